Context: an optimization exercise on an open-source flow, tuned for small area and a short achievable clock period. The choices shown serve that exercise and are no tape-out recipe.
At most, simulation tests tie the RTL to the original design; equivalence was not proved.
Order is by start time. A run may have started before the one above it ended, and the first run may already hold edits.
Some runs may be left out. An edit can pass the tests and still lose a function that they never use.
The RTL of runs 1, 3 to 8 and 15 to 18 was laid out without a check of its function.

### flow/run.sh
#!/bin/bash
# synth_recipe.tcl (not shown) runs the flow's synth.tcl, then flattens the netlist and writes it again
# the make line also repeats each setting of config.mk as NAME=value (left out here)
make -C /OpenROAD-flow-scripts/flow DESIGN_CONFIG=/design/flow/config.mk WORK_HOME=/design/flow/orfs CLKGATE_MAP_FILE= SYNTH_SCRIPT=/design/flow/synth_recipe.tcl finish
### flow/config.mk
export PLATFORM = sky130hd
export DESIGN_NAME = viterbi_decoder
export DESIGN_NICKNAME = viterbi_decoder
export VERILOG_FILES = /design/flow/design.v
export SDC_FILE = /design/flow/constraint.sdc
export NUM_CORES = 4
export LEC_CHECK = 0
export CAP_MARGIN = 20
export CORE_MARGIN = 2
export CORE_UTILIZATION = 40
export SLEW_MARGIN = 20
### flow/constraint.sdc
create_clock -name core_clock -period 5.0 [get_ports {clk}]
set_input_delay 1.0000 -clock core_clock [delete_from_list [all_inputs] [get_ports {clk}]]
set_output_delay 1.0000 -clock core_clock [all_outputs]
set_load 0.01 [all_outputs]
### flow/design.v
`default_nettype none
package viterbi_code_pkg;
   localparam int STATE_W    = 3;
   localparam int NUM_STATES = 8;
   localparam logic [3:0] GEN0 = 4'b1111;
   localparam logic [3:0] GEN1 = 4'b1101;
   typedef logic [1:0]            symbol_t;     
   typedef logic [1:0]            bm_t;         
   typedef logic [STATE_W-1:0]    state_t;      
   typedef logic [NUM_STATES-1:0] decision_t;   
   function automatic symbol_t code_symbol(input logic b, input state_t s);
      logic [3:0] sr;
      sr = {b, s};
      code_symbol = {^(sr & GEN0), ^(sr & GEN1)};
   endfunction
   function automatic bm_t hamming(input symbol_t a, input symbol_t b);
      symbol_t diff;
      diff = a ^ b;
      hamming = bm_t'(diff[1]) + bm_t'(diff[0]);
   endfunction
endpackage
`default_nettype wire
`default_nettype none
package viterbi_mem_pkg;
   localparam int NUM_BANKS = 4;
   typedef logic [$clog2(NUM_BANKS)-1:0] bank_idx_t;
   localparam bank_idx_t TRAIN_OFS  = 2'd3;   
   localparam bank_idx_t DECODE_OFS = 2'd1;   
   typedef enum logic [1:0] {
      TB_IDLE,
      TB_TRAIN,
      TB_DECODE
   } tb_phase_e;
endpackage
`default_nettype wire
`timescale 1ns/1ps
`default_nettype none
module branch_metric (
   input  wire                                 clk,
   input  wire                                 rst,
   input  wire                                 enable_i,
   input  wire  viterbi_code_pkg::symbol_t     symbol_i,
   output viterbi_code_pkg::bm_t [viterbi_code_pkg::NUM_STATES-1:0] bm0_o,
   output viterbi_code_pkg::bm_t [viterbi_code_pkg::NUM_STATES-1:0] bm1_o,
   output logic                                bm_valid_o
);
   localparam int NS = viterbi_code_pkg::NUM_STATES;
   viterbi_code_pkg::bm_t [NS-1:0] bm0_d;
   viterbi_code_pkg::bm_t [NS-1:0] bm1_d;
   always_comb begin
      viterbi_code_pkg::state_t s;
      for (int i = 0; i < NS; i++) begin
         s        = viterbi_code_pkg::state_t'(i);
         bm0_d[i] = viterbi_code_pkg::hamming(viterbi_code_pkg::code_symbol(1'b0, s),
                                              symbol_i);
         bm1_d[i] = viterbi_code_pkg::hamming(viterbi_code_pkg::code_symbol(1'b1, s),
                                              symbol_i);
      end
   end
   always_ff @(posedge clk) begin
      bm0_o <= bm0_d;
      bm1_o <= bm1_d;
   end
   always_ff @(posedge clk or negedge rst) begin
      if (!rst)
         bm_valid_o <= 1'b0;
      else
         bm_valid_o <= enable_i;   
   end
endmodule
`default_nettype wire
`timescale 1ns/1ps
`default_nettype none
module acs_array #(
   parameter int PM_W = 8
) (
   input  wire                                 clk,
   input  wire                                 rst,
   input  wire                                 enable_i,
   input  wire  viterbi_code_pkg::bm_t [viterbi_code_pkg::NUM_STATES-1:0] bm0_i,
   input  wire  viterbi_code_pkg::bm_t [viterbi_code_pkg::NUM_STATES-1:0] bm1_i,
   input  wire                                 bm_valid_i,
   output viterbi_code_pkg::decision_t         dec_o,
   output logic                                dec_valid_o
);
   localparam int NS = viterbi_code_pkg::NUM_STATES;
   logic [PM_W-1:0]             pm_q [NS];   
   logic [PM_W-1:0]             pm_d [NS];
   logic [NS-1:0]               valid_q;     
   logic [NS-1:0]               valid_d;
   logic [NS-1:0]               msb;
   logic                        norm;
   viterbi_code_pkg::decision_t dec_d;
   always_comb begin
      for (int n = 0; n < NS; n++)
         msb[n] = pm_q[n][PM_W-1];
   end
   assign norm = &msb;   
   always_comb begin
      viterbi_code_pkg::state_t s;
      viterbi_code_pkg::state_t p0;
      viterbi_code_pkg::state_t p1;
      logic [PM_W-1:0]          base0;
      logic [PM_W-1:0]          base1;
      logic [PM_W-1:0]          sum0;
      logic [PM_W-1:0]          sum1;
      logic                     sel;
      for (int n = 0; n < NS; n++) begin
         s  = viterbi_code_pkg::state_t'(n);
         p0 = {s[1:0], 1'b0};
         p1 = {s[1:0], 1'b1};
         base0 = norm ? {1'b0, pm_q[p0][PM_W-2:0]} : pm_q[p0];
         base1 = norm ? {1'b0, pm_q[p1][PM_W-2:0]} : pm_q[p1];
         sum0 = base0 + PM_W'(s[2] ? bm1_i[p0] : bm0_i[p0]);
         sum1 = base1 + PM_W'(s[2] ? bm1_i[p1] : bm0_i[p1]);
         sel = valid_q[p1] && (!valid_q[p0] || (sum1 < sum0));
         dec_d[n]   = sel;
         pm_d[n]    = sel ? sum1 : sum0;
         valid_d[n] = valid_q[p0] | valid_q[p1];
      end
   end
   always_ff @(posedge clk or negedge rst) begin
      if (!rst) begin
         valid_q     <= NS'(1);   
         for (int n = 0; n < NS; n++)
            pm_q[n] <= '0;
         dec_valid_o <= 1'b0;
      end else if (!enable_i) begin
         valid_q     <= NS'(1);
         for (int n = 0; n < NS; n++)
            pm_q[n] <= '0;
         dec_valid_o <= 1'b0;
      end else begin
         dec_valid_o <= bm_valid_i;
         if (bm_valid_i) begin
            valid_q <= valid_d;
            for (int n = 0; n < NS; n++)
               pm_q[n] <= pm_d[n];
         end
      end
   end
   always_ff @(posedge clk) begin
      if (bm_valid_i)
         dec_o <= dec_d;
   end
endmodule
`default_nettype wire
`timescale 1ns/1ps
`default_nettype none
module survivor_mem #(
   parameter int TB_LEN = 16
) (
   input  wire                                 clk,
   input  wire                                 rst,
   input  wire                                 enable_i,
   input  wire  viterbi_code_pkg::decision_t   dec_i,
   input  wire                                 dec_valid_i,
   output logic                                start0_o,
   output logic                                start1_o,
   output viterbi_code_pkg::decision_t         word0_o,
   output viterbi_code_pkg::decision_t         word1_o,
   output logic                                word_valid0_o,
   output logic                                word_valid1_o
);
   localparam int CNT_W = $clog2(TB_LEN);
   localparam int NB    = viterbi_mem_pkg::NUM_BANKS;
   viterbi_code_pkg::decision_t bank_q [NB][TB_LEN];
   logic [CNT_W-1:0]           wr_cnt;       
   logic [CNT_W-1:0]           rd_cnt;       
   viterbi_mem_pkg::bank_idx_t wr_bank;
   viterbi_mem_pkg::bank_idx_t trn_bank;
   viterbi_mem_pkg::bank_idx_t dec_bank;
   logic                       blk_end;
   logic                       first_done;   
   logic                       start;
   logic                       turn;         
   logic                       have_train;
   logic                       have_dec;
   assign blk_end  = dec_valid_i && (wr_cnt == CNT_W'(TB_LEN - 1));
   assign start    = blk_end && first_done;
   assign trn_bank = wr_bank + viterbi_mem_pkg::TRAIN_OFS;
   assign dec_bank = wr_bank + viterbi_mem_pkg::DECODE_OFS;
   always_ff @(posedge clk) begin
      if (dec_valid_i)
         bank_q[wr_bank][wr_cnt] <= dec_i;
   end
   always_ff @(posedge clk or negedge rst) begin
      if (!rst) begin
         wr_cnt     <= '0;
         rd_cnt     <= CNT_W'(TB_LEN - 1);
         wr_bank    <= '0;
         first_done <= 1'b0;
         turn       <= 1'b0;
         have_train <= 1'b0;
         have_dec   <= 1'b0;
      end else if (!enable_i) begin
         wr_cnt     <= '0;
         rd_cnt     <= CNT_W'(TB_LEN - 1);
         wr_bank    <= '0;
         first_done <= 1'b0;
         turn       <= 1'b0;
         have_train <= 1'b0;
         have_dec   <= 1'b0;
      end else begin
         if (dec_valid_i) begin
            wr_cnt <= wr_cnt + 1'b1;
            rd_cnt <= rd_cnt - 1'b1;
         end
         if (blk_end) begin
            wr_bank    <= wr_bank + 1'b1;
            first_done <= 1'b1;
         end
         if (start) begin
            turn       <= ~turn;
            have_train <= 1'b1;
            have_dec   <= have_train;   
         end
      end
   end
   always_ff @(posedge clk or negedge rst) begin
      if (!rst) begin
         start0_o      <= 1'b0;
         start1_o      <= 1'b0;
         word_valid0_o <= 1'b0;
         word_valid1_o <= 1'b0;
      end else if (!enable_i) begin
         start0_o      <= 1'b0;
         start1_o      <= 1'b0;
         word_valid0_o <= 1'b0;
         word_valid1_o <= 1'b0;
      end else begin
         start0_o      <= start && !turn;
         start1_o      <= start && turn;
         word_valid0_o <= dec_valid_i && (turn ? have_train : have_dec);
         word_valid1_o <= dec_valid_i && (turn ? have_dec : have_train);
      end
   end
   always_ff @(posedge clk) begin
      word0_o <= turn ? bank_q[trn_bank][rd_cnt] : bank_q[dec_bank][rd_cnt];
      word1_o <= turn ? bank_q[dec_bank][rd_cnt] : bank_q[trn_bank][rd_cnt];
   end
endmodule
`default_nettype wire
`timescale 1ns/1ps
`default_nettype none
module traceback_unit #(
   parameter int TB_LEN = 16
) (
   input  wire                                 clk,
   input  wire                                 rst,
   input  wire                                 enable_i,
   input  wire                                 start_i,
   input  wire  viterbi_code_pkg::decision_t   word_i,
   input  wire                                 word_valid_i,
   output logic                                bit_o,
   output logic                                bit_valid_o
);
   localparam int CNT_W = $clog2(TB_LEN);
   viterbi_mem_pkg::tb_phase_e phase_q;
   viterbi_code_pkg::state_t   state_q;   
   logic [CNT_W-1:0]           cnt_q;     
   logic                       step;
   logic                       last;
   assign step = word_valid_i && (phase_q != viterbi_mem_pkg::TB_IDLE);
   assign last = (cnt_q == CNT_W'(TB_LEN - 1));
   always_ff @(posedge clk or negedge rst) begin
      if (!rst) begin
         phase_q     <= viterbi_mem_pkg::TB_IDLE;
         state_q     <= '0;
         cnt_q       <= '0;
         bit_valid_o <= 1'b0;
      end else if (!enable_i) begin
         phase_q     <= viterbi_mem_pkg::TB_IDLE;
         state_q     <= '0;
         cnt_q       <= '0;
         bit_valid_o <= 1'b0;
      end else begin
         bit_valid_o <= word_valid_i && (phase_q == viterbi_mem_pkg::TB_DECODE);
         if (start_i) begin
            phase_q <= viterbi_mem_pkg::TB_TRAIN;
            state_q <= '0;   
            cnt_q   <= '0;
         end else if (step) begin
            state_q <= {state_q[1:0], word_i[state_q]};   
            cnt_q   <= cnt_q + 1'b1;
            if (last) begin
               if (phase_q == viterbi_mem_pkg::TB_TRAIN)
                  phase_q <= viterbi_mem_pkg::TB_DECODE;
               else
                  phase_q <= viterbi_mem_pkg::TB_IDLE;
            end
         end
      end
   end
   always_ff @(posedge clk) begin
      if (word_valid_i)
         bit_o <= state_q[2];
   end
endmodule
`default_nettype wire
`timescale 1ns/1ps
`default_nettype none
module output_reorder #(
   parameter int TB_LEN = 16
) (
   input  wire  clk,
   input  wire  rst,
   input  wire  enable_i,
   input  wire  bit0_i,
   input  wire  bit_valid0_i,
   input  wire  bit1_i,
   input  wire  bit_valid1_i,
   output logic d_out_o,
   output logic d_valid_o
);
   localparam int CNT_W = $clog2(TB_LEN);
   logic [TB_LEN-1:0] half_q [2];   
   logic              fill_half;    
   logic [CNT_W-1:0]  wr_addr;      
   logic [CNT_W-1:0]  rd_addr;      
   logic              rd_active;
   logic              in_bit;
   logic              in_vld;
   logic              half_done;
   assign in_vld    = bit_valid0_i | bit_valid1_i;
   assign in_bit    = bit_valid0_i ? bit0_i : bit1_i;
   assign half_done = in_vld && (wr_addr == '0);
   always_ff @(posedge clk) begin
      if (in_vld)
         half_q[fill_half][wr_addr] <= in_bit;
   end
   always_ff @(posedge clk or negedge rst) begin
      if (!rst) begin
         fill_half <= 1'b0;
         wr_addr   <= CNT_W'(TB_LEN - 1);
         rd_addr   <= '0;
         rd_active <= 1'b0;
      end else if (!enable_i) begin
         fill_half <= 1'b0;
         wr_addr   <= CNT_W'(TB_LEN - 1);
         rd_addr   <= '0;
         rd_active <= 1'b0;
      end else begin
         if (in_vld)
            wr_addr <= wr_addr - 1'b1;
         if (half_done) begin
            fill_half <= ~fill_half;   
            rd_addr   <= '0;
            rd_active <= 1'b1;
         end else if (rd_active) begin
            rd_addr <= rd_addr + 1'b1;
            if (rd_addr == CNT_W'(TB_LEN - 1))
               rd_active <= 1'b0;      
         end
      end
   end
   assign d_out_o   = half_q[~fill_half][rd_addr];
   assign d_valid_o = rd_active;
endmodule
`default_nettype wire
`timescale 1ns/1ps
`default_nettype none
module viterbi_decoder #(
   parameter int TB_LEN = 16,
   parameter int PM_W   = 8
) (
   input  wire                             clk,
   input  wire                             rst,
   input  wire                             enable_i,
   input  wire  viterbi_code_pkg::symbol_t symbol_i,
   output logic                            d_out_o,
   output logic                            d_valid_o
);
   localparam int NS = viterbi_code_pkg::NUM_STATES;
   viterbi_code_pkg::bm_t [NS-1:0] bm0;
   viterbi_code_pkg::bm_t [NS-1:0] bm1;
   logic                           bm_valid;
   viterbi_code_pkg::decision_t    dec;
   logic                           dec_valid;
   logic                           start0;
   logic                           start1;
   viterbi_code_pkg::decision_t    word0;
   viterbi_code_pkg::decision_t    word1;
   logic                           word_valid0;
   logic                           word_valid1;
   logic                           bit0;
   logic                           bit1;
   logic                           bit_valid0;
   logic                           bit_valid1;
   branch_metric u_bm (
      .clk        (clk),
      .rst        (rst),
      .enable_i   (enable_i),
      .symbol_i   (symbol_i),
      .bm0_o      (bm0),
      .bm1_o      (bm1),
      .bm_valid_o (bm_valid)
   );
   acs_array #(.PM_W(PM_W)) u_acs (
      .clk         (clk),
      .rst         (rst),
      .enable_i    (enable_i),
      .bm0_i       (bm0),
      .bm1_i       (bm1),
      .bm_valid_i  (bm_valid),
      .dec_o       (dec),
      .dec_valid_o (dec_valid)
   );
   survivor_mem #(.TB_LEN(TB_LEN)) u_smem (
      .clk           (clk),
      .rst           (rst),
      .enable_i      (enable_i),
      .dec_i         (dec),
      .dec_valid_i   (dec_valid),
      .start0_o      (start0),
      .start1_o      (start1),
      .word0_o       (word0),
      .word1_o       (word1),
      .word_valid0_o (word_valid0),
      .word_valid1_o (word_valid1)
   );
   traceback_unit #(.TB_LEN(TB_LEN)) u_tbu_0 (
      .clk          (clk),
      .rst          (rst),
      .enable_i     (enable_i),
      .start_i      (start0),
      .word_i       (word0),
      .word_valid_i (word_valid0),
      .bit_o        (bit0),
      .bit_valid_o  (bit_valid0)
   );
   traceback_unit #(.TB_LEN(TB_LEN)) u_tbu_1 (
      .clk          (clk),
      .rst          (rst),
      .enable_i     (enable_i),
      .start_i      (start1),
      .word_i       (word1),
      .word_valid_i (word_valid1),
      .bit_o        (bit1),
      .bit_valid_o  (bit_valid1)
   );
   output_reorder #(.TB_LEN(TB_LEN)) u_reorder (
      .clk          (clk),
      .rst          (rst),
      .enable_i     (enable_i),
      .bit0_i       (bit0),
      .bit_valid0_i (bit_valid0),
      .bit1_i       (bit1),
      .bit_valid1_i (bit_valid1),
      .d_out_o      (d_out_o),
      .d_valid_o    (d_valid_o)
   );
endmodule
`default_nettype wire
==> results of run 1 <==
worst register-to-register path: cells and delay by family, from the launching register on:
family | cells | cell delay, ps
flops | 1 | 690
fa+ha+maj | 2 | 610
xor+xnor | 1 | 180
compound gates | 5 | 1450
simple gates | 2 | 510
cell families (layout without fill, tap and decap cells):
group / after synthesis / after routing / share of synthesized area (%)
and+or+nand+nor: 552 / 552 / 8.50
adders and majority gates: 114 / 114 / 4.85
DFF: 694 / 694 / 62.8
other: 0 / 1 / 0
AOI/OAI and AO/OA: 355 / 355 / 8.14
muxes: 233 / 233 / 10.4
xor gates and xnor gates: 116 / 116 / 3.18
buffers and inverters: 153 / 193 / 2.09
layer usage:
metal / GRT usage (%) / routed length, µm
met5: 0 / 0
met4: 5.13 / 1920
met3: 2.70 / 3740
met2: 30.0 / 36100
met1: 25.4 / 33200
worst min path at each step:
stage	end	slack (ps)	start
2_1_floorplan	u_tbu_0.phase_q[0]$_DFFE_PN0P_	450	u_smem.start0_o$_DFF_PN0_
3_3_place_gp	u_smem.first_done$_DFFE_PN0P_	470	u_smem.first_done$_DFFE_PN0P_
3_5_place_dp	u_smem.first_done$_DFFE_PN0P_	480	u_smem.first_done$_DFFE_PN0P_
4_1_cts	u_reorder.rd_addr[2]$_DFFE_PN0P_	350	rst
5_1_grt	u_acs.pm_q[7][0]$_DFFE_PN0P_	370	rst
6_report	u_reorder.rd_addr[2]$_DFFE_PN0P_	360	rst
state kept, by name (all words and copies together) (netlist names), 6 cells and up:
name,flops
u_acs.pm_q,64
u_smem.bank_q,512
u_acs.dec_o,8
u_smem.word1_o,8
u_smem.word0_o,8
u_bm.bm0_o,6
u_reorder.half_q,32
final cells by class:
| type | count | share of cell area, % |
|---|---|---|
| diodes | 1 | 0.00709 |
| clock buffers | 100 | 5.78 |
| clock inverters | 36 | 0.822 |
| inverters | 24 | 0.255 |
| multi-input cells | 1370 | 31.8 |
| flip-flops and latches | 694 | 56.8 |
| well taps | 1050 | 3.72 |
| repair buffers | 33 | 0.794 |
per-stage QoR:
stage               hold WS [ps]  util [%]  instance area [µm²]  instances
CTS                          354      44.7                35300       3306
floorplan                    454         -                31900       2217
global route                 375      44.7                35300       3307
finish                       362      44.7                35300       3308
global placement             470      41.7                33000       3170
detailed placement           481      41.7                33000       3170
cell usage in the layout, fill, tap and decap left out, drive strengths merged, types with 5 or more instances in the layout:
| cell | netlist | layout |
|---|---|---|
| edfxtp | 554 | 554 |
| mux2i | 136 | 136 |
| nor2 | 128 | 128 |
| nand2 | 124 | 124 |
| dfrtp | 109 | 109 |
| nand3 | 101 | 101 |
| clkbuf | 89 | 101 |
| ha | 98 | 98 |
| a22oi | 96 | 96 |
| mux4 | 78 | 78 |
| xnor2 | 66 | 66 |
| o21ai | 60 | 60 |
| xor2 | 50 | 50 |
| o32ai | 46 | 46 |
| nand4 | 42 | 42 |
| nor3 | 39 | 39 |
| a21oi | 37 | 37 |
| and2 | 35 | 35 |
| a21boi | 34 | 34 |
| buf | 40 | 28 |
| clkinv | 1 | 28 |
| inv | 23 | 27 |
| and3 | 25 | 25 |
| dfxtp | 22 | 22 |
| a31oi | 20 | 20 |
| mux2 | 19 | 19 |
| nor2b | 17 | 17 |
| a21o | 16 | 16 |
| fa | 16 | 16 |
| and4 | 10 | 10 |
| nand2b | 9 | 9 |
| dfstp | 9 | 9 |
| o211ai | 8 | 8 |
| a211o | 6 | 6 |
| o21a | 6 | 6 |
| or3 | 5 | 5 |
==> impl_results.md, run 1 <==
- Number of clock sinks: 694
- Pin count of the biggest net entering global routing: 79
- Area of the multi-input gates: 0.0112 mm²
- Row count: 103
- Number of global-route vias before repair: 19100
- Smallest setup slack after layout: 739 ps
- Result of the run: timing/DRC/antenna clean
- Share of the clock period used by the worst path after layout: 85.2%
- Start of the worst register-to-register path: u_bm.bm0_o[11]$_DFF_P_
- CP peak stage delay: 830 ps
- Crit Path Class: flop to output port
- Via total after detailed routing: 18900
- Clock Root Buffer: sky130_fd_sc_hd__clkbuf_16
- Most common cell on crit path: sky130_fd_sc_hd__mux4_2
- DRT Pass-1 Iters: 6
- Main flop type after synthesis: sky130_fd_sc_hd__edfxtp_1
- Worst reg2reg path depth: 10
- Hold buffer count at cts: 0
- Cell with the most instances after synthesis: sky130_fd_sc_hd__edfxtp_1
- All-layer global routing usage: 18.3%
- Cell family with most CP delay: multiplexers
- Routed wirelength normalized by instance count: 22.7 µm
- Post-synthesis async set-or-reset flop share: 17.0%
- Library cell contributing the largest single delay on the critical path: sky130_fd_sc_hd__dfrtp_1
- Count of different cell masters after synthesis: 70
- Bufs and invs on worst path: 1
- TritonCTS clock tree: built
- Unrepaired setup endpoints after global routing: no
- Synthesis Warnings: 7
- Number of max-capacitance violations reported: 0
- Die extent in x: 286 µm
- Worst Clk Skew: 21.9 ps
- Clk latency of the worst-skew pair: 620 ps
- Number of setup buffers added after CTS: 0
- # nets final: 2317
- Capturing element of the worst setup path: d_out_o
- Post-Route Setup TNS: 0 ps
- Reg2Reg Capture Point: u_acs.pm_q[0][5]$_DFFE_PN0P_
- Post-DP HPWL: 47700 µm
- Area enclosed by the die boundary: 0.0821 mm²
- Antenna violations before repair: 0
- Crit Path Max Fanout: 19
- Max-slew violation total from the final report: 0
- Starting DRC count in detailed routing: 1768
- Post-synthesis area per instance: 14.4 µm²
- Worst slew pin tran: 1060 ps
- Placement-stage worst setup slack: 1330 ps
- Final Hold Vio Count: 0
- Placer congestion estimate: 0.868
- Leading cell types by count after synthesis: 554 x sky130_fd_sc_hd__edfxtp_1, 136 x sky130_fd_sc_hd__mux2i_1, 128 x sky130_fd_sc_hd__nor2_1, 124 x sky130_fd_sc_hd__nand2_1, 109 x sky130_fd_sc_hd__dfrtp_1
- Setup-failing EPs final: 0
- Post-synthesis register bit count: 694
- Core area: 0.0790 mm²
- Die Ht: 286 µm
- Number of instances in the synthesized netlist: 2217
- Nature of the critical path startpoint: flop
- Share of post-route cells with drive strength above 1: 11.7%
- Buffers added on ports: 6
- Global-route wire length before repair: 115000 µm
- Data required time of the worst path: 4000 ps
- Top area cells in the synthesized netlist: sky130_fd_sc_hd__edfxtp_1 52%, sky130_fd_sc_hd__dfrtp_1 8.5%, sky130_fd_sc_hd__mux4_2 5.5%
- Share of the synthesized area in the top cell type: 52.1%
- Starting density of the core: 40.4%
- Number of remaining DRC errors: 0
- Inserted Clock Buffers: 75
- Post-cts gate resize count: 0
- Class of the tightest hold or removal check: primary input to async pin
- Cells along the critical path: mux4_2 -> mux4_2 -> mux2_2 -> clkdlybuf4s50_1
- Cell type contributing the most total cell area after synthesis: sky130_fd_sc_hd__edfxtp_1
- Number of flops mapped to enable cells by yosys: 554
- Combined area of all synthesized cells: 0.0319 mm²
- Area of all sequential standard cells: 0.0200 mm²
- Arr. time, crit path: 3260 ps
- Minimum setup slack among reg-to-reg paths: 1440 ps
- Global route overflow: 0
- Number of buffers between clock root and the deepest sink: 3
- Net count after synthesis: 2336
- Final min period: 4260 ps
- Per-cell via count in the routed design: 5.71
- Timing startpoint of the critical path: u_reorder.fill_half$_DFFE_PN0P_
- Io pins: 7
- Clock edge transition at the registers on the reported setup and hold paths: 60 ps
- Highest Clock Rate: 235 MHz
- H-tree levels: 3
- Type of destination of the critical path: output port
- Total number of cells along the worst setup path: 4
- Area grow syn2layout: 10.6%
- Residual antenna-violating net count after detailed routing: 0
- Fillers: 6935
- Final wirelength: 75000 µm
- Max transition margin: 29.0%
- Share of the yosys chip area belonging to registers: 62.8%
Power of run 1 is not shown: the default activity estimate is doubtful for this run.
==> run 2, diff against run 1 <==
==> flow/design.v (replaced) <==
`timescale 1ns/1ps
`default_nettype none
module viterbi_decoder (
   input  wire       clk,
   input  wire       rst,
   input  wire       enable_i,
   input  wire [1:0] symbol_i,
   output wire       d_out_o,
   output wire       d_valid_o
);
   reg [1:0] sym_q;
   reg       frc_q;    
   reg [3:0] ph_q;     
   reg [2:0] bc_q;     
   reg       vld_q;
   always @(posedge clk) begin
      sym_q <= symbol_i;
      frc_q <= (bc_q == 3'd0) && (ph_q < 4'd3);
   end
   always @(posedge clk or negedge rst) begin
      if (!rst) begin
         ph_q  <= 4'd0;
         bc_q  <= 3'd0;
         vld_q <= 1'b0;
      end else if (!enable_i) begin
         ph_q  <= 4'd0;
         bc_q  <= 3'd0;
         vld_q <= 1'b0;
      end else begin
         ph_q <= ph_q + 4'd1;
         if (ph_q == 4'd15 && !bc_q[2])
            bc_q <= bc_q + 3'd1;
         vld_q <= vld_q | (bc_q[2] & (ph_q >= 4'd3));
      end
   end
   reg [3:0] pm [0:7];
   reg [7:0] dec_q;
   genvar j;
   generate
      for (j = 0; j < 4; j = j + 1) begin : g_bf
         localparam [2:0] P0 = 2 * j;
         localparam [1:0] C  = {^(P0 & 3'b111), ^(P0 & 3'b101)};
         wire [1:0] d  = sym_q ^ C;
         wire [3:0] x  = {3'd0, d[1]} + {3'd0, d[0]};
         wire [3:0] xc = 4'd2 - x;
         wire [3:0] a0 = pm[2*j];
         wire [3:0] a1 = pm[2*j+1];
         wire [3:0] s0l = a0 + x;
         wire [3:0] s1l = a1 + xc;
         wire [3:0] s0h = a0 + xc;
         wire [3:0] s1h = a1 + x;
         wire [3:0] dlo = s1l - s0l;
         wire [3:0] dhi = s1h - s0h;
         wire       sl  = !frc_q && dlo[3];   
         wire       sh  = !frc_q && dhi[3];
         always @(posedge clk) begin
            pm[j]      <= sl ? s1l : s0l;
            pm[j+4]    <= sh ? s1h : s0h;
            dec_q[j]   <= sl;
            dec_q[j+4] <= sh;
         end
      end
   endgenerate
   reg [32:4] r [0:7];
   genvar n;
   generate
      for (n = 0; n < 8; n = n + 1) begin : g_re
         localparam integer Q0 = (n % 4) * 2;
         always @(posedge clk)
            r[n] <= {(dec_q[n] ? r[Q0+1][31:4] : r[Q0][31:4]), dec_q[n]};
      end
   endgenerate
   reg [15:0] sr_q;
   reg [32:0] dl_q;
   integer    b;
   always @(posedge clk) begin
      if (ph_q == 4'd2) begin
         for (b = 0; b < 16; b = b + 1)
            sr_q[b] <= r[0][32-b];
      end else begin
         sr_q <= {r[0][17], sr_q[15:1]};   
      end
      dl_q <= {dl_q[31:0], sr_q[0]};
   end
   assign d_out_o   = dl_q[32];
   assign d_valid_o = vld_q;
endmodule
`default_nettype wire
==> impl_results.md, run 2 <==
- Global-route wire length before repair: 33700 µm
- Area grow syn2layout: 14.3%
- Final Hold Vio Count: 0
- Post-cts gate resize count: 0
- Placer congestion estimate: 0.749
- Post-synthesis register bit count: 315
- Count of different cell masters after synthesis: 44
- Fillers: 2672
- Cell with the most instances after synthesis: sky130_fd_sc_hd__dfxtp_1
- Share of post-route cells with drive strength above 1: 31.8%
- Global route overflow: 0
- Area of the multi-input gates: 0.00532 mm²
- Number of setup buffers added after CTS: 0
- Final wirelength: 20100 µm
- Type of destination of the critical path: flop
- Top area cells in the synthesized netlist: sky130_fd_sc_hd__dfxtp_1 51%, sky130_fd_sc_hd__mux2_2 21%, sky130_fd_sc_hd__ha_1 7.1%
- Post-Route Setup TNS: 0 ps
- Arr. time, crit path: 4340 ps
- Pin count of the biggest net entering global routing: 30
- Antenna violations before repair: 0
- Nature of the critical path startpoint: flop
- Post-synthesis adder-cell area fraction: 7.79%
- Hold Worst Slack: 326 ps
- Hold buffer count at cts: 0
- Setup-failing EPs final: 0
- Final core utilization: 46.2%
- Max FFs per register: 215
- H-tree levels: 2
- Clk latency of the worst-skew pair: 510 ps
- Area of all sequential standard cells: 0.00635 mm²
- Final min period: 3950 ps
- Per-cell via count in the routed design: 4.67
- Data required time of the worst path: 5390 ps
- Number of max-capacitance violations reported: 0
- Worst Clk Skew: 11.7 ps
- Core area: 0.0296 mm²
- Number of clock sinks: 315
- Buffers added on ports: 6
- Area enclosed by the die boundary: 0.0313 mm²
- Largest regs: r x215, dl_q x33, pm x32
- Result of the run: timing/DRC/antenna clean
- Net count after synthesis: 987
- Combined area of all synthesized cells: 0.0119 mm²
- Crit Path Class: flop to flop
- Share of the clock period used by the worst path after layout: 79.1%
- Number of remaining DRC errors: 0
- Final std cells w/o fill: 1349
- Max-slew violation total from the final report: 0
- Class of the tightest hold or removal check: flop to flop
- Synthesis Warnings: 3
- Multiplexer fraction of the synthesized cell area: 23.6%
- Diode insertion count for antenna repair: 0
- Clock edge transition at the registers on the reported setup and hold paths: 60 ps
- Main flop type after synthesis: sky130_fd_sc_hd__dfxtp_1
- Simple-gate share of the synthesized area: 3.72%
- Post-synthesis area per instance: 13.1 µm²
- Die extent in x: 177 µm
- Starting density of the core: 40.4%
- Share of the synthesized area in the top cell type: 51.4%
- Top register by number of flip-flops: r
- Cell type contributing the most total cell area after synthesis: sky130_fd_sc_hd__dfxtp_1
- Max transition margin: 58.7%
- Worst slew pin tran: 618 ps
- Most common library cell in the layout ignoring fill and taps: sky130_fd_sc_hd__dfxtp_1
- Routed wirelength normalized by instance count: 14.9 µm
- Row count: 63
- Starting DRC count in detailed routing: 205
- Inserted Clock Buffers: 35
- TritonCTS clock tree: built
- Number of instances in the synthesized netlist: 910
- Commonest cells after routing, fill and taps aside: 307 x sky130_fd_sc_hd__dfxtp_1, 222 x sky130_fd_sc_hd__mux2_2, 68 x sky130_fd_sc_hd__ha_1
- Unrepaired setup endpoints after global routing: no
- Main combinational cell family by area after synthesis: multiplexers
- Number of global-route vias before repair: 6575
- Share of the yosys chip area belonging to registers: 53.1%
- Number of flops mapped to enable cells by yosys: 0
- XOR/XNOR share of the synthesized area: 5.04%
- Via total after detailed routing: 6300
- Post-DP HPWL: 12800 µm
- Share of the synthesized area in compound gates (AO/OA/AOI/OAI): 4.32%
- Io pins: 7
- Highest Clock Rate: 253 MHz
- DRT Pass-1 Iters: 4
- Die Ht: 177 µm
- # nets final: 1012
- Leading cell types by count after synthesis: 307 x sky130_fd_sc_hd__dfxtp_1, 222 x sky130_fd_sc_hd__mux2_2, 68 x sky130_fd_sc_hd__ha_1, 48 x sky130_fd_sc_hd__inv_1, 27 x sky130_fd_sc_hd__xnor2_1
- Post-synthesis async set-or-reset flop share: 2.54%
- Clock Root Buffer: sky130_fd_sc_hd__clkbuf_16
- Number of buffers between clock root and the deepest sink: 3
- Number of instances in the placed design: 1288
- All-layer global routing usage: 13.5%
- Residual antenna-violating net count after detailed routing: 0
- Crit Path Max Fanout: 13
-- run 2: cell count changes in the layout (fill, tap and decap cells not counted), sizes merged, moves of 119 or more --
cell	change
edfxtp	-554
dfxtp	+285
nor2	-119
nand2	-120
mux2i	-119
mux2	+215
-- run 2: path summary, 6_finish.rpt --
kind / start / endpoint / slack, ps / cells after the start
max: sym_q[0]$_DFF_P_ / pm[3][0]$_DFF_P_ / 1050 / 13
min: dl_q[13]$_DFF_P_ / dl_q[14]$_DFF_P_ / 330 / 0
max reg2reg: sym_q[0]$_DFF_P_ / pm[3][0]$_DFF_P_ / 1050 / 13
min reg2reg: dl_q[13]$_DFF_P_ / dl_q[14]$_DFF_P_ / 330 / 0
max in group asynchronous: rst / bc_q[1]$_DFFE_PN0P_ / 3950 / 1
min in group asynchronous: rst / ph_q[2]$_DFF_PN0_ / 770 / 1
-- run 2: logic make-up (layout without fill, tap and decap cells) --
logic type,Yosys count,in the layout
simple gates,62,62
mux,251,251
compound gates,78,78
xor+xnor,55,55
flops,315,315
buf+inv,77,126
fa+ha+maj,72,72
-- run 2: cell type report --
| type | instances | share of cell area, % |
|---|---|---|
| clock buffer | 49 | 7.46 |
| clock inverter | 12 | 1.27 |
| inverter | 49 | 1.35 |
| multi-input combinational | 518 | 38.9 |
| sequential | 315 | 46.5 |
| tap | 390 | 3.57 |
| timing repair buffer | 16 | 0.989 |
-- run 2: layer usage --
layer | vias to the layer above | track usage [%] | part of all wire, %
met1 | 2987 | 17.8 | 49
li1 | 3212 | - | -
met2 | 65 | 22.0 | 46
met3 | 36 | 2.66 | 3.1
met4 | 0 | 4.55 | 2.3
met5 | - | 0 | 0
-- run 2: worst max-delay path, cell delays in order, from the launching register on --
cell and delay, ps:
sky130_fd_sc_hd__dfxtp_1 410, sky130_fd_sc_hd__inv_1 130, sky130_fd_sc_hd__ha_1 670, sky130_fd_sc_hd__inv_1 330, sky130_fd_sc_hd__ha_1 290, sky130_fd_sc_hd__inv_1 70
sky130_fd_sc_hd__fa_1 430, sky130_fd_sc_hd__inv_1 70, sky130_fd_sc_hd__ha_1 220, sky130_fd_sc_hd__a21o_1 160, sky130_fd_sc_hd__a21o_1 180, sky130_fd_sc_hd__xor3_1 400
sky130_fd_sc_hd__nor2_4 160, sky130_fd_sc_hd__mux2_1 340
-- run 2: per-stage QoR --
stage                     worst slack (ps)  cell area, µm²
after floorplan                       1440           11900
after global placement                1120           12500
after detailed placement              1020           12500
after CTS                             1020           13700
after global routing                   775           13700
final                                 1050           13700
Power of run 2 is not shown: the default activity estimate is doubtful for this run.
==> run 3, diff against run 2 <==
--- a/flow/design.v
+++ b/flow/design.v
@@ -40,22 +40,25 @@
       for (j = 0; j < 4; j = j + 1) begin : g_bf
          localparam [2:0] P0 = 2 * j;
          localparam [1:0] C  = {^(P0 & 3'b111), ^(P0 & 3'b101)};
-         wire [1:0] d  = sym_q ^ C;
-         wire [3:0] x  = {3'd0, d[1]} + {3'd0, d[0]};
-         wire [3:0] xc = 4'd2 - x;
-         wire [3:0] a0 = pm[2*j];
-         wire [3:0] a1 = pm[2*j+1];
-         wire [3:0] s0l = a0 + x;
-         wire [3:0] s1l = a1 + xc;
-         wire [3:0] s0h = a0 + xc;
-         wire [3:0] s1h = a1 + x;
-         wire [3:0] dlo = s1l - s0l;
-         wire [3:0] dhi = s1h - s0h;
-         wire       sl  = !frc_q && dlo[3];   
-         wire       sh  = !frc_q && dhi[3];
+         wire       up  = (sym_q == C);     
+         wire       dn  = (sym_q == ~C);    
+         wire [3:0] a0  = pm[2*j];
+         wire [3:0] a1  = pm[2*j+1];
+         wire [3:0] d   = a1 - a0;
+         wire [3:0] dp2 = d + 4'd2;
+         wire [3:0] dm2 = d - 4'd2;
+         wire       lm2 = dp2[3];           
+         wire       l0  = d[3];             
+         wire       l2  = dm2[3];           
+         wire       sl  = !frc_q && (up ? lm2 : dn ? l2 : l0);
+         wire       sh  = !frc_q && (up ? l2 : dn ? lm2 : l0);
+         wire [3:0] a0p = a0 + 4'd1;
+         wire [3:0] a0m = a0 - 4'd1;
+         wire [3:0] a1p = a1 + 4'd1;
+         wire [3:0] a1m = a1 - 4'd1;
          always @(posedge clk) begin
-            pm[j]      <= sl ? s1l : s0l;
-            pm[j+4]    <= sh ? s1h : s0h;
+            pm[j]      <= sl ? (up ? a1p : dn ? a1m : a1) : (up ? a0m : dn ? a0p : a0);
+            pm[j+4]    <= sh ? (up ? a1m : dn ? a1p : a1) : (up ? a0p : dn ? a0m : a0);
             dec_q[j]   <= sl;
             dec_q[j+4] <= sh;
          end
@@ -67,7 +70,7 @@
       for (n = 0; n < 8; n = n + 1) begin : g_re
          localparam integer Q0 = (n % 4) * 2;
          always @(posedge clk)
-            r[n] <= {(dec_q[n] ? r[Q0+1][31:4] : r[Q0][31:4]), dec_q[n]};
+            r[n] <= {~(dec_q[n] ? r[Q0+1][31:4] : r[Q0][31:4]), dec_q[n]};
       end
    endgenerate
    reg [15:0] sr_q;
@@ -76,7 +79,7 @@
    always @(posedge clk) begin
       if (ph_q == 4'd2) begin
          for (b = 0; b < 16; b = b + 1)
-            sr_q[b] <= r[0][32-b];
+            sr_q[b] <= r[0][32-b] ^ b[0];
       end else begin
          sr_q <= {r[0][17], sr_q[15:1]};   
       end
==> impl_results.md, run 3 <==
- Result of the run: timing/DRC/antenna clean
- H-tree levels: 2
- Main flop type after synthesis: sky130_fd_sc_hd__dfxtp_1
- Reg2Reg Capture Point: pm[1][1]$_DFF_P_
- Post-DP HPWL: 12200 µm
- Post-synthesis register bit count: 315
- Data required time of the worst path: 5380 ps
- Routed wirelength normalized by instance count: 14.6 µm
- Post-synthesis area per instance: 12.3 µm²
- Setup-failing EPs final: 0
- Inserted Clock Buffers: 36
- Number of clock sinks: 315
- Starting DRC count in detailed routing: 373
- Final wirelength: 19500 µm
- Io pins: 7
- Synthesis Warnings: 3
- Max FFs per register: 215
- Class of the tightest hold or removal check: flop to flop
- Area grow syn2layout: 13.2%
- Final min period: 3050 ps
- Number of setup buffers added after CTS: 0
- Number of buffers between clock root and the deepest sink: 3
- Buffers added on ports: 6
- Hold wc startpoint: dl_q[14]$_DFF_P_
- Number of remaining DRC errors: 0
- Crit Path Max Fanout: 25
- Max transition margin: 28.5%
- Post-synthesis async set-or-reset flop share: 2.54%
- Core area: 0.0279 mm²
- Diode insertion count for antenna repair: 0
- Minimum setup slack among reg-to-reg paths: 1950 ps
- Number of global-route vias before repair: 6319
- Type of destination of the critical path: flop
- Highest Clock Rate: 328 MHz
- Global-route wire length before repair: 32000 µm
- Largest regs: r x215, dl_q x33, pm x32
- Per-cell via count in the routed design: 4.81
- Clock edge transition at the registers on the reported setup and hold paths: 60 ps
- # nets final: 973
- Number of instances in the synthesized netlist: 928
- Top register by number of flip-flops: r
- Share of post-route cells with drive strength above 1: 9.20%
- Commonest cells after routing, fill and taps aside: 291 x sky130_fd_sc_hd__dfxtp_1, 230 x sky130_fd_sc_hd__mux2i_1, 36 x sky130_fd_sc_hd__clkbuf_16
- Pin count of the biggest net entering global routing: 30
- Hold buffer count at cts: 0
- Residual antenna-violating net count after detailed routing: 0
- Net count after synthesis: 969
- Nature of the critical path startpoint: flop
- Row count: 61
- Crit Path Class: flop to flop
- Clk latency of the worst-skew pair: 510 ps
- Number of max-capacitance violations reported: 0
- Starting density of the core: 40.9%
- Cell family with most CP delay: multiplexers
- Die Ht: 173 µm
- Library cell contributing the largest single delay on the critical path: sky130_fd_sc_hd__ha_1
- Hold EP: dl_q[15]$_DFF_P_
- DRT Pass-1 Iters: 6
- Fillers: 2601
- Max-slew violation total from the final report: 0
- Cell with the most instances after synthesis: sky130_fd_sc_hd__dfxtp_1
- Die extent in x: 173 µm
- Worst slew pin tran: 1070 ps
- Combined area of all synthesized cells: 0.0114 mm²
- Post-Route Setup TNS: 0 ps
- Clock Root Buffer: sky130_fd_sc_hd__clkbuf_16
- Start of the worst register-to-register path: sym_q[1]$_DFF_P_
- Worst reg2reg path depth: 7
- Share of the yosys chip area belonging to registers: 56.2%
- TritonCTS clock tree: built
- Number of flops mapped to enable cells by yosys: 8
- Unrepaired setup endpoints after global routing: no
- Cells along the critical path: inv_1 -> ha_1 -> or3b_2 -> mux2_2 -> xnor3_1 -> or2_1 -> mux4_2
- Area enclosed by the die boundary: 0.0299 mm²
- Placer congestion estimate: 0.814
- Count of different cell masters after synthesis: 50
- Hold Worst Slack: 322 ps
- Global route overflow: 0
- Most common library cell in the layout ignoring fill and taps: sky130_fd_sc_hd__dfxtp_1
- Share of the clock period used by the worst path after layout: 60.9%
- Worst hold stages: 0
- Final core utilization: 46.3%
- Cell type contributing the most total cell area after synthesis: sky130_fd_sc_hd__dfxtp_1
- All-layer global routing usage: 13.1%
- Via total after detailed routing: 6415
- Post-cts gate resize count: 0
- Bufs and invs on worst path: 1
- Final Hold Vio Count: 0
- Arr. time, crit path: 3430 ps
- Share of the synthesized area in the top cell type: 52.4%
- Worst Clk Skew: 19.9 ps
- Antenna violations before repair: 0
- CP peak stage delay: 740 ps
- Top area cells in the synthesized netlist: sky130_fd_sc_hd__dfxtp_1 52%, sky130_fd_sc_hd__mux2i_1 20%, sky130_fd_sc_hd__ha_1 3.5%
- Leading cell types by count after synthesis: 299 x sky130_fd_sc_hd__dfxtp_1, 230 x sky130_fd_sc_hd__mux2i_1, 35 x sky130_fd_sc_hd__inv_1, 34 x sky130_fd_sc_hd__o21ai_0
==> run 3: metal layers <==
layer	track usage, %	up-vias	share of wire, %
met4	4.98	0	2.6
met3	2.57	35	3.2
met5	0	-	0
li1	-	3242	-
met2	20.8	85	45
met1	17.7	3053	49
==> run 3: layout make-up <==
| cell class | count | area [µm²] | share of cell area [%] |
|---|---|---|---|
| timing repair buffer | 8 | 75.1 | 0.580 |
| clock buffer | 50 | 983 | 7.60 |
| sequential | 315 | 6440 | 49.8 |
| clock inverter | 13 | 153 | 1.18 |
| multi-input combinational | 536 | 4680 | 36.2 |
| tap | 378 | 473 | 3.66 |
| inverter | 35 | 131 | 1.02 |
==> run 3: metrics by stage <==
stage / setup WS, ps / instance area (µm²) / cells
CTS: 1930 / 12900 / 1335
detailed placement: 1940 / 11800 / 1272
global route: 1620 / 12900 / 1335
floorplan: 2250 / 11400 / 928
global placement: 2000 / 11800 / 1272
finish: 1950 / 12900 / 1335
==> run 3: worst max path at each step <==
stage,slack (ps),start,endpoint,cells past startpoint
after floorplan,2250,pm[7][0]$_DFFE_PP_,pm[3][0]$_DFF_P_,9
after global placement,2000,sym_q[1]$_DFF_P_,pm[1][1]$_DFF_P_,7
after detailed placement,1940,sym_q[1]$_DFF_P_,pm[1][0]$_DFF_P_,8
after CTS,1930,sym_q[1]$_DFF_P_,pm[1][0]$_DFF_P_,8
after global routing,1620,sym_q[1]$_DFF_P_,pm[5][0]$_DFF_P_,8
final,1950,sym_q[1]$_DFF_P_,pm[1][1]$_DFF_P_,7
==> run 3: worst reg2reg max path, stage by stage (launching register included) <==
cell	delay, ps
sky130_fd_sc_hd__dfxtp_1	320
sky130_fd_sc_hd__inv_1	80
sky130_fd_sc_hd__ha_1	740
sky130_fd_sc_hd__or3b_2	500
sky130_fd_sc_hd__mux2_2	270
sky130_fd_sc_hd__xnor3_1	220
sky130_fd_sc_hd__or2_1	250
sky130_fd_sc_hd__mux4_2	530
==> run 3: kinds of logic (layout without fill, tap and decap cells) <==
family / count (synthesis) / count (layout) / share of synthesized area (%)
xor+xnor: 59 / 59 / 5.12
fa+ha+maj: 36 / 36 / 4.20
simple gates: 101 / 101 / 4.58
buf+inv: 77 / 106 / 2.80
flops: 315 / 315 / 56.2
compound gates: 96 / 96 / 5.33
mux: 244 / 244 / 21.7
Power of run 3 is not shown: the default activity estimate is doubtful for this run.
==> run 4, diff against run 3 <==
--- a/flow/config.mk
+++ b/flow/config.mk
@@ -8,4 +8,5 @@
 export CAP_MARGIN = 20
 export CORE_MARGIN = 2
 export CORE_UTILIZATION = 40
+export SETUP_SLACK_MARGIN = 3.2
 export SLEW_MARGIN = 20
==> impl_results.md, run 4 <==
- Class of the tightest hold or removal check: flop to flop
- Hold buffer count at cts: 0
- Count of different cell masters after synthesis: 50
- Library cell contributing the largest single delay on the critical path: sky130_fd_sc_hd__fa_2
- Max transition margin: 31.4%
- Number of buffers between clock root and the deepest sink: 3
- Unrepaired setup endpoints after global routing: yes
- Hold wc startpoint: dl_q[11]$_DFF_P_
- Cell with the most instances after synthesis: sky130_fd_sc_hd__dfxtp_1
- Worst Clk Skew: 12.6 ps
- Share of post-route cells with drive strength above 1: 21.4%
- Capturing element of the worst setup path: pm[1][1]$_DFF_P_
- Pin count of the biggest net entering global routing: 30
- Crit Path Class: flop to flop
- TritonCTS clock tree: built
- Top register by number of flip-flops: r
- CP peak stage delay: 420 ps
- Worst slew pin tran: 1030 ps
- Arr. time, crit path: 2980 ps
- Reg2Reg Capture Point: pm[1][1]$_DFF_P_
- Number of max-capacitance violations reported: 0
- Number of flops mapped to enable cells by yosys: 8
- Global-route wire length before repair: 33600 µm
- Largest regs: r x215, dl_q x33, pm x32
- Number of instances in the synthesized netlist: 928
- Number of clock sinks: 315
- Per-cell via count in the routed design: 4.81
- Data required time of the worst path: 5440 ps
- Number of instances in the placed design: 1271
- Cell type contributing the most total cell area after synthesis: sky130_fd_sc_hd__dfxtp_1
- Via total after detailed routing: 6574
- Post-synthesis area per instance: 12.3 µm²
- Type of destination of the critical path: flop
- Final wirelength: 20100 µm
- Global route overflow: 0
- Clock edge transition at the registers on the reported setup and hold paths: 60 ps
- Area grow syn2layout: 19.5%
- Final min period: 2550 ps
- Synthesis Warnings: 3
- Cells along the critical path: nand2b_4 -> fa_2 -> or3b_4 -> mux2_4 -> xnor3_1 -> or2_4 -> mux4_2
- All-layer global routing usage: 13.5%
- Combined area of all synthesized cells: 0.0114 mm²
- Result of the run: timing/DRC/antenna clean
- Die Ht: 173 µm
- Timing startpoint of the critical path: pm[3][0]$_DFF_P_
- Antenna violations before repair: 0
- Clock Root Buffer: sky130_fd_sc_hd__clkbuf_16
- Worst reg2reg path depth: 7
- Placer congestion estimate: 0.775
- Post-Route Setup TNS: 0 ps
- Core area: 0.0279 mm²
- Net count after synthesis: 969
- # nets final: 1007
- Max FFs per register: 215
- Final std cells w/o fill: 1368
- Start of the worst register-to-register path: pm[3][0]$_DFF_P_
- Clk latency of the worst-skew pair: 560 ps
- Share of the clock period used by the worst path after layout: 50.9%
- Die extent in x: 173 µm
- DRT Pass-1 Iters: 4
- Row count: 61
- Number of global-route vias before repair: 6759
- Commonest cells after routing, fill and taps aside: 277 x sky130_fd_sc_hd__dfxtp_1, 227 x sky130_fd_sc_hd__mux2i_1, 32 x sky130_fd_sc_hd__clkbuf_16
- Share of the synthesized area in the top cell type: 52.4%
- Crit Path Max Fanout: 2
- Buffers added on ports: 6
- Main flop type after synthesis: sky130_fd_sc_hd__dfxtp_1
- H-tree levels: 1
- Routed wirelength normalized by instance count: 14.7 µm
- Residual antenna-violating net count after detailed routing: 0
- Nature of the critical path startpoint: flop
- Final Hold Vio Count: 0
- Setup-failing EPs final: 0
- Inserted Clock Buffers: 31
- Most common library cell in the layout ignoring fill and taps: sky130_fd_sc_hd__dfxtp_1
- Post-DP HPWL: 12200 µm
- Leading cell types by count after synthesis: 299 x sky130_fd_sc_hd__dfxtp_1, 230 x sky130_fd_sc_hd__mux2i_1, 35 x sky130_fd_sc_hd__inv_1, 34 x sky130_fd_sc_hd__o21ai_0
- Max-slew violation total from the final report: 0
- Share of the yosys chip area belonging to registers: 56.2%
- Highest Clock Rate: 393 MHz
- Minimum setup slack among reg-to-reg paths: 2450 ps
- Starting density of the core: 40.9%
- Starting DRC count in detailed routing: 188
- Number of remaining DRC errors: 0
- Post-synthesis async set-or-reset flop share: 2.54%
- Diode insertion count for antenna repair: 0
- Hold Worst Slack: 325 ps
- Post-synthesis register bit count: 315
- Top area cells in the synthesized netlist: sky130_fd_sc_hd__dfxtp_1 52%, sky130_fd_sc_hd__mux2i_1 20%, sky130_fd_sc_hd__ha_1 3.5%
- Io pins: 7
- Area enclosed by the die boundary: 0.0299 mm²
## run 4: cell count changes in the layout (fill, tap and decap cells not counted), moves of 8 or more
cell and delta:
sky130_fd_sc_hd__buf_4 +29, sky130_fd_sc_hd__buf_6 +8, sky130_fd_sc_hd__clkbuf_1 -8, sky130_fd_sc_hd__clkinv_2 +8, sky130_fd_sc_hd__dfxtp_1 -14, sky130_fd_sc_hd__dfxtp_4 +9, sky130_fd_sc_hd__inv_1 -10, sky130_fd_sc_hd__inv_2 +10
sky130_fd_sc_hd__o21ai_0 -18, sky130_fd_sc_hd__o21ai_1 +10, sky130_fd_sc_hd__o21ai_2 +8
## run 4: metrics by stage
stage / cell area [µm²] / utilization [%] / worst slack (ps)
after floorplan: 11700 / - / 2350
after global placement: 12000 / 43.0 / 2020
after detailed placement: 12000 / 43.0 / 1940
after CTS: 13500 / 48.3 / 2480
after global routing: 13700 / 48.9 / 2390
final: 13700 / 48.9 / 2450
## run 4: worst min path at each step
| stage | cells after the start | to |
|---|---|---|
| floorplan | 0 | dl_q[0]$_DFF_P_ |
| global route | 0 | dl_q[0]$_DFF_P_ |
| finish | 0 | dl_q[12]$_DFF_P_ |
| detailed placement | 0 | dl_q[24]$_DFF_P_ |
| CTS | 0 | dl_q[12]$_DFF_P_ |
| global placement | 0 | dl_q[9]$_DFF_P_ |
## run 4: worst max-delay path, delay by kind of cell, from the launching register on
family | cells | cell delay, ps
xor+xnor | 1 | 200
mux | 2 | 680
simple gates | 3 | 770
flops | 1 | 340
fa+ha+maj | 1 | 420
## run 4: logic make-up after synthesis
kind of cell	count (synthesis)	share of synthesized area, %
AO/OA/AOI/OAI	96	5.33
XOR/XNOR	59	5.12
adder cells (fa/ha/maj)	36	4.20
buffers and inverters	77	2.80
flip-flops	315	56.2
multiplexers	244	21.7
AND/OR/NAND/NOR	101	4.58
## run 4: layout make-up
class / instances / area (µm²)
fill: 2530 / 14300
timing repair buffer: 47 / 407
tap: 378 / 473
clock inverter: 19 / 244
clock buffer: 38 / 853
inverter: 35 / 131
multi-input combinational: 536 / 5070
sequential: 315 / 6480
## run 4: per-layer routing
| layer | wire, µm | track usage, % | up-vias |
|---|---|---|---|
| met2 | 9450 | 22.7 | 57 |
| met1 | 9710 | 17.9 | 3188 |
| met5 | 0 | 0 | - |
| met3 | 592 | 2.48 | 29 |
| li1 | - | - | 3300 |
| met4 | 367 | 3.32 | 0 |
## run 4: what timing repair did
action	in CTS	in global routing
gates resized for setup	62	21
setup buffers	28	12
endpoints found under the setup margin	58	50
pin swaps	14	3
endpoints found under the hold margin	0	0
Power of run 4 is not shown: the default activity estimate is doubtful for this run.
==> run 5, diff against run 4 <==
--- a/flow/config.mk
+++ b/flow/config.mk
@@ -5,6 +5,7 @@
 export SDC_FILE = /design/flow/constraint.sdc
 export NUM_CORES = 4
 export LEC_CHECK = 0
+export ABC_AREA = 1
 export CAP_MARGIN = 20
 export CORE_MARGIN = 2
 export CORE_UTILIZATION = 40
==> impl_results.md, run 5 <==
- Result of the run: timing/DRC/antenna clean
- Global route overflow: 0
- Inserted Clock Buffers: 34
- Worst Clk Skew: 16.6 ps
- # nets final: 1559
- Leading cell types by count after synthesis: 378 x sky130_fd_sc_hd__nand2_1, 299 x sky130_fd_sc_hd__dfxtp_1, 242 x sky130_fd_sc_hd__o21ai_0, 197 x sky130_fd_sc_hd__inv_1, 64 x sky130_fd_sc_hd__nand3_1
- Max FFs per register: 215
- Minimum setup slack among reg-to-reg paths: 2840 ps
- All-layer global routing usage: 16.3%
- Placer congestion estimate: 0.820
- Setup-failing EPs final: 0
- Worst slew pin tran: 1050 ps
- Core area: 0.0298 mm²
- Share of post-route cells with drive strength above 1: 19.7%
- Crit Path Class: flop to flop
- Top register by number of flip-flops: r
- Area of all sequential standard cells: 0.00647 mm²
- Unrepaired setup endpoints after global routing: yes
- Nature of the critical path startpoint: flop
- Cell area reported after detailed placement: 0.0126 mm²
- Antenna violations before repair: 0
- Combined area of all synthesized cells: 0.0121 mm²
- Clk latency of the worst-skew pair: 520 ps
- Most common library cell in the layout ignoring fill and taps: sky130_fd_sc_hd__nand2_1
- Synthesis Warnings: 3
- Finished layout cell area: 0.0147 mm²
- Max transition margin: 30.1%
- Starting density of the core: 40.7%
- H-tree levels: 2
- Post-Route Setup TNS: 0 ps
- Starting DRC count in detailed routing: 490
- Number of buffers between clock root and the deepest sink: 3
- Number of clock sinks: 315
- Commonest cells after routing, fill and taps aside: 310 x sky130_fd_sc_hd__nand2_1, 275 x sky130_fd_sc_hd__dfxtp_1, 240 x sky130_fd_sc_hd__o21ai_0
- Largest regs: r x215, dl_q x33, pm x32
- DRT Pass-1 Iters: 5
- Share of the clock period used by the worst path after layout: 43.1%
- Per-cell via count in the routed design: 4.78
- Timing startpoint of the critical path: pm[6][2]$_DFF_P_
- Class of the tightest hold or removal check: flop to flop
- Number of remaining DRC errors: 0
- Main flop type after synthesis: sky130_fd_sc_hd__dfxtp_1
- Row count: 63
- Highest Clock Rate: 464 MHz
- Io pins: 7
- CP peak stage delay: 380 ps
- Cell type contributing the most total cell area after synthesis: sky130_fd_sc_hd__dfxtp_1
- Net count after synthesis: 1521
- Post-synthesis area per instance: 8.20 µm²
- Die extent in x: 178 µm
- Start of the worst register-to-register path: pm[6][2]$_DFF_P_
- Cells along the critical path: inv_1 -> ha_4 -> a21oi_1 -> nand2_1 -> nand2_2 -> nand2_2 -> nand2_1 -> nand2_1 -> inv_4 -> nand3_4 -> or2_4
- Post-synthesis async set-or-reset flop share: 2.54%
- Routed wirelength normalized by instance count: 13.2 µm
- Final Hold Vio Count: 0
- Library cell contributing the largest single delay on the critical path: sky130_fd_sc_hd__dfxtp_2
- Hold buffer count at cts: 0
- Final core utilization: 49.4%
- Number of max-capacitance violations reported: 0
- Area of the multi-input gates: 0.00534 mm²
- Number of flops mapped to enable cells by yosys: 8
- Area enclosed by the die boundary: 0.0318 mm²
- Final min period: 2160 ps
- Type of destination of the critical path: flop
- Max-slew violation total from the final report: 0
- Die Ht: 178 µm
- Pin count of the biggest net entering global routing: 56
- Data required time of the worst path: 5270 ps
- Area grow syn2layout: 21.3%
- Global-route wire length before repair: 41900 µm
- Share of the synthesized area in the top cell type: 49.3%
- Post-synthesis register bit count: 315
- Diode insertion count for antenna repair: 0
- Crit Path Max Fanout: 10
- Number of instances in the synthesized netlist: 1480
- Hold Worst Slack: 317 ps
- Clock Root Buffer: sky130_fd_sc_hd__clkbuf_16
- Most common cell on crit path: sky130_fd_sc_hd__nand2_1
- Clock edge transition at the registers on the reported setup and hold paths: 60 ps
- Count of different cell masters after synthesis: 42
- Number of global-route vias before repair: 8684
- Share of the yosys chip area belonging to registers: 52.9%
- Fillers: 2791
- Top area cells in the synthesized netlist: sky130_fd_sc_hd__dfxtp_1 49%, sky130_fd_sc_hd__nand2_1 12%, sky130_fd_sc_hd__o21ai_0 10%
- Hold wc startpoint: dl_q[5]$_DFF_P_
- Final wirelength: 25500 µm
- TritonCTS clock tree: built
- Arr. time, crit path: 2420 ps
- Post-DP HPWL: 15400 µm
- Via total after detailed routing: 9228
- Residual antenna-violating net count after detailed routing: 0
- Cell with the most instances after synthesis: sky130_fd_sc_hd__nand2_1
- Buffers added on ports: 6
-- run 5: changes by cell type after synthesis, moves of 24 or more --
| cell | before | now |
|---|---|---|
| sky130_fd_sc_hd__nand2_1 | 31 | 378 |
| sky130_fd_sc_hd__mux2i_1 | 230 | 7 |
| sky130_fd_sc_hd__nand3_1 | 2 | 64 |
| sky130_fd_sc_hd__nor2_1 | 15 | 39 |
| sky130_fd_sc_hd__o21ai_0 | 34 | 242 |
| sky130_fd_sc_hd__inv_1 | 35 | 197 |
-- run 5: logic make-up (layout without fill, tap and decap cells) --
group	count (synthesis)	in the layout	synth area share [%]
AO/OA/AOI/OAI	289	289	12.4
buffers and inverters	262	324	8.29
XOR/XNOR	47	47	3.39
AND/OR/NAND/NOR	517	517	17.8
adder cells (fa/ha/maj)	36	36	3.96
flip-flops	315	315	52.9
multiplexers	14	14	1.23
-- run 5: area by class of cell --
cell class | instances | share of cell area, %
Clock buffer | 46 | 6.43
Clock inverter | 14 | 0.893
Inverter | 202 | 5.38
Multi-Input combinational cell | 903 | 36.3
Sequential cell | 315 | 44.0
Tap cell | 390 | 3.32
Timing Repair Buffer | 59 | 3.59
Timing Repair inverter | 3 | 0.136
-- run 5: path summary, 6_finish.rpt --
check                                      to  cells after the start
setup / recovery           pm[7][0]$_DFFE_PP_                     11
hold / removal                dl_q[6]$_DFF_P_                      0
hold reg to reg               dl_q[6]$_DFF_P_                      0
setup reg to reg           pm[7][0]$_DFFE_PP_                     11
max in group asynchronous     vld_q$_DFF_PN0_                      1
min in group asynchronous   ph_q[2]$_DFF_PN0_                      1
-- run 5: routing by layer --
metal | track usage [%] | routed length [µm] | vias up
met4 | 4.51 | 463 | 0
met3 | 2.96 | 1060 | 43
met2 | 26.0 | 11400 | 169
met1 | 22.6 | 12500 | 4238
li1 | - | - | 4778
met5 | 0 | 0 | -
-- run 5: critical path, delay by kind of cell (launching register included) --
kind | cells | cell delay, ps
adders and majority gates | 1 | 280
AOI/OAI and AO/OA | 1 | 200
and+or+nand+nor | 7 | 780
buffers and inverters | 2 | 270
DFF | 1 | 380
-- run 5: what timing repair did --
item	CTS	global route
resized for setup	115	101
gates cloned	3	1
setup endpoints to repair	57	50
endpoints found under the hold margin	0	0
setup buffers	30	17
pin swaps	16	22
-- run 5: through the flow --
step / setup slack, ps / instances
after global routing: 2720 / 1932
after CTS: 2900 / 1914
final: 2840 / 1932
after floorplan: 2970 / 1480
after global placement: 2560 / 1821
after detailed placement: 2520 / 1821
Power of run 5 is not shown: the default activity estimate is doubtful for this run.
==> run 6, diff against run 5 <==
--- a/flow/design.v
+++ b/flow/design.v
@@ -8,13 +8,25 @@
    output wire       d_out_o,
    output wire       d_valid_o
 );
-   reg [1:0] sym_q;
+   function automatic [1:0] code(input integer j);
+      reg [2:0] s;
+      begin
+         s    = 2 * j;
+         code = {^(s & 3'b111), ^(s & 3'b101)};
+      end
+   endfunction
+   integer k;
+   reg [3:0] up_q;     
+   reg [3:0] dn_q;     
    reg       frc_q;    
    reg [3:0] ph_q;     
    reg [2:0] bc_q;     
    reg       vld_q;
    always @(posedge clk) begin
-      sym_q <= symbol_i;
+      for (k = 0; k < 4; k = k + 1) begin
+         up_q[k] <= (symbol_i == code(k));
+         dn_q[k] <= (symbol_i == ~code(k));
+      end
       frc_q <= (bc_q == 3'd0) && (ph_q < 4'd3);
    end
    always @(posedge clk or negedge rst) begin
@@ -38,18 +50,14 @@
    genvar j;
    generate
       for (j = 0; j < 4; j = j + 1) begin : g_bf
-         localparam [2:0] P0 = 2 * j;
-         localparam [1:0] C  = {^(P0 & 3'b111), ^(P0 & 3'b101)};
-         wire       up  = (sym_q == C);     
-         wire       dn  = (sym_q == ~C);    
+         wire       up  = up_q[j];          
+         wire       dn  = dn_q[j];          
          wire [3:0] a0  = pm[2*j];
          wire [3:0] a1  = pm[2*j+1];
-         wire [3:0] d   = a1 - a0;
-         wire [3:0] dp2 = d + 4'd2;
-         wire [3:0] dm2 = d - 4'd2;
-         wire       lm2 = dp2[3];           
-         wire       l0  = d[3];             
-         wire       l2  = dm2[3];           
+         wire [3:0] e   = a1 - a0;
+         wire       l0  = e[3];                         
+         wire       lm2 = e[3] & ~(e[2] & e[1]);        
+         wire       l2  = e[3] | ~(e[2] | e[1]);        
          wire       sl  = !frc_q && (up ? lm2 : dn ? l2 : l0);
          wire       sh  = !frc_q && (up ? l2 : dn ? lm2 : l0);
          wire [3:0] a0p = a0 + 4'd1;
--- a/flow/config.mk
+++ b/flow/config.mk
@@ -5,9 +5,8 @@
 export SDC_FILE = /design/flow/constraint.sdc
 export NUM_CORES = 4
 export LEC_CHECK = 0
-export ABC_AREA = 1
 export CAP_MARGIN = 20
 export CORE_MARGIN = 2
 export CORE_UTILIZATION = 40
-export SETUP_SLACK_MARGIN = 3.2
+export SETUP_SLACK_MARGIN = 3.3
 export SLEW_MARGIN = 20
==> impl_results.md, run 6 <==
- Result of the run: timing/DRC/antenna clean
- Commonest cells after routing, fill and taps aside: 272 x sky130_fd_sc_hd__dfxtp_1, 223 x sky130_fd_sc_hd__mux2i_1, 35 x sky130_fd_sc_hd__buf_4
- Data required time of the worst path: 5420 ps
- Die Ht: 173 µm
- Crit Path Max Fanout: 3
- Class of the tightest hold or removal check: flop to flop
- Routed wirelength normalized by instance count: 15.4 µm
- Pin count of the biggest net entering global routing: 30
- # nets final: 1036
- Post-synthesis area per instance: 12.1 µm²
- Post-DP HPWL: 12700 µm
- Starting density of the core: 40.9%
- Share of the synthesized area in the top cell type: 52.8%
- Number of max-capacitance violations reported: 0
- Hold wc startpoint: dl_q[9]$_DFF_P_
- Final wirelength: 21600 µm
- Worst Clk Skew: 19.0 ps
- Leading cell types by count after synthesis: 301 x sky130_fd_sc_hd__dfxtp_1, 225 x sky130_fd_sc_hd__mux2i_1, 43 x sky130_fd_sc_hd__nand2_1, 37 x sky130_fd_sc_hd__xnor2_1
- Cell type contributing the most total cell area after synthesis: sky130_fd_sc_hd__dfxtp_1
- Worst slew pin tran: 1080 ps
- Number of buffers between clock root and the deepest sink: 3
- Buffers added on ports: 6
- Cell with the most instances after synthesis: sky130_fd_sc_hd__dfxtp_1
- Final Hold Vio Count: 0
- Finished layout cell area: 0.0139 mm²
- Inserted Clock Buffers: 31
- Most common library cell in the layout ignoring fill and taps: sky130_fd_sc_hd__dfxtp_1
- Max transition margin: 28.0%
- Highest Clock Rate: 436 MHz
- Nature of the critical path startpoint: flop
- Number of clock sinks: 317
- Area enclosed by the die boundary: 0.0299 mm²
- Cell area reported after detailed placement: 0.0120 mm²
- Hold buffer count at cts: 0
- Reg2Reg Capture Point: pm[5][0]$_DFF_P_
- Number of instances in the synthesized netlist: 946
- Die extent in x: 173 µm
- Synthesis Warnings: 3
- Share of post-route cells with drive strength above 1: 23.8%
- Hold EP: dl_q[10]$_DFF_P_
- Starting DRC count in detailed routing: 294
- Number of global-route vias before repair: 6902
- Crit Path Class: flop to flop
- H-tree levels: 1
- Post-synthesis register bit count: 317
- Core area: 0.0279 mm²
- Max FFs per register: 215
- Main flop type after synthesis: sky130_fd_sc_hd__dfxtp_1
- Combined area of all synthesized cells: 0.0114 mm²
- Clock edge transition at the registers on the reported setup and hold paths: 60 ps
- Antenna violations before repair: 0
- Io pins: 7
- Largest regs: r x215, dl_q x33, pm x32
- Placer congestion estimate: 0.801
- Area grow syn2layout: 22.0%
- Post-synthesis async set-or-reset flop share: 2.52%
- Global-route wire length before repair: 35300 µm
- TritonCTS clock tree: built
- Worst hold stages: 0
- Start of the worst register-to-register path: pm[3][0]$_DFF_P_
- Top area cells in the synthesized netlist: sky130_fd_sc_hd__dfxtp_1 53%, sky130_fd_sc_hd__mux2i_1 20%, sky130_fd_sc_hd__ha_1 3.1%
- Via total after detailed routing: 6818
- Unrepaired setup endpoints after global routing: yes
- Residual antenna-violating net count after detailed routing: 0
- Share of the clock period used by the worst path after layout: 45.9%
- Number of flops mapped to enable cells by yosys: 8
- Row count: 61
- Count of different cell masters after synthesis: 52
- Type of destination of the critical path: flop
- All-layer global routing usage: 14.3%
- Max-slew violation total from the final report: 0
- Setup-failing EPs final: 0
- Post-Route Setup TNS: 0 ps
- DRT Pass-1 Iters: 4
- Top register by number of flip-flops: r
- Global route overflow: 0
- Net count after synthesis: 983
- Clk latency of the worst-skew pair: 560 ps
- Per-cell via count in the routed design: 4.87
- Clock Root Buffer: sky130_fd_sc_hd__clkbuf_16
- Final min period: 2290 ps
- Number of remaining DRC errors: 0
- Diode insertion count for antenna repair: 0
- Worst reg2reg path depth: 9
- Share of the yosys chip area belonging to registers: 56.6%
- Minimum setup slack among reg-to-reg paths: 2710 ps
- Arr. time, crit path: 2710 ps
run 6: critical path: stages (launching register included):
cell and delay (ps):
sky130_fd_sc_hd__dfxtp_4 350, sky130_fd_sc_hd__and2b_2 230, sky130_fd_sc_hd__fa_2 380, sky130_fd_sc_hd__xor2_4 180, sky130_fd_sc_hd__nor2_4 170, sky130_fd_sc_hd__a2111oi_4 100, sky130_fd_sc_hd__nor3_2 310, sky130_fd_sc_hd__inv_2 100
sky130_fd_sc_hd__mux2i_4 200, sky130_fd_sc_hd__xor2_1 140
run 6: metal layers:
| layer | share of wire (%) | GRT usage (%) | wire length [µm] |
|---|---|---|---|
| met5 | 0 | 0 | 0 |
| met4 | 2.3 | 4.34 | 485 |
| met3 | 2.9 | 2.68 | 633 |
| met2 | 48 | 23.4 | 10300 |
| met1 | 47 | 19.1 | 10200 |
run 6: logic make-up (layout without fill, tap and decap cells):
logic type,Yosys count,after routing,synth area share (%)
AO/OA/AOI/OAI,105,105,6.29
adder cells (fa/ha/maj),32,32,3.77
flip-flops,317,317,56.6
AND/OR/NAND/NOR,126,126,5.67
buffers and inverters,74,149,2.55
XOR/XNOR,57,57,4.37
multiplexers,235,235,20.7
run 6: final cells by class:
type	count	area, µm²
tap	378	473
clock inverter	8	116
inverter	34	128
sequential	317	6520
timing repair buffer	60	539
multi-input combinational	555	5190
fill	2488	14000
clock buffer	47	968
run 6: how the worst max path moves through the flow:
| stage | startpoint | end | slack (ps) | cells past startpoint |
|---|---|---|---|---|
| after floorplan | pm[3][0]$_DFF_P_ | pm[1][0]$_DFF_P_ | 2830 | 9 |
| after global placement | dn_q[1]$_DFF_P_ | pm[7][1]$_DFFE_PP_ | 2390 | 4 |
| after detailed placement | dn_q[1]$_DFF_P_ | pm[7][2]$_DFFE_PP_ | 2300 | 3 |
| after CTS | pm[3][0]$_DFF_P_ | pm[1][0]$_DFF_P_ | 2710 | 9 |
| after global routing | pm[3][0]$_DFF_P_ | pm[5][0]$_DFF_P_ | 2600 | 9 |
| final | pm[3][0]$_DFF_P_ | pm[5][0]$_DFF_P_ | 2710 | 9 |
run 6: repair_timing:
action                                  in CTS  in global routing
hold endpoints to repair                     0                  0
endpoints found under the setup margin      59                 50
pin swaps                                   20                 29
setup buffers                               37                 17
resized for setup                           80                 47
run 6: metrics by stage:
stage          hold slack, ps  cells  util, %  setup slack [ps]
2_1_floorplan             310    946        -              2830
3_3_place_gp              312   1290     42.9              2390
3_5_place_dp              313   1290     42.9              2300
4_1_cts                   328   1382     48.8              2710
5_1_grt                   330   1399     49.9              2600
6_report                  325   1399     49.9              2710
Power of run 6 is not shown: the default activity estimate is doubtful for this run.
==> run 7, diff against run 6 <==
--- a/flow/design.v
+++ b/flow/design.v
@@ -54,19 +54,27 @@
          wire       dn  = dn_q[j];          
          wire [3:0] a0  = pm[2*j];
          wire [3:0] a1  = pm[2*j+1];
-         wire [3:0] e   = a1 - a0;
-         wire       l0  = e[3];                         
-         wire       lm2 = e[3] & ~(e[2] & e[1]);        
-         wire       l2  = e[3] | ~(e[2] | e[1]);        
-         wire       sl  = !frc_q && (up ? lm2 : dn ? l2 : l0);
-         wire       sh  = !frc_q && (up ? l2 : dn ? lm2 : l0);
+         wire [3:0] eq  = ~(a1 ^ a0);
+         wire [2:0] g   = ~a1[2:0] & a0[2:0];
+         wire       b1  = g[0];
+         wire       b2  = g[1] | (eq[1] & g[0]);
+         wire       b3  = g[2] | (eq[2] & g[1]) | (eq[2] & eq[1] & g[0]);
+         wire       e1  = eq[1] ^ ~b1;
+         wire       e2  = eq[2] ^ ~b2;
+         wire       e3  = eq[3] ^ ~b3;
+         wire       sl  = !frc_q & ((e3 & ~(up & e2 & e1)) | (dn & ~e2 & ~e1));
+         wire       sh  = !frc_q & ((e3 & ~(dn & e2 & e1)) | (up & ~e2 & ~e1));
          wire [3:0] a0p = a0 + 4'd1;
          wire [3:0] a0m = a0 - 4'd1;
          wire [3:0] a1p = a1 + 4'd1;
          wire [3:0] a1m = a1 - 4'd1;
+         wire [3:0] c0l = up ? a0m : dn ? a0p : a0;    
+         wire [3:0] c1l = up ? a1p : dn ? a1m : a1;    
+         wire [3:0] c0h = up ? a0p : dn ? a0m : a0;    
+         wire [3:0] c1h = up ? a1m : dn ? a1p : a1;    
          always @(posedge clk) begin
-            pm[j]      <= sl ? (up ? a1p : dn ? a1m : a1) : (up ? a0m : dn ? a0p : a0);
-            pm[j+4]    <= sh ? (up ? a1m : dn ? a1p : a1) : (up ? a0p : dn ? a0m : a0);
+            pm[j]      <= sl ? c1l : c0l;
+            pm[j+4]    <= sh ? c1h : c0h;
             dec_q[j]   <= sl;
             dec_q[j+4] <= sh;
          end
--- a/flow/config.mk
+++ b/flow/config.mk
@@ -8,5 +8,7 @@
 export CAP_MARGIN = 20
 export CORE_MARGIN = 2
 export CORE_UTILIZATION = 40
+export CTS_CLUSTER_DIAMETER = 100
+export CTS_CLUSTER_SIZE = 24
 export SETUP_SLACK_MARGIN = 3.3
 export SLEW_MARGIN = 20
==> impl_results.md, run 7 <==
- Nature of the critical path startpoint: flop
- Post-synthesis register bit count: 317
- Minimum setup slack among reg-to-reg paths: 2890 ps
- Max-slew violation total from the final report: 0
- Routing usage on met2: 22.2%
- Start of the worst register-to-register path: pm[7][0]$_DFFE_PP_
- Cell with the most instances after synthesis: sky130_fd_sc_hd__dfxtp_1
- Hold Worst Slack: 331 ps
- Count of different cell masters after synthesis: 37
- Antenna violations before repair: 0
- Max transition margin: 30.4%
- Most common library cell in the layout ignoring fill and taps: sky130_fd_sc_hd__dfxtp_1
- Crit Path Class: flop to flop
- Post-synthesis async set-or-reset flop share: 2.52%
- Diode insertion count for antenna repair: 0
- Data required time of the worst path: 5240 ps
- Post-Route Setup TNS: 0 ps
- Buffers added on ports: 6
- Fraction of met1 tracks used by global routing: 19.3%
- Type of destination of the critical path: flop
- Crit Path Max Fanout: 5
- Residual antenna-violating net count after detailed routing: 0
- Result of the run: timing/DRC/antenna clean
- Net count after synthesis: 959
- Post-DP HPWL: 11900 µm
- Cell area reported after detailed placement: 0.0117 mm²
- Arr. time, crit path: 2350 ps
- Final wirelength: 19600 µm
- Row count: 61
- Clk latency of the worst-skew pair: 500 ps
- Global-route met3 utilization: 1.98%
- Number of buffers between clock root and the deepest sink: 3
- Share of the clock period used by the worst path after layout: 42.2%
- Hold buffer count at cts: 0
- Commonest cells after routing, fill and taps aside: 270 x sky130_fd_sc_hd__dfxtp_1, 226 x sky130_fd_sc_hd__mux2i_1, 29 x sky130_fd_sc_hd__xnor2_1, 29 x sky130_fd_sc_hd__inv_1, 27 x sky130_fd_sc_hd__a22oi_1
- Number of remaining DRC errors: 0
- Reg2Reg Capture Point: pm[7][1]$_DFFE_PP_
- Largest regs: r x215, dl_q x33, pm x32
- Per-cell via count in the routed design: 4.79
- All-layer global routing usage: 13.7%
- Final Hold Vio Count: 0
- Worst hold stages: 0
- Number of flops mapped to enable cells by yosys: 8
- Combined area of all synthesized cells: 0.0112 mm²
- Number of global-route vias before repair: 6331
- Starting density of the core: 40.5%
- Final min period: 2110 ps
- Die extent in x: 171 µm
- Top area cells in the synthesized netlist: sky130_fd_sc_hd__dfxtp_1 54%, sky130_fd_sc_hd__mux2i_1 20%, sky130_fd_sc_hd__ha_1 3.1%
- Worst reg2reg path depth: 7
- Top register by number of flip-flops: r
- Main flop type after synthesis: sky130_fd_sc_hd__dfxtp_1
- Highest Clock Rate: 474 MHz
- Number of instances in the synthesized netlist: 922
- Number of clock sinks: 317
- Hold EP: dl_q[19]$_DFF_P_
- Unrepaired setup endpoints after global routing: yes
- Max FFs per register: 215
- Global route overflow: 0
- Io pins: 7
- Highest-utilization routing layer at the global route stage: met2
- H-tree levels: 1
- Post-synthesis area per instance: 12.2 µm²
- Hold wc startpoint: dl_q[18]$_DFF_P_
- Share of the yosys chip area belonging to registers: 57.6%
- Cell type contributing the most total cell area after synthesis: sky130_fd_sc_hd__dfxtp_1
- Area enclosed by the die boundary: 0.0294 mm²
- Finished layout cell area: 0.0128 mm²
- Number of max-capacitance violations reported: 0
- Starting DRC count in detailed routing: 240
- Worst slew pin tran: 1040 ps
- Placer congestion estimate: 0.803
- Via total after detailed routing: 6343
- Share of post-route cells with drive strength above 1: 18.0%
- Core area: 0.0277 mm²
- Share of the synthesized area in the top cell type: 53.7%
- Area grow syn2layout: 13.8%
- Worst Clk Skew: 12.0 ps
- Pin count of the biggest net entering global routing: 30
- Leading cell types by count after synthesis: 301 x sky130_fd_sc_hd__dfxtp_1, 228 x sky130_fd_sc_hd__mux2i_1, 34 x sky130_fd_sc_hd__nand2_1, 31 x sky130_fd_sc_hd__inv_1, 31 x sky130_fd_sc_hd__xnor2_1
- Class of the tightest hold or removal check: flop to flop
- Synthesis Warnings: 3
- Global-route wire length before repair: 32500 µm
- Routed wirelength normalized by instance count: 14.8 µm
- Die Ht: 171 µm
- Clock Root Buffer: sky130_fd_sc_hd__clkbuf_16
- Clock edge transition at the registers on the reported setup and hold paths: 90 ps
- TritonCTS clock tree: built
- Setup-failing EPs final: 0
- Inserted Clock Buffers: 17
- # nets final: 979
- DRT Pass-1 Iters: 4
[run 7: cells by family (layout without fill, tap and decap cells)]
kind of cell / count (synthesis) / after routing / synth area share (%)
compound gates: 106 / 106 / 6.05
xor+xnor: 54 / 54 / 4.22
fa+ha+maj: 32 / 32 / 3.84
buf+inv: 77 / 101 / 2.89
flops: 317 / 317 / 57.6
mux: 237 / 237 / 21.2
simple gates: 99 / 99 / 4.13
[run 7: how the worst max path moves through the flow]
stage | endpoint | slack, ps | start | depth (start not counted)
after global placement | pm[7][1]$_DFFE_PP_ | 2710 | pm[7][0]$_DFFE_PP_ | 7
after floorplan | pm[0][0]$_DFFE_PP_ | 2930 | pm[0][1]$_DFFE_PP_ | 7
after CTS | pm[7][1]$_DFFE_PP_ | 2930 | pm[7][0]$_DFFE_PP_ | 7
after global routing | pm[7][1]$_DFFE_PP_ | 2770 | pm[7][0]$_DFFE_PP_ | 7
final | pm[7][1]$_DFFE_PP_ | 2890 | pm[7][0]$_DFFE_PP_ | 7
after detailed placement | pm[7][1]$_DFFE_PP_ | 2640 | pm[7][0]$_DFFE_PP_ | 7
[run 7: per-stage QoR]
step | utilization [%] | setup slack [ps] | std cells
CTS | 45.4 | 2930 | 1313
floorplan | - | 2930 | 922
detailed placement | 42.2 | 2640 | 1260
finish | 46.1 | 2890 | 1324
global route | 46.1 | 2770 | 1324
global placement | 42.2 | 2710 | 1260
[run 7: layout make-up]
| type | count | area [µm²] |
|---|---|---|
| clock buffers | 19 | 433 |
| clock inverters | 4 | 33.8 |
| fillers | 2540 | 14900 |
| inverters | 31 | 116 |
| multi-input cells | 528 | 4750 |
| flip-flops and latches | 317 | 6530 |
| well taps | 378 | 473 |
| repair buffers | 47 | 437 |
[run 7: repair_timing]
action,in CTS,in global routing
setup buffers,30,11
pin swaps,12,9
gates cloned,0,0
endpoints found under the setup margin,58,49
resized for setup,71,35
[run 7: routing by layer]
layer / part of all wire (%) / routed length, µm
met2: 46 / 9060
met3: 2.3 / 455
met5: 0 / 0
met1: 50 / 9810
met4: 1.4 / 270
[run 7: critical path, cell delays in order, from the launching register on]
cell and delay [ps]:
sky130_fd_sc_hd__edfxtp_1 420, sky130_fd_sc_hd__nand2b_4 170, sky130_fd_sc_hd__fa_2 350, sky130_fd_sc_hd__xor2_2 170, sky130_fd_sc_hd__a31oi_1 180, sky130_fd_sc_hd__a22o_2 270, sky130_fd_sc_hd__mux2i_1 210, sky130_fd_sc_hd__mux2i_1 90
Power of run 7 is not shown: the default activity estimate is doubtful for this run.
==> run 8, diff against run 7 <==
--- a/flow/config.mk
+++ b/flow/config.mk
@@ -8,7 +8,5 @@
 export CAP_MARGIN = 20
 export CORE_MARGIN = 2
 export CORE_UTILIZATION = 40
-export CTS_CLUSTER_DIAMETER = 100
-export CTS_CLUSTER_SIZE = 24
 export SETUP_SLACK_MARGIN = 3.3
 export SLEW_MARGIN = 20
==> impl_results.md, run 8 <==
- Result of the run: timing/DRC/antenna clean
- Highest Clock Rate: 471 MHz
- Number of global-route vias before repair: 6471
- Die Ht: 171 µm
- Number of buffers between clock root and the deepest sink: 3
- Nature of the critical path startpoint: flop
- Post-synthesis area per instance: 12.2 µm²
- Synthesis Warnings: 3
- Cell with the most instances after synthesis: sky130_fd_sc_hd__dfxtp_1
- Top area cells in the synthesized netlist: sky130_fd_sc_hd__dfxtp_1 54%, sky130_fd_sc_hd__mux2i_1 20%, sky130_fd_sc_hd__ha_1 3.1%
- Smallest setup slack after layout: 2880 ps
- Total number of cells along the worst setup path: 9
- Crit Path Class: flop to flop
- TritonCTS clock tree: built
- CP peak stage delay: 410 ps
- All-layer global routing usage: 13.9%
- Max transition margin: 30.6%
- Share of post-route cells with drive strength above 1: 21.4%
- Final Hold Vio Count: 0
- Type of destination of the critical path: flop
- Antenna violations before repair: 0
- Worst hold stages: 0
- Most common cell on crit path: sky130_fd_sc_hd__buf_6
- Number of remaining DRC errors: 0
- Number of instances in the synthesized netlist: 922
- Core area: 0.0277 mm²
- Top register by number of flip-flops: r
- Max-slew violation total from the final report: 0
- Largest regs: r x215, dl_q x33, pm x32
- Share of the synthesized area in the top cell type: 53.7%
- Per-cell via count in the routed design: 4.76
- Clock edge transition at the registers on the reported setup and hold paths: 60 ps
- Row count: 61
- Via total after detailed routing: 6472
- Inserted Clock Buffers: 31
- Global-route wire length before repair: 33000 µm
- Reg2Reg Capture Point: pm[7][3]$_DFFE_PP_
- Count of different cell masters after synthesis: 37
- Number of max-capacitance violations reported: 0
- Number of clock sinks: 317
- Io pins: 7
- Buffers added on ports: 6
- Share of the clock period used by the worst path after layout: 42.5%
- Bufs and invs on worst path: 2
- Library cell contributing the largest single delay on the critical path: sky130_fd_sc_hd__edfxtp_1
- Post-Route Setup TNS: 0 ps
- Starting density of the core: 40.5%
- Cell area reported after detailed placement: 0.0117 mm²
- Cell type contributing the most total cell area after synthesis: sky130_fd_sc_hd__dfxtp_1
- H-tree levels: 1
- Data required time of the worst path: 5310 ps
- Die extent in x: 171 µm
- Commonest cells after routing, fill and taps aside: 270 x sky130_fd_sc_hd__dfxtp_1, 226 x sky130_fd_sc_hd__mux2i_1, 32 x sky130_fd_sc_hd__clkbuf_16
- Max FFs per register: 215
- DRT Pass-1 Iters: 4
- Hold EP: dl_q[19]$_DFF_P_
- Starting DRC count in detailed routing: 248
- Crit Path Max Fanout: 7
- Post-DP HPWL: 11900 µm
- Most common library cell in the layout ignoring fill and taps: sky130_fd_sc_hd__dfxtp_1
- Finished layout cell area: 0.0133 mm²
- Final min period: 2120 ps
- Unrepaired setup endpoints after global routing: yes
- Placer congestion estimate: 0.803
- Cell family with most CP delay: compound AO/OA/AOI/OAI gates
- Clock Root Buffer: sky130_fd_sc_hd__clkbuf_16
- Hold wc startpoint: dl_q[18]$_DFF_P_
- Area grow syn2layout: 18.9%
- Placement-stage worst setup slack: 2640 ps
- Number of flops mapped to enable cells by yosys: 8
- Class of the tightest hold or removal check: flop to flop
- Net count after synthesis: 959
- Setup-failing EPs final: 0
- Main flop type after synthesis: sky130_fd_sc_hd__dfxtp_1
- Global route overflow: 0
- Residual antenna-violating net count after detailed routing: 0
- Arr. time, crit path: 2430 ps
- Worst reg2reg path depth: 9
- Start of the worst register-to-register path: pm[7][0]$_DFFE_PP_
- Pin count of the biggest net entering global routing: 30
- Worst Clk Skew: 25.2 ps
- Minimum setup slack among reg-to-reg paths: 2880 ps
- Clk latency of the worst-skew pair: 570 ps
- Diode insertion count for antenna repair: 0
- Final wirelength: 20100 µm
- Worst slew pin tran: 1040 ps
- Combined area of all synthesized cells: 0.0112 mm²
- Share of the yosys chip area belonging to registers: 57.6%
- Post-synthesis async set-or-reset flop share: 2.52%
- Cells along the critical path: nand2b_4 -> fa_2 -> xor2_2 -> a31oi_1 -> a22o_2 -> buf_6 -> buf_6 -> nand2_1 -> o21ai_1
- # nets final: 994
- Routed wirelength normalized by instance count: 14.8 µm
- Leading cell types by count after synthesis: 301 x sky130_fd_sc_hd__dfxtp_1, 228 x sky130_fd_sc_hd__mux2i_1, 34 x sky130_fd_sc_hd__nand2_1, 31 x sky130_fd_sc_hd__inv_1, 31 x sky130_fd_sc_hd__xnor2_1
- Post-synthesis register bit count: 317
- Area enclosed by the die boundary: 0.0294 mm²
[run 8: layout make-up]
type	instances	area, µm²
Sequential cell	317	6530
Fill cell	2483	14400
Clock inverter	18	140
Clock buffer	39	887
Tap cell	378	473
Inverter	31	116
Multi-Input combinational cell	528	4760
Timing Repair Buffer	48	439
[run 8: timing repair]
item	4_1_cts	5_1_grt
pin swaps	12	17
setup buffers	29	13
endpoints found under the setup margin	58	50
hold endpoints to repair	0	0
hold buffers	0	0
resized for setup	64	49
[run 8: layer usage]
layer  vias to the layer above  GRT usage, %  share of wire, %
li1                       3266             -                 -
met1                      3103          19.2                48
met4                         0          4.05               2.4
met5                         -             0                 0
met3                        37          2.35               2.8
met2                        66          22.5                46
[run 8: through the flow]
stage	hold WS [ps]	util (%)	cells
floorplan	310	-	922
global placement	312	42.2	1260
detailed placement	312	42.2	1260
CTS	327	47.1	1346
global route	329	48.1	1359
finish	325	48.1	1359
[run 8: cell families after synthesis]
group                    synth area share, %
AO/OA/AOI/OAI                           6.05
adder cells (fa/ha/maj)                 3.84
flip-flops                              57.6
buffers and inverters                   2.89
XOR/XNOR                                4.22
AND/OR/NAND/NOR                         4.13
multiplexers                            21.2
[run 8: worst register-to-register path: stages (launching register included)]
cell and delay, ps:
sky130_fd_sc_hd__edfxtp_1 410, sky130_fd_sc_hd__nand2b_4 170, sky130_fd_sc_hd__fa_2 350, sky130_fd_sc_hd__xor2_2 190, sky130_fd_sc_hd__a31oi_1 110, sky130_fd_sc_hd__a22o_2 310
sky130_fd_sc_hd__buf_6 140, sky130_fd_sc_hd__buf_6 100, sky130_fd_sc_hd__nand2_1 40, sky130_fd_sc_hd__o21ai_1 50
[run 8: worst max-delay path by stage]
| stage | endpoint | from | slack, ps |
|---|---|---|---|
| after floorplan | pm[0][0]$_DFFE_PP_ | pm[0][1]$_DFFE_PP_ | 2930 |
| final | pm[7][3]$_DFFE_PP_ | pm[7][0]$_DFFE_PP_ | 2880 |
| after CTS | d_valid_o | vld_q$_DFF_PN0_ | 2910 |
| after global routing | pm[7][1]$_DFFE_PP_ | pm[7][0]$_DFFE_PP_ | 2770 |
| after global placement | pm[7][1]$_DFFE_PP_ | pm[7][0]$_DFFE_PP_ | 2710 |
| after detailed placement | pm[7][1]$_DFFE_PP_ | pm[7][0]$_DFFE_PP_ | 2640 |
Power of run 8 is not shown: the default activity estimate is doubtful for this run.
==> run 9, diff against run 8 <==
--- a/flow/design.v
+++ b/flow/design.v
@@ -68,10 +68,12 @@
          wire [3:0] a0m = a0 - 4'd1;
          wire [3:0] a1p = a1 + 4'd1;
          wire [3:0] a1m = a1 - 4'd1;
-         wire [3:0] c0l = up ? a0m : dn ? a0p : a0;    
-         wire [3:0] c1l = up ? a1p : dn ? a1m : a1;    
-         wire [3:0] c0h = up ? a0p : dn ? a0m : a0;    
-         wire [3:0] c1h = up ? a1m : dn ? a1p : a1;    
+         wire [3:0] c0l = (j == 0) ? a0 + {up, up, up, up | dn}
+                                   : (up ? a0m : dn ? a0p : a0);    
+         wire [3:0] c1l = up ? a1p : dn ? a1m : a1;                 
+         wire [3:0] c0h = up ? a0p : dn ? a0m : a0;                 
+         wire [3:0] c1h = (j == 3) ? a1 + {up, up, up, up | dn}
+                                   : (up ? a1m : dn ? a1p : a1);    
          always @(posedge clk) begin
             pm[j]      <= sl ? c1l : c0l;
             pm[j+4]    <= sh ? c1h : c0h;
--- a/flow/config.mk
+++ b/flow/config.mk
@@ -8,5 +8,7 @@
 export CAP_MARGIN = 20
 export CORE_MARGIN = 2
 export CORE_UTILIZATION = 40
+export CTS_CLUSTER_DIAMETER = 100
+export CTS_CLUSTER_SIZE = 24
 export SETUP_SLACK_MARGIN = 3.3
 export SLEW_MARGIN = 20
==> impl_results.md, run 9 <==
- Core area: 0.0279 mm²
- Number of global-route vias before repair: 6676
- Diode insertion count for antenna repair: 0
- Post-synthesis register bit count: 317
- Highest-utilization routing layer at the global route stage: met2
- Hold wc startpoint: dl_q[23]$_DFF_P_
- Worst hold stages: 0
- Unrepaired setup endpoints after global routing: yes
- Post-synthesis adder-cell area fraction: 4.80%
- Hold EP: dl_q[24]$_DFF_P_
- Clock Root Buffer: sky130_fd_sc_hd__clkbuf_16
- XOR/XNOR share of the synthesized area: 3.93%
- Via total after detailed routing: 6550
- Minimum setup slack among reg-to-reg paths: 2980 ps
- Most common library cell in the layout ignoring fill and taps: sky130_fd_sc_hd__dfxtp_1
- Main combinational cell family by area after synthesis: multiplexers
- Reg2Reg Capture Point: pm[6][2]$_DFF_P_
- Share of the clock period used by the worst path after layout: 40.5%
- Cell with the most instances after synthesis: sky130_fd_sc_hd__dfxtp_1
- Count of different cell masters after synthesis: 47
- Largest regs: r x215, dl_q x33, pm x32
- Highest Clock Rate: 494 MHz
- Io pins: 7
- Worst slew pin tran: 1010 ps
- Setup-failing EPs final: 0
- Area grow syn2layout: 16.2%
- Number of clock sinks: 317
- Top area cells in the synthesized netlist: sky130_fd_sc_hd__dfxtp_1 54%, sky130_fd_sc_hd__mux2i_1 20%, sky130_fd_sc_hd__ha_1 3.7%
- Area enclosed by the die boundary: 0.0297 mm²
- H-tree levels: 1
- Max transition margin: 32.7%
- Final wirelength: 20300 µm
- Nature of the critical path startpoint: flop
- Post-Route Setup TNS: 0 ps
- Simple-gate share of the synthesized area: 4.49%
- Number of buffers between clock root and the deepest sink: 3
- TritonCTS clock tree: built
- Die Ht: 172 µm
- Starting DRC count in detailed routing: 367
- All-layer global routing usage: 14.0%
- Worst reg2reg path depth: 9
- Final min period: 2020 ps
- Number of instances in the synthesized netlist: 940
- Global-route met3 utilization: 2.15%
- Multiplexer fraction of the synthesized cell area: 21.2%
- Clk latency of the worst-skew pair: 490 ps
- Final Hold Vio Count: 0
- CP peak stage delay: 380 ps
- Number of flops mapped to enable cells by yosys: 0
- Share of the yosys chip area belonging to registers: 56.2%
- Class of the tightest hold or removal check: flop to flop
- Post-synthesis async set-or-reset flop share: 2.52%
- Global route overflow: 0
- Clock edge transition at the registers on the reported setup and hold paths: 90 ps
- Synthesis Warnings: 3
- Placer congestion estimate: 0.848
- Pin count of the biggest net entering global routing: 30
- Crit Path Max Fanout: 6
- Data required time of the worst path: 5410 ps
- Type of destination of the critical path: flop
- Result of the run: timing/DRC/antenna clean
- Post-DP HPWL: 12500 µm
- Per-cell via count in the routed design: 4.83
- Global-route wire length before repair: 33300 µm
- Residual antenna-violating net count after detailed routing: 0
- Share of post-route cells with drive strength above 1: 21.2%
- Leading cell types by count after synthesis: 309 x sky130_fd_sc_hd__dfxtp_1, 229 x sky130_fd_sc_hd__mux2i_1, 37 x sky130_fd_sc_hd__inv_1, 34 x sky130_fd_sc_hd__ha_1, 32 x sky130_fd_sc_hd__o21ai_0
- Row count: 61
- Max FFs per register: 215
- Main flop type after synthesis: sky130_fd_sc_hd__dfxtp_1
- Worst Clk Skew: 10.9 ps
- Crit Path Class: flop to flop
- Share of the synthesized area in compound gates (AO/OA/AOI/OAI): 6.66%
- Inserted Clock Buffers: 17
- Fraction of met1 tracks used by global routing: 18.7%
- Share of the synthesized area in the top cell type: 54.5%
- Net count after synthesis: 985
- Buffers added on ports: 6
- Library cell contributing the largest single delay on the critical path: sky130_fd_sc_hd__dfxtp_4
- Arr. time, crit path: 2440 ps
- Max-slew violation total from the final report: 0
- Antenna violations before repair: 0
- Starting density of the core: 40.8%
- # nets final: 1021
- DRT Pass-1 Iters: 4
- Cell type contributing the most total cell area after synthesis: sky130_fd_sc_hd__dfxtp_1
- Die extent in x: 172 µm
- Cells along the critical path: ha_4 -> and3b_1 -> o21a_1 -> o21ai_2 -> o31ai_4 -> buf_6 -> buf_12 -> a21boi_4 -> mux2i_1
- Number of max-capacitance violations reported: 0
- Routing usage on met2: 23.5%
- Number of remaining DRC errors: 0
- Top register by number of flip-flops: r
- Post-synthesis area per instance: 12.1 µm²
- Combined area of all synthesized cells: 0.0114 mm²
- Start of the worst register-to-register path: pm[4][1]$_DFF_P_
- Commonest cells after routing, fill and taps aside: 275 x sky130_fd_sc_hd__dfxtp_1, 228 x sky130_fd_sc_hd__mux2i_1, 34 x sky130_fd_sc_hd__buf_4
- Routed wirelength normalized by instance count: 15.0 µm
-- run 9: cell types whose count changed in the layout (fill, tap and decap cells not counted), sizes merged, moves of 4 or more --
cell / before / now
buf: 44 / 53
a31oi: 10 / 4
a22o: 9 / 0
clkinv: 11 / 3
dfxtp: 301 / 309
clkbuf: 39 / 19
nand2: 34 / 30
nand3: 2 / 9
edfxtp: 8 / 0
ha: 28 / 34
-- run 9: area by class of cell --
class                   count  area, µm²
well taps                 378        473
clock buffers              19        433
multi-input cells         545       5100
repair buffers             57        505
fillers                  2528      14700
clock inverters             2       25.0
flip-flops and latches    317       6490
inverters                  38        168
-- run 9: stage by stage --
step	instances	instance area, µm²	util (%)	worst slack [ps]	hold slack (ps)
finish	1356	13200	47.3	2980	332
global route	1356	13200	47.3	2870	337
CTS	1349	13000	46.5	2950	333
detailed placement	1285	11900	42.6	2730	312
global placement	1285	11900	42.6	2780	310
floorplan	940	11500	-	3080	310
-- run 9: layer usage --
layer  up-vias  wire length, µm
li1       3326                -
met1      3138             9910
met2        59             9510
met3        27              558
met4         0              369
met5         -                0
-- run 9: cell families after synthesis --
| logic type | Yosys count |
|---|---|
| AOI/OAI and AO/OA | 111 |
| and+or+nand+nor | 104 |
| adders and majority gates | 40 |
| DFF | 317 |
| xor gates and xnor gates | 51 |
| buffers and inverters | 78 |
| muxes | 239 |
-- run 9: repair_timing --
| item | CTS | global route |
|---|---|---|
| endpoints found under the hold margin | 0 | 0 |
| resized for setup | 111 | 39 |
| setup buffers | 43 | 7 |
| endpoints found under the setup margin | 51 | 42 |
| pin swaps | 32 | 13 |
| hold buffers | 0 | 0 |
-- run 9: worst max-delay path by stage --
stage / start / endpoint / slack [ps] / depth (start not counted)
3_5_place_dp: dn_q[1]$_DFF_P_ / pm[7][2]$_DFF_P_ / 2730 / 7
2_1_floorplan: pm[0][1]$_DFF_P_ / pm[0][0]$_DFF_P_ / 3080 / 7
6_report: pm[4][1]$_DFF_P_ / pm[6][2]$_DFF_P_ / 2980 / 9
4_1_cts: vld_q$_DFF_PN0_ / d_valid_o / 2950 / 1
3_3_place_gp: pm[7][1]$_DFF_P_ / pm[7][0]$_DFF_P_ / 2780 / 8
5_1_grt: pm[5][1]$_DFF_P_ / pm[6][2]$_DFF_P_ / 2870 / 10
-- run 9: critical path, delay by kind of cell, from the launching register on --
kind / cells / cell delay [ps]
AND/OR/NAND/NOR: 1 / 180
flip-flops: 1 / 380
AO/OA/AOI/OAI: 4 / 690
multiplexers: 1 / 230
buffers and inverters: 2 / 260
adder cells (fa/ha/maj): 1 / 230
Power of run 9 is not shown: the default activity estimate is doubtful for this run.
==> run 10, diff against run 9 <==
--- a/flow/config.mk
+++ b/flow/config.mk
@@ -10,5 +10,5 @@
 export CORE_UTILIZATION = 40
 export CTS_CLUSTER_DIAMETER = 100
 export CTS_CLUSTER_SIZE = 24
-export SETUP_SLACK_MARGIN = 3.3
+export SETUP_SLACK_MARGIN = 3.0
 export SLEW_MARGIN = 20
==> impl_results.md, run 10 <==
- Number of clock sinks: 317
- Number of flops mapped to enable cells by yosys: 0
- Post-synthesis area per instance: 12.1 µm²
- Antenna violations before repair: 0
- Start of the worst register-to-register path: pm[7][0]$_DFF_P_
- Global-route wire length before repair: 33100 µm
- Starting density of the core: 40.8%
- Crit Path Class: flop to flop
- Share of the synthesized area in compound gates (AO/OA/AOI/OAI): 6.66%
- # nets final: 996
- Combined area of all synthesized cells: 0.0114 mm²
- Met1 layer wirelength in the final routing: 10100 µm
- Cell type contributing the most total cell area after synthesis: sky130_fd_sc_hd__dfxtp_1
- Share of the clock period used by the worst path after layout: 41.3%
- Share of the synthesized area in the top cell type: 54.5%
- Simple-gate share of the synthesized area: 4.49%
- Arr. time, crit path: 2470 ps
- Number of buffers between clock root and the deepest sink: 3
- Post-DP HPWL: 12400 µm
- Hold buffer count at cts: 0
- DRT Pass-1 Iters: 4
- Core area: 0.0279 mm²
- Share of post-route cells with drive strength above 1: 14.6%
- Diode insertion count for antenna repair: 0
- Class of the tightest hold or removal check: flop to flop
- Max layer used: met4
- Count of different cell masters after synthesis: 47
- Number of instances in the synthesized netlist: 940
- Bufs and invs on worst path: 1
- Reg2Reg Capture Point: pm[7][0]$_DFF_P_
- Cells along the critical path: nand2b_4 -> fa_2 -> xor2_4 -> buf_6 -> nor2_4 -> a22oi_1 -> nor2_2 -> mux2_2
- Fillers: 2580
- Nature of the critical path startpoint: flop
- Main flop type after synthesis: sky130_fd_sc_hd__dfxtp_1
- Top area cells in the synthesized netlist: sky130_fd_sc_hd__dfxtp_1 54%, sky130_fd_sc_hd__mux2i_1 20%, sky130_fd_sc_hd__ha_1 3.7%
- Multiplexer fraction of the synthesized cell area: 21.2%
- Final std cells w/o fill: 1331
- Row count: 61
- Pin count of the biggest net entering global routing: 30
- Worst hold stages: 0
- Post-Route Setup TNS: 0 ps
- Minimum setup slack among reg-to-reg paths: 2940 ps
- Highest Clock Rate: 484 MHz
- Die Ht: 172 µm
- Final Hold Vio Count: 0
- Worst reg2reg path depth: 8
- Main combinational cell family by area after synthesis: multiplexers
- Worst slew pin tran: 1060 ps
- Post-synthesis register bit count: 317
- Placer congestion estimate: 0.799
- Most common library cell in the layout ignoring fill and taps: sky130_fd_sc_hd__dfxtp_1
- Clock Root Buffer: sky130_fd_sc_hd__clkbuf_16
- Io pins: 7
- Hold EP: dl_q[12]$_DFF_P_
- Die extent in x: 172 µm
- Max FFs per register: 215
- Data required time of the worst path: 5410 ps
- Per-cell via count in the routed design: 4.89
- Final core utilization: 45.7%
- Library cell contributing the largest single delay on the critical path: sky130_fd_sc_hd__fa_2
- TritonCTS clock tree: built
- Number of instances in the placed design: 1285
- CP peak stage delay: 400 ps
- Net count after synthesis: 985
- Starting DRC count in detailed routing: 332
- Global route overflow: 0
- Worst Clk Skew: 17.7 ps
- Unrepaired setup endpoints after global routing: yes
- Final min period: 2060 ps
- Max-slew violation total from the final report: 0
- Inserted Clock Buffers: 17
- Post-synthesis adder-cell area fraction: 4.80%
- Setup-failing EPs final: 0
- Synthesis Warnings: 3
- Via total after detailed routing: 6510
- Buffers added on ports: 6
- Cell family with most CP delay: simple AND/OR/NAND/NOR gates
- All-layer global routing usage: 13.8%
- H-tree levels: 1
- Number of max-capacitance violations reported: 0
- Top register by number of flip-flops: r
- Area grow syn2layout: 12.1%
- Largest regs: r x215, dl_q x33, pm x32
- Clock edge transition at the registers on the reported setup and hold paths: 100 ps
- Clk latency of the worst-skew pair: 510 ps
- Met2 routed wirelength: 9280 µm
- Type of destination of the critical path: flop
- Leading cell types by count after synthesis: 309 x sky130_fd_sc_hd__dfxtp_1, 229 x sky130_fd_sc_hd__mux2i_1, 37 x sky130_fd_sc_hd__inv_1, 34 x sky130_fd_sc_hd__ha_1, 32 x sky130_fd_sc_hd__o21ai_0
- Commonest cells after routing, fill and taps aside: 278 x sky130_fd_sc_hd__dfxtp_1, 229 x sky130_fd_sc_hd__mux2i_1, 31 x sky130_fd_sc_hd__inv_1
- Final wirelength: 20200 µm
- Cell with the most instances after synthesis: sky130_fd_sc_hd__dfxtp_1
- Residual antenna-violating net count after detailed routing: 0
- XOR/XNOR share of the synthesized area: 3.93%
- Share of the yosys chip area belonging to registers: 56.2%
- Number of global-route vias before repair: 6541
- Number of remaining DRC errors: 0
- Routed wirelength normalized by instance count: 15.2 µm
- Max transition margin: 29.1%
- Hold wc startpoint: dl_q[11]$_DFF_P_
- Met3 routed wirelength: 460 µm
- Crit Path Max Fanout: 4
- Area enclosed by the die boundary: 0.0297 mm²
- Post-synthesis async set-or-reset flop share: 2.52%
- Result of the run: timing/DRC/antenna clean
[run 10: cell counts after synthesis]
Identical to the previous run, type by type.
[run 10: cell type report]
type | instances | area [µm²] | share of cell area, %
Tap cell | 378 | 473 | 3.71
Clock buffer | 18 | 429 | 3.37
Sequential cell | 317 | 6470 | 50.8
Inverter | 38 | 149 | 1.17
Timing Repair Buffer | 32 | 263 | 2.06
Multi-Input combinational cell | 545 | 4920 | 38.6
Clock inverter | 3 | 31.3 | 0.246
[run 10: worst max-delay path by stage]
| stage | cells after the start | startpoint | slack (ps) | endpoint |
|---|---|---|---|---|
| floorplan | 8 | pm[1][2]$_DFF_P_ | 2990 | pm[0][0]$_DFF_P_ |
| global route | 8 | pm[7][0]$_DFF_P_ | 2860 | pm[7][0]$_DFF_P_ |
| CTS | 7 | pm[7][0]$_DFF_P_ | 2950 | pm[3][0]$_DFF_P_ |
| finish | 8 | pm[7][0]$_DFF_P_ | 2940 | pm[7][0]$_DFF_P_ |
| detailed placement | 7 | dn_q[1]$_DFF_P_ | 2660 | pm[7][2]$_DFF_P_ |
| global placement | 8 | pm[1][2]$_DFF_P_ | 2700 | pm[0][0]$_DFF_P_ |
[run 10: logic make-up after synthesis]
family,Yosys count
flops,317
mux,239
xor+xnor,51
buf+inv,78
simple gates,104
fa+ha+maj,40
compound gates,111
[run 10: worst reg2reg max path, stage by stage (launching register included)]
cell and delay (ps):
sky130_fd_sc_hd__dfxtp_4 370, sky130_fd_sc_hd__nand2b_4 140, sky130_fd_sc_hd__fa_2 400, sky130_fd_sc_hd__xor2_4 180, sky130_fd_sc_hd__buf_6 130, sky130_fd_sc_hd__nor2_4 100
sky130_fd_sc_hd__a22oi_1 110, sky130_fd_sc_hd__nor2_2 180, sky130_fd_sc_hd__mux2_2 350
[run 10: timing repair]
action                     in CTS  in global routing
setup endpoints to repair      38                 34
pin swaps                      17                 17
setup buffers                  11                 14
gates resized for setup        57                 51
[run 10: layer usage]
| metal | GRT usage [%] | vias to the layer above |
|---|---|---|
| met5 | 0 | - |
| met1 | 18.8 | 3156 |
| met4 | 3.11 | 0 |
| met3 | 2.13 | 24 |
| li1 | - | 3286 |
| met2 | 23.1 | 44 |
[run 10: through the flow]
| step | hold WS (ps) | cell area (µm²) | setup WS (ps) |
|---|---|---|---|
| finish | 329 | 12700 | 2940 |
| global route | 341 | 12700 | 2860 |
| CTS | 333 | 12400 | 2950 |
| detailed placement | 312 | 11700 | 2660 |
| global placement | 312 | 11700 | 2700 |
| floorplan | 310 | 11400 | 2990 |
Power of run 10 is not shown: the default activity estimate is doubtful for this run.
==> run 11, diff against run 10 <==
--- a/flow/config.mk
+++ b/flow/config.mk
@@ -9,6 +9,6 @@
 export CORE_MARGIN = 2
 export CORE_UTILIZATION = 40
 export CTS_CLUSTER_DIAMETER = 100
-export CTS_CLUSTER_SIZE = 24
-export SETUP_SLACK_MARGIN = 3.0
+export CTS_CLUSTER_SIZE = 30
+export SETUP_SLACK_MARGIN = 2.8
 export SLEW_MARGIN = 20
==> impl_results.md, run 11 <==
- Bufs and invs on worst path: 1
- Io pins: 7
- Post-Route Setup TNS: 0 ps
- Setup-failing EPs final: 0
- Residual antenna-violating net count after detailed routing: 0
- # nets final: 980
- Buffers added on ports: 6
- Cell with the most instances after synthesis: sky130_fd_sc_hd__dfxtp_1
- Number of remaining DRC errors: 0
- Die extent in x: 172 µm
- Cell type contributing the most total cell area after synthesis: sky130_fd_sc_hd__dfxtp_1
- Cell family with most CP delay: flip-flops
- TritonCTS clock tree: built
- Share of the clock period used by the worst path after layout: 43.1%
- Starting density of the core: 40.8%
- Count of different cell masters after synthesis: 47
- Via total after detailed routing: 6392
- Post-synthesis async set-or-reset flop share: 2.52%
- Global route overflow: 0
- Max-slew violation total from the final report: 0
- Data required time of the worst path: 4000 ps
- Top area cells in the synthesized netlist: sky130_fd_sc_hd__dfxtp_1 54%, sky130_fd_sc_hd__mux2i_1 20%, sky130_fd_sc_hd__ha_1 3.7%
- Placement-stage worst setup slack: 2590 ps
- Cell area reported after detailed placement: 0.0117 mm²
- Result of the run: timing/DRC/antenna clean
- Worst slew pin tran: 1040 ps
- Diode insertion count for antenna repair: 0
- Row count: 61
- Max transition margin: 30.8%
- Main flop type after synthesis: sky130_fd_sc_hd__dfxtp_1
- Die Ht: 172 µm
- Largest regs: r x215, dl_q x33, pm x32
- Area grow syn2layout: 8.30%
- Core area: 0.0279 mm²
- Final core utilization: 44.1%
- Smallest setup slack after layout: 2850 ps
- Reg2Reg Capture Point: pm[0][0]$_DFF_P_
- Area of all sequential standard cells: 0.00642 mm²
- Area of the multi-input gates: 0.00471 mm²
- Most common library cell in the layout ignoring fill and taps: sky130_fd_sc_hd__dfxtp_1
- Number of flops mapped to enable cells by yosys: 0
- Number of instances in the synthesized netlist: 940
- DRT Pass-1 Iters: 4
- Hold EP: dl_q[23]$_DFF_P_
- Highest Clock Rate: 465 MHz
- Worst Clk Skew: 17.7 ps
- Inserted Clock Buffers: 14
- H-tree levels: 1
- Post-synthesis register bit count: 317
- Per-cell via count in the routed design: 4.86
- Type of destination of the critical path: output port
- Nature of the critical path startpoint: flop
- Pin count of the biggest net entering global routing: 32
- Cells along the critical path: dlygate4sd2_1
- Worst hold stages: 0
- Top register by number of flip-flops: r
- Leading cell types by count after synthesis: 309 x sky130_fd_sc_hd__dfxtp_1, 229 x sky130_fd_sc_hd__mux2i_1, 37 x sky130_fd_sc_hd__inv_1, 34 x sky130_fd_sc_hd__ha_1, 32 x sky130_fd_sc_hd__o21ai_0
- Worst reg2reg path depth: 7
- Clk latency of the worst-skew pair: 490 ps
- Net count after synthesis: 985
- Finished layout cell area: 0.0123 mm²
- Crit Path Class: flop to output port
- Synthesis Warnings: 3
- Number of clock sinks: 317
- Start of the worst register-to-register path: pm[0][1]$_DFF_P_
- Hold wc startpoint: dl_q[22]$_DFF_P_
- Class of the tightest hold or removal check: flop to flop
- Antenna violations before repair: 0
- Area enclosed by the die boundary: 0.0297 mm²
- Arr. time, crit path: 1150 ps
- Post-synthesis area per instance: 12.1 µm²
- Unrepaired setup endpoints after global routing: yes
- Final Hold Vio Count: 0
- Global-route wire length before repair: 32300 µm
- Share of post-route cells with drive strength above 1: 8.76%
- Share of the yosys chip area belonging to registers: 56.2%
- Number of max-capacitance violations reported: 0
- All-layer global routing usage: 13.5%
- Placer congestion estimate: 0.824
- Crit Path Max Fanout: 2
- Library cell contributing the largest single delay on the critical path: sky130_fd_sc_hd__dfrtp_1
- CP peak stage delay: 390 ps
- Post-DP HPWL: 12400 µm
- Clock edge transition at the registers on the reported setup and hold paths: 100 ps
- Final min period: 2150 ps
- Share of the synthesized area in the top cell type: 54.5%
- Clock Root Buffer: sky130_fd_sc_hd__clkbuf_16
- Routed wirelength normalized by instance count: 14.9 µm
- Minimum setup slack among reg-to-reg paths: 2890 ps
- Number of global-route vias before repair: 6319
- Number of buffers between clock root and the deepest sink: 3
- Fillers: 2579
- Commonest cells after routing, fill and taps aside: 284 x sky130_fd_sc_hd__dfxtp_1, 229 x sky130_fd_sc_hd__mux2i_1, 36 x sky130_fd_sc_hd__inv_1
- Combined area of all synthesized cells: 0.0114 mm²
- Max FFs per register: 215
- Final wirelength: 19500 µm
- Starting DRC count in detailed routing: 362
==> run 11: changes by cell type in the layout (fill, tap and decap cells not counted), sizes merged <==
cell,change
buf,-15
clkbuf,-2
dlygate4sd2,+2
inv,-2
==> run 11: how the worst max path moves through the flow <==
stage	startpoint	endpoint	cells after the start
after detailed placement	pm[6][1]$_DFF_P_	pm[3][0]$_DFF_P_	7
after CTS	pm[6][1]$_DFF_P_	pm[3][0]$_DFF_P_	7
after floorplan	pm[0][1]$_DFF_P_	pm[0][0]$_DFF_P_	7
final	vld_q$_DFF_PN0_	d_valid_o	1
after global placement	pm[1][2]$_DFF_P_	pm[0][0]$_DFF_P_	8
after global routing	pm[6][1]$_DFF_P_	pm[7][3]$_DFF_P_	8
==> run 11: area by class of cell <==
type                            count  share of cell area (%)
Sequential cell                   317                    52.2
Multi-Input combinational cell    545                    38.3
Tap cell                          378                    3.85
Clock buffer                       16                    3.08
Timing Repair Buffer               19                    1.26
Inverter                           38                    1.16
Clock inverter                      1                   0.132
==> run 11: what timing repair did <==
| item | CTS | global route |
|---|---|---|
| hold endpoints to repair | 0 | 0 |
| hold buffers | 0 | 0 |
| resized for setup | 11 | 21 |
| setup endpoints to repair | 27 | 31 |
| pin swaps | 5 | 10 |
| setup buffers | 7 | 5 |
==> run 11: logic make-up after synthesis <==
family | Yosys count | synth area share [%]
buf+inv | 78 | 2.69
fa+ha+maj | 40 | 4.80
compound gates | 111 | 6.66
simple gates | 104 | 4.49
flops | 317 | 56.2
xor+xnor | 51 | 3.93
mux | 239 | 21.2
==> run 11: per-stage QoR <==
step | hold WS, ps | cells
2_1_floorplan | 310 | 940
3_3_place_gp | 312 | 1285
3_5_place_dp | 312 | 1285
4_1_cts | 337 | 1309
5_1_grt | 342 | 1314
6_report | 336 | 1314
==> run 11: routing by layer <==
layer | vias to the layer above | track usage, % | share of wire [%]
met5 | - | 0 | 0
met4 | 0 | 3.18 | 1.4
met3 | 23 | 1.67 | 2.2
met2 | 40 | 21.8 | 45
met1 | 3094 | 19.3 | 51
li1 | 3235 | - | -
Power of run 11 is not shown: the default activity estimate is doubtful for this run.
==> run 12, diff against run 11 <==
--- a/flow/config.mk
+++ b/flow/config.mk
@@ -7,8 +7,9 @@
 export LEC_CHECK = 0
 export CAP_MARGIN = 20
 export CORE_MARGIN = 2
-export CORE_UTILIZATION = 40
+export CORE_UTILIZATION = 65
 export CTS_CLUSTER_DIAMETER = 100
 export CTS_CLUSTER_SIZE = 30
-export SETUP_SLACK_MARGIN = 2.8
+export PLACE_DENSITY = 0.75
+export SETUP_SLACK_MARGIN = 2.9
 export SLEW_MARGIN = 20
==> impl_results.md, run 12 <==
- Max FFs per register: 215
- Number of clock sinks: 317
- Post-Route Setup TNS: 0 ps
- Core area: 0.0172 mm²
- Top area cells in the synthesized netlist: sky130_fd_sc_hd__dfxtp_1 54%, sky130_fd_sc_hd__mux2i_1 20%, sky130_fd_sc_hd__ha_1 3.7%
- Result of the run: timing/DRC/antenna clean
- Row count: 48
- TritonCTS clock tree: built
- Class of the tightest hold or removal check: flop to flop
- Area grow syn2layout: 9.55%
- Unrepaired setup endpoints after global routing: yes
- Clock Root Buffer: sky130_fd_sc_hd__clkbuf_16
- Combined area of all synthesized cells: 0.0114 mm²
- Global route overflow: 0
- Net count after synthesis: 985
- Final wirelength: 20600 µm
- Largest regs: r x215, dl_q x33, pm x32
- Clock edge transition at the registers on the reported setup and hold paths: 120 ps
- All-layer global routing usage: 22.9%
- Post-synthesis area per instance: 12.1 µm²
- Crit Path Class: flop to flop
- DRT Pass-1 Iters: 4
- Pin count of the biggest net entering global routing: 31
- Top register by number of flip-flops: r
- Number of buffers between clock root and the deepest sink: 3
- Commonest cells after routing, fill and taps aside: 283 x sky130_fd_sc_hd__dfxtp_1, 229 x sky130_fd_sc_hd__mux2i_1, 30 x sky130_fd_sc_hd__nand2_1, 30 x sky130_fd_sc_hd__inv_1
- Via total after detailed routing: 6589
- Diode insertion count for antenna repair: 0
- Share of the clock period used by the worst path after layout: 41.8%
- Data required time of the worst path: 5400 ps
- Die Ht: 136 µm
- Count of different cell masters after synthesis: 47
- Crit Path Max Fanout: 6
- Post-DP HPWL: 13600 µm
- Number of global-route vias before repair: 6838
- Inserted Clock Buffers: 14
- Area enclosed by the die boundary: 0.0185 mm²
- Number of remaining DRC errors: 0
- Max transition margin: 28.1%
- Post-synthesis register bit count: 317
- Placer congestion estimate: 0.841
- Share of post-route cells with drive strength above 1: 13.6%
- Cell with the most instances after synthesis: sky130_fd_sc_hd__dfxtp_1
- Io pins: 7
- Global-route wire length before repair: 33900 µm
- Leading cell types by count after synthesis: 309 x sky130_fd_sc_hd__dfxtp_1, 229 x sky130_fd_sc_hd__mux2i_1, 37 x sky130_fd_sc_hd__inv_1, 34 x sky130_fd_sc_hd__ha_1, 32 x sky130_fd_sc_hd__o21ai_0
- Starting DRC count in detailed routing: 318
- Max-slew violation total from the final report: 0
- Buffers added on ports: 6
- Starting density of the core: 66.1%
- Worst slew pin tran: 1080 ps
- Highest Clock Rate: 479 MHz
- Worst Clk Skew: 18.9 ps
- Number of flops mapped to enable cells by yosys: 0
- Nature of the critical path startpoint: flop
- Final min period: 2090 ps
- Cell type contributing the most total cell area after synthesis: sky130_fd_sc_hd__dfxtp_1
- Final Hold Vio Count: 0
- Area of the multi-input gates: 0.00484 mm²
- Setup-failing EPs final: 0
- Arr. time, crit path: 2490 ps
- # nets final: 999
- Residual antenna-violating net count after detailed routing: 0
- Post-synthesis async set-or-reset flop share: 2.52%
- Main flop type after synthesis: sky130_fd_sc_hd__dfxtp_1
- H-tree levels: 1
- Routed wirelength normalized by instance count: 17.5 µm
- Minimum setup slack among reg-to-reg paths: 2910 ps
- Fillers: 1213
- Most common library cell in the layout ignoring fill and taps: sky130_fd_sc_hd__dfxtp_1
- Number of instances in the synthesized netlist: 940
- Synthesis Warnings: 3
- Type of destination of the critical path: flop
- Area of all sequential standard cells: 0.00645 mm²
- Number of max-capacitance violations reported: 0
- Hold buffer count at cts: 0
- Clk latency of the worst-skew pair: 490 ps
- Antenna violations before repair: 0
- Share of the synthesized area in the top cell type: 54.5%
- Die extent in x: 136 µm
- Per-cell via count in the routed design: 5.58
- Share of the yosys chip area belonging to registers: 56.2%
[run 12: cell counts after synthesis]
Identical to the previous run, type by type.
[run 12: cell type report]
cell class / count / area share [%]
clock inverter: 1 / 0.131
timing repair buffer: 38 / 2.46
multi-input combinational: 545 / 38.9
sequential: 317 / 51.9
inverter: 38 / 1.23
tap: 225 / 2.26
clock buffer: 16 / 3.13
[run 12: cell families (layout without fill, tap and decap cells)]
kind of cell	count (synthesis)	in the layout	synth area share, %
AO/OA/AOI/OAI	111	111	6.66
AND/OR/NAND/NOR	104	104	4.49
multiplexers	239	239	21.2
flip-flops	317	317	56.2
adder cells (fa/ha/maj)	40	40	4.80
XOR/XNOR	51	51	3.93
buffers and inverters	78	93	2.69
[run 12: metal layers]
| metal | global-route usage (%) | vias up | wire, µm |
|---|---|---|---|
| li1 | - | 3279 | - |
| met1 | 29.7 | 3203 | 9160 |
| met2 | 40.3 | 72 | 10500 |
| met3 | 3.09 | 35 | 521 |
| met4 | 5.90 | 0 | 402 |
| met5 | 0 | - | 0 |
[run 12: repair_timing]
action,4_1_cts,5_1_grt
pin swaps,11,9
endpoints found under the hold margin,0,0
setup buffers,13,13
endpoints found under the setup margin,37,35
gates resized for setup,32,57
[run 12: worst paths after layout]
kind / to / startpoint / cells past startpoint
min reg2reg: dl_q[9]$_DFF_P_ / dl_q[8]$_DFF_P_ / 0
max reg2reg: pm[4][2]$_DFF_P_ / pm[1][0]$_DFF_P_ / 8
min: dl_q[9]$_DFF_P_ / dl_q[8]$_DFF_P_ / 0
max in group asynchronous: ph_q[1]$_DFF_PN0_ / rst / 1
max: pm[4][2]$_DFF_P_ / pm[1][0]$_DFF_P_ / 8
min in group asynchronous: bc_q[0]$_DFFE_PN0P_ / rst / 1
[run 12: metrics by stage]
stage               setup WS [ps]  area [µm²]  hold slack (ps)  utilization (%)  std cells
detailed placement           2630       11600              312             67.4       1137
CTS                          2810       12100              333             70.7       1167
finish                       2910       12400              329             72.4       1180
global placement             2700       11600              310             67.4       1137
floorplan                    2960       11400              310                -        940
global route                 2840       12400              340             72.4       1180
[run 12: worst max-delay path, cell delays in order, from the launching register on]
cell and delay (ps):
sky130_fd_sc_hd__dfxtp_4 400, sky130_fd_sc_hd__nand2b_4 150, sky130_fd_sc_hd__fa_2 370, sky130_fd_sc_hd__xor2_2 200, sky130_fd_sc_hd__a31oi_1 250, sky130_fd_sc_hd__a32oi_2 90, sky130_fd_sc_hd__buf_6 160, sky130_fd_sc_hd__buf_4 140
sky130_fd_sc_hd__o21ai_1 250
Power of run 12 is not shown: the default activity estimate is doubtful for this run.
==> run 13, diff against run 12 <==
--- a/flow/config.mk
+++ b/flow/config.mk
@@ -8,8 +8,8 @@
 export CAP_MARGIN = 20
 export CORE_MARGIN = 2
 export CORE_UTILIZATION = 65
-export CTS_CLUSTER_DIAMETER = 100
-export CTS_CLUSTER_SIZE = 30
+export CTS_CLUSTER_DIAMETER = 60
+export CTS_CLUSTER_SIZE = 40
 export PLACE_DENSITY = 0.75
-export SETUP_SLACK_MARGIN = 2.9
+export SETUP_SLACK_MARGIN = 3.0
 export SLEW_MARGIN = 20
==> impl_results.md, run 13 <==
- Number of buffers between clock root and the deepest sink: 3
- Die extent in x: 136 µm
- Residual antenna-violating net count after detailed routing: 0
- Number of max-capacitance violations reported: 0
- Crit Path Class: flop to flop
- Crit Path Max Fanout: 4
- Routed wirelength normalized by instance count: 17.6 µm
- Fillers: 1175
- Share of the synthesized area in the top cell type: 54.5%
- Global-route wire length before repair: 33900 µm
- Post-DP HPWL: 13300 µm
- Top register by number of flip-flops: r
- Final min period: 2090 ps
- Combined area of all synthesized cells: 0.0114 mm²
- Top area cells in the synthesized netlist: sky130_fd_sc_hd__dfxtp_1 54%, sky130_fd_sc_hd__mux2i_1 20%, sky130_fd_sc_hd__ha_1 3.7%
- Placer congestion estimate: 0.906
- Pin count of the biggest net entering global routing: 37
- Minimum setup slack among reg-to-reg paths: 2910 ps
- Post-synthesis async set-or-reset flop share: 2.52%
- Row count: 48
- Post-synthesis area per instance: 12.1 µm²
- Nature of the critical path startpoint: flop
- Max FFs per register: 215
- Inserted Clock Buffers: 17
- Core area: 0.0172 mm²
- Cell area reported after detailed placement: 0.0116 mm²
- Result of the run: timing/DRC/antenna clean
- Count of different cell masters after synthesis: 47
- Final Hold Vio Count: 0
- Largest regs: r x215, dl_q x33, pm x32
- Buffers added on ports: 6
- Cell with the most instances after synthesis: sky130_fd_sc_hd__dfxtp_1
- Main flop type after synthesis: sky130_fd_sc_hd__dfxtp_1
- Starting density of the core: 66.1%
- Worst slew pin tran: 1020 ps
- Number of remaining DRC errors: 0
- Unrepaired setup endpoints after global routing: yes
- Data required time of the worst path: 5370 ps
- Area grow syn2layout: 12.2%
- Finished layout cell area: 0.0127 mm²
- Number of clock sinks: 317
- Arr. time, crit path: 2460 ps
- Antenna violations before repair: 0
- Number of instances in the synthesized netlist: 940
- Die Ht: 136 µm
- Number of global-route vias before repair: 7021
- Area enclosed by the die boundary: 0.0185 mm²
- TritonCTS clock tree: built
- Clock edge transition at the registers on the reported setup and hold paths: 120 ps
- H-tree levels: 1
- Placement-stage worst setup slack: 2640 ps
- Global route overflow: 0
- Diode insertion count for antenna repair: 0
- Worst Clk Skew: 21.5 ps
- Share of the clock period used by the worst path after layout: 41.8%
- Max transition margin: 32.1%
- DRT Pass-1 Iters: 5
- Max-slew violation total from the final report: 0
- Smallest setup slack after layout: 2910 ps
- Post-Route Setup TNS: 0 ps
- Share of post-route cells with drive strength above 1: 15.9%
- Type of destination of the critical path: flop
- Clock Root Buffer: sky130_fd_sc_hd__clkbuf_16
- Per-cell via count in the routed design: 5.63
- Number of instances in the placed design: 1138
- Synthesis Warnings: 3
- Highest Clock Rate: 479 MHz
- Starting DRC count in detailed routing: 319
- Final std cells w/o fill: 1195
- Share of the yosys chip area belonging to registers: 56.2%
- Io pins: 7
- Cell type contributing the most total cell area after synthesis: sky130_fd_sc_hd__dfxtp_1
- All-layer global routing usage: 22.9%
- Number of flops mapped to enable cells by yosys: 0
- # nets final: 1004
- Class of the tightest hold or removal check: flop to flop
- Setup-failing EPs final: 0
- Clk latency of the worst-skew pair: 510 ps
- Final wirelength: 21100 µm
- Net count after synthesis: 985
- Leading cell types by count after synthesis: 309 x sky130_fd_sc_hd__dfxtp_1, 229 x sky130_fd_sc_hd__mux2i_1, 37 x sky130_fd_sc_hd__inv_1, 34 x sky130_fd_sc_hd__ha_1, 32 x sky130_fd_sc_hd__o21ai_0
- Commonest cells after routing, fill and taps aside: 281 x sky130_fd_sc_hd__dfxtp_1, 228 x sky130_fd_sc_hd__mux2i_1, 30 x sky130_fd_sc_hd__inv_1, 30 x sky130_fd_sc_hd__buf_4, 29 x sky130_fd_sc_hd__nand2_1
- Most common library cell in the layout ignoring fill and taps: sky130_fd_sc_hd__dfxtp_1
- Post-synthesis register bit count: 317
- Via total after detailed routing: 6728
==> run 13: cell counts after synthesis <==
No cell type changed its count.
==> run 13: layout make-up <==
type	instances	area, µm²	share of cell area, %
Sequential cell	317	6470	50.8
Multi-Input combinational cell	545	4900	38.5
Clock buffer	18	429	3.37
Timing Repair Buffer	40	335	2.63
Tap cell	225	282	2.21
Clock inverter	12	170	1.34
Inverter	38	149	1.17
==> run 13: cell families (layout without fill, tap and decap cells) <==
group                      after synthesis  after routing  share of synthesized area, %
DFF                                    317            317                          56.2
adders and majority gates               40             40                          4.80
muxes                                  239            239                          21.2
and+or+nand+nor                        104            104                          4.49
xor gates and xnor gates                51             51                          3.93
buffers and inverters                   78            108                          2.69
AOI/OAI and AO/OA                      111            111                          6.66
==> run 13: path summary, 6_finish.rpt <==
path                                      to  cells after the start              from
min reg2reg                  dl_q[9]$_DFF_P_                      0   dl_q[8]$_DFF_P_
min                          dl_q[9]$_DFF_P_                      0   dl_q[8]$_DFF_P_
min in group asynchronous  ph_q[3]$_DFF_PN0_                      1               rst
max reg2reg                 pm[3][0]$_DFF_P_                      7  pm[7][0]$_DFF_P_
max in group asynchronous  ph_q[2]$_DFF_PN0_                      1               rst
max                         pm[3][0]$_DFF_P_                      7  pm[7][0]$_DFF_P_
==> run 13: layer usage <==
metal  wire length, µm  share of wire [%]  global-route usage, %
met3               541                2.6                   3.02
met1              9430                 45                   28.7
met2             10600                 51                   41.3
met4               460                2.2                   6.42
met5                 0                  0                      0
==> run 13: repair_timing <==
item                       CTS  global route
hold buffers                 0             0
hold endpoints to repair     0             0
setup endpoints to repair   38            35
pin swaps                   21            21
resized for setup           61            49
setup buffers               17            10
==> run 13: per-stage QoR <==
step,hold slack [ps],util (%)
floorplan,310,-
global placement,310,67.5
detailed placement,312,67.5
CTS,337,72.5
global route,337,74.1
finish,325,74.1
==> run 13: worst max-delay path: stages, from the launching register on <==
cell                       delay [ps]
sky130_fd_sc_hd__dfxtp_4          370
sky130_fd_sc_hd__nand2b_4         150
sky130_fd_sc_hd__fa_2             400
sky130_fd_sc_hd__xor2_4           220
sky130_fd_sc_hd__a31oi_2          130
sky130_fd_sc_hd__a22oi_2          320
sky130_fd_sc_hd__mux2i_1          250
sky130_fd_sc_hd__o22ai_1          120
Power of run 13 is not shown: the default activity estimate is doubtful for this run.
==> run 14, diff against run 13 <==
--- a/flow/config.mk
+++ b/flow/config.mk
@@ -7,9 +7,8 @@
 export LEC_CHECK = 0
 export CAP_MARGIN = 20
 export CORE_MARGIN = 2
-export CORE_UTILIZATION = 65
+export CORE_UTILIZATION = 50
 export CTS_CLUSTER_DIAMETER = 60
-export CTS_CLUSTER_SIZE = 40
-export PLACE_DENSITY = 0.75
+export CTS_CLUSTER_SIZE = 30
 export SETUP_SLACK_MARGIN = 3.0
 export SLEW_MARGIN = 20
==> impl_results.md, run 14 <==
- Result of the run: timing/DRC/antenna clean
- Die extent in x: 155 µm
- Simple-gate share of the synthesized area: 4.49%
- Antenna violations before repair: 0
- XOR/XNOR share of the synthesized area: 3.93%
- Crit Path Class: flop to output port
- Post-Route Setup TNS: 0 ps
- Highest Clock Rate: 495 MHz
- Clock edge transition at the registers on the reported setup and hold paths: 100 ps
- TritonCTS clock tree: built
- Arr. time, crit path: 1020 ps
- Global route overflow: 0
- Final min period: 2020 ps
- Number of max-capacitance violations reported: 0
- Core area: 0.0224 mm²
- Bufs and invs on worst path: 1
- Max-slew violation total from the final report: 0
- Number of buffers between clock root and the deepest sink: 3
- Max transition margin: 31.3%
- Cell with the most instances after synthesis: sky130_fd_sc_hd__dfxtp_1
- Starting DRC count in detailed routing: 216
- Share of post-route cells with drive strength above 1: 16.8%
- Combined area of all synthesized cells: 0.0114 mm²
- Number of clock sinks: 317
- Row count: 55
- Global-route wire length before repair: 34400 µm
- Most common library cell in the layout ignoring fill and taps: sky130_fd_sc_hd__dfxtp_1
- Multiplexer fraction of the synthesized cell area: 21.2%
- Number of flops mapped to enable cells by yosys: 0
- Area grow syn2layout: 13.9%
- Net count after synthesis: 985
- Share of the clock period used by the worst path after layout: 40.4%
- All-layer global routing usage: 17.5%
- H-tree levels: 1
- Fillers: 1881
- Class of the tightest hold or removal check: flop to flop
- Post-synthesis register bit count: 317
- Count of different cell masters after synthesis: 47
- Worst Clk Skew: 23.7 ps
- Nature of the critical path startpoint: flop
- Synthesis Warnings: 3
- Post-synthesis adder-cell area fraction: 4.80%
- Diode insertion count for antenna repair: 0
- Number of remaining DRC errors: 0
- Placer congestion estimate: 0.822
- Cell type contributing the most total cell area after synthesis: sky130_fd_sc_hd__dfxtp_1
- # nets final: 1005
- Clk latency of the worst-skew pair: 530 ps
- Die Ht: 155 µm
- Via total after detailed routing: 6631
- Type of destination of the critical path: output port
- Main flop type after synthesis: sky130_fd_sc_hd__dfxtp_1
- DRT Pass-1 Iters: 4
- Post-synthesis area per instance: 12.1 µm²
- Share of the synthesized area in the top cell type: 54.5%
- Io pins: 7
- Main combinational cell family by area after synthesis: multiplexers
- Per-cell via count in the routed design: 5.26
- Number of global-route vias before repair: 6908
- CP peak stage delay: 370 ps
- Unrepaired setup endpoints after global routing: yes
- Setup-failing EPs final: 0
- Top register by number of flip-flops: r
- Buffers added on ports: 6
- Max FFs per register: 215
- Worst slew pin tran: 1030 ps
- Hold buffer count at cts: 0
- Routed wirelength normalized by instance count: 16.4 µm
- Post-synthesis async set-or-reset flop share: 2.52%
- Clock Root Buffer: sky130_fd_sc_hd__clkbuf_16
- Library cell contributing the largest single delay on the critical path: sky130_fd_sc_hd__dfrtp_1
- Number of instances in the synthesized netlist: 940
- Share of the yosys chip area belonging to registers: 56.2%
- Residual antenna-violating net count after detailed routing: 0
- Minimum setup slack among reg-to-reg paths: 2990 ps
- Share of the synthesized area in compound gates (AO/OA/AOI/OAI): 6.66%
- Area of all sequential standard cells: 0.00647 mm²
- Starting density of the core: 50.6%
- Area of the multi-input gates: 0.00491 mm²
- Data required time of the worst path: 4000 ps
- Inserted Clock Buffers: 21
- Commonest cells after routing, fill and taps aside: 274 x sky130_fd_sc_hd__dfxtp_1, 229 x sky130_fd_sc_hd__mux2i_1, 31 x sky130_fd_sc_hd__inv_1
- Final Hold Vio Count: 0
- Post-DP HPWL: 12900 µm
- Top area cells in the synthesized netlist: sky130_fd_sc_hd__dfxtp_1 54%, sky130_fd_sc_hd__mux2i_1 20%, sky130_fd_sc_hd__ha_1 3.7%
- Cell family with most CP delay: flip-flops
- Hold Worst Slack: 326 ps
- Pin count of the biggest net entering global routing: 30
- Largest regs: r x215, dl_q x33, pm x32
- Leading cell types by count after synthesis: 309 x sky130_fd_sc_hd__dfxtp_1, 229 x sky130_fd_sc_hd__mux2i_1, 37 x sky130_fd_sc_hd__inv_1, 34 x sky130_fd_sc_hd__ha_1, 32 x sky130_fd_sc_hd__o21ai_0
- Crit Path Max Fanout: 2
- Cells along the critical path: buf_2
- Final wirelength: 20700 µm
- Area enclosed by the die boundary: 0.0239 mm²
run 14: what timing repair did:
| item | 4_1_cts | 5_1_grt |
|---|---|---|
| hold endpoints to repair | 0 | 0 |
| pin swaps | 19 | 14 |
| gates resized for setup | 64 | 42 |
| endpoints found under the setup margin | 40 | 33 |
| setup buffers | 21 | 10 |
run 14: metrics by stage:
| step | setup slack (ps) | instances | util (%) | instance area [µm²] |
|---|---|---|---|---|
| 4_1_cts | 2950 | 1250 | 56.7 | 12700 |
| 5_1_grt | 2900 | 1260 | 57.6 | 12900 |
| 2_1_floorplan | 2990 | 940 | - | 11400 |
| 6_report | 2980 | 1260 | 57.6 | 12900 |
| 3_5_place_dp | 2610 | 1191 | 51.8 | 11600 |
| 3_3_place_gp | 2670 | 1191 | 51.8 | 11600 |
run 14: area by class of cell:
| class | count | share of cell area [%] |
|---|---|---|
| clock buffer | 21 | 4.06 |
| timing repair buffer | 37 | 2.31 |
| clock inverter | 17 | 1.71 |
| tap | 285 | 2.76 |
| inverter | 38 | 1.13 |
| sequential | 317 | 50.1 |
| multi-input combinational | 545 | 37.9 |
run 14: logic make-up (layout without fill, tap and decap cells):
kind of cell,Yosys count,in the layout
DFF,317,317
AOI/OAI and AO/OA,111,111
buffers and inverters,78,113
xor gates and xnor gates,51,51
adders and majority gates,40,40
and+or+nand+nor,104,104
muxes,239,239
run 14: metal layers:
metal	routed length, µm	GRT usage (%)	part of all wire [%]
met1	9820	23.6	47
met2	9860	29.5	48
met3	513	2.63	2.5
met4	493	4.81	2.4
met5	0	0	0
run 14: worst paths after layout:
kind                                   from             endpoint  cells past startpoint
max in group asynchronous               rst  bc_q[1]$_DFFE_PN0P_                      1
min in group asynchronous               rst    ph_q[1]$_DFF_PN0_                      1
hold reg to reg            dl_q[29]$_DFF_P_     dl_q[30]$_DFF_P_                      0
setup reg to reg           pm[7][0]$_DFF_P_     pm[7][0]$_DFF_P_                      7
hold / removal             dl_q[29]$_DFF_P_     dl_q[30]$_DFF_P_                      0
setup / recovery            vld_q$_DFF_PN0_            d_valid_o                      1
Power of run 14 is not shown: the default activity estimate is doubtful for this run.
==> run 15, diff against run 14 <==
--- a/flow/design.v
+++ b/flow/design.v
@@ -47,6 +47,7 @@
    end
    reg [3:0] pm [0:7];
    reg [7:0] dec_q;
+   reg [7:0] decn_q;   
    genvar j;
    generate
       for (j = 0; j < 4; j = j + 1) begin : g_bf
@@ -77,8 +78,10 @@
          always @(posedge clk) begin
             pm[j]      <= sl ? c1l : c0l;
             pm[j+4]    <= sh ? c1h : c0h;
-            dec_q[j]   <= sl;
-            dec_q[j+4] <= sh;
+            dec_q[j]    <= sl;
+            dec_q[j+4]  <= sh;
+            decn_q[j]   <= ~sl;
+            decn_q[j+4] <= ~sh;
          end
       end
    endgenerate
@@ -88,7 +91,8 @@
       for (n = 0; n < 8; n = n + 1) begin : g_re
          localparam integer Q0 = (n % 4) * 2;
          always @(posedge clk)
-            r[n] <= {~(dec_q[n] ? r[Q0+1][31:4] : r[Q0][31:4]), dec_q[n]};
+            r[n] <= {~(({28{dec_q[n]}} & r[Q0+1][31:4]) | ({28{decn_q[n]}} & r[Q0][31:4])),
+                     dec_q[n]};
       end
    endgenerate
    reg [15:0] sr_q;
--- a/flow/config.mk
+++ b/flow/config.mk
@@ -7,8 +7,8 @@
 export LEC_CHECK = 0
 export CAP_MARGIN = 20
 export CORE_MARGIN = 2
-export CORE_UTILIZATION = 50
-export CTS_CLUSTER_DIAMETER = 60
-export CTS_CLUSTER_SIZE = 30
+export CORE_UTILIZATION = 40
+export CTS_CLUSTER_DIAMETER = 100
+export CTS_CLUSTER_SIZE = 24
 export SETUP_SLACK_MARGIN = 3.0
 export SLEW_MARGIN = 20
==> impl_results.md, run 15 <==
- Result of the run: timing/DRC/antenna clean
- Placer congestion estimate: 0.827
- Top register by number of flip-flops: r
- Share of the yosys chip area belonging to registers: 58.9%
- Final min period: 2030 ps
- Core area: 0.0271 mm²
- Post-synthesis async set-or-reset flop share: 2.46%
- Cell with the most instances after synthesis: sky130_fd_sc_hd__dfxtp_1
- Crit Path Max Fanout: 2
- Finished layout cell area: 0.0125 mm²
- Cell family with most CP delay: flip-flops
- Simple-gate share of the synthesized area: 4.61%
- Hold Worst Slack: 332 ps
- Cell area reported after detailed placement: 0.0115 mm²
- Global-route wire length before repair: 37400 µm
- Synthesis Warnings: 3
- Data required time of the worst path: 4000 ps
- Max transition margin: 47.0%
- # nets final: 1016
- Worst slew pin tran: 793 ps
- Cells along the critical path: buf_2
- Commonest cells after routing, fill and taps aside: 281 x sky130_fd_sc_hd__dfxtp_1, 233 x sky130_fd_sc_hd__a22oi_1, 35 x sky130_fd_sc_hd__inv_1
- All-layer global routing usage: 16.1%
- Post-synthesis adder-cell area fraction: 4.91%
- Post-synthesis register bit count: 325
- Row count: 60
- Post-DP HPWL: 13400 µm
- Combined area of all synthesized cells: 0.0111 mm²
- TritonCTS clock tree: built
- Number of clock sinks: 325
- Post-synthesis area per instance: 11.4 µm²
- Antenna violations before repair: 0
- Number of flops mapped to enable cells by yosys: 0
- Number of global-route vias before repair: 6993
- Arr. time, crit path: 1030 ps
- Library cell contributing the largest single delay on the critical path: sky130_fd_sc_hd__dfrtp_1
- H-tree levels: 1
- Setup-failing EPs final: 0
- Share of the clock period used by the worst path after layout: 40.6%
- Hold buffer count at cts: 0
- Multiplexer fraction of the synthesized cell area: 3.00%
- Starting density of the core: 41.0%
- Area enclosed by the die boundary: 0.0291 mm²
- Class of the tightest hold or removal check: flop to flop
- Number of instances in the synthesized netlist: 976
- Diode insertion count for antenna repair: 0
- Met2 routed wirelength: 10300 µm
- Share of post-route cells with drive strength above 1: 16.3%
- XOR/XNOR share of the synthesized area: 4.02%
- Cell type contributing the most total cell area after synthesis: sky130_fd_sc_hd__dfxtp_1
- Buffers added on ports: 6
- Share of the synthesized area in the top cell type: 57.1%
- Type of destination of the critical path: output port
- Top area cells in the synthesized netlist: sky130_fd_sc_hd__dfxtp_1 57%, sky130_fd_sc_hd__a22oi_1 16%, sky130_fd_sc_hd__ha_1 3.8%
- Bufs and invs on worst path: 1
- Area grow syn2layout: 12.6%
- Post-Route Setup TNS: 0 ps
- DRT Pass-1 Iters: 5
- Number of max-capacitance violations reported: 0
- Share of the synthesized area in compound gates (AO/OA/AOI/OAI): 20.8%
- Clk latency of the worst-skew pair: 510 ps
- CP peak stage delay: 390 ps
- Die Ht: 171 µm
- Pin count of the biggest net entering global routing: 30
- Count of different cell masters after synthesis: 51
- Max layer used: met4
- Unrepaired setup endpoints after global routing: yes
- Per-cell via count in the routed design: 5.31
- Largest regs: r x215, dl_q x33, pm x32
- Via total after detailed routing: 7137
- Met3 routed wirelength: 1150 µm
- Nature of the critical path startpoint: flop
- Met1 layer wirelength in the final routing: 11200 µm
- Crit Path Class: flop to output port
- Io pins: 7
- Global route overflow: 0
- Leading cell types by count after synthesis: 317 x sky130_fd_sc_hd__dfxtp_1, 235 x sky130_fd_sc_hd__a22oi_1, 56 x sky130_fd_sc_hd__clkbuf_1, 41 x sky130_fd_sc_hd__inv_1, 34 x sky130_fd_sc_hd__ha_1
- Main combinational cell family by area after synthesis: compound AO/OA/AOI/OAI gates
- Routed wirelength normalized by instance count: 17.1 µm
- Minimum setup slack among reg-to-reg paths: 2980 ps
- Starting DRC count in detailed routing: 512
- Residual antenna-violating net count after detailed routing: 0
- Net count after synthesis: 1021
- Final Hold Vio Count: 0
- Worst Clk Skew: 10.3 ps
- Clock Root Buffer: sky130_fd_sc_hd__clkbuf_16
- Most common library cell in the layout ignoring fill and taps: sky130_fd_sc_hd__dfxtp_1
- Highest Clock Rate: 493 MHz
- Max-slew violation total from the final report: 0
- Final wirelength: 23000 µm
- Max FFs per register: 215
- Number of buffers between clock root and the deepest sink: 3
- Final core utilization: 46.1%
- Die extent in x: 171 µm
- Clock edge transition at the registers on the reported setup and hold paths: 90 ps
- Inserted Clock Buffers: 17
- Main flop type after synthesis: sky130_fd_sc_hd__dfxtp_1
- Number of remaining DRC errors: 0
[run 15: area by class of cell]
class | count | area, µm²
clock inverters | 2 | 25.0
clock buffers | 19 | 433
fillers | 2521 | 14600
repair buffers | 40 | 345
multi-input cells | 545 | 4440
inverters | 42 | 166
flip-flops and latches | 325 | 6640
well taps | 372 | 465
[run 15: cell families after synthesis]
kind of cell             count (synthesis)
adder cells (fa/ha/maj)                 40
flip-flops                             325
AO/OA/AOI/OAI                          318
multiplexers                            32
XOR/XNOR                                51
AND/OR/NAND/NOR                        104
buffers and inverters                  106
[run 15: per-stage QoR]
stage                     instances  worst slack (ps)
after global routing           1345              2900
after detailed placement       1297              2640
after floorplan                 976              2980
after CTS                      1335              2940
after global placement         1297              2630
final                          1345              2970
[run 15: path summary, 6_finish.rpt]
| kind | from | to | depth (start not counted) |
|---|---|---|---|
| max | vld_q$_DFF_PN0_ | d_valid_o | 1 |
| min | dl_q[8]$_DFF_P_ | dl_q[9]$_DFF_P_ | 0 |
| max reg2reg | pm[5][1]$_DFF_P_ | pm[2][2]$_DFF_P_ | 9 |
| min reg2reg | dl_q[8]$_DFF_P_ | dl_q[9]$_DFF_P_ | 0 |
| max in group asynchronous | rst | ph_q[1]$_DFF_PN0_ | 1 |
| min in group asynchronous | rst | bc_q[0]$_DFFE_PN0P_ | 1 |
[run 15: repair_timing]
item,in CTS,in global routing
pin swaps,17,20
setup buffers,17,10
endpoints found under the setup margin,43,36
gates resized for setup,66,45
[run 15: layer usage]
layer / track usage, % / vias up
li1: - / 3506
met1: 23.4 / 3455
met2: 24.9 / 149
met3: 2.94 / 27
met4: 3.49 / 0
met5: 0 / -
Power of run 15 is not shown: the default activity estimate is doubtful for this run.
==> run 16, diff against run 15 <==
--- a/flow/config.mk
+++ b/flow/config.mk
@@ -9,6 +9,6 @@
 export CORE_MARGIN = 2
 export CORE_UTILIZATION = 40
 export CTS_CLUSTER_DIAMETER = 100
-export CTS_CLUSTER_SIZE = 24
-export SETUP_SLACK_MARGIN = 3.0
+export CTS_CLUSTER_SIZE = 30
+export SETUP_SLACK_MARGIN = 2.8
 export SLEW_MARGIN = 20
==> impl_results.md, run 16 <==
- Cell type contributing the most total cell area after synthesis: sky130_fd_sc_hd__dfxtp_1
- Leading cell types by count after synthesis: 317 x sky130_fd_sc_hd__dfxtp_1, 235 x sky130_fd_sc_hd__a22oi_1, 56 x sky130_fd_sc_hd__clkbuf_1, 41 x sky130_fd_sc_hd__inv_1, 34 x sky130_fd_sc_hd__ha_1
- Synthesis Warnings: 3
- Row count: 60
- Starting DRC count in detailed routing: 570
- Per-cell via count in the routed design: 5.35
- Cells along the critical path: clkdlybuf4s15_1
- TritonCTS clock tree: built
- Hold wc startpoint: dl_q[21]$_DFF_P_
- Fillers: 2529
- Share of post-route cells with drive strength above 1: 10.8%
- Number of max-capacitance violations reported: 0
- Arr. time, crit path: 1130 ps
- Count of different cell masters after synthesis: 51
- Area grow syn2layout: 8.79%
- Largest regs: r x215, dl_q x33, pm x32
- Top register by number of flip-flops: r
- Share of the clock period used by the worst path after layout: 42.6%
- Worst reg2reg path depth: 7
- Library cell contributing the largest single delay on the critical path: sky130_fd_sc_hd__dfrtp_1
- Global route overflow: 0
- Post-synthesis area per instance: 11.4 µm²
- Area enclosed by the die boundary: 0.0291 mm²
- Cell family with most CP delay: flip-flops
- Share of the yosys chip area belonging to registers: 58.9%
- Bufs and invs on worst path: 1
- # nets final: 996
- H-tree levels: 1
- Residual antenna-violating net count after detailed routing: 0
- Post-synthesis register bit count: 325
- Via total after detailed routing: 7104
- Worst slew pin tran: 1090 ps
- Total number of cells along the worst setup path: 1
- Max FFs per register: 215
- Hold EP: dl_q[22]$_DFF_P_
- Main flop type after synthesis: sky130_fd_sc_hd__dfxtp_1
- Post-Route Setup TNS: 0 ps
- Final Hold Vio Count: 0
- Data required time of the worst path: 4000 ps
- Core area: 0.0271 mm²
- Post-DP HPWL: 13300 µm
- Start of the worst register-to-register path: pm[6][1]$_DFF_P_
- Cell area reported after detailed placement: 0.0114 mm²
- Cell with the most instances after synthesis: sky130_fd_sc_hd__dfxtp_1
- All-layer global routing usage: 15.5%
- Clock Root Buffer: sky130_fd_sc_hd__clkbuf_16
- Number of instances in the synthesized netlist: 976
- Max-slew violation total from the final report: 0
- Io pins: 7
- Clock edge transition at the registers on the reported setup and hold paths: 100 ps
- Type of destination of the critical path: output port
- Setup-failing EPs final: 0
- Diode insertion count for antenna repair: 0
- Starting density of the core: 41.0%
- Inserted Clock Buffers: 15
- Top area cells in the synthesized netlist: sky130_fd_sc_hd__dfxtp_1 57%, sky130_fd_sc_hd__a22oi_1 16%, sky130_fd_sc_hd__ha_1 3.8%
- Max transition margin: 27.2%
- Share of the synthesized area in the top cell type: 57.1%
- Clk latency of the worst-skew pair: 510 ps
- Class of the tightest hold or removal check: flop to flop
- Worst Clk Skew: 30.7 ps
- Crit Path Max Fanout: 2
- Routed wirelength normalized by instance count: 16.8 µm
- Unrepaired setup endpoints after global routing: no
- Antenna violations before repair: 0
- Crit Path Class: flop to output port
- Buffers added on ports: 6
- Minimum setup slack among reg-to-reg paths: 2870 ps
- Die Ht: 171 µm
- Finished layout cell area: 0.0121 mm²
- Number of global-route vias before repair: 6866
- Final min period: 2130 ps
- Nature of the critical path startpoint: flop
- Highest Clock Rate: 470 MHz
- Combined area of all synthesized cells: 0.0111 mm²
- Global-route wire length before repair: 36500 µm
- Most common library cell in the layout ignoring fill and taps: sky130_fd_sc_hd__dfxtp_1
- Pin count of the biggest net entering global routing: 32
- Final wirelength: 22300 µm
- Post-synthesis async set-or-reset flop share: 2.46%
- CP peak stage delay: 400 ps
- Die extent in x: 171 µm
- Number of clock sinks: 325
- Placer congestion estimate: 0.859
- Number of remaining DRC errors: 0
- Number of buffers between clock root and the deepest sink: 3
- Hold buffer count at cts: 0
- DRT Pass-1 Iters: 6
- Result of the run: timing/DRC/antenna clean
- Number of flops mapped to enable cells by yosys: 0
- Worst hold stages: 0
- Net count after synthesis: 1021
- Commonest cells after routing, fill and taps aside: 288 x sky130_fd_sc_hd__dfxtp_1, 234 x sky130_fd_sc_hd__a22oi_1, 40 x sky130_fd_sc_hd__inv_1
- Reg2Reg Capture Point: pm[3][0]$_DFF_P_
run 16: cell counts after synthesis:
Identical to the previous run, type by type.
run 16: metrics by stage:
step | setup WS, ps | hold WS [ps] | instances | utilization [%]
after detailed placement | 2620 | 312 | 1295 | 42.2
after CTS | 2800 | 339 | 1321 | 44.1
after floorplan | 2930 | 310 | 976 | -
final | 2870 | 337 | 1327 | 44.6
after global placement | 2610 | 310 | 1295 | 42.1
after global routing | 2780 | 344 | 1327 | 44.6
run 16: cells by family (layout without fill, tap and decap cells):
kind of cell,Yosys count,count (layout),share of synthesized area (%)
AO/OA/AOI/OAI,318,318,20.8
XOR/XNOR,51,51,4.02
adder cells (fa/ha/maj),40,40,4.91
buffers and inverters,106,85,3.69
flip-flops,325,325,58.9
multiplexers,32,32,3.00
AND/OR/NAND/NOR,104,104,4.61
run 16: how the worst max path moves through the flow:
stage / start / end / slack [ps]
floorplan: pm[0][1]$_DFF_P_ / pm[0][0]$_DFF_P_ / 2930
global placement: pm[6][0]$_DFF_P_ / pm[3][0]$_DFF_P_ / 2610
detailed placement: pm[6][0]$_DFF_P_ / pm[3][0]$_DFF_P_ / 2620
CTS: pm[4][1]$_DFF_P_ / pm[6][0]$_DFF_P_ / 2800
global route: pm[5][0]$_DFF_P_ / pm[6][0]$_DFF_P_ / 2780
finish: vld_q$_DFF_PN0_ / d_valid_o / 2870
run 16: cell type report:
| class | instances | area (µm²) | area share (%) |
|---|---|---|---|
| multi-input cells | 545 | 4240 | 35.1 |
| repair buffers | 22 | 179 | 1.48 |
| clock buffers | 17 | 383 | 3.17 |
| well taps | 372 | 465 | 3.85 |
| flip-flops and latches | 325 | 6590 | 54.5 |
| clock inverters | 4 | 71.3 | 0.590 |
| inverters | 42 | 158 | 1.30 |
run 16: repair_timing:
action                                  CTS  global route
pin swaps                                 4             7
gates resized for setup                  15            27
endpoints found under the setup margin   25            27
setup buffers                             5             6
run 16: routing by layer:
metal | global-route usage (%) | wire length [µm]
met5 | 0 | 0
met3 | 2.73 | 1030
met4 | 3.53 | 382
met2 | 24.1 | 9960
met1 | 22.6 | 11000
Power of run 16 is not shown: the default activity estimate is doubtful for this run.
==> run 17, diff against run 16 <==
--- a/flow/config.mk
+++ b/flow/config.mk
@@ -9,6 +9,6 @@
 export CORE_MARGIN = 2
 export CORE_UTILIZATION = 40
 export CTS_CLUSTER_DIAMETER = 100
-export CTS_CLUSTER_SIZE = 30
-export SETUP_SLACK_MARGIN = 2.8
+export CTS_CLUSTER_SIZE = 24
+export SETUP_SLACK_MARGIN = 3.1
 export SLEW_MARGIN = 20
==> impl_results.md, run 17 <==
- Placer congestion estimate: 0.806
- Setup-failing EPs final: 0
- Result of the run: timing/DRC/antenna clean
- DRT Pass-1 Iters: 5
- TritonCTS clock tree: built
- Per-cell via count in the routed design: 5.35
- Number of remaining DRC errors: 0
- Post-DP HPWL: 13300 µm
- Final Hold Vio Count: 0
- Worst hold stages: 0
- Residual antenna-violating net count after detailed routing: 0
- Max transition margin: 54.9%
- Final min period: 2030 ps
- Share of the yosys chip area belonging to registers: 58.9%
- Hold buffer count at cts: 0
- Data required time of the worst path: 4000 ps
- Type of destination of the critical path: output port
- Combined area of all synthesized cells: 0.0111 mm²
- Clock edge transition at the registers on the reported setup and hold paths: 100 ps
- Area of the multi-input gates: 0.00457 mm²
- Worst reg2reg path depth: 8
- Starting density of the core: 41.0%
- Smallest setup slack after layout: 2970 ps
- Post-Route Setup TNS: 0 ps
- Most common library cell in the layout ignoring fill and taps: sky130_fd_sc_hd__dfxtp_1
- Leading cell types by count after synthesis: 317 x sky130_fd_sc_hd__dfxtp_1, 235 x sky130_fd_sc_hd__a22oi_1, 56 x sky130_fd_sc_hd__clkbuf_1, 41 x sky130_fd_sc_hd__inv_1, 34 x sky130_fd_sc_hd__ha_1
- Inserted Clock Buffers: 17
- Worst Clk Skew: 17.6 ps
- Post-synthesis async set-or-reset flop share: 2.46%
- Start of the worst register-to-register path: pm[1][0]$_DFF_P_
- Share of the synthesized area in the top cell type: 57.1%
- Commonest cells after routing, fill and taps aside: 282 x sky130_fd_sc_hd__dfxtp_1, 233 x sky130_fd_sc_hd__a22oi_1, 37 x sky130_fd_sc_hd__buf_4
- Number of clock sinks: 325
- Largest regs: r x215, dl_q x33, pm x32
- Number of max-capacitance violations reported: 0
- Clock Root Buffer: sky130_fd_sc_hd__clkbuf_16
- Class of the tightest hold or removal check: flop to flop
- Buffers added on ports: 6
- Core area: 0.0271 mm²
- Cell with the most instances after synthesis: sky130_fd_sc_hd__dfxtp_1
- Reg2Reg Capture Point: pm[0][0]$_DFF_P_
- Area grow syn2layout: 15.2%
- Number of buffers between clock root and the deepest sink: 3
- Io pins: 7
- Max FFs per register: 215
- Die Ht: 171 µm
- Final wirelength: 23100 µm
- Diode insertion count for antenna repair: 0
- Final core utilization: 47.2%
- Main flop type after synthesis: sky130_fd_sc_hd__dfxtp_1
- Count of different cell masters after synthesis: 51
- Area enclosed by the die boundary: 0.0291 mm²
- Worst slew pin tran: 676 ps
- Via total after detailed routing: 7281
- Highest Clock Rate: 492 MHz
- Pin count of the biggest net entering global routing: 30
- Crit Path Max Fanout: 2
- CP peak stage delay: 390 ps
- Share of post-route cells with drive strength above 1: 19.6%
- Net count after synthesis: 1021
- Nature of the critical path startpoint: flop
- Top register by number of flip-flops: r
- Bufs and invs on worst path: 1
- Unrepaired setup endpoints after global routing: yes
- Number of flops mapped to enable cells by yosys: 0
- Crit Path Class: flop to output port
- # nets final: 1032
- Arr. time, crit path: 1030 ps
- Top area cells in the synthesized netlist: sky130_fd_sc_hd__dfxtp_1 57%, sky130_fd_sc_hd__a22oi_1 16%, sky130_fd_sc_hd__ha_1 3.8%
- All-layer global routing usage: 15.8%
- Global-route wire length before repair: 37200 µm
- Routed wirelength normalized by instance count: 17.0 µm
- H-tree levels: 1
- Fillers: 2449
- Number of instances in the synthesized netlist: 976
- Cells along the critical path: buf_2
- Hold Worst Slack: 332 ps
- Number of global-route vias before repair: 6984
- Hold EP: dl_q[22]$_DFF_P_
- Area of all sequential standard cells: 0.00664 mm²
- Global route overflow: 0
- Synthesis Warnings: 3
- Post-synthesis area per instance: 11.4 µm²
- Share of the clock period used by the worst path after layout: 40.6%
- Cell type contributing the most total cell area after synthesis: sky130_fd_sc_hd__dfxtp_1
- Row count: 60
- Minimum setup slack among reg-to-reg paths: 2980 ps
- Die extent in x: 171 µm
- Starting DRC count in detailed routing: 673
- Antenna violations before repair: 0
- Clk latency of the worst-skew pair: 500 ps
- Placement-stage worst setup slack: 2710 ps
- Cell family with most CP delay: flip-flops
- Max-slew violation total from the final report: 0
- Library cell contributing the largest single delay on the critical path: sky130_fd_sc_hd__dfrtp_1
- Hold wc startpoint: dl_q[21]$_DFF_P_
- Post-synthesis register bit count: 325
## run 17: cell counts after synthesis
No cell type changed its count.
## run 17: per-layer routing
layer / global-route usage, % / up-vias / wire length, µm
li1: - / 3540 / -
met3: 2.59 / 29 / 1120
met4: 3.34 / 0 / 410
met2: 25.2 / 150 / 10600
met1: 22.7 / 3562 / 11000
met5: 0 / - / 0
## run 17: stage by stage
stage	cells	area (µm²)
5_1_grt	1361	12800
6_report	1361	12800
4_1_cts	1348	12400
3_5_place_dp	1298	11500
3_3_place_gp	1298	11500
2_1_floorplan	976	11200
## run 17: logic make-up after synthesis
| kind of cell | synth area share, % |
|---|---|
| AOI/OAI and AO/OA | 20.8 |
| and+or+nand+nor | 4.61 |
| xor gates and xnor gates | 4.02 |
| adders and majority gates | 4.91 |
| muxes | 3.00 |
| buffers and inverters | 3.69 |
| DFF | 58.9 |
## run 17: area by class of cell
cell class	instances	share of cell area, %
Timing Repair Buffer	56	3.87
Multi-Input combinational cell	545	35.7
Tap cell	372	3.64
Sequential cell	325	51.9
Inverter	42	1.33
Clock buffer	19	3.38
Clock inverter	2	0.196
## run 17: how the worst max path moves through the flow
stage / start / end / slack, ps / cells after the start
floorplan: pm[0][1]$_DFF_P_ / pm[0][0]$_DFF_P_ / 3060 / 7
global placement: up_q[1]$_DFF_P_ / pm[7][2]$_DFF_P_ / 2750 / 7
detailed placement: up_q[1]$_DFF_P_ / pm[7][2]$_DFF_P_ / 2710 / 7
CTS: vld_q$_DFF_PN0_ / d_valid_o / 2940 / 1
global route: vld_q$_DFF_PN0_ / d_valid_o / 2910 / 1
finish: vld_q$_DFF_PN0_ / d_valid_o / 2970 / 1
## run 17: timing repair
item                                    4_1_cts  5_1_grt
endpoints found under the setup margin       45       52
setup buffers                                29       13
resized for setup                            80       63
endpoints found under the hold margin         0        0
pin swaps                                    27       28
Power of run 17 is not shown: the default activity estimate is doubtful for this run.
==> run 18, diff against run 17 <==
--- a/flow/config.mk
+++ b/flow/config.mk
@@ -8,7 +8,7 @@
 export CAP_MARGIN = 20
 export CORE_MARGIN = 2
 export CORE_UTILIZATION = 40
-export CTS_CLUSTER_DIAMETER = 100
-export CTS_CLUSTER_SIZE = 24
-export SETUP_SLACK_MARGIN = 3.1
+export CTS_CLUSTER_DIAMETER = 80
+export CTS_CLUSTER_SIZE = 20
+export SETUP_SLACK_MARGIN = 2.95
 export SLEW_MARGIN = 20
==> impl_results.md, run 18 <==
- Unrepaired setup endpoints after global routing: yes
- Highest Clock Rate: 488 MHz
- All-layer global routing usage: 15.7%
- Residual antenna-violating net count after detailed routing: 0
- Final Hold Vio Count: 0
- DRT Pass-1 Iters: 6
- Arr. time, crit path: 2450 ps
- Combined area of all synthesized cells: 0.0111 mm²
- Pin count of the biggest net entering global routing: 30
- Area enclosed by the die boundary: 0.0291 mm²
- Cell type contributing the most total cell area after synthesis: sky130_fd_sc_hd__dfxtp_1
- Placement-stage worst setup slack: 2610 ps
- Share of the synthesized area in the top cell type: 57.1%
- Highest-utilization routing layer at the global route stage: met2
- Simple-gate share of the synthesized area: 4.61%
- Type of destination of the critical path: flop
- Data required time of the worst path: 5400 ps
- Class of the tightest hold or removal check: flop to flop
- Nature of the critical path startpoint: flop
- Clock Root Buffer: sky130_fd_sc_hd__clkbuf_16
- Most common library cell in the layout ignoring fill and taps: sky130_fd_sc_hd__dfxtp_1
- Clock edge transition at the registers on the reported setup and hold paths: 80 ps
- Share of post-route cells with drive strength above 1: 15.0%
- Antenna violations before repair: 0
- Main flop type after synthesis: sky130_fd_sc_hd__dfxtp_1
- Share of the clock period used by the worst path after layout: 41.0%
- Crit Path Max Fanout: 7
- Final min period: 2050 ps
- Max transition margin: 48.8%
- Max-slew violation total from the final report: 0
- Post-synthesis register bit count: 325
- Placer congestion estimate: 0.829
- Crit Path Class: flop to flop
- Number of remaining DRC errors: 0
- Post-synthesis area per instance: 11.4 µm²
- Area grow syn2layout: 11.9%
- Largest regs: r x215, dl_q x33, pm x32
- Global-route met3 utilization: 2.45%
- Core area: 0.0271 mm²
- Inserted Clock Buffers: 20
- Post-Route Setup TNS: 0 ps
- XOR/XNOR share of the synthesized area: 4.02%
- Fraction of met1 tracks used by global routing: 22.5%
- Leading cell types by count after synthesis: 317 x sky130_fd_sc_hd__dfxtp_1, 235 x sky130_fd_sc_hd__a22oi_1, 56 x sky130_fd_sc_hd__clkbuf_1, 41 x sky130_fd_sc_hd__inv_1, 34 x sky130_fd_sc_hd__ha_1
- Synthesis Warnings: 3
- Number of clock sinks: 325
- Top register by number of flip-flops: r
- Final wirelength: 22700 µm
- Smallest setup slack after layout: 2950 ps
- Worst slew pin tran: 767 ps
- Share of the yosys chip area belonging to registers: 58.9%
- Top area cells in the synthesized netlist: sky130_fd_sc_hd__dfxtp_1 57%, sky130_fd_sc_hd__a22oi_1 16%, sky130_fd_sc_hd__ha_1 3.8%
- Number of max-capacitance violations reported: 0
- Starting density of the core: 41.0%
- Post-synthesis adder-cell area fraction: 4.91%
- Post-synthesis async set-or-reset flop share: 2.46%
- Die Ht: 171 µm
- Routed wirelength normalized by instance count: 16.9 µm
- Worst Clk Skew: 12.1 ps
- Net count after synthesis: 1021
- Hold buffer count at cts: 0
- Io pins: 7
- Commonest cells after routing, fill and taps aside: 284 x sky130_fd_sc_hd__dfxtp_1, 233 x sky130_fd_sc_hd__a22oi_1, 35 x sky130_fd_sc_hd__inv_1
- Main combinational cell family by area after synthesis: compound AO/OA/AOI/OAI gates
- Per-cell via count in the routed design: 5.34
- Buffers added on ports: 6
- Number of buffers between clock root and the deepest sink: 3
- H-tree levels: 1
- # nets final: 1010
- Max FFs per register: 215
- Global route overflow: 0
- Via total after detailed routing: 7160
- Post-DP HPWL: 13300 µm
- Starting DRC count in detailed routing: 692
- Multiplexer fraction of the synthesized cell area: 3.00%
- Row count: 60
- Global-route wire length before repair: 36900 µm
- Count of different cell masters after synthesis: 51
- Number of instances in the synthesized netlist: 976
- TritonCTS clock tree: built
- Die extent in x: 171 µm
- Number of flops mapped to enable cells by yosys: 0
- Diode insertion count for antenna repair: 0
- Cell with the most instances after synthesis: sky130_fd_sc_hd__dfxtp_1
- Result of the run: timing/DRC/antenna clean
- Clk latency of the worst-skew pair: 510 ps
- Share of the synthesized area in compound gates (AO/OA/AOI/OAI): 20.8%
- Setup-failing EPs final: 0
- Number of global-route vias before repair: 6979
- Routing usage on met2: 24.7%
==> run 18: cell count changes in the layout (fill, tap and decap cells not counted), moves of 5 or more <==
cell,delta
sky130_fd_sc_hd__buf_4,-14
sky130_fd_sc_hd__buf_6,-8
sky130_fd_sc_hd__dfxtp_4,-6
sky130_fd_sc_hd__nand2_1,+6
sky130_fd_sc_hd__nand2_2,-5
sky130_fd_sc_hd__nand3_1,+5
sky130_fd_sc_hd__o21ai_0,+6
==> run 18: final cells by class <==
type / count / area, µm²
clock inverter: 3 / 33.8
clock buffer: 23 / 512
tap: 372 / 465
multi-input combinational: 545 / 4390
sequential: 325 / 6620
inverter: 42 / 160
timing repair buffer: 31 / 245
fill: 2469 / 14700
==> run 18: repair_timing <==
| item | 4_1_cts | 5_1_grt |
|---|---|---|
| setup endpoints to repair | 40 | 37 |
| setup buffers | 10 | 8 |
| gates resized for setup | 50 | 45 |
| pin swaps | 11 | 19 |
==> run 18: cell families after synthesis <==
logic type | count (synthesis)
simple gates | 104
compound gates | 318
fa+ha+maj | 40
xor+xnor | 51
mux | 32
buf+inv | 106
flops | 325
==> run 18: worst paths after layout <==
check                            startpoint                   to  slack, ps  cells after the start
max                        pm[5][1]$_DFF_P_     pm[2][0]$_DFF_P_       2950                      7
min reg2reg                dl_q[23]$_DFF_P_     dl_q[24]$_DFF_P_        330                      0
min                        dl_q[23]$_DFF_P_     dl_q[24]$_DFF_P_        330                      0
max in group asynchronous               rst  bc_q[2]$_DFFE_PN0P_       3960                      1
min in group asynchronous               rst      vld_q$_DFF_PN0_        760                      1
max reg2reg                pm[5][1]$_DFF_P_     pm[2][0]$_DFF_P_       2950                      7
==> run 18: stage by stage <==
stage | cell area, µm² | hold slack [ps] | utilization (%) | instances
after CTS | 12200 | 331 | 45.0 | 1333
final | 12400 | 330 | 45.8 | 1341
after global placement | 11400 | 312 | 42.2 | 1297
after global routing | 12400 | 339 | 45.8 | 1341
after floorplan | 11100 | 310 | - | 976
after detailed placement | 11400 | 312 | 42.2 | 1297
==> run 18: per-layer routing <==
metal | vias up | part of all wire (%)
met4 | 0 | 1.5
met5 | - | 0
li1 | 3503 | -
met2 | 148 | 45
met3 | 23 | 5.1
met1 | 3486 | 49
==> run 18: critical path: stages (launching register included) <==
cell	delay, ps
sky130_fd_sc_hd__dfxtp_4	360
sky130_fd_sc_hd__inv_2	90
sky130_fd_sc_hd__ha_4	190
sky130_fd_sc_hd__and3b_1	170
sky130_fd_sc_hd__o21a_4	230
sky130_fd_sc_hd__o31ai_4	450
sky130_fd_sc_hd__a21oi_2	120
sky130_fd_sc_hd__a221oi_2	340
Power of run 18 is not shown: the default activity estimate is doubtful for this run.
==> run 19, diff against run 18 <==
--- a/flow/design.v
+++ b/flow/design.v
@@ -91,21 +91,22 @@
       for (n = 0; n < 8; n = n + 1) begin : g_re
          localparam integer Q0 = (n % 4) * 2;
          always @(posedge clk)
-            r[n] <= {~(({28{dec_q[n]}} & r[Q0+1][31:4]) | ({28{decn_q[n]}} & r[Q0][31:4])),
+            r[n] <= {~((r[Q0+1][31:4] | {28{decn_q[n]}}) & (r[Q0][31:4] | {28{dec_q[n]}})),
                      dec_q[n]};
       end
    endgenerate
    reg [15:0] sr_q;
    reg [32:0] dl_q;
+   reg        ld_q;    
+   reg        ldn_q;   
    integer    b;
    always @(posedge clk) begin
-      if (ph_q == 4'd2) begin
-         for (b = 0; b < 16; b = b + 1)
-            sr_q[b] <= r[0][32-b] ^ b[0];
-      end else begin
-         sr_q <= {r[0][17], sr_q[15:1]};   
-      end
-      dl_q <= {dl_q[31:0], sr_q[0]};
+      ld_q  <= (ph_q == 4'd1);
+      ldn_q <= (ph_q != 4'd1);
+      for (b = 0; b < 15; b = b + 1)
+         sr_q[b] <= ~((r[0][32-b] | ldn_q) & (sr_q[b+1] | ld_q));
+      sr_q[15] <= ~r[0][17];   
+      dl_q <= {dl_q[31:0], ~sr_q[0]};
    end
    assign d_out_o   = dl_q[32];
    assign d_valid_o = vld_q;
--- a/flow/config.mk
+++ b/flow/config.mk
@@ -7,8 +7,8 @@
 export LEC_CHECK = 0
 export CAP_MARGIN = 20
 export CORE_MARGIN = 2
-export CORE_UTILIZATION = 40
-export CTS_CLUSTER_DIAMETER = 80
-export CTS_CLUSTER_SIZE = 20
-export SETUP_SLACK_MARGIN = 2.95
+export CORE_UTILIZATION = 45
+export CTS_CLUSTER_DIAMETER = 100
+export CTS_CLUSTER_SIZE = 28
+export SETUP_SLACK_MARGIN = 3.0
 export SLEW_MARGIN = 20
==> impl_results.md, run 19 <==
- Result of the run: timing/DRC/antenna clean
- Area of the multi-input gates: 0.00407 mm²
- Via total after detailed routing: 7114
- TritonCTS clock tree: built
- Placer congestion estimate: 0.812
- Global route overflow: 0
- Global-route wire length before repair: 35900 µm
- Post-DP HPWL: 13300 µm
- Io pins: 7
- Cell type contributing the most total cell area after synthesis: sky130_fd_sc_hd__dfxtp_1
- Area of all sequential standard cells: 0.00666 mm²
- Number of max-capacitance violations reported: 0
- Clock edge transition at the registers on the reported setup and hold paths: 100 ps
- Number of remaining DRC errors: 0
- Most common library cell in the layout ignoring fill and taps: sky130_fd_sc_hd__dfxtp_1
- Arr. time, crit path: 2440 ps
- Crit Path Class: flop to flop
- Number of clock sinks: 327
- H-tree levels: 1
- Share of the synthesized area in the top cell type: 59.0%
- Commonest cells after routing, fill and taps aside: 286 x sky130_fd_sc_hd__dfxtp_1, 224 x sky130_fd_sc_hd__o22ai_1, 38 x sky130_fd_sc_hd__inv_1
- Count of different cell masters after synthesis: 51
- Starting DRC count in detailed routing: 501
- Area enclosed by the die boundary: 0.0253 mm²
- Residual antenna-violating net count after detailed routing: 0
- Post-synthesis area per instance: 11.1 µm²
- All-layer global routing usage: 17.1%
- Post-synthesis register bit count: 327
- Hold buffer count at cts: 0
- Share of post-route cells with drive strength above 1: 14.8%
- Post-Route Setup TNS: 0 ps
- Post-synthesis async set-or-reset flop share: 2.45%
- Share of the yosys chip area belonging to registers: 60.8%
- Die Ht: 159 µm
- Worst slew pin tran: 1040 ps
- # nets final: 1013
- Top register by number of flip-flops: r
- Antenna violations before repair: 0
- Number of flops mapped to enable cells by yosys: 0
- Row count: 56
- Crit Path Max Fanout: 4
- Cell with the most instances after synthesis: sky130_fd_sc_hd__dfxtp_1
- Type of destination of the critical path: flop
- Top area cells in the synthesized netlist: sky130_fd_sc_hd__dfxtp_1 59%, sky130_fd_sc_hd__o22ai_1 13%, sky130_fd_sc_hd__ha_1 3.9%
- Final wirelength: 22400 µm
- Combined area of all synthesized cells: 0.0108 mm²
- Area grow syn2layout: 11.6%
- Number of instances in the synthesized netlist: 973
- Highest Clock Rate: 492 MHz
- Nature of the critical path startpoint: flop
- Pin count of the biggest net entering global routing: 30
- Per-cell via count in the routed design: 5.52
- Unrepaired setup endpoints after global routing: yes
- Diode insertion count for antenna repair: 0
- Buffers added on ports: 6
- Clk latency of the worst-skew pair: 500 ps
- Max FFs per register: 215
- Final Hold Vio Count: 0
- Final min period: 2030 ps
- Share of the clock period used by the worst path after layout: 40.7%
- Die extent in x: 159 µm
- Synthesis Warnings: 3
- Core area: 0.0235 mm²
- DRT Pass-1 Iters: 5
- Number of global-route vias before repair: 6875
- Largest regs: r x215, dl_q x33, pm x32
- Net count after synthesis: 1018
- Routed wirelength normalized by instance count: 17.3 µm
- Leading cell types by count after synthesis: 319 x sky130_fd_sc_hd__dfxtp_1, 224 x sky130_fd_sc_hd__o22ai_1, 53 x sky130_fd_sc_hd__clkbuf_1, 44 x sky130_fd_sc_hd__inv_1, 34 x sky130_fd_sc_hd__ha_1
- Max-slew violation total from the final report: 0
- Inserted Clock Buffers: 15
- Starting density of the core: 46.0%
- Data required time of the worst path: 5400 ps
- Fillers: 2087
- Clock Root Buffer: sky130_fd_sc_hd__clkbuf_16
- Setup-failing EPs final: 0
- Class of the tightest hold or removal check: flop to flop
- Main flop type after synthesis: sky130_fd_sc_hd__dfxtp_1
- Max transition margin: 30.5%
- Worst Clk Skew: 14.5 ps
- Number of buffers between clock root and the deepest sink: 3
[run 19: cell families (layout without fill, tap and decap cells)]
kind of cell / Yosys count / count (layout) / synth area share (%)
buf+inv: 109 / 106 / 3.89
flops: 327 / 327 / 60.8
simple gates: 97 / 97 / 4.48
fa+ha+maj: 40 / 40 / 5.04
xor+xnor: 50 / 50 / 4.04
compound gates: 326 / 326 / 19.5
mux: 24 / 24 / 2.24
[run 19: through the flow]
| step | utilization, % | hold WS [ps] | instances | instance area [µm²] | setup slack (ps) |
|---|---|---|---|---|---|
| finish | 51.3 | 333 | 1289 | 12100 | 2970 |
| global route | 51.3 | 340 | 1289 | 12100 | 2850 |
| CTS | 50.1 | 335 | 1273 | 11800 | 2950 |
| detailed placement | 47.2 | 312 | 1240 | 11100 | 2610 |
| global placement | 47.2 | 312 | 1240 | 11100 | 2600 |
| floorplan | - | 310 | 973 | 10800 | 2980 |
[run 19: worst max-delay path: stages (launching register included)]
cell,delay (ps)
sky130_fd_sc_hd__dfxtp_4,380
sky130_fd_sc_hd__buf_4,140
sky130_fd_sc_hd__fa_2,420
sky130_fd_sc_hd__xor2_4,180
sky130_fd_sc_hd__nor3_2,200
sky130_fd_sc_hd__nand2_1,120
sky130_fd_sc_hd__mux2i_1,210
sky130_fd_sc_hd__a21oi_2,50
sky130_fd_sc_hd__a221oi_2,250
[run 19: routing by layer]
metal / routed length (µm) / track usage [%]
met1: 10900 / 24.3
met2: 10300 / 27.8
met3: 820 / 2.40
met4: 361 / 3.88
met5: 0 / 0
[run 19: cell type report]
class,instances,area share (%)
flip-flops and latches,327,55.1
multi-input cells,537,33.6
clock buffers,16,3.14
clock inverters,3,0.383
well taps,319,3.30
inverters,45,1.45
repair buffers,42,2.99
[run 19: final timing paths]
kind                       cells past startpoint             endpoint              from  slack (ps)
max                                            8     pm[6][0]$_DFF_P_  pm[5][1]$_DFF_P_        2970
min                                            0     dl_q[26]$_DFF_P_  dl_q[25]$_DFF_P_         330
max reg2reg                                    8     pm[6][0]$_DFF_P_  pm[5][1]$_DFF_P_        2970
min reg2reg                                    0     dl_q[26]$_DFF_P_  dl_q[25]$_DFF_P_         330
max in group asynchronous                      1    ph_q[3]$_DFF_PN0_               rst        3950
min in group asynchronous                      1  bc_q[1]$_DFFE_PN0P_               rst         780
[run 19: timing repair]
action                     CTS  global route
setup endpoints to repair   43            35
pin swaps                   16            18
setup buffers               14            16
resized for setup           57            36
Power of run 19 is not shown: the default activity estimate is doubtful for this run.
==> run 20, diff against run 19 <==
--- a/flow/config.mk
+++ b/flow/config.mk
@@ -7,8 +7,8 @@
 export LEC_CHECK = 0
 export CAP_MARGIN = 20
 export CORE_MARGIN = 2
-export CORE_UTILIZATION = 45
+export CORE_UTILIZATION = 40
 export CTS_CLUSTER_DIAMETER = 100
-export CTS_CLUSTER_SIZE = 28
+export CTS_CLUSTER_SIZE = 24
 export SETUP_SLACK_MARGIN = 3.0
 export SLEW_MARGIN = 20
==> impl_results.md, run 20 <==
- Post-DP HPWL: 13800 µm
- TritonCTS clock tree: built
- DRT Pass-1 Iters: 4
- Count of different cell masters after synthesis: 51
- Max FFs per register: 215
- Number of flops mapped to enable cells by yosys: 0
- Post-synthesis area per instance: 11.1 µm²
- Class of the tightest hold or removal check: flop to flop
- Final wirelength: 23100 µm
- Die extent in x: 169 µm
- H-tree levels: 1
- Synthesis Warnings: 3
- Post-synthesis async set-or-reset flop share: 2.45%
- Global-route wire length before repair: 37000 µm
- Pin count of the biggest net entering global routing: 30
- Diode insertion count for antenna repair: 0
- Cell with the most instances after synthesis: sky130_fd_sc_hd__dfxtp_1
- Clk latency of the worst-skew pair: 510 ps
- Crit Path Class: flop to output port
- Residual antenna-violating net count after detailed routing: 0
- Per-cell via count in the routed design: 5.51
- Fillers: 2430
- Number of global-route vias before repair: 7049
- Global route overflow: 0
- Total number of cells along the worst setup path: 1
- Final Hold Vio Count: 0
- Placer congestion estimate: 0.842
- Most common library cell in the layout ignoring fill and taps: sky130_fd_sc_hd__dfxtp_1
- Area of the multi-input gates: 0.00407 mm²
- Arr. time, crit path: 1040 ps
- Nature of the critical path startpoint: flop
- Cell family with most CP delay: flip-flops
- Minimum setup slack among reg-to-reg paths: 2980 ps
- # nets final: 1014
- Starting density of the core: 40.4%
- Final min period: 2040 ps
- Reg2Reg Capture Point: pm[2][0]$_DFF_P_
- Area of all sequential standard cells: 0.00667 mm²
- Largest regs: r x215, dl_q x33, pm x32
- Crit Path Max Fanout: 2
- Post-synthesis register bit count: 327
- Via total after detailed routing: 7233
- Worst Clk Skew: 14.0 ps
- Type of destination of the critical path: output port
- Library cell contributing the largest single delay on the critical path: sky130_fd_sc_hd__dfrtp_1
- Number of clock sinks: 327
- Worst slew pin tran: 1160 ps
- Share of post-route cells with drive strength above 1: 15.1%
- Max-slew violation total from the final report: 0
- Number of instances in the synthesized netlist: 973
- Main flop type after synthesis: sky130_fd_sc_hd__dfxtp_1
- Commonest cells after routing, fill and taps aside: 285 x sky130_fd_sc_hd__dfxtp_1, 223 x sky130_fd_sc_hd__o22ai_1, 38 x sky130_fd_sc_hd__inv_1
- Number of max-capacitance violations reported: 0
- Top register by number of flip-flops: r
- Bufs and invs on worst path: 1
- Cell type contributing the most total cell area after synthesis: sky130_fd_sc_hd__dfxtp_1
- Share of the yosys chip area belonging to registers: 60.8%
- Highest Clock Rate: 491 MHz
- Starting DRC count in detailed routing: 499
- Top area cells in the synthesized netlist: sky130_fd_sc_hd__dfxtp_1 59%, sky130_fd_sc_hd__o22ai_1 13%, sky130_fd_sc_hd__ha_1 3.9%
- Post-Route Setup TNS: 0 ps
- Setup-failing EPs final: 0
- Area enclosed by the die boundary: 0.0284 mm²
- Leading cell types by count after synthesis: 319 x sky130_fd_sc_hd__dfxtp_1, 224 x sky130_fd_sc_hd__o22ai_1, 53 x sky130_fd_sc_hd__clkbuf_1, 44 x sky130_fd_sc_hd__inv_1, 34 x sky130_fd_sc_hd__ha_1
- Buffers added on ports: 6
- Io pins: 7
- Antenna violations before repair: 0
- Start of the worst register-to-register path: pm[5][0]$_DFF_P_
- Area grow syn2layout: 12.1%
- Hold buffer count at cts: 0
- Combined area of all synthesized cells: 0.0108 mm²
- Net count after synthesis: 1018
- Share of the synthesized area in the top cell type: 59.0%
- Number of buffers between clock root and the deepest sink: 3
- CP peak stage delay: 390 ps
- Core area: 0.0268 mm²
- All-layer global routing usage: 16.0%
- Clock edge transition at the registers on the reported setup and hold paths: 90 ps
- Result of the run: timing/DRC/antenna clean
- Share of the clock period used by the worst path after layout: 40.7%
- Capturing element of the worst setup path: d_valid_o
- Die Ht: 169 µm
- Data required time of the worst path: 4000 ps
- Worst reg2reg path depth: 9
- Row count: 60
- Max transition margin: 22.3%
- Inserted Clock Buffers: 17
- Number of remaining DRC errors: 0
- Timing startpoint of the critical path: vld_q$_DFF_PN0_
- Cells along the critical path: buf_2
- Routed wirelength normalized by instance count: 17.6 µm
- Clock Root Buffer: sky130_fd_sc_hd__clkbuf_16
- Unrepaired setup endpoints after global routing: yes
## run 20: per-layer routing
metal	routed length (µm)	part of all wire [%]	global-route usage, %
met1	11400	49	22.5
met2	10600	46	26.3
met3	824	3.6	2.22
met4	360	1.6	3.45
met5	0	0	0
## run 20: worst min-delay path by stage
stage,startpoint,end,slack (ps),cells after the start
6_report,dl_q[23]$_DFF_P_,dl_q[24]$_DFF_P_,330,0
5_1_grt,dl_q[25]$_DFF_P_,dl_q[26]$_DFF_P_,340,0
4_1_cts,dl_q[16]$_DFF_P_,dl_q[17]$_DFF_P_,330,0
3_5_place_dp,dl_q[16]$_DFF_P_,dl_q[17]$_DFF_P_,310,0
3_3_place_gp,dl_q[11]$_DFF_P_,dl_q[12]$_DFF_P_,310,0
2_1_floorplan,dl_q[9]$_DFF_P_,dl_q[10]$_DFF_P_,310,0
## run 20: cell type report
cell class                 instances  area share [%]
inverter                          45            1.44
timing repair buffer              41            2.87
sequential                       327            54.9
clock inverter                     2           0.165
multi-input combinational        537            33.5
clock buffer                      19            3.56
tap                              341            3.51
## run 20: per-stage QoR
| step | hold slack, ps | instance area, µm² | util (%) | cells | setup WS [ps] |
|---|---|---|---|---|---|
| final | 331 | 12100 | 45.3 | 1312 | 2960 |
| after global routing | 340 | 12100 | 45.3 | 1312 | 2870 |
| after CTS | 333 | 11900 | 44.4 | 1300 | 2950 |
| after detailed placement | 312 | 11200 | 41.6 | 1263 | 2630 |
| after global placement | 312 | 11100 | 41.5 | 1262 | 2620 |
| after floorplan | 310 | 10800 | - | 973 | 2980 |
## run 20: logic make-up after synthesis
group	after synthesis	synth area share, %
flip-flops	327	60.8
AND/OR/NAND/NOR	97	4.48
adder cells (fa/ha/maj)	40	5.04
buffers and inverters	109	3.89
multiplexers	24	2.24
AO/OA/AOI/OAI	326	19.5
XOR/XNOR	50	4.04
## run 20: repair_timing
action                     CTS  global route
pin swaps                   16            16
gates resized for setup     57            46
setup buffers               16            12
setup endpoints to repair   45            36
Power of run 20 is not shown: the default activity estimate is doubtful for this run.
==> run 21, diff against run 20 <==
--- a/flow/config.mk
+++ b/flow/config.mk
@@ -5,6 +5,7 @@
 export SDC_FILE = /design/flow/constraint.sdc
 export NUM_CORES = 4
 export LEC_CHECK = 0
+export ABC_AREA = 1
 export CAP_MARGIN = 20
 export CORE_MARGIN = 2
 export CORE_UTILIZATION = 40
==> impl_results.md, run 21 <==
- Cell with the most instances after synthesis: sky130_fd_sc_hd__dfxtp_1
- Final core utilization: 43.6%
- Placement-stage worst setup slack: 2800 ps
- Number of global-route vias before repair: 7994
- Share of the synthesized area in the top cell type: 55.8%
- Antenna violations before repair: 0
- Hold Worst Slack: 330 ps
- Largest regs: r x215, dl_q x33, pm x32
- Number of max-capacitance violations reported: 0
- # nets final: 1215
- Number of flops mapped to enable cells by yosys: 0
- Cells along the critical path: buf_2
- Clk latency of the worst-skew pair: 500 ps
- Die Ht: 173 µm
- Class of the tightest hold or removal check: flop to flop
- Main flop type after synthesis: sky130_fd_sc_hd__dfxtp_1
- Setup-failing EPs final: 0
- Arr. time, crit path: 1040 ps
- Post-synthesis register bit count: 327
- Crit Path Class: flop to output port
- Max transition margin: 25.1%
- Starting density of the core: 40.9%
- Type of destination of the critical path: output port
- Total number of cells along the worst setup path: 1
- Diode insertion count for antenna repair: 0
- Commonest cells after routing, fill and taps aside: 291 x sky130_fd_sc_hd__dfxtp_1, 222 x sky130_fd_sc_hd__o22ai_1, 192 x sky130_fd_sc_hd__nand2_1
- Library cell contributing the largest single delay on the critical path: sky130_fd_sc_hd__dfrtp_1
- Placer congestion estimate: 0.839
- Worst reg2reg path depth: 12
- Timing startpoint of the critical path: vld_q$_DFF_PN0_
- Worst Clk Skew: 12.2 ps
- Core area: 0.0280 mm²
- Via total after detailed routing: 8232
- Clock edge transition at the registers on the reported setup and hold paths: 100 ps
- Final wirelength: 24300 µm
- Area grow syn2layout: 6.64%
- All-layer global routing usage: 15.9%
- Cell family with most CP delay: flip-flops
- Die extent in x: 173 µm
- Area enclosed by the die boundary: 0.0300 mm²
- Post-Route Setup TNS: 0 ps
- Max-slew violation total from the final report: 0
- Number of instances in the synthesized netlist: 1209
- Hold buffer count at cts: 0
- Clock Root Buffer: sky130_fd_sc_hd__clkbuf_16
- Nature of the critical path startpoint: flop
- Share of the clock period used by the worst path after layout: 40.7%
- H-tree levels: 1
- Leading cell types by count after synthesis: 319 x sky130_fd_sc_hd__dfxtp_1, 222 x sky130_fd_sc_hd__o22ai_1, 192 x sky130_fd_sc_hd__nand2_1, 98 x sky130_fd_sc_hd__inv_1, 76 x sky130_fd_sc_hd__nand3_1
- Final min period: 2040 ps
- Number of buffers between clock root and the deepest sink: 3
- Share of post-route cells with drive strength above 1: 7.43%
- Combined area of all synthesized cells: 0.0114 mm²
- Reg2Reg Capture Point: pm[2][3]$_DFF_P_
- TritonCTS clock tree: built
- Capturing element of the worst setup path: d_valid_o
- Count of different cell masters after synthesis: 38
- Net count after synthesis: 1254
- Residual antenna-violating net count after detailed routing: 0
- Pin count of the biggest net entering global routing: 41
- Share of the yosys chip area belonging to registers: 57.5%
- Row count: 61
- Global route overflow: 0
- Synthesis Warnings: 3
- Highest Clock Rate: 491 MHz
- Start of the worst register-to-register path: pm[4][0]$_DFF_P_
- Top area cells in the synthesized netlist: sky130_fd_sc_hd__dfxtp_1 56%, sky130_fd_sc_hd__o22ai_1 12%, sky130_fd_sc_hd__nand2_1 6.3%
- Crit Path Max Fanout: 2
- Result of the run: timing/DRC/antenna clean
- Buffers added on ports: 6
- Starting DRC count in detailed routing: 689
- Data required time of the worst path: 4000 ps
- Bufs and invs on worst path: 1
- Number of clock sinks: 327
- Most common library cell in the layout ignoring fill and taps: sky130_fd_sc_hd__dfxtp_1
- Post-synthesis async set-or-reset flop share: 2.45%
- Fillers: 2688
- Smallest setup slack after layout: 2960 ps
- DRT Pass-1 Iters: 5
- CP peak stage delay: 390 ps
- Cell type contributing the most total cell area after synthesis: sky130_fd_sc_hd__dfxtp_1
- Top register by number of flip-flops: r
- Io pins: 7
- Final Hold Vio Count: 0
- Max FFs per register: 215
- Global-route wire length before repair: 40100 µm
- Inserted Clock Buffers: 17
- Per-cell via count in the routed design: 5.31
- Post-synthesis area per instance: 9.47 µm²
- Unrepaired setup endpoints after global routing: yes
- Routed wirelength normalized by instance count: 15.7 µm
- Number of remaining DRC errors: 0
- Hold wc startpoint: dl_q[23]$_DFF_P_
- Worst slew pin tran: 1120 ps
- Minimum setup slack among reg-to-reg paths: 3140 ps
- Post-DP HPWL: 15100 µm
## run 21: how the worst min path moves through the flow
stage	endpoint	slack (ps)	cells past startpoint
floorplan	dl_q[10]$_DFF_P_	310	0
global placement	dl_q[1]$_DFF_P_	310	0
detailed placement	dl_q[16]$_DFF_P_	310	0
CTS	dl_q[1]$_DFF_P_	330	0
global route	dl_q[18]$_DFF_P_	340	0
finish	dl_q[24]$_DFF_P_	330	0
## run 21: timing repair
action,in CTS,in global routing
resized for setup,11,21
setup buffers,0,4
setup endpoints to repair,21,41
pin swaps,0,3
## run 21: final cells by class
type	instances	area, µm²	share of cell area, %
multi-input combinational	707	4160	34.1
tap	378	473	3.87
clock buffer	18	429	3.52
clock inverter	2	20.0	0.164
inverter	104	394	3.23
timing repair buffer	13	103	0.840
sequential	327	6630	54.3
## run 21: worst register-to-register path, delay by kind of cell (launching register included)
kind                     cells  cell delay, ps
buffers and inverters        3             170
AND/OR/NAND/NOR              8             730
adder cells (fa/ha/maj)      1             490
flip-flops                   1             360
## run 21: stage by stage
| step | instance area, µm² | instances |
|---|---|---|
| 5_1_grt | 12200 | 1549 |
| 6_report | 12200 | 1549 |
| 3_5_place_dp | 11700 | 1525 |
| 2_1_floorplan | 11400 | 1209 |
| 3_3_place_gp | 11700 | 1525 |
| 4_1_cts | 12100 | 1545 |
## run 21: kinds of logic after synthesis
kind of cell               share of synthesized area, %
AOI/OAI and AO/OA                                  15.4
DFF                                                57.5
and+or+nand+nor                                    13.1
xor gates and xnor gates                           2.98
buffers and inverters                              6.29
adders and majority gates                          4.77
## run 21: layer usage
metal  global-route usage [%]  share of wire [%]  routed length (µm)
met1                     21.5                 47               11400
met2                     26.9                 47               11400
met3                     2.00                4.0                 979
met4                     4.38                2.1                 509
met5                        0                  0                   0
Power of run 21 is not shown: the default activity estimate is doubtful for this run.
==> run 22, diff against run 21 <==
--- a/flow/config.mk
+++ b/flow/config.mk
@@ -5,11 +5,10 @@
 export SDC_FILE = /design/flow/constraint.sdc
 export NUM_CORES = 4
 export LEC_CHECK = 0
-export ABC_AREA = 1
 export CAP_MARGIN = 20
 export CORE_MARGIN = 2
 export CORE_UTILIZATION = 40
 export CTS_CLUSTER_DIAMETER = 100
 export CTS_CLUSTER_SIZE = 24
-export SETUP_SLACK_MARGIN = 3.0
+export SETUP_SLACK_MARGIN = 2.96
 export SLEW_MARGIN = 20
==> impl_results.md, run 22 <==
- Result of the run: timing/DRC/antenna clean
- Clock Root Buffer: sky130_fd_sc_hd__clkbuf_16
- Nature of the critical path startpoint: flop
- H-tree levels: 1
- Share of the yosys chip area belonging to registers: 60.8%
- Worst Clk Skew: 22.6 ps
- Global-route wire length before repair: 37200 µm
- Clk latency of the worst-skew pair: 510 ps
- Number of global-route vias before repair: 7099
- Unrepaired setup endpoints after global routing: yes
- Post-synthesis register bit count: 327
- Diode insertion count for antenna repair: 0
- TritonCTS clock tree: built
- Minimum setup slack among reg-to-reg paths: 2980 ps
- Smallest setup slack after layout: 2980 ps
- Residual antenna-violating net count after detailed routing: 0
- Crit Path Max Fanout: 2
- Placement-stage worst setup slack: 2560 ps
- Cell type contributing the most total cell area after synthesis: sky130_fd_sc_hd__dfxtp_1
- Area of all sequential standard cells: 0.00667 mm²
- Highest Clock Rate: 495 MHz
- Type of destination of the critical path: output port
- Clock edge transition at the registers on the reported setup and hold paths: 90 ps
- Pin count of the biggest net entering global routing: 30
- Timing startpoint of the critical path: vld_q$_DFF_PN0_
- Cell family with most CP delay: flip-flops
- Final wirelength: 23100 µm
- Most common library cell in the layout ignoring fill and taps: sky130_fd_sc_hd__dfxtp_1
- Die Ht: 169 µm
- Synthesis Warnings: 3
- Row count: 60
- Via total after detailed routing: 7282
- Max FFs per register: 215
- Final Hold Vio Count: 0
- Cells along the critical path: buf_2
- Io pins: 7
- Inserted Clock Buffers: 17
- Combined area of all synthesized cells: 0.0108 mm²
- Post-Route Setup TNS: 0 ps
- Starting density of the core: 40.4%
- Max transition margin: 25.6%
- Number of flops mapped to enable cells by yosys: 0
- Number of max-capacitance violations reported: 0
- Top register by number of flip-flops: r
- Starting DRC count in detailed routing: 515
- Bufs and invs on worst path: 1
- Data required time of the worst path: 4000 ps
- Area of the multi-input gates: 0.00404 mm²
- Fillers: 2493
- Post-DP HPWL: 13600 µm
- DRT Pass-1 Iters: 5
- Hold wc startpoint: dl_q[21]$_DFF_P_
- Hold buffer count at cts: 0
- Leading cell types by count after synthesis: 319 x sky130_fd_sc_hd__dfxtp_1, 224 x sky130_fd_sc_hd__o22ai_1, 53 x sky130_fd_sc_hd__clkbuf_1, 44 x sky130_fd_sc_hd__inv_1, 34 x sky130_fd_sc_hd__ha_1
- All-layer global routing usage: 16.0%
- Share of the clock period used by the worst path after layout: 40.4%
- Largest regs: r x215, dl_q x33, pm x32
- Crit Path Class: flop to output port
- # nets final: 1013
- Main flop type after synthesis: sky130_fd_sc_hd__dfxtp_1
- Number of instances in the synthesized netlist: 973
- Top area cells in the synthesized netlist: sky130_fd_sc_hd__dfxtp_1 59%, sky130_fd_sc_hd__o22ai_1 13%, sky130_fd_sc_hd__ha_1 3.9%
- Worst slew pin tran: 1110 ps
- Net count after synthesis: 1018
- Routed wirelength normalized by instance count: 17.6 µm
- CP peak stage delay: 380 ps
- Max-slew violation total from the final report: 0
- Share of post-route cells with drive strength above 1: 15.1%
- Start of the worst register-to-register path: pm[5][1]$_DFF_P_
- Core area: 0.0268 mm²
- Library cell contributing the largest single delay on the critical path: sky130_fd_sc_hd__dfrtp_1
- Setup-failing EPs final: 0
- Antenna violations before repair: 0
- Number of remaining DRC errors: 0
- Share of the synthesized area in the top cell type: 59.0%
- Class of the tightest hold or removal check: flop to flop
- Final min period: 2020 ps
- Commonest cells after routing, fill and taps aside: 285 x sky130_fd_sc_hd__dfxtp_1, 224 x sky130_fd_sc_hd__o22ai_1, 38 x sky130_fd_sc_hd__inv_1
- Placer congestion estimate: 0.860
- Area grow syn2layout: 11.7%
- Count of different cell masters after synthesis: 51
- Number of clock sinks: 327
- Number of buffers between clock root and the deepest sink: 3
- Area enclosed by the die boundary: 0.0284 mm²
- Per-cell via count in the routed design: 5.55
- Buffers added on ports: 6
- Post-synthesis area per instance: 11.1 µm²
- Post-synthesis async set-or-reset flop share: 2.45%
- Cell with the most instances after synthesis: sky130_fd_sc_hd__dfxtp_1
- Global route overflow: 0
- Die extent in x: 169 µm
- Arr. time, crit path: 1020 ps
[run 22: final cells by class]
cell class | count | share of cell area [%]
repair buffers | 40 | 2.75
clock inverters | 2 | 0.165
flip-flops and latches | 327 | 55.1
inverters | 45 | 1.44
multi-input cells | 537 | 33.4
well taps | 341 | 3.53
clock buffers | 19 | 3.58
[run 22: worst paths after layout]
path                                       end  cells past startpoint
min in group asynchronous  bc_q[0]$_DFFE_PN0P_                      1
setup reg to reg              pm[2][2]$_DFF_P_                     10
hold / removal                dl_q[22]$_DFF_P_                      0
hold reg to reg               dl_q[22]$_DFF_P_                      0
max in group asynchronous    ph_q[1]$_DFF_PN0_                      1
setup / recovery                     d_valid_o                      1
[run 22: kinds of logic after synthesis]
group / Yosys count / synth area share [%]
multiplexers: 24 / 2.24
AND/OR/NAND/NOR: 97 / 4.48
flip-flops: 327 / 60.8
adder cells (fa/ha/maj): 40 / 5.04
AO/OA/AOI/OAI: 326 / 19.5
XOR/XNOR: 50 / 4.04
buffers and inverters: 109 / 3.89
[run 22: layer usage]
| layer | up-vias | global-route usage [%] | part of all wire (%) |
|---|---|---|---|
| met1 | 3557 | 22.6 | 48 |
| met5 | - | 0 | 0 |
| met4 | 0 | 3.71 | 1.5 |
| met3 | 28 | 2.48 | 4.7 |
| li1 | 3526 | - | - |
| met2 | 171 | 26.0 | 46 |
[run 22: per-stage QoR]
stage,cell area (µm²),hold slack [ps],instances,utilization (%)
3_5_place_dp,11100,313,1263,41.5
5_1_grt,12100,339,1311,45.1
4_1_cts,11700,332,1294,43.8
6_report,12100,329,1311,45.1
2_1_floorplan,10800,310,973,-
3_3_place_gp,11100,312,1263,41.5
[run 22: repair_timing]
action / 4_1_cts / 5_1_grt
setup buffers: 10 / 17
endpoints found under the setup margin: 44 / 40
pin swaps: 7 / 25
resized for setup: 44 / 60
Power of run 22 is not shown: the default activity estimate is doubtful for this run.
==> run 23, diff against run 22 <==
--- a/flow/config.mk
+++ b/flow/config.mk
@@ -5,6 +5,7 @@
 export SDC_FILE = /design/flow/constraint.sdc
 export NUM_CORES = 4
 export LEC_CHECK = 0
+export ABC_AREA = 1
 export CAP_MARGIN = 20
 export CORE_MARGIN = 2
 export CORE_UTILIZATION = 40
==> impl_results.md, run 23 <==
- Routed wirelength normalized by instance count: 15.7 µm
- Final wirelength: 24200 µm
- Clock edge transition at the registers on the reported setup and hold paths: 100 ps
- Cell with the most instances after synthesis: sky130_fd_sc_hd__dfxtp_1
- Number of remaining DRC errors: 0
- Commonest cells after routing, fill and taps aside: 298 x sky130_fd_sc_hd__dfxtp_1, 222 x sky130_fd_sc_hd__o22ai_1, 192 x sky130_fd_sc_hd__nand2_1
- Cell type contributing the most total cell area after synthesis: sky130_fd_sc_hd__dfxtp_1
- Via total after detailed routing: 8219
- Post-DP HPWL: 15100 µm
- Main flop type after synthesis: sky130_fd_sc_hd__dfxtp_1
- H-tree levels: 1
- Share of the synthesized area in the top cell type: 55.8%
- Worst Clk Skew: 12.0 ps
- Cell family with most CP delay: flip-flops
- Placer congestion estimate: 0.839
- Arr. time, crit path: 1040 ps
- Die Ht: 173 µm
- Post-synthesis register bit count: 327
- Class of the tightest hold or removal check: flop to flop
- Number of buffers between clock root and the deepest sink: 3
- Max transition margin: 24.9%
- Type of destination of the critical path: output port
- Synthesis Warnings: 3
- Pin count of the biggest net entering global routing: 41
- Clock Root Buffer: sky130_fd_sc_hd__clkbuf_16
- Starting density of the core: 40.9%
- CP peak stage delay: 390 ps
- Net count after synthesis: 1254
- Number of clock sinks: 327
- Row count: 61
- Final min period: 2040 ps
- Result of the run: timing/DRC/antenna clean
- Share of the yosys chip area belonging to registers: 57.5%
- Number of instances in the placed design: 1525
- Max FFs per register: 215
- Most common library cell in the layout ignoring fill and taps: sky130_fd_sc_hd__dfxtp_1
- Crit Path Max Fanout: 2
- Hold buffer count at cts: 0
- Combined area of all synthesized cells: 0.0114 mm²
- Die extent in x: 173 µm
- Post-synthesis area per instance: 9.47 µm²
- Post-Route Setup TNS: 0 ps
- Area enclosed by the die boundary: 0.0300 mm²
- Crit Path Class: flop to output port
- Number of flops mapped to enable cells by yosys: 0
- Final Hold Vio Count: 0
- Worst slew pin tran: 1130 ps
- Setup-failing EPs final: 0
- TritonCTS clock tree: built
- Final std cells w/o fill: 1545
- DRT Pass-1 Iters: 7
- # nets final: 1211
- Diode insertion count for antenna repair: 0
- Number of instances in the synthesized netlist: 1209
- Number of setup buffers added after CTS: 0
- Global-route wire length before repair: 40100 µm
- Antenna violations before repair: 0
- Cells along the critical path: buf_2
- Timing startpoint of the critical path: vld_q$_DFF_PN0_
- Final core utilization: 43.4%
- Nature of the critical path startpoint: flop
- Global route overflow: 0
- Max-slew violation total from the final report: 0
- Hold wc startpoint: dl_q[23]$_DFF_P_
- Library cell contributing the largest single delay on the critical path: sky130_fd_sc_hd__dfrtp_1
- Count of different cell masters after synthesis: 38
- Highest Clock Rate: 491 MHz
- Top register by number of flip-flops: r
- Core area: 0.0280 mm²
- Minimum setup slack among reg-to-reg paths: 3100 ps
- Leading cell types by count after synthesis: 319 x sky130_fd_sc_hd__dfxtp_1, 222 x sky130_fd_sc_hd__o22ai_1, 192 x sky130_fd_sc_hd__nand2_1, 98 x sky130_fd_sc_hd__inv_1, 76 x sky130_fd_sc_hd__nand3_1
- Area grow syn2layout: 6.19%
- Top area cells in the synthesized netlist: sky130_fd_sc_hd__dfxtp_1 56%, sky130_fd_sc_hd__o22ai_1 12%, sky130_fd_sc_hd__nand2_1 6.3%
- Unrepaired setup endpoints after global routing: yes
- Residual antenna-violating net count after detailed routing: 0
- Data required time of the worst path: 4000 ps
- Per-cell via count in the routed design: 5.32
- Share of post-route cells with drive strength above 1: 6.43%
- Io pins: 7
- Share of the clock period used by the worst path after layout: 40.7%
- Largest regs: r x215, dl_q x33, pm x32
- Start of the worst register-to-register path: pm[4][0]$_DFF_P_
- Starting DRC count in detailed routing: 658
- Number of max-capacitance violations reported: 0
- Number of global-route vias before repair: 7994
- Inserted Clock Buffers: 17
- Post-synthesis async set-or-reset flop share: 2.45%
- Bufs and invs on worst path: 1
- Clk latency of the worst-skew pair: 510 ps
- All-layer global routing usage: 15.9%
- Buffers added on ports: 6
-- run 23: area by class of cell --
class | count | area [µm²]
fill | 2690 | 15900
sequential | 327 | 6620
multi-input combinational | 707 | 4160
tap | 378 | 473
clock buffer | 18 | 429
inverter | 104 | 390
timing repair buffer | 9 | 72.6
clock inverter | 2 | 20.0
-- run 23: repair_timing --
item / in CTS / in global routing
gates cloned: 0 / 0
pin swaps: 0 / 1
resized for setup: 11 / 10
endpoints found under the setup margin: 14 / 34
-- run 23: worst register-to-register path, delay by kind of cell (launching register included) --
kind | cells | cell delay (ps)
and+or+nand+nor | 6 | 610
adders and majority gates | 1 | 410
buffers and inverters | 3 | 230
xor gates and xnor gates | 1 | 180
DFF | 1 | 380
-- run 23: kinds of logic after synthesis --
family	count (synthesis)	synth area share (%)
and+or+nand+nor	339	13.1
AOI/OAI and AO/OA	289	15.4
DFF	327	57.5
adders and majority gates	40	4.77
xor gates and xnor gates	39	2.98
buffers and inverters	175	6.29
-- run 23: metrics by stage --
stage | area [µm²] | hold WS [ps] | worst slack (ps)
2_1_floorplan | 11400 | 310 | 3360
3_3_place_gp | 11700 | 312 | 2870
3_5_place_dp | 11700 | 312 | 2800
4_1_cts | 12100 | 333 | 2860
5_1_grt | 12200 | 340 | 2930
6_report | 12200 | 329 | 2960
-- run 23: worst paths after layout --
check	cells after the start	to
worst max register to register	11	pm[2][3]$_DFF_P_
min in group asynchronous	1	vld_q$_DFF_PN0_
worst max-delay path	1	d_valid_o
worst min register to register	0	dl_q[24]$_DFF_P_
max in group asynchronous	1	bc_q[2]$_DFFE_PN0P_
worst min-delay path	0	dl_q[24]$_DFF_P_
-- run 23: layer usage --
metal  vias up  wire, µm  GRT usage (%)  part of all wire, %
met2       198     11300           26.9                   47
met5         -         0              0                    0
met3        41       981           2.00                  4.0
met1      3919     11400           21.5                   47
met4         0       516           4.38                  2.1
li1       4061         -              -                    -
Power of run 23 is not shown: the default activity estimate is doubtful for this run.
==> run 24, diff against run 23 <==
--- a/flow/design.v
+++ b/flow/design.v
@@ -55,26 +55,28 @@
          wire       dn  = dn_q[j];          
          wire [3:0] a0  = pm[2*j];
          wire [3:0] a1  = pm[2*j+1];
-         wire [3:0] eq  = ~(a1 ^ a0);
-         wire [2:0] g   = ~a1[2:0] & a0[2:0];
-         wire       b1  = g[0];
-         wire       b2  = g[1] | (eq[1] & g[0]);
-         wire       b3  = g[2] | (eq[2] & g[1]) | (eq[2] & eq[1] & g[0]);
-         wire       e1  = eq[1] ^ ~b1;
-         wire       e2  = eq[2] ^ ~b2;
-         wire       e3  = eq[3] ^ ~b3;
-         wire       sl  = !frc_q & ((e3 & ~(up & e2 & e1)) | (dn & ~e2 & ~e1));
-         wire       sh  = !frc_q & ((e3 & ~(dn & e2 & e1)) | (up & ~e2 & ~e1));
-         wire [3:0] a0p = a0 + 4'd1;
-         wire [3:0] a0m = a0 - 4'd1;
-         wire [3:0] a1p = a1 + 4'd1;
-         wire [3:0] a1m = a1 - 4'd1;
-         wire [3:0] c0l = (j == 0) ? a0 + {up, up, up, up | dn}
-                                   : (up ? a0m : dn ? a0p : a0);    
-         wire [3:0] c1l = up ? a1p : dn ? a1m : a1;                 
-         wire [3:0] c0h = up ? a0p : dn ? a0m : a0;                 
-         wire [3:0] c1h = (j == 3) ? a1 + {up, up, up, up | dn}
-                                   : (up ? a1m : dn ? a1p : a1);    
+         wire       bo  = ~a1[0] & a0[0];
+         wire [1:0] h1  = a1[2:1];
+         wire [1:0] h0  = a0[2:1];
+         wire       dz  = (h1 == h0);                   
+         wire       dp  = (h1 == h0 + 2'd1);            
+         wire       dm  = (h1 == h0 - 2'd1);            
+         wire       lt  = (h1[1] < h0[1]) | ((h1[1] == h0[1]) & (h1[0] < h0[0]))
+                        | (dz & bo);                    
+         wire       e3  = a1[3] ^ a0[3] ^ lt;
+         wire       e21 = (dm & ~bo) | (dz & bo);       
+         wire       e0n = (dz & ~bo) | (dp & bo);       
+         wire       sl  = !frc_q & ((e3 & ~(up & e21)) | (dn & e0n));
+         wire       sh  = !frc_q & ((e3 & ~(dn & e21)) | (up & e0n));
+         wire       nz  = up | dn;
+         wire [3:1] p0  = {&a0[2:0], &a0[1:0], a0[0]};
+         wire [3:1] n0  = {~|a0[2:0], ~|a0[1:0], ~a0[0]};
+         wire [3:1] p1  = {&a1[2:0], &a1[1:0], a1[0]};
+         wire [3:1] n1  = {~|a1[2:0], ~|a1[1:0], ~a1[0]};
+         wire [3:0] c0l = a0 ^ {({3{dn}} & p0) | ({3{up}} & n0), nz};    
+         wire [3:0] c0h = a0 ^ {({3{up}} & p0) | ({3{dn}} & n0), nz};    
+         wire [3:0] c1l = a1 ^ {({3{up}} & p1) | ({3{dn}} & n1), nz};    
+         wire [3:0] c1h = a1 ^ {({3{dn}} & p1) | ({3{up}} & n1), nz};    
          always @(posedge clk) begin
             pm[j]      <= sl ? c1l : c0l;
             pm[j+4]    <= sh ? c1h : c0h;
--- a/flow/config.mk
+++ b/flow/config.mk
@@ -11,5 +11,5 @@
 export CORE_UTILIZATION = 40
 export CTS_CLUSTER_DIAMETER = 100
 export CTS_CLUSTER_SIZE = 24
-export SETUP_SLACK_MARGIN = 2.96
+export SETUP_SLACK_MARGIN = 3.0
 export SLEW_MARGIN = 20
==> impl_results.md, run 24 <==
- All-layer global routing usage: 15.5%
- Synthesis Warnings: 3
- Max FFs per register: 215
- H-tree levels: 1
- Number of clock sinks: 327
- Crit Path Max Fanout: 2
- Crit Path Class: flop to output port
- Library cell contributing the largest single delay on the critical path: sky130_fd_sc_hd__dfrtp_1
- Routed wirelength normalized by instance count: 15.7 µm
- Share of the synthesized area in the top cell type: 58.7%
- Most common library cell in the layout ignoring fill and taps: sky130_fd_sc_hd__dfxtp_1
- Area enclosed by the die boundary: 0.0285 mm²
- Share of the yosys chip area belonging to registers: 60.6%
- Bufs and invs on worst path: 1
- Max-slew violation total from the final report: 0
- Commonest cells after routing, fill and taps aside: 300 x sky130_fd_sc_hd__dfxtp_1, 243 x sky130_fd_sc_hd__o22ai_1, 172 x sky130_fd_sc_hd__nand2_1
- Die Ht: 169 µm
- Number of buffers between clock root and the deepest sink: 3
- Top area cells in the synthesized netlist: sky130_fd_sc_hd__dfxtp_1 59%, sky130_fd_sc_hd__o22ai_1 14%, sky130_fd_sc_hd__nand2_1 5.9%
- Max transition margin: 26.0%
- CP peak stage delay: 410 ps
- Worst Clk Skew: 19.0 ps
- Type of destination of the critical path: output port
- Net count after synthesis: 1121
- Area grow syn2layout: 6.23%
- Combined area of all synthesized cells: 0.0109 mm²
- Diode insertion count for antenna repair: 0
- Cell type contributing the most total cell area after synthesis: sky130_fd_sc_hd__dfxtp_1
- Via total after detailed routing: 7534
- Class of the tightest hold or removal check: flop to flop
- Post-DP HPWL: 13400 µm
- Clock edge transition at the registers on the reported setup and hold paths: 90 ps
- Final min period: 2040 ps
- Global route overflow: 0
- Starting DRC count in detailed routing: 512
- Count of different cell masters after synthesis: 28
- Number of remaining DRC errors: 0
- Met3 routed wirelength: 943 µm
- Leading cell types by count after synthesis: 319 x sky130_fd_sc_hd__dfxtp_1, 243 x sky130_fd_sc_hd__o22ai_1, 172 x sky130_fd_sc_hd__nand2_1, 57 x sky130_fd_sc_hd__nand3_1, 55 x sky130_fd_sc_hd__xor2_1
- Pin count of the biggest net entering global routing: 41
- Placer congestion estimate: 0.813
- Setup-failing EPs final: 0
- Met1 layer wirelength in the final routing: 10800 µm
- DRT Pass-1 Iters: 5
- Per-cell via count in the routed design: 5.36
- # nets final: 1079
- Post-Route Setup TNS: 0 ps
- Number of global-route vias before repair: 7178
- Buffers added on ports: 6
- Data required time of the worst path: 4000 ps
- Inserted Clock Buffers: 17
- Worst slew pin tran: 1110 ps
- Core area: 0.0268 mm²
- Unrepaired setup endpoints after global routing: yes
- Share of the clock period used by the worst path after layout: 40.9%
- Post-synthesis register bit count: 327
- Global-route wire length before repair: 36500 µm
- TritonCTS clock tree: built
- Arr. time, crit path: 1040 ps
- Fillers: 2534
- Number of instances in the synthesized netlist: 1104
- Residual antenna-violating net count after detailed routing: 0
- Met2 routed wirelength: 10000 µm
- Io pins: 7
- Highest Clock Rate: 489 MHz
- Number of flops mapped to enable cells by yosys: 0
- Post-synthesis async set-or-reset flop share: 2.45%
- Final Hold Vio Count: 0
- Main flop type after synthesis: sky130_fd_sc_hd__dfxtp_1
- Share of post-route cells with drive strength above 1: 7.89%
- Starting density of the core: 40.6%
- Row count: 60
- Clk latency of the worst-skew pair: 510 ps
- Largest regs: r x215, dl_q x33, pm x32
- Result of the run: timing/DRC/antenna clean
- Max layer used: met4
- Hold buffer count at cts: 0
- Die extent in x: 169 µm
- Number of max-capacitance violations reported: 0
- Nature of the critical path startpoint: flop
- Antenna violations before repair: 0
- Top register by number of flip-flops: r
- Clock Root Buffer: sky130_fd_sc_hd__clkbuf_16
- Final wirelength: 22100 µm
- Cells along the critical path: buf_6
- Cell family with most CP delay: flip-flops
- Post-synthesis area per instance: 9.85 µm²
- Cell with the most instances after synthesis: sky130_fd_sc_hd__dfxtp_1
-- run 24: cell types whose count changed in the layout (fill, tap and decap cells not counted), sizes merged, moves of 11 or more --
| cell | change |
|---|---|
| nand2 | -17 |
| a21oi | -19 |
| ha | -22 |
| inv | -46 |
| nand3 | -15 |
| nor2 | -13 |
| o22ai | +21 |
| xnor2 | -11 |
| xor2 | +31 |
-- run 24: timing repair --
item | in CTS | in global routing
gates cloned | 0 | 0
setup buffers | 0 | 3
setup endpoints to repair | 2 | 41
resized for setup | 9 | 12
-- run 24: logic make-up (layout without fill, tap and decap cells) --
family / count (synthesis) / in the layout / synth area share [%]
flip-flops: 327 / 327 / 60.6
XOR/XNOR: 59 / 59 / 4.75
AND/OR/NAND/NOR: 291 / 291 / 12.3
AO/OA/AOI/OAI: 284 / 284 / 15.9
buffers and inverters: 131 / 91 / 5.06
adder cells (fa/ha/maj): 12 / 12 / 1.38
-- run 24: layout make-up --
type                            instances  area, µm²  area share [%]
Sequential cell                       327       6610            57.2
Multi-Input combinational cell        646       3740            32.4
Clock buffer                           19        433            3.75
Tap cell                              341        427            3.69
Inverter                               58        221            1.92
Timing Repair Buffer                   12        101           0.877
Clock inverter                          2       20.0           0.173
-- run 24: final timing paths --
| kind | start | endpoint | slack, ps | depth (start not counted) |
|---|---|---|---|---|
| worst max register to register | pm[5][1]$_DFF_P_ | pm[6][0]$_DFF_P_ | 3140 | 10 |
| min in group asynchronous | rst | ph_q[2]$_DFF_PN0_ | 770 | 1 |
| worst min register to register | dl_q[9]$_DFF_P_ | dl_q[10]$_DFF_P_ | 330 | 0 |
| worst max-delay path | vld_q$_DFF_PN0_ | d_valid_o | 2960 | 1 |
| max in group asynchronous | rst | bc_q[1]$_DFFE_PN0P_ | 3960 | 1 |
| worst min-delay path | dl_q[9]$_DFF_P_ | dl_q[10]$_DFF_P_ | 330 | 0 |
-- run 24: layer usage --
layer | GRT usage, % | up-vias
met5 | 0 | -
met1 | 21.5 | 3594
met4 | 3.15 | 0
met3 | 2.50 | 27
li1 | - | 3768
met2 | 25.5 | 145
-- run 24: metrics by stage --
stage	setup WS [ps]	hold slack (ps)	utilization, %	instances	area, µm²
after floorplan	3380	310	-	1104	10900
after global placement	3050	313	41.2	1381	11100
after detailed placement	3030	313	41.3	1381	11100
after CTS	2940	334	42.9	1402	11500
after global routing	2910	340	43.1	1405	11600
final	2960	331	43.1	1405	11600
Power of run 24 is not shown: the default activity estimate is doubtful for this run.
==> run 25, diff against run 24 <==
--- a/flow/config.mk
+++ b/flow/config.mk
@@ -11,5 +11,5 @@
 export CORE_UTILIZATION = 40
 export CTS_CLUSTER_DIAMETER = 100
 export CTS_CLUSTER_SIZE = 24
-export SETUP_SLACK_MARGIN = 3.0
+export SETUP_SLACK_MARGIN = 2.96
 export SLEW_MARGIN = 20
==> impl_results.md, run 25 <==
- Starting DRC count in detailed routing: 512
- Top area cells in the synthesized netlist: sky130_fd_sc_hd__dfxtp_1 59%, sky130_fd_sc_hd__o22ai_1 14%, sky130_fd_sc_hd__nand2_1 5.9%
- Clk latency of the worst-skew pair: 510 ps
- Cell family with most CP delay: flip-flops
- Type of destination of the critical path: output port
- Diode insertion count for antenna repair: 0
- Final min period: 2040 ps
- Share of the synthesized area in the top cell type: 58.7%
- Top register by number of flip-flops: r
- Unrepaired setup endpoints after global routing: yes
- Die extent in x: 169 µm
- Most common library cell in the layout ignoring fill and taps: sky130_fd_sc_hd__dfxtp_1
- Post-DP HPWL: 13400 µm
- Setup-failing EPs final: 0
- Area grow syn2layout: 6.19%
- Share of post-route cells with drive strength above 1: 7.52%
- # nets final: 1079
- Final wirelength: 22100 µm
- Timing startpoint of the critical path: vld_q$_DFF_PN0_
- Minimum setup slack among reg-to-reg paths: 3110 ps
- Worst slew pin tran: 1110 ps
- Hold wc startpoint: dl_q[9]$_DFF_P_
- Cell with the most instances after synthesis: sky130_fd_sc_hd__dfxtp_1
- Highest Clock Rate: 489 MHz
- Worst hold stages: 0
- Post-synthesis async set-or-reset flop share: 2.45%
- Io pins: 7
- Pin count of the biggest net entering global routing: 41
- Post-synthesis area per instance: 9.85 µm²
- Post-Route Setup TNS: 0 ps
- Share of the clock period used by the worst path after layout: 40.9%
- Net count after synthesis: 1121
- Nature of the critical path startpoint: flop
- Commonest cells after routing, fill and taps aside: 304 x sky130_fd_sc_hd__dfxtp_1, 243 x sky130_fd_sc_hd__o22ai_1, 172 x sky130_fd_sc_hd__nand2_1
- Crit Path Max Fanout: 2
- Die Ht: 169 µm
- Max-slew violation total from the final report: 0
- Cells along the critical path: buf_6
- Worst reg2reg path depth: 11
- Placer congestion estimate: 0.813
- Via total after detailed routing: 7536
- Count of different cell masters after synthesis: 28
- Hold buffer count at cts: 0
- Share of the yosys chip area belonging to registers: 60.6%
- Number of flops mapped to enable cells by yosys: 0
- Core area: 0.0268 mm²
- Final Hold Vio Count: 0
- Main flop type after synthesis: sky130_fd_sc_hd__dfxtp_1
- DRT Pass-1 Iters: 5
- Area enclosed by the die boundary: 0.0285 mm²
- Row count: 60
- Post-synthesis register bit count: 327
- Number of remaining DRC errors: 0
- Total number of cells along the worst setup path: 1
- Result of the run: timing/DRC/antenna clean
- Number of global-route vias before repair: 7178
- Starting density of the core: 40.6%
- Number of max-capacitance violations reported: 0
- Clock edge transition at the registers on the reported setup and hold paths: 90 ps
- Crit Path Class: flop to output port
- Leading cell types by count after synthesis: 319 x sky130_fd_sc_hd__dfxtp_1, 243 x sky130_fd_sc_hd__o22ai_1, 172 x sky130_fd_sc_hd__nand2_1, 57 x sky130_fd_sc_hd__nand3_1, 55 x sky130_fd_sc_hd__xor2_1
- Global route overflow: 0
- TritonCTS clock tree: built
- Class of the tightest hold or removal check: flop to flop
- Number of instances in the synthesized netlist: 1104
- Combined area of all synthesized cells: 0.0109 mm²
- Cell type contributing the most total cell area after synthesis: sky130_fd_sc_hd__dfxtp_1
- Hold EP: dl_q[10]$_DFF_P_
- Inserted Clock Buffers: 17
- Number of buffers between clock root and the deepest sink: 3
- Number of clock sinks: 327
- All-layer global routing usage: 15.5%
- Reg2Reg Capture Point: pm[6][0]$_DFF_P_
- Routed wirelength normalized by instance count: 15.7 µm
- Antenna violations before repair: 0
- Largest regs: r x215, dl_q x33, pm x32
- Max FFs per register: 215
- Synthesis Warnings: 3
- CP peak stage delay: 410 ps
- Arr. time, crit path: 1040 ps
- Data required time of the worst path: 4000 ps
- Bufs and invs on worst path: 1
- Global-route wire length before repair: 36500 µm
- Worst Clk Skew: 18.8 ps
- Start of the worst register-to-register path: pm[4][2]$_DFF_P_
- Clock Root Buffer: sky130_fd_sc_hd__clkbuf_16
- Per-cell via count in the routed design: 5.36
- Max transition margin: 26.0%
- Residual antenna-violating net count after detailed routing: 0
- Buffers added on ports: 6
- H-tree levels: 1
- Library cell contributing the largest single delay on the critical path: sky130_fd_sc_hd__dfrtp_1
-- run 25: metrics by stage --
| stage | hold WS (ps) | cell area (µm²) | utilization, % | cells | setup WS (ps) |
|---|---|---|---|---|---|
| 2_1_floorplan | 310 | 10900 | - | 1104 | 3380 |
| 3_3_place_gp | 313 | 11100 | 41.2 | 1381 | 3050 |
| 3_5_place_dp | 313 | 11100 | 41.3 | 1381 | 3030 |
| 4_1_cts | 334 | 11500 | 42.9 | 1402 | 2940 |
| 5_1_grt | 340 | 11500 | 43.1 | 1405 | 2910 |
| 6_report | 331 | 11500 | 43.1 | 1405 | 2960 |
-- run 25: how the worst max path moves through the flow --
stage / end
after CTS: d_valid_o
final: d_valid_o
after floorplan: pm[3][0]$_DFF_P_
after global placement: bc_q[1]$_DFFE_PN0P_
after global routing: d_valid_o
after detailed placement: bc_q[1]$_DFFE_PN0P_
-- run 25: repair_timing --
item	in CTS	in global routing
setup buffers	0	3
endpoints found under the setup margin	2	34
gates resized for setup	9	6
-- run 25: cell families (layout without fill, tap and decap cells) --
family / count (synthesis) / after routing / share of synthesized area [%]
xor+xnor: 59 / 59 / 4.75
flops: 327 / 327 / 60.6
buf+inv: 131 / 91 / 5.06
simple gates: 291 / 291 / 12.3
compound gates: 284 / 284 / 15.9
fa+ha+maj: 12 / 12 / 1.38
-- run 25: area by class of cell --
type	instances	area, µm²
clock buffer	19	433
clock inverter	2	20.0
fill	2537	15300
inverter	58	221
multi-input combinational	646	3740
sequential	327	6610
tap	341	427
timing repair buffer	12	101
-- run 25: worst reg2reg max path, delay by kind of cell, from the launching register on --
family / cells / cell delay [ps]
buf+inv: 2 / 150
fa+ha+maj: 1 / 340
compound gates: 1 / 220
flops: 1 / 470
simple gates: 7 / 590
-- run 25: layer usage --
layer | share of wire [%] | GRT usage [%] | up-vias
met2 | 45 | 25.5 | 146
met1 | 49 | 21.5 | 3596
li1 | - | - | 3767
met3 | 4.3 | 2.50 | 27
met4 | 1.6 | 3.15 | 0
met5 | 0 | 0 | -
Power of run 25 is not shown: the default activity estimate is doubtful for this run.
==> run 26, diff against run 25 <==
--- a/flow/design.v
+++ b/flow/design.v
@@ -15,18 +15,13 @@
          code = {^(s & 3'b111), ^(s & 3'b101)};
       end
    endfunction
-   integer k;
-   reg [3:0] up_q;     
-   reg [3:0] dn_q;     
+   reg [1:0] sym_q;
    reg       frc_q;    
    reg [3:0] ph_q;     
    reg [2:0] bc_q;     
    reg       vld_q;
    always @(posedge clk) begin
-      for (k = 0; k < 4; k = k + 1) begin
-         up_q[k] <= (symbol_i == code(k));
-         dn_q[k] <= (symbol_i == ~code(k));
-      end
+      sym_q <= symbol_i;
       frc_q <= (bc_q == 3'd0) && (ph_q < 4'd3);
    end
    always @(posedge clk or negedge rst) begin
@@ -51,8 +46,8 @@
    genvar j;
    generate
       for (j = 0; j < 4; j = j + 1) begin : g_bf
-         wire       up  = up_q[j];          
-         wire       dn  = dn_q[j];          
+         wire       up  = (sym_q == code(j));
+         wire       dn  = (sym_q == ~code(j));
          wire [3:0] a0  = pm[2*j];
          wire [3:0] a1  = pm[2*j+1];
          wire       bo  = ~a1[0] & a0[0];
--- a/flow/config.mk
+++ b/flow/config.mk
@@ -8,8 +8,8 @@
 export ABC_AREA = 1
 export CAP_MARGIN = 20
 export CORE_MARGIN = 2
-export CORE_UTILIZATION = 40
+export CORE_UTILIZATION = 55
 export CTS_CLUSTER_DIAMETER = 100
 export CTS_CLUSTER_SIZE = 24
-export SETUP_SLACK_MARGIN = 2.96
+export SETUP_SLACK_MARGIN = 3.0
 export SLEW_MARGIN = 20
==> impl_results.md, run 26 <==
- H-tree levels: 1
- Top area cells in the synthesized netlist: sky130_fd_sc_hd__dfxtp_1 59%, sky130_fd_sc_hd__o22ai_1 15%, sky130_fd_sc_hd__nand2_1 6.1%
- Post-synthesis register bit count: 325
- Arr. time, crit path: 1020 ps
- Largest regs: r x215, dl_q x33, pm x32
- Crit Path Class: flop to output port
- Max transition margin: 26.1%
- Area of the multi-input gates: 0.00375 mm²
- Residual antenna-violating net count after detailed routing: 0
- Post-DP HPWL: 13900 µm
- Per-cell via count in the routed design: 5.69
- Clock edge transition at the registers on the reported setup and hold paths: 90 ps
- Core area: 0.0194 mm²
- Top register by number of flip-flops: r
- Area enclosed by the die boundary: 0.0208 mm²
- Global-route wire length before repair: 36600 µm
- Post-synthesis async set-or-reset flop share: 2.46%
- Number of buffers between clock root and the deepest sink: 3
- Main flop type after synthesis: sky130_fd_sc_hd__dfxtp_1
- Final core utilization: 58.9%
- Combined area of all synthesized cells: 0.0108 mm²
- Worst Clk Skew: 11.8 ps
- Starting density of the core: 55.8%
- Cells along the critical path: buf_2
- Unrepaired setup endpoints after global routing: yes
- Nature of the critical path startpoint: flop
- Worst slew pin tran: 1110 ps
- Clk latency of the worst-skew pair: 500 ps
- Final Hold Vio Count: 0
- Placement-stage worst setup slack: 3060 ps
- Starting DRC count in detailed routing: 411
- Post-synthesis area per instance: 9.86 µm²
- Cell type contributing the most total cell area after synthesis: sky130_fd_sc_hd__dfxtp_1
- Class of the tightest hold or removal check: flop to flop
- Net count after synthesis: 1120
- Fillers: 1749
- DRT Pass-1 Iters: 5
- Die Ht: 144 µm
- Synthesis Warnings: 3
- Final wirelength: 22600 µm
- Count of different cell masters after synthesis: 26
- Buffers added on ports: 6
- Number of remaining DRC errors: 0
- Diode insertion count for antenna repair: 0
- Crit Path Max Fanout: 2
- Number of instances in the synthesized netlist: 1099
- Data required time of the worst path: 4000 ps
- Number of max-capacitance violations reported: 0
- All-layer global routing usage: 22.0%
- Share of the clock period used by the worst path after layout: 40.4%
- Placer congestion estimate: 0.822
- Number of global-route vias before repair: 7136
- Most common library cell in the layout ignoring fill and taps: sky130_fd_sc_hd__dfxtp_1
- Area of all sequential standard cells: 0.00658 mm²
- Max FFs per register: 215
- Highest Clock Rate: 495 MHz
- Minimum setup slack among reg-to-reg paths: 3190 ps
- Number of flops mapped to enable cells by yosys: 0
- Leading cell types by count after synthesis: 317 x sky130_fd_sc_hd__dfxtp_1, 252 x sky130_fd_sc_hd__o22ai_1, 175 x sky130_fd_sc_hd__nand2_1, 52 x sky130_fd_sc_hd__clkbuf_1, 52 x sky130_fd_sc_hd__xor2_1
- Share of post-route cells with drive strength above 1: 9.26%
- Clock Root Buffer: sky130_fd_sc_hd__clkbuf_16
- Share of the yosys chip area belonging to registers: 60.4%
- Commonest cells after routing, fill and taps aside: 300 x sky130_fd_sc_hd__dfxtp_1, 252 x sky130_fd_sc_hd__o22ai_1, 175 x sky130_fd_sc_hd__nand2_1
- CP peak stage delay: 380 ps
- Via total after detailed routing: 7533
- Library cell contributing the largest single delay on the critical path: sky130_fd_sc_hd__dfrtp_1
- Bufs and invs on worst path: 1
- Io pins: 7
- Share of the synthesized area in the top cell type: 58.6%
- Routed wirelength normalized by instance count: 17.0 µm
- Pin count of the biggest net entering global routing: 41
- Area grow syn2layout: 5.51%
- TritonCTS clock tree: built
- Antenna violations before repair: 0
- Cell family with most CP delay: flip-flops
- Number of clock sinks: 325
- Result of the run: timing/DRC/antenna clean
- Number of setup buffers added after CTS: 0
- Type of destination of the critical path: output port
- Inserted Clock Buffers: 17
- Final min period: 2020 ps
- Global route overflow: 0
- # nets final: 1078
- Post-Route Setup TNS: 0 ps
- Cell with the most instances after synthesis: sky130_fd_sc_hd__dfxtp_1
- Die extent in x: 144 µm
- Max-slew violation total from the final report: 0
- Row count: 51
- Setup-failing EPs final: 0
- Smallest setup slack after layout: 2980 ps
-- run 26: cells by family after synthesis --
group,after synthesis,share of synthesized area (%)
AOI/OAI and AO/OA,284,16.1
adders and majority gates,16,1.85
DFF,325,60.4
buffers and inverters,131,4.99
and+or+nand+nor,283,11.8
xor gates and xnor gates,60,4.85
-- run 26: cell type report --
class	instances	area share, %
Sequential cell	325	57.5
Multi-Input combinational cell	643	32.8
Clock buffer	18	3.75
Tap cell	265	2.90
Inverter	56	1.84
Timing Repair Buffer	14	0.963
Clock inverter	2	0.219
-- run 26: layer usage --
layer	global-route usage, %	vias to the layer above	share of wire (%)
li1	-	3757	-
met2	36.9	159	46
met4	6.08	0	1.7
met1	30.5	3589	48
met3	2.38	28	4.1
met5	0	-	0
-- run 26: what timing repair did --
item,CTS,global route
endpoints found under the setup margin,2,21
resized for setup,8,14
hold buffers,0,0
-- run 26: per-stage QoR --
| stage | hold WS, ps | std cells | area [µm²] |
|---|---|---|---|
| floorplan | 310 | 1099 | 10800 |
| global placement | 310 | 1303 | 11000 |
| detailed placement | 312 | 1303 | 11000 |
| CTS | 333 | 1323 | 11400 |
| global route | 339 | 1323 | 11400 |
| finish | 333 | 1323 | 11400 |
-- run 26: path summary, 6_finish.rpt --
| kind | end | depth (start not counted) | start |
|---|---|---|---|
| min in group asynchronous | ph_q[3]$_DFF_PN0_ | 1 | rst |
| max in group asynchronous | ph_q[0]$_DFF_PN0_ | 1 | rst |
| min reg2reg | dl_q[32]$_DFF_P_ | 0 | dl_q[31]$_DFF_P_ |
| max | d_valid_o | 1 | vld_q$_DFF_PN0_ |
| min | dl_q[32]$_DFF_P_ | 0 | dl_q[31]$_DFF_P_ |
| max reg2reg | pm[2][2]$_DFF_P_ | 10 | pm[5][1]$_DFF_P_ |
Power of run 26 is not shown: the default activity estimate is doubtful for this run.
==> run 27, diff against run 26 <==
--- a/flow/config.mk
+++ b/flow/config.mk
@@ -8,7 +8,7 @@
 export ABC_AREA = 1
 export CAP_MARGIN = 20
 export CORE_MARGIN = 2
-export CORE_UTILIZATION = 55
+export CORE_UTILIZATION = 40
 export CTS_CLUSTER_DIAMETER = 100
 export CTS_CLUSTER_SIZE = 24
 export SETUP_SLACK_MARGIN = 3.0
==> impl_results.md, run 27 <==
- Routed wirelength normalized by instance count: 15.7 µm
- Worst slew pin tran: 1080 ps
- Area grow syn2layout: 6.27%
- Starting DRC count in detailed routing: 423
- Via total after detailed routing: 7482
- DRT Pass-1 Iters: 5
- Cell with the most instances after synthesis: sky130_fd_sc_hd__dfxtp_1
- Top area cells in the synthesized netlist: sky130_fd_sc_hd__dfxtp_1 59%, sky130_fd_sc_hd__o22ai_1 15%, sky130_fd_sc_hd__nand2_1 6.1%
- Fillers: 2542
- Main flop type after synthesis: sky130_fd_sc_hd__dfxtp_1
- Share of the yosys chip area belonging to registers: 60.4%
- Global route overflow: 0
- Type of destination of the critical path: output port
- Die Ht: 169 µm
- Setup-failing EPs final: 0
- Cells along the critical path: buf_6
- Post-synthesis async set-or-reset flop share: 2.46%
- Arr. time, crit path: 1020 ps
- Post-synthesis area per instance: 9.86 µm²
- CP peak stage delay: 400 ps
- Result of the run: timing/DRC/antenna clean
- Number of global-route vias before repair: 7262
- Synthesis Warnings: 3
- Placer congestion estimate: 0.825
- Number of clock sinks: 325
- Share of the synthesized area in the top cell type: 58.6%
- Combined area of all synthesized cells: 0.0108 mm²
- Core area: 0.0268 mm²
- Per-cell via count in the routed design: 5.35
- Multiplexer fraction of the synthesized cell area: 0%
- Final min period: 2020 ps
- All-layer global routing usage: 15.5%
- Highest Clock Rate: 494 MHz
- # nets final: 1077
- Row count: 60
- Data required time of the worst path: 4000 ps
- Starting density of the core: 40.4%
- Max FFs per register: 215
- Post-Route Setup TNS: 0 ps
- Area enclosed by the die boundary: 0.0284 mm²
- Class of the tightest hold or removal check: flop to flop
- Inserted Clock Buffers: 17
- Hold Worst Slack: 332 ps
- Io pins: 7
- TritonCTS clock tree: built
- H-tree levels: 1
- Final wirelength: 22000 µm
- Share of the clock period used by the worst path after layout: 40.5%
- Residual antenna-violating net count after detailed routing: 0
- Buffers added on ports: 6
- Post-synthesis register bit count: 325
- Number of max-capacitance violations reported: 0
- Worst Clk Skew: 13.0 ps
- Number of remaining DRC errors: 0
- Clk latency of the worst-skew pair: 490 ps
- Cell type contributing the most total cell area after synthesis: sky130_fd_sc_hd__dfxtp_1
- Nature of the critical path startpoint: flop
- Clock Root Buffer: sky130_fd_sc_hd__clkbuf_16
- Crit Path Class: flop to output port
- Leading cell types by count after synthesis: 317 x sky130_fd_sc_hd__dfxtp_1, 252 x sky130_fd_sc_hd__o22ai_1, 175 x sky130_fd_sc_hd__nand2_1, 52 x sky130_fd_sc_hd__clkbuf_1, 52 x sky130_fd_sc_hd__xor2_1
- Antenna violations before repair: 0
- Main combinational cell family by area after synthesis: compound AO/OA/AOI/OAI gates
- Global-route wire length before repair: 36800 µm
- Top register by number of flip-flops: r
- Count of different cell masters after synthesis: 26
- Number of instances in the synthesized netlist: 1099
- Largest regs: r x215, dl_q x33, pm x32
- Share of post-route cells with drive strength above 1: 9.27%
- Bufs and invs on worst path: 1
- Cell family with most CP delay: flip-flops
- Number of buffers between clock root and the deepest sink: 3
- Die extent in x: 169 µm
- Post-DP HPWL: 13500 µm
- Net count after synthesis: 1120
- Most common library cell in the layout ignoring fill and taps: sky130_fd_sc_hd__dfxtp_1
- Final Hold Vio Count: 0
- Simple-gate share of the synthesized area: 11.8%
- Diode insertion count for antenna repair: 0
- Commonest cells after routing, fill and taps aside: 297 x sky130_fd_sc_hd__dfxtp_1, 252 x sky130_fd_sc_hd__o22ai_1, 175 x sky130_fd_sc_hd__nand2_1
- XOR/XNOR share of the synthesized area: 4.85%
- Pin count of the biggest net entering global routing: 41
- Unrepaired setup endpoints after global routing: yes
- Max-slew violation total from the final report: 0
- Crit Path Max Fanout: 2
- Post-synthesis adder-cell area fraction: 1.85%
- Library cell contributing the largest single delay on the critical path: sky130_fd_sc_hd__dfrtp_1
- Clock edge transition at the registers on the reported setup and hold paths: 90 ps
- Number of flops mapped to enable cells by yosys: 0
- Share of the synthesized area in compound gates (AO/OA/AOI/OAI): 16.1%
- Max transition margin: 28.1%
run 27: timing repair:
item | in CTS | in global routing
setup buffers | 0 | 1
resized for setup | 10 | 11
hold buffers | 0 | 0
setup endpoints to repair | 2 | 33
run 27: cells by family after synthesis:
logic type | after synthesis
xor gates and xnor gates | 60
adders and majority gates | 16
and+or+nand+nor | 283
buffers and inverters | 131
DFF | 325
AOI/OAI and AO/OA | 284
run 27: path summary, 6_finish.rpt:
path | depth (start not counted) | startpoint | end | slack (ps)
worst max-delay path | 1 | vld_q$_DFF_PN0_ | d_valid_o | 2980
worst min-delay path | 0 | dl_q[15]$_DFF_P_ | dl_q[16]$_DFF_P_ | 330
worst max register to register | 8 | sym_q[0]$_DFF_P_ | pm[1][2]$_DFF_P_ | 3160
worst min register to register | 0 | dl_q[15]$_DFF_P_ | dl_q[16]$_DFF_P_ | 330
max in group asynchronous | 1 | rst | ph_q[2]$_DFF_PN0_ | 3930
min in group asynchronous | 1 | rst | bc_q[0]$_DFFE_PN0P_ | 790
run 27: stage by stage:
| stage | setup WS [ps] | util, % | std cells | cell area [µm²] |
|---|---|---|---|---|
| 6_report | 2980 | 43.0 | 1398 | 11500 |
| 5_1_grt | 2930 | 43.0 | 1398 | 11500 |
| 4_1_cts | 2950 | 42.8 | 1397 | 11500 |
| 3_5_place_dp | 3060 | 41.2 | 1377 | 11000 |
| 3_3_place_gp | 3070 | 41.2 | 1377 | 11000 |
| 2_1_floorplan | 3400 | - | 1099 | 10800 |
run 27: per-layer routing:
layer  routed length, µm  global-route usage (%)
met1               10700                    21.3
met2                9940                    25.7
met3                 896                    2.45
met4                 455                    3.97
met5                   0                       0
run 27: area by class of cell:
cell class	instances	area (µm²)	share of cell area [%]
Clock buffer	19	433	3.76
Clock inverter	1	16.3	0.141
Inverter	56	210	1.83
Multi-Input combinational cell	643	3750	32.5
Sequential cell	325	6570	57.1
Tap cell	341	427	3.71
Timing Repair Buffer	13	109	0.946
Power of run 27 is not shown: the default activity estimate is doubtful for this run.

==> what the ideal ports hide <==
How much do the figures lean on ideal ports? The routed layouts below were timed once more, with nothing changed but the port constraints.
Step 1 (the two cells are an assumption about what drives the block):
set clk [get_ports {clk}]
set_driving_cell -lib_cell sky130_fd_sc_hd__clkbuf_16 $clk
set_driving_cell -lib_cell sky130_fd_sc_hd__buf_2 [delete_from_list [all_inputs] $clk]
Step 2 moves the port delays by t, midway between the first and last clock arrival at a register: inputs arrive t later, outputs are due t later. That takes back most of the time a late clock gives input paths.
Slacks: no drivers / after step 1 / after step 2; pairs: no drivers / after step 1.
run	shift t [ns]	setup slack, ns	worst setup path after step 2	latest minus earliest clock arrival (ns)	worst slew at a driven data input, ns
run 1	0.667	0.739 / 0.677 / 1.343	register to output	0.025 / 0.025	0.04
run 2	0.552	1.046 / 1.046 / 1.046	register to register	0.018 / 0.018	0.04
run 3	0.547	1.954 / 1.954 / 1.954	register to register	0.020 / 0.020	0.03
run 4	0.603	2.454 / 2.454 / 2.454	register to register	0.014 / 0.014	0.03
run 5	0.558	2.844 / 2.844 / 2.844	register to register	0.017 / 0.018	0.03
run 6	0.604	2.706 / 2.706 / 2.706	register to register	0.020 / 0.020	0.03
run 7	0.540	2.888 / 2.888 / 2.888	register to register	0.013 / 0.013	0.03
run 8	0.605	2.876 / 2.876 / 2.876	register to register	0.026 / 0.026	0.03
run 9	0.532	2.975 / 2.935 / 2.975	register to register	0.015 / 0.015	0.03
run 10	0.548	2.935 / 2.935 / 2.935	register to register	0.019 / 0.019	0.03
run 11	0.530	2.847 / 2.800 / 2.889	register to register	0.020 / 0.021	0.03
run 12	0.528	2.911 / 2.911 / 2.911	register to register	0.020 / 0.019	0.03
run 13	0.544	2.912 / 2.912 / 2.912	register to register	0.028 / 0.028	0.03
run 14	0.563	2.981 / 2.935 / 2.991	register to register	0.024 / 0.024	0.03
run 15	0.548	2.971 / 2.925 / 2.984	register to register	0.011 / 0.011	0.03
run 16	0.546	2.872 / 2.825 / 2.873	register to register	0.031 / 0.031	0.03
run 17	0.542	2.968 / 2.921 / 2.977	register to register	0.018 / 0.019	0.03
run 18	0.555	2.952 / 2.911 / 2.952	register to register	0.015 / 0.015	0.03
run 19	0.536	2.967 / 2.927 / 2.967	register to register	0.016 / 0.016	0.03
run 20	0.550	2.965 / 2.915 / 2.985	register to register	0.018 / 0.018	0.03
run 21	0.547	2.964 / 2.916 / 2.999	input to register	0.017 / 0.016	0.03
run 22	0.551	2.980 / 2.929 / 2.982	register to register	0.024 / 0.024	0.03
run 23	0.546	2.963 / 2.916 / 2.999	input to register	0.017 / 0.017	0.03
run 24	0.542	2.956 / 2.912 / 3.013	input to register	0.020 / 0.019	0.03
run 25	0.542	2.956 / 2.912 / 3.013	input to register	0.020 / 0.019	0.03
run 26	0.543	2.980 / 2.932 / 3.073	input to register	0.011 / 0.012	0.03
run 27	0.529	2.975 / 2.931 / 3.085	input to register	0.018 / 0.018	0.03
After both steps every run listed still meets setup and hold.
